This design comes from an exercise in tuning for small area and a short achievable clock period on the open sky130 flow, not from production work. RTL that was checked went through simulation tests only; none was proved equivalent to the original. Order is by start time. A run may have started before the one above it ended, and the first run may already hold edits. The series may have gaps, and a smaller design here may also do less where the tests do not look. For runs 2, 5, 7 and 8, only the layout was checked, not whether the RTL still works. Power and IR drop assume default switching activity.

==> flow/design.v <==
`timescale 1ns/1ps
package rv_pkg;
    localparam int INST_WIDTH = 32;
    localparam int XLEN       = 32;
    localparam int GPR_ADDR_W = 5;
    localparam int OPCODE_W = 7;
    localparam int FUNCT3_W = 3;
    localparam int FUNCT7_W = 7;
    localparam int RD_LSB     = 7;
    localparam int FUNCT3_LSB = 12;
    localparam int RS1_LSB    = 15;
    localparam int RS2_LSB    = 20;
    localparam int FUNCT7_LSB = 25;
    localparam logic [OPCODE_W-1:0] OPC_OP_IMM = 7'b0010011;
    localparam logic [OPCODE_W-1:0] OPC_OP     = 7'b0110011;
    localparam logic [OPCODE_W-1:0] OPC_LOAD   = 7'b0000011;
    localparam logic [OPCODE_W-1:0] OPC_STORE  = 7'b0100011;
    localparam logic [OPCODE_W-1:0] OPC_LUI    = 7'b0110111;
    localparam logic [OPCODE_W-1:0] OPC_AUIPC  = 7'b0010111;
    typedef enum logic [5:0] {
        ADDI, SLTI, SLTIU, XORI, ORI, ANDI, SLLI, SRLI, SRAI,
        ADD, SUB, SLL, SLT, SLTU, XOR, SRL, SRA, OR, AND,
        LB, LH, LW, LBU, LHU,
        SB, SH, SW,
        LUI, AUIPC,
        ILLEGAL
    } instr_id_e;
    typedef struct packed {
        logic      rs1_re;
        logic      rs2_re;
        logic      rd_we;
        logic      mem_re;
        logic      mem_we;
        instr_id_e instr_id;
    } ctrl_t;
    typedef struct packed {
        logic [XLEN-1:0]       pc;
        logic [INST_WIDTH-1:0] instr;
    } if_id_t;
    typedef struct packed {
        logic [XLEN-1:0]       pc;
        logic [GPR_ADDR_W-1:0] rd_addr;
        logic [GPR_ADDR_W-1:0] rs1_addr;
        logic [GPR_ADDR_W-1:0] rs2_addr;
        logic [XLEN-1:0]       rs1_val;
        logic [XLEN-1:0]       rs2_val;
        logic [XLEN-1:0]       imm;
        ctrl_t                 ctrl;
    } id_ex_t;
endpackage
`timescale 1ns/1ps
module pipe_reg #(
    parameter int W = 32
) (
    input  logic         clk_i,
    input  logic         reset_i,
    input  logic         stall_i,
    input  logic         valid_i,
    input  logic [W-1:0] data_i,
    output logic         valid_o,
    output logic [W-1:0] data_o
);
    always_ff @(posedge clk_i) begin
        if (reset_i) begin
            valid_o <= 1'b0;
        end else if (!stall_i) begin
            valid_o <= valid_i;
        end
    end
    always_ff @(posedge clk_i) begin
        if (!stall_i) begin
            data_o <= data_i;
        end
    end
endmodule
`timescale 1ns/1ps
module ctrl_unit (
    input  logic [rv_pkg::OPCODE_W-1:0] opcode_i,
    input  logic [rv_pkg::FUNCT3_W-1:0] funct3_i,
    input  logic [rv_pkg::FUNCT7_W-1:0] funct7_i,
    output rv_pkg::ctrl_t               ctrl_o
);
    rv_pkg::instr_id_e id;
    logic              alt;
    assign alt = funct7_i[5];
    always_comb begin
        id = rv_pkg::ILLEGAL;
        case (opcode_i)
            rv_pkg::OPC_OP_IMM: begin
                case (funct3_i)
                    3'b000: id = rv_pkg::ADDI;
                    3'b001: id = rv_pkg::SLLI;
                    3'b010: id = rv_pkg::SLTI;
                    3'b011: id = rv_pkg::SLTIU;
                    3'b100: id = rv_pkg::XORI;
                    3'b101: id = alt ? rv_pkg::SRAI : rv_pkg::SRLI;
                    3'b110: id = rv_pkg::ORI;
                    default: id = rv_pkg::ANDI;
                endcase
            end
            rv_pkg::OPC_OP: begin
                case (funct3_i)
                    3'b000: id = alt ? rv_pkg::SUB : rv_pkg::ADD;
                    3'b001: id = rv_pkg::SLL;
                    3'b010: id = rv_pkg::SLT;
                    3'b011: id = rv_pkg::SLTU;
                    3'b100: id = rv_pkg::XOR;
                    3'b101: id = alt ? rv_pkg::SRA : rv_pkg::SRL;
                    3'b110: id = rv_pkg::OR;
                    default: id = rv_pkg::AND;
                endcase
            end
            rv_pkg::OPC_LOAD: begin
                case (funct3_i)
                    3'b000: id = rv_pkg::LB;
                    3'b001: id = rv_pkg::LH;
                    3'b010: id = rv_pkg::LW;
                    3'b100: id = rv_pkg::LBU;
                    3'b101: id = rv_pkg::LHU;
                    default: id = rv_pkg::ILLEGAL;
                endcase
            end
            rv_pkg::OPC_STORE: begin
                case (funct3_i)
                    3'b000: id = rv_pkg::SB;
                    3'b001: id = rv_pkg::SH;
                    3'b010: id = rv_pkg::SW;
                    default: id = rv_pkg::ILLEGAL;
                endcase
            end
            rv_pkg::OPC_LUI:   id = rv_pkg::LUI;
            rv_pkg::OPC_AUIPC: id = rv_pkg::AUIPC;
            default:           id = rv_pkg::ILLEGAL;
        endcase
    end
    always_comb begin
        ctrl_o          = '0;
        ctrl_o.instr_id = id;
        if (id != rv_pkg::ILLEGAL) begin
            case (opcode_i)
                rv_pkg::OPC_OP: begin
                    ctrl_o.rs1_re = 1'b1;
                    ctrl_o.rs2_re = 1'b1;
                    ctrl_o.rd_we  = 1'b1;
                end
                rv_pkg::OPC_OP_IMM: begin
                    ctrl_o.rs1_re = 1'b1;
                    ctrl_o.rd_we  = 1'b1;
                end
                rv_pkg::OPC_LOAD: begin
                    ctrl_o.rs1_re = 1'b1;
                    ctrl_o.rd_we  = 1'b1;
                    ctrl_o.mem_re = 1'b1;
                end
                rv_pkg::OPC_STORE: begin
                    ctrl_o.rs1_re = 1'b1;
                    ctrl_o.rs2_re = 1'b1;
                    ctrl_o.mem_we = 1'b1;
                end
                default: begin
                    ctrl_o.rd_we = 1'b1;
                end
            endcase
        end
    end
endmodule
`timescale 1ns/1ps
module regfile (
    input  logic                          clk_i,
    input  logic                          reset_i,
    input  logic [rv_pkg::GPR_ADDR_W-1:0] rs1_addr_i,
    input  logic [rv_pkg::GPR_ADDR_W-1:0] rs2_addr_i,
    output logic [rv_pkg::XLEN-1:0]       rs1_val_o,
    output logic [rv_pkg::XLEN-1:0]       rs2_val_o,
    input  logic                          we_i,
    input  logic [rv_pkg::GPR_ADDR_W-1:0] waddr_i,
    input  logic [rv_pkg::XLEN-1:0]       wdata_i
);
    logic [rv_pkg::XLEN-1:0] regs [1:31];
    always_ff @(posedge clk_i) begin
        if (reset_i) begin
            for (int i = 1; i < 32; i++) begin
                regs[i] <= '0;
            end
        end else if (we_i && waddr_i != '0) begin
            regs[waddr_i] <= wdata_i;
        end
    end
    function automatic logic [rv_pkg::XLEN-1:0] read_gpr(
        input logic [rv_pkg::GPR_ADDR_W-1:0] addr
    );
        if (addr == '0) begin
            read_gpr = '0;
        end else if (we_i && addr == waddr_i) begin
            read_gpr = wdata_i;
        end else begin
            read_gpr = regs[addr];
        end
    endfunction
    always_comb begin
        rs1_val_o = read_gpr(rs1_addr_i);
        rs2_val_o = read_gpr(rs2_addr_i);
    end
endmodule
`timescale 1ns/1ps
module id_stage (
    input  rv_pkg::if_id_t                if_id_i,
    output logic [rv_pkg::OPCODE_W-1:0]   opcode_o,
    output logic [rv_pkg::FUNCT3_W-1:0]   funct3_o,
    output logic [rv_pkg::FUNCT7_W-1:0]   funct7_o,
    input  rv_pkg::ctrl_t                 ctrl_i,
    output logic [rv_pkg::GPR_ADDR_W-1:0] rs1_addr_o,
    output logic [rv_pkg::GPR_ADDR_W-1:0] rs2_addr_o,
    input  logic [rv_pkg::XLEN-1:0]       rs1_val_i,
    input  logic [rv_pkg::XLEN-1:0]       rs2_val_i,
    output rv_pkg::id_ex_t                id_ex_o
);
    logic [rv_pkg::INST_WIDTH-1:0] instr;
    logic [rv_pkg::XLEN-1:0]       imm;
    assign instr      = if_id_i.instr;
    assign opcode_o   = instr[rv_pkg::OPCODE_W-1:0];
    assign funct3_o   = instr[rv_pkg::FUNCT3_LSB +: rv_pkg::FUNCT3_W];
    assign funct7_o   = instr[rv_pkg::FUNCT7_LSB +: rv_pkg::FUNCT7_W];
    assign rs1_addr_o = instr[rv_pkg::RS1_LSB +: rv_pkg::GPR_ADDR_W];
    assign rs2_addr_o = instr[rv_pkg::RS2_LSB +: rv_pkg::GPR_ADDR_W];
    always_comb begin
        case (opcode_o)
            rv_pkg::OPC_OP_IMM, rv_pkg::OPC_LOAD: begin
                imm = {{20{instr[31]}}, instr[31:20]};
            end
            rv_pkg::OPC_STORE: begin
                imm = {{20{instr[31]}}, instr[31:25], instr[11:7]};
            end
            rv_pkg::OPC_LUI, rv_pkg::OPC_AUIPC: begin
                imm = {instr[31:12], 12'b0};
            end
            default: begin
                imm = '0;
            end
        endcase
    end
    always_comb begin
        id_ex_o.pc       = if_id_i.pc;
        id_ex_o.rd_addr  = instr[rv_pkg::RD_LSB +: rv_pkg::GPR_ADDR_W];
        id_ex_o.rs1_addr = rs1_addr_o;
        id_ex_o.rs2_addr = rs2_addr_o;
        id_ex_o.rs1_val  = ctrl_i.rs1_re ? rs1_val_i : '0;
        id_ex_o.rs2_val  = ctrl_i.rs2_re ? rs2_val_i : '0;
        id_ex_o.imm      = imm;
        id_ex_o.ctrl     = ctrl_i;
    end
endmodule
`timescale 1ns/1ps
module decode_top (
    input  logic                          clk_i,
    input  logic                          reset_i,
    input  logic                          if_valid_i,
    input  logic [rv_pkg::XLEN-1:0]       if_pc_i,
    input  logic [rv_pkg::INST_WIDTH-1:0] if_instr_i,
    input  logic                          stall_i,
    input  logic                          wb_we_i,
    input  logic [rv_pkg::GPR_ADDR_W-1:0] wb_addr_i,
    input  logic [rv_pkg::XLEN-1:0]       wb_data_i,
    output logic                          id_ex_valid_o,
    output logic [rv_pkg::XLEN-1:0]       id_ex_pc_o,
    output logic [rv_pkg::GPR_ADDR_W-1:0] id_ex_rd_addr_o,
    output logic [rv_pkg::GPR_ADDR_W-1:0] id_ex_rs1_addr_o,
    output logic [rv_pkg::GPR_ADDR_W-1:0] id_ex_rs2_addr_o,
    output logic [rv_pkg::XLEN-1:0]       id_ex_rs1_val_o,
    output logic [rv_pkg::XLEN-1:0]       id_ex_rs2_val_o,
    output logic [rv_pkg::XLEN-1:0]       id_ex_imm_o,
    output logic                          id_ex_rs1_re_o,
    output logic                          id_ex_rs2_re_o,
    output logic                          id_ex_rd_we_o,
    output logic                          id_ex_mem_re_o,
    output logic                          id_ex_mem_we_o,
    output logic [5:0]                    id_ex_instr_id_o
);
    localparam int IF_ID_W = rv_pkg::XLEN + rv_pkg::INST_WIDTH;
    localparam int ID_EX_W = 4 * rv_pkg::XLEN + 3 * rv_pkg::GPR_ADDR_W + 11;
    rv_pkg::if_id_t                if_id_in;
    rv_pkg::if_id_t                if_id_q;
    logic                          if_id_valid;
    logic [rv_pkg::OPCODE_W-1:0]   opcode;
    logic [rv_pkg::FUNCT3_W-1:0]   funct3;
    logic [rv_pkg::FUNCT7_W-1:0]   funct7;
    rv_pkg::ctrl_t                 ctrl;
    logic [rv_pkg::GPR_ADDR_W-1:0] rs1_addr;
    logic [rv_pkg::GPR_ADDR_W-1:0] rs2_addr;
    logic [rv_pkg::XLEN-1:0]       rs1_val;
    logic [rv_pkg::XLEN-1:0]       rs2_val;
    rv_pkg::id_ex_t                id_ex_d;
    rv_pkg::id_ex_t                id_ex_q;
    assign if_id_in = {if_pc_i, if_instr_i};
    pipe_reg #(
        .W(IF_ID_W)
    ) if_id_reg (
        .clk_i  (clk_i),
        .reset_i(reset_i),
        .stall_i(stall_i),
        .valid_i(if_valid_i),
        .data_i (if_id_in),
        .valid_o(if_id_valid),
        .data_o (if_id_q)
    );
    id_stage u_id_stage (
        .if_id_i   (if_id_q),
        .opcode_o  (opcode),
        .funct3_o  (funct3),
        .funct7_o  (funct7),
        .ctrl_i    (ctrl),
        .rs1_addr_o(rs1_addr),
        .rs2_addr_o(rs2_addr),
        .rs1_val_i (rs1_val),
        .rs2_val_i (rs2_val),
        .id_ex_o   (id_ex_d)
    );
    ctrl_unit u_ctrl_unit (
        .opcode_i(opcode),
        .funct3_i(funct3),
        .funct7_i(funct7),
        .ctrl_o  (ctrl)
    );
    regfile u_regfile (
        .clk_i     (clk_i),
        .reset_i   (reset_i),
        .rs1_addr_i(rs1_addr),
        .rs2_addr_i(rs2_addr),
        .rs1_val_o (rs1_val),
        .rs2_val_o (rs2_val),
        .we_i      (wb_we_i),
        .waddr_i   (wb_addr_i),
        .wdata_i   (wb_data_i)
    );
    pipe_reg #(
        .W(ID_EX_W)
    ) id_ex_reg (
        .clk_i  (clk_i),
        .reset_i(reset_i),
        .stall_i(stall_i),
        .valid_i(if_id_valid),
        .data_i (id_ex_d),
        .valid_o(id_ex_valid_o),
        .data_o (id_ex_q)
    );
    assign id_ex_pc_o       = id_ex_q.pc;
    assign id_ex_rd_addr_o  = id_ex_q.rd_addr;
    assign id_ex_rs1_addr_o = id_ex_q.rs1_addr;
    assign id_ex_rs2_addr_o = id_ex_q.rs2_addr;
    assign id_ex_rs1_val_o  = id_ex_q.rs1_val;
    assign id_ex_rs2_val_o  = id_ex_q.rs2_val;
    assign id_ex_imm_o      = id_ex_q.imm;
    assign id_ex_rs1_re_o   = id_ex_q.ctrl.rs1_re;
    assign id_ex_rs2_re_o   = id_ex_q.ctrl.rs2_re;
    assign id_ex_rd_we_o    = id_ex_q.ctrl.rd_we;
    assign id_ex_mem_re_o   = id_ex_q.ctrl.mem_re;
    assign id_ex_mem_we_o   = id_ex_q.ctrl.mem_we;
    assign id_ex_instr_id_o = id_ex_q.ctrl.instr_id;
endmodule
==> flow/run.sh <==
#!/bin/bash
# synth_recipe.tcl (not shown) runs the flow's synth.tcl, then flattens the netlist and writes it again
# the make line also repeats each setting of config.mk as NAME=value (left out here)
make -C /OpenROAD-flow-scripts/flow DESIGN_CONFIG=/design/flow/config.mk WORK_HOME=/design/flow/orfs CLKGATE_MAP_FILE= SYNTH_SCRIPT=/design/flow/synth_recipe.tcl finish
==> flow/config.mk <==
export PLATFORM = sky130hd
export DESIGN_NAME = decode_top
export DESIGN_NICKNAME = decode_top
export VERILOG_FILES = /design/flow/design.v
export SDC_FILE = /design/flow/constraint.sdc
export NUM_CORES = 4
export LEC_CHECK = 0
export CAP_MARGIN = 20
export CORE_MARGIN = 2
export CORE_UTILIZATION = 40
export SLEW_MARGIN = 20
==> flow/constraint.sdc <==
create_clock -name core_clock -period 3.6 [get_ports {clk_i}]
set_input_delay 0.7200 -clock core_clock [delete_from_list [all_inputs] [get_ports {clk_i}]]
set_output_delay 0.7200 -clock core_clock [all_outputs]
set_load 0.01 [all_outputs]
==> impl_metrics.csv, run 1 <==
group,metric,value,unit
status,status,"timing/DRC/antenna clean",
hold_path,whs_endpoint,"id_ex_reg.data_o[142]$_DFFE_PN_",
synth,ys_warn_count,5,
synth,postSynthAreaPerCell,15.5,sq um
cts,cts-root-buf,"clkbuf_16",
cts,cts_buffers,139,
worst_setup_path,path_max_fanout,13,
synth,synth.area.top_cells,"edfxtp_1 60%, mux4_2 19%, and2_1 10%",
synth,synth_edf_count,1241,
cts,cts_tree,"built",
sta,clock_skew,0.0289,ns
worst_setup_path,crit_chain,"and2_2 -> buf_4 -> a22oi_1 -> a21oi_1 -> a21oi_1 -> a2111oi_0",
hold_path,worst_hold_path_type,"reg -> reg",
synth,synthCells,4005,
routing,drc,0,
pwr,ir_drop,0.454,mV
sta,tightest_slew,0.996,ns
layout,fill_cells,13200,
synth,synth_area,62100,sq um
worst_setup_path,slowest_delay,0.91,ns
floorplan,die_x,398,um
synth,ys_types,52,
layout,fin_util,0.474,
pwr,power_leakage,24.9,nW
synth,synth_seq_cells,1253,
worst_setup_path,r2r_end,"id_ex_reg.data_o[50]$_SDFFCE_PP0N_",
worst_setup_path,cp_top_family,"compound AO/OA/AOI/OAI gates",
routing,wl_per_cell,33.3,um
routing,antenna_left,0,
worst_setup_path,setup.worst_path.class,"reg -> reg",
sta,fin_crit_sh,0.926,
synth,ys.flop_type,"edfxtp_1",
worst_setup_path,cp-end-kind,"flip-flop",
layout,area_growth,17.7,%
floorplan,start_util,0.403,
grt,antenna_found_initial,13,
sta,period_minus_slack,3.33,ns
grt,grt_usage,0.269,
grt,grt_max_degree,70,
cts,cts_resized,0,
worst_setup_path,arrival,3.84,ns
worst_setup_path,path_buf_inv,1,
cts,clockBufferDepth,3,
hold_path,hold_path_depth,0,
synth,synth_area_leader_cell,"edfxtp_1",
cts,worstSkewPairLatency,0.79,ns
cts,h-tree-depth,4,
run,maxCapViolations,0,
sta,setup_viol,0,
place,dp_hpwl,134000,um
cts,post_cts_buffers,0,
synth,async_flop_share,0,
floorplan,fp.dieArea,158000,sq um
synth,synth-seq-area-share,0.604,
place,gp_congestion,0.918,
sta,rsz0062_at_grt,"false",
grt,first_global_vias,39100,
cts,ctsHoldBuffers,0,
floorplan,die_y,398,um
layout,fin_nets,4372,
synth,yosysTopAreaCellShare,0.600,
cts,clock-sinks,1253,
pwr,total_power,0.0368,W
layout,mostFrequentLayoutCells,"1241 x edfxtp_1, 1001 x and2_1, 512 x mux4_2",
routing,vias_per_cell,6.20,
sta,fmax,300,MHz
cts,clk_pin_slew,0.06,ns
worst_setup_path,cp_slowest_cell,"dfxtp_1",
worst_setup_path,r2r_slack,0.27,ns
grt,grt_overflow,0,
sta,slew_headroom,0.334,
place,numPortBuffers,259,
grt,grt_pass1_wl,299000,um
sta,maxSlewViolCount,0,
floorplan,coreArea,154000,sq um
hold_path,hp-start,"if_id_reg.data_o[52]$_DFFE_PN_",
sta,tns,0,ns
sta,holdWs,0.415,ns
worst_setup_path,r2r_cells,6,
routing,first_iter_violations,5618,
routing,via_count,39800,
pwr,power_density,504,nW/um^2
worst_setup_path,start_kind,"flip-flop",
floorplan,io_pins,261,
sta,hold_viol,0,
layout,final_common_cell,"edfxtp_1",
worst_setup_path,cp_common_cell,"a21oi_1",
routing,wl,214000,um
worst_setup_path,cp.required,4.11,ns
routing,drtPass1Iterations,5,
floorplan,core.rowCount,144,
layout,drive_above_1_share,0.243,
-- where the power goes --
group	internal, W	switching (W)
sequential	0.0169	0.000579
clock	0.00830	0.00592
combinational	0.00229	0.00290
-- area by class of cell --
type | count | area [sq um] | area share
well taps | 2044 | 2560 | 0.0350
inverters | 5 | 22.5 | 0.000308
flip-flops and latches | 1253 | 37500 | 0.514
multi-input cells | 2351 | 23300 | 0.319
clock buffers | 176 | 3800 | 0.0519
repair buffers | 516 | 5190 | 0.0710
diodes | 8 | 20.0 | 0.000274
clock inverters | 69 | 661 | 0.00904
-- through the flow --
step / setup WS (ns) / area (sq um) / instances
after floorplan: -0.848 / 62300 / 4037
after global placement: 0.211 / 68600 / 6169
after detailed placement: 0.227 / 68600 / 6169
after CTS: 0.329 / 73100 / 6414
after global routing: 0.215 / 73100 / 6414
final: 0.268 / 73100 / 6422
-- worst max-delay path by stage --
stage | from | end | slack (ns) | cells past startpoint
finish | flip-flop | id_ex_reg.data_o[50]$_SDFFCE_PP0N_ | 0.27 | 6
CTS | flip-flop | id_ex_reg.data_o[50]$_SDFFCE_PP0N_ | 0.33 | 6
floorplan | stall_i | id_ex_reg.data_o[0]$_DFFE_PN_ | -0.85 | 2
detailed placement | wb_addr_i[2] | id_ex_reg.data_o[85]$_SDFFCE_PP0N_ | 0.23 | 8
global route | flip-flop | id_ex_reg.data_o[50]$_SDFFCE_PP0N_ | 0.21 | 6
global placement | wb_addr_i[2] | id_ex_reg.data_o[83]$_SDFFCE_PP0N_ | 0.21 | 8
-- logic make-up (layout without fill, tap and decap cells) --
| logic type | Yosys count | after routing | synth area share |
|---|---|---|---|
| multiplexers | 525 | 525 | 0.188 |
| flip-flops | 1253 | 1253 | 0.604 |
| other | 1 | 41 | 0.0000604 |
| XOR/XNOR | 11 | 11 | 0.00155 |
| buffers and inverters | 433 | 766 | 0.0288 |
| AND/OR/NAND/NOR | 1337 | 1337 | 0.127 |
| AO/OA/AOI/OAI | 445 | 445 | 0.0507 |
-- metal layers --
metal | wire, um | part of all wire | GRT usage | up-vias
met5 | 42 | 0.00020 | 0 | -
met2 | 95500 | 0.45 | 0.405 | 2694
met1 | 84100 | 0.39 | 0.374 | 20700
met3 | 25600 | 0.12 | 0.0695 | 406
li1 | - | - | - | 16100
met4 | 8720 | 0.041 | 0.104 | 6
-- cell usage after synthesis, types with 8 or more instances --
cell / instances
nor2_1: 116
dfxtp_1: 12
mux4_2: 512
edfxtp_1: 1241
clkbuf_1: 310
a21oi_1: 75
o21ai_0: 10
buf_1: 33
or2_2: 32
buf_2: 71
and2_1: 1004
nor2b_1: 11
nand2_1: 77
mux2_2: 11
a22oi_1: 258
nor4_1: 61
buf_4: 8
xor2_1: 8
a21o_1: 19
a211oi_1: 62
-- worst reg2reg max path, cell delays in order, from the launching register on --
cell and delay [ns]:
dfxtp_1 0.91, and2_2 0.64, buf_4 0.27, a22oi_1 0.10, a21oi_1 0.50, a21oi_1 0.08
a2111oi_0 0.58
-- flip-flops by register name, summed over array words and instances (netlist names), named ones only --
signal             count
if_id_reg.valid_o      1
id_ex_reg.valid_o      1
u_regfile.regs      1024
if_id_reg.data_o      64
id_ex_reg.data_o     153
==> run 2: changes to the inputs <==
--- a/flow/design.v
+++ b/flow/design.v
@@ -35,6 +35,13 @@
     } ctrl_t;
     typedef struct packed {
-        logic [XLEN-1:0]       pc;
-        logic [INST_WIDTH-1:0] instr;
+        logic imm_i;
+        logic imm_s;
+        logic imm_u;
+        logic x;
+    } opc_cls_t;
+    typedef struct packed {
+        logic [XLEN-1:0] pc;
+        opc_cls_t        cls;
+        logic [31:7]     instr;
     } if_id_t;
     typedef struct packed {
@@ -76,91 +83,73 @@
 `timescale 1ns/1ps
 module ctrl_unit (
-    input  logic [rv_pkg::OPCODE_W-1:0] opcode_i,
+    input  rv_pkg::opc_cls_t            cls_i,
     input  logic [rv_pkg::FUNCT3_W-1:0] funct3_i,
-    input  logic [rv_pkg::FUNCT7_W-1:0] funct7_i,
+    input  logic                        alt_i,
     output rv_pkg::ctrl_t               ctrl_o
 );
+    logic op_imm, op, load, store, lui, auipc;
+    logic load_ok, store_ok;
+    assign op_imm = cls_i.imm_i & ~cls_i.x;
+    assign load   = cls_i.imm_i &  cls_i.x;
+    assign store  = cls_i.imm_s;
+    assign lui    = cls_i.imm_u & ~cls_i.x;
+    assign auipc  = cls_i.imm_u &  cls_i.x;
+    assign op     = ~cls_i.imm_i & ~cls_i.imm_s & ~cls_i.imm_u & cls_i.x;
+    assign load_ok  = ~(funct3_i[1] & (funct3_i[0] | funct3_i[2]));
+    assign store_ok = ~funct3_i[2] & ~(funct3_i[1] & funct3_i[0]);
     rv_pkg::instr_id_e id;
-    logic              alt;
-    assign alt = funct7_i[5];
     always_comb begin
         id = rv_pkg::ILLEGAL;
-        case (opcode_i)
-            rv_pkg::OPC_OP_IMM: begin
-                case (funct3_i)
-                    3'b000: id = rv_pkg::ADDI;
-                    3'b001: id = rv_pkg::SLLI;
-                    3'b010: id = rv_pkg::SLTI;
-                    3'b011: id = rv_pkg::SLTIU;
-                    3'b100: id = rv_pkg::XORI;
-                    3'b101: id = alt ? rv_pkg::SRAI : rv_pkg::SRLI;
-                    3'b110: id = rv_pkg::ORI;
-                    default: id = rv_pkg::ANDI;
-                endcase
-            end
-            rv_pkg::OPC_OP: begin
-                case (funct3_i)
-                    3'b000: id = alt ? rv_pkg::SUB : rv_pkg::ADD;
-                    3'b001: id = rv_pkg::SLL;
-                    3'b010: id = rv_pkg::SLT;
-                    3'b011: id = rv_pkg::SLTU;
-                    3'b100: id = rv_pkg::XOR;
-                    3'b101: id = alt ? rv_pkg::SRA : rv_pkg::SRL;
-                    3'b110: id = rv_pkg::OR;
-                    default: id = rv_pkg::AND;
-                endcase
-            end
-            rv_pkg::OPC_LOAD: begin
-                case (funct3_i)
-                    3'b000: id = rv_pkg::LB;
-                    3'b001: id = rv_pkg::LH;
-                    3'b010: id = rv_pkg::LW;
-                    3'b100: id = rv_pkg::LBU;
-                    3'b101: id = rv_pkg::LHU;
-                    default: id = rv_pkg::ILLEGAL;
-                endcase
-            end
-            rv_pkg::OPC_STORE: begin
-                case (funct3_i)
-                    3'b000: id = rv_pkg::SB;
-                    3'b001: id = rv_pkg::SH;
-                    3'b010: id = rv_pkg::SW;
-                    default: id = rv_pkg::ILLEGAL;
-                endcase
-            end
-            rv_pkg::OPC_LUI:   id = rv_pkg::LUI;
-            rv_pkg::OPC_AUIPC: id = rv_pkg::AUIPC;
-            default:           id = rv_pkg::ILLEGAL;
-        endcase
+        if (op_imm) begin
+            case (funct3_i)
+                3'b000: id = rv_pkg::ADDI;
+                3'b001: id = rv_pkg::SLLI;
+                3'b010: id = rv_pkg::SLTI;
+                3'b011: id = rv_pkg::SLTIU;
+                3'b100: id = rv_pkg::XORI;
+                3'b101: id = alt_i ? rv_pkg::SRAI : rv_pkg::SRLI;
+                3'b110: id = rv_pkg::ORI;
+                default: id = rv_pkg::ANDI;
+            endcase
+        end else if (op) begin
+            case (funct3_i)
+                3'b000: id = alt_i ? rv_pkg::SUB : rv_pkg::ADD;
+                3'b001: id = rv_pkg::SLL;
+                3'b010: id = rv_pkg::SLT;
+                3'b011: id = rv_pkg::SLTU;
+                3'b100: id = rv_pkg::XOR;
+                3'b101: id = alt_i ? rv_pkg::SRA : rv_pkg::SRL;
+                3'b110: id = rv_pkg::OR;
+                default: id = rv_pkg::AND;
+            endcase
+        end else if (load) begin
+            case (funct3_i)
+                3'b000: id = rv_pkg::LB;
+                3'b001: id = rv_pkg::LH;
+                3'b010: id = rv_pkg::LW;
+                3'b100: id = rv_pkg::LBU;
+                3'b101: id = rv_pkg::LHU;
+                default: id = rv_pkg::ILLEGAL;
+            endcase
+        end else if (store) begin
+            case (funct3_i)
+                3'b000: id = rv_pkg::SB;
+                3'b001: id = rv_pkg::SH;
+                3'b010: id = rv_pkg::SW;
+                default: id = rv_pkg::ILLEGAL;
+            endcase
+        end else if (lui) begin
+            id = rv_pkg::LUI;
+        end else if (auipc) begin
+            id = rv_pkg::AUIPC;
+        end
     end
     always_comb begin
-        ctrl_o          = '0;
         ctrl_o.instr_id = id;
-        if (id != rv_pkg::ILLEGAL) begin
-            case (opcode_i)
-                rv_pkg::OPC_OP: begin
-                    ctrl_o.rs1_re = 1'b1;
-                    ctrl_o.rs2_re = 1'b1;
-                    ctrl_o.rd_we  = 1'b1;
-                end
-                rv_pkg::OPC_OP_IMM: begin
-                    ctrl_o.rs1_re = 1'b1;
-                    ctrl_o.rd_we  = 1'b1;
-                end
-                rv_pkg::OPC_LOAD: begin
-                    ctrl_o.rs1_re = 1'b1;
-                    ctrl_o.rd_we  = 1'b1;
-                    ctrl_o.mem_re = 1'b1;
-                end
-                rv_pkg::OPC_STORE: begin
-                    ctrl_o.rs1_re = 1'b1;
-                    ctrl_o.rs2_re = 1'b1;
-                    ctrl_o.mem_we = 1'b1;
-                end
-                default: begin
-                    ctrl_o.rd_we = 1'b1;
-                end
-            endcase
-        end
+        ctrl_o.rs1_re   = op | op_imm | (load & load_ok) | (store & store_ok);
+        ctrl_o.rs2_re   = op | (store & store_ok);
+        ctrl_o.rd_we    = op | op_imm | (load & load_ok) | lui | auipc;
+        ctrl_o.mem_re   = load & load_ok;
+        ctrl_o.mem_we   = store & store_ok;
     end
 endmodule
@@ -177,36 +166,46 @@
     input  logic [rv_pkg::XLEN-1:0]       wdata_i
 );
-    logic [rv_pkg::XLEN-1:0] regs [1:31];
-    always_ff @(posedge clk_i) begin
-        if (reset_i) begin
-            for (int i = 1; i < 32; i++) begin
-                regs[i] <= '0;
-            end
-        end else if (we_i && waddr_i != '0) begin
-            regs[waddr_i] <= wdata_i;
+    logic [31:1][rv_pkg::XLEN-1:0] regs;
+    logic [rv_pkg::XLEN-1:0]       wd_m;
+    assign wd_m = reset_i ? '0 : wdata_i;
+    for (genvar i = 1; i < 32; i++) begin : g_reg
+        logic en;
+        assign en = reset_i | (we_i && waddr_i == i);
+        always_ff @(posedge clk_i) begin
+            if (en) regs[i] <= wd_m;
         end
     end
-    function automatic logic [rv_pkg::XLEN-1:0] read_gpr(
-        input logic [rv_pkg::GPR_ADDR_W-1:0] addr
-    );
-        if (addr == '0) begin
-            read_gpr = '0;
-        end else if (we_i && addr == waddr_i) begin
-            read_gpr = wdata_i;
-        end else begin
-            read_gpr = regs[addr];
+    logic [31:1] sel1, sel2;
+    logic [rv_pkg::XLEN-1:0] rd1, rd2;
+    for (genvar i = 1; i < 32; i++) begin : g_sel
+        assign sel1[i] = rs1_addr_i == i;
+        assign sel2[i] = rs2_addr_i == i;
+    end
+    for (genvar b = 0; b < rv_pkg::XLEN; b++) begin : g_rd
+        logic [31:1] col;
+        for (genvar i = 1; i < 32; i++) begin : g_col
+            assign col[i] = regs[i][b];
         end
-    endfunction
-    always_comb begin
-        rs1_val_o = read_gpr(rs1_addr_i);
-        rs2_val_o = read_gpr(rs2_addr_i);
+        rd_bit u_rd1 (.d_i(col), .sel_i(sel1), .y_o(rd1[b]));
+        rd_bit u_rd2 (.d_i(col), .sel_i(sel2), .y_o(rd2[b]));
     end
+    logic hit1, hit2;
+    assign hit1 = we_i && rs1_addr_i == waddr_i && rs1_addr_i != '0;
+    assign hit2 = we_i && rs2_addr_i == waddr_i && rs2_addr_i != '0;
+    assign rs1_val_o = hit1 ? wdata_i : rd1;
+    assign rs2_val_o = hit2 ? wdata_i : rd2;
+endmodule
+module rd_bit (
+    input  logic [31:1] d_i,
+    input  logic [31:1] sel_i,
+    output logic        y_o
+);
+    assign y_o = |(d_i & sel_i);
 endmodule
 `timescale 1ns/1ps
 module id_stage (
     input  rv_pkg::if_id_t                if_id_i,
-    output logic [rv_pkg::OPCODE_W-1:0]   opcode_o,
     output logic [rv_pkg::FUNCT3_W-1:0]   funct3_o,
-    output logic [rv_pkg::FUNCT7_W-1:0]   funct7_o,
+    output logic                          alt_o,
     input  rv_pkg::ctrl_t                 ctrl_i,
     output logic [rv_pkg::GPR_ADDR_W-1:0] rs1_addr_o,
@@ -216,31 +215,21 @@
     output rv_pkg::id_ex_t                id_ex_o
 );
-    logic [rv_pkg::INST_WIDTH-1:0] instr;
-    logic [rv_pkg::XLEN-1:0]       imm;
+    logic [31:7]             instr;
+    rv_pkg::opc_cls_t        cls;
+    logic [rv_pkg::XLEN-1:0] imm;
     assign instr      = if_id_i.instr;
-    assign opcode_o   = instr[rv_pkg::OPCODE_W-1:0];
-    assign funct3_o   = instr[rv_pkg::FUNCT3_LSB +: rv_pkg::FUNCT3_W];
-    assign funct7_o   = instr[rv_pkg::FUNCT7_LSB +: rv_pkg::FUNCT7_W];
-    assign rs1_addr_o = instr[rv_pkg::RS1_LSB +: rv_pkg::GPR_ADDR_W];
-    assign rs2_addr_o = instr[rv_pkg::RS2_LSB +: rv_pkg::GPR_ADDR_W];
+    assign cls        = if_id_i.cls;
+    assign funct3_o   = instr[14:12];
+    assign alt_o      = instr[30];
+    assign rs1_addr_o = instr[19:15];
+    assign rs2_addr_o = instr[24:20];
     always_comb begin
-        case (opcode_o)
-            rv_pkg::OPC_OP_IMM, rv_pkg::OPC_LOAD: begin
-                imm = {{20{instr[31]}}, instr[31:20]};
-            end
-            rv_pkg::OPC_STORE: begin
-                imm = {{20{instr[31]}}, instr[31:25], instr[11:7]};
-            end
-            rv_pkg::OPC_LUI, rv_pkg::OPC_AUIPC: begin
-                imm = {instr[31:12], 12'b0};
-            end
-            default: begin
-                imm = '0;
-            end
-        endcase
+        imm = ({32{cls.imm_i}} & {{20{instr[31]}}, instr[31:20]})
+            | ({32{cls.imm_s}} & {{20{instr[31]}}, instr[31:25], instr[11:7]})
+            | ({32{cls.imm_u}} & {instr[31:12], 12'b0});
     end
     always_comb begin
         id_ex_o.pc       = if_id_i.pc;
-        id_ex_o.rd_addr  = instr[rv_pkg::RD_LSB +: rv_pkg::GPR_ADDR_W];
+        id_ex_o.rd_addr  = instr[11:7];
         id_ex_o.rs1_addr = rs1_addr_o;
         id_ex_o.rs2_addr = rs2_addr_o;
@@ -277,12 +266,13 @@
     output logic [5:0]                    id_ex_instr_id_o
 );
-    localparam int IF_ID_W = rv_pkg::XLEN + rv_pkg::INST_WIDTH;
+    localparam int IF_ID_W = rv_pkg::XLEN + 4 + 25;
     localparam int ID_EX_W = 4 * rv_pkg::XLEN + 3 * rv_pkg::GPR_ADDR_W + 11;
+    logic [rv_pkg::OPCODE_W-1:0]   opc;
+    rv_pkg::opc_cls_t              cls;
     rv_pkg::if_id_t                if_id_in;
     rv_pkg::if_id_t                if_id_q;
     logic                          if_id_valid;
-    logic [rv_pkg::OPCODE_W-1:0]   opcode;
     logic [rv_pkg::FUNCT3_W-1:0]   funct3;
-    logic [rv_pkg::FUNCT7_W-1:0]   funct7;
+    logic                          alt;
     rv_pkg::ctrl_t                 ctrl;
     logic [rv_pkg::GPR_ADDR_W-1:0] rs1_addr;
@@ -292,5 +282,11 @@
     rv_pkg::id_ex_t                id_ex_d;
     rv_pkg::id_ex_t                id_ex_q;
-    assign if_id_in = {if_pc_i, if_instr_i};
+    assign opc       = if_instr_i[rv_pkg::OPCODE_W-1:0];
+    assign cls.imm_i = (opc == rv_pkg::OPC_OP_IMM) || (opc == rv_pkg::OPC_LOAD);
+    assign cls.imm_s = (opc == rv_pkg::OPC_STORE);
+    assign cls.imm_u = (opc == rv_pkg::OPC_LUI) || (opc == rv_pkg::OPC_AUIPC);
+    assign cls.x     = (opc == rv_pkg::OPC_LOAD) || (opc == rv_pkg::OPC_AUIPC)
+                    || (opc == rv_pkg::OPC_OP);
+    assign if_id_in = {if_pc_i, cls, if_instr_i[31:7]};
     pipe_reg #(
         .W(IF_ID_W)
@@ -306,7 +302,6 @@
     id_stage u_id_stage (
         .if_id_i   (if_id_q),
-        .opcode_o  (opcode),
         .funct3_o  (funct3),
-        .funct7_o  (funct7),
+        .alt_o     (alt),
         .ctrl_i    (ctrl),
         .rs1_addr_o(rs1_addr),
@@ -317,7 +312,7 @@
     );
     ctrl_unit u_ctrl_unit (
-        .opcode_i(opcode),
+        .cls_i   (if_id_q.cls),
         .funct3_i(funct3),
-        .funct7_i(funct7),
+        .alt_i   (alt),
         .ctrl_o  (ctrl)
     );
--- a/flow/config.mk
+++ b/flow/config.mk
@@ -8,4 +8,8 @@
 export CAP_MARGIN = 20
 export CORE_MARGIN = 2
-export CORE_UTILIZATION = 40
+export CORE_UTILIZATION = 60
+export CTS_CLUSTER_DIAMETER = 60
+export CTS_CLUSTER_SIZE = 30
 export SLEW_MARGIN = 20
+export SYNTH_HIERARCHICAL = 1
+export SYNTH_MINIMUM_KEEP_SIZE = 0
==> impl_metrics.csv, run 2 <==
group,metric,value,unit
floorplan,coreArea,83300,sq um
hold_path,worst_hold_path_type,"reg -> reg",
grt,grt_pass1_wl,250000,um
layout,mostFrequentLayoutCells,"1207 x edfxtp_1, 770 x a22oi_1, 259 x clkdlybuf4s50_1",
hold_path,hold_path_depth,0,
hold_path,whs_endpoint,"id_ex_reg.data_o[140]$_DFFE_PN_",
cts,clk_pin_slew,0.09,ns
sta,maxSlewViolCount,0,
worst_setup_path,cp_slowest_cell,"or4_1",
synth,synth_mux_area_frac,0.0198,
synth,ys.flop_type,"edfxtp_1",
layout,drive_above_1_share,0.193,
grt,grt_max_degree,57,
cts,cts_tree,"built",
layout,largest_reg_flops,992,
sta,fmax,284,MHz
layout,top_regs,"u_regfile.regs: 992 flops, id_ex_reg.data_o: 154 flops, if_id_reg.data_o: 61 flops",
grt,antenna_found_initial,15,
routing,vias_per_cell,7.73,
pwr,p_clk_frac,0.346,
pwr,swShare,0.267,
synth,yosysTopAreaCellShare,0.722,
sta,period_minus_slack,3.52,ns
layout,fin_nets,3675,
pwr,power_leakage,20.2,nW
pwr,power_density,533,nW/um^2
layout,fill_cells,5237,
synth,synthXorXnorAreaFrac,0.00157,
place,numPortBuffers,260,
synth,synth_comb_area_leader,"compound AO/OA/AOI/OAI gates",
sta,holdWs,0.423,ns
synth,synth_compound_area_frac,0.168,
pwr,power.switching,0.00857,W
routing,wl,181000,um
worst_setup_path,start_kind,"flip-flop",
synth,synth-seq-area-share,0.723,
sta,slew_headroom,0.144,
layout,layout.cells.non_filler,4731,
worst_setup_path,slowest_delay,0.60,ns
worst_setup_path,r2r_end,"id_ex_reg.data_o[89]$_DFFE_PN_",
routing,via_count,36600,
pwr,ir_drop,0.556,mV
synth,synthCells,3066,
worst_setup_path,crit-reg2reg-launch,"if_id_reg.data_o[8]$_DFFE_PN_",
routing,antenna_left,0,
worst_setup_path,path_max_fanout,12,
worst_setup_path,cp-end-kind,"flip-flop",
place,gp_congestion,0.989,
synth,synth_area_leader_cell,"edfxtp_1",
worst_setup_path,r2r_slack,0.08,ns
place,dp_hpwl,116000,um
grt,first_global_vias,35200,
worst_setup_path,crit_chain,"buf_4 -> nand2_1 -> nor2_2 -> a22oi_1 -> nand4_1 -> or4_1 -> mux2_4 -> and2_1",
routing,drtPass1Iterations,10,
cts,worstSkewPairLatency,0.70,ns
status,status,"timing/DRC/antenna clean",
synth,yosysMostFrequentCell,"edfxtp_1",
synth,async_flop_share,0,
worst_setup_path,setup.worst_path.class,"reg -> reg",
worst_setup_path,path_buf_inv,1,
cts,cts-root-buf,"clkbuf_16",
place,dp_cells,4558,
worst_setup_path,cp.required,4.04,ns
layout,final_common_cell,"edfxtp_1",
synth,postSynthAreaPerCell,16.4,sq um
synth,synth_top_cells_by_count,"1207 x edfxtp_1, 770 x a22oi_1, 136 x nand3_1",
worst_setup_path,arrival,3.96,ns
floorplan,fp.dieArea,86000,sq um
synth,ys_types,60,
sta,fin_crit_sh,0.978,
sta,tightest_slew,1.28,ns
worst_setup_path,r2r_cells,8,
synth,synthSimpleGateAreaFrac,0.0701,
pwr,combPwrFrac,0.107,
floorplan,io_pins,261,
layout,area_growth,19.8,%
synth,synth_area,50200,sq um
layout,max_flop_register,"u_regfile.regs",
cts,clock-sinks,1209,
cts,clockBufferDepth,3,
routing,wl_per_cell,38.2,um
sta,setup_viol,0,
synth,ys_warn_count,11,
grt,grt_overflow,0,
routing,first_iter_violations,7015,
worst_setup_path,cp_top_family,"simple AND/OR/NAND/NOR gates",
sta,clock_skew,0.0391,ns
floorplan,start_util,0.603,
synth,synth-adder-area-share,0,
sta,hold_viol,0,
layout,fin_util,0.722,
synth,synth.area.top_cells,"edfxtp_1 72%, a22oi_1 12%, a221oi_2 1.9%",
grt,grt_usage,0.414,
hold_path,hp-start,"if_id_reg.data_o[47]$_DFFE_PN_",
sta,rsz0062_at_grt,"false",
floorplan,die_y,293,um
cts,h-tree-depth,3,
synth,synth_seq_cells,1209,
floorplan,die_x,293,um
floorplan,core.rowCount,106,
pwr,p_seq_frac,0.547,
pwr,p_int,0.0235,W
routing,drc,0,
run,maxCapViolations,0,
cts,cts_buffers,88,
synth,synth_edf_count,1207,
==> run 2: per-module statistics from Yosys (local to each module, per instance), excerpt <==
module,cell area [sq um],flip-flops and latches,cells
ctrl_unit,444,0,70
decode_top,80.1,0,8
id_stage,1280,0,201
rd_bit,154,0,20
regfile,32000,992,1284
==> run 2: timing repair <==
item | 4_1_cts | 5_1_grt
setup buffers | 0 | 1
gates resized for setup | 0 | 1
endpoints found under the setup margin | 0 | 1
hold buffers | 0 | 0
==> run 2: worst max-delay path by stage <==
stage	from	endpoint	slack [ns]	cells past startpoint
final	if_id_reg.data_o[8]$_DFFE_PN_	id_ex_reg.data_o[89]$_DFFE_PN_	0.08	8
after global routing	if_id_reg.data_o[9]$_DFFE_PN_	id_ex_reg.data_o[85]$_DFFE_PN_	0.02	9
after CTS	if_id_reg.data_o[8]$_DFFE_PN_	id_ex_reg.data_o[85]$_DFFE_PN_	0.22	9
after detailed placement	if_id_reg.data_o[8]$_DFFE_PN_	id_ex_reg.data_o[85]$_DFFE_PN_	0.22	9
after global placement	if_id_reg.data_o[8]$_DFFE_PN_	id_ex_reg.data_o[95]$_DFFE_PN_	0.31	8
after floorplan	wb_addr_i[3]	u_regfile.regs[768]$_DFFE_PP_	-0.53	4
==> run 2: kinds of logic after synthesis <==
logic type,count (synthesis)
flops,1209
compound gates,1019
simple gates,630
buf+inv,129
mux,69
xor+xnor,9
other cells,1
==> run 2: final cells by class <==
type                            count  area [sq um]  share of cell area
Inverter                            8          33.8            0.000562
Antenna cell                        7          17.5            0.000291
Clock buffer                       92          2260              0.0376
Clock inverter                     73          1020              0.0169
Sequential cell                  1209         36300               0.603
Timing Repair Buffer              534          5620              0.0934
Multi-Input combinational cell   1728         13600               0.225
Tap cell                         1080          1350              0.0225
==> run 2: per-stage QoR <==
stage	setup WS, ns	cell area [sq um]	TNS, ns	total power (W)
2_1_floorplan	-0.531	50300	-50.98	0.0193
3_3_place_gp	0.307	56800	0	0.0210
3_5_place_dp	0.218	56800	0	0.0211
4_1_cts	0.225	60100	0	0.0319
5_1_grt	0.0181	60100	0	0.0328
6_report	0.0789	60100	0	0.0321
==> run 2: metal layers <==
metal,up-vias,track usage,wire (um)
met5,-,0,253
met4,16,0.190,9470
met3,718,0.149,28800
met2,3528,0.622,79900
met1,18000,0.545,62500
li1,14300,-,-
==> run 2: power groups by stage <==
stage | clock network, W | registers [W] | logic, W
3_5_place_dp | 0 | 0.0178 | 0.00331
3_3_place_gp | 0 | 0.0177 | 0.00324
6_report | 0.0111 | 0.0175 | 0.00344
4_1_cts | 0.0111 | 0.0175 | 0.00332
5_1_grt | 0.0117 | 0.0176 | 0.00351
2_1_floorplan | 0 | 0.0177 | 0.00157
==> run 3: changes to the inputs <==
--- a/flow/design.v
+++ b/flow/design.v
@@ -43,4 +43,6 @@
         logic [XLEN-1:0] pc;
         opc_cls_t        cls;
+        logic [31:1]     sel1;
+        logic [31:1]     sel2;
         logic [31:7]     instr;
     } if_id_t;
@@ -160,4 +162,8 @@
     input  logic [rv_pkg::GPR_ADDR_W-1:0] rs1_addr_i,
     input  logic [rv_pkg::GPR_ADDR_W-1:0] rs2_addr_i,
+    input  logic [31:1]                   rs1_sel_i,
+    input  logic [31:1]                   rs2_sel_i,
+    input  logic                          rs1_re_i,
+    input  logic                          rs2_re_i,
     output logic [rv_pkg::XLEN-1:0]       rs1_val_o,
     output logic [rv_pkg::XLEN-1:0]       rs2_val_o,
@@ -176,10 +182,10 @@
         end
     end
-    logic [31:1] sel1, sel2;
-    logic [rv_pkg::XLEN-1:0] rd1, rd2;
-    for (genvar i = 1; i < 32; i++) begin : g_sel
-        assign sel1[i] = rs1_addr_i == i;
-        assign sel2[i] = rs2_addr_i == i;
-    end
+    logic hit1, hit2;
+    logic fw1, fw2;
+    assign hit1 = we_i && rs1_addr_i == waddr_i && rs1_addr_i != '0;
+    assign hit2 = we_i && rs2_addr_i == waddr_i && rs2_addr_i != '0;
+    assign fw1  = rs1_re_i & hit1;
+    assign fw2  = rs2_re_i & hit2;
     for (genvar b = 0; b < rv_pkg::XLEN; b++) begin : g_rd
         logic [31:1] col;
@@ -187,19 +193,19 @@
             assign col[i] = regs[i][b];
         end
-        rd_bit u_rd1 (.d_i(col), .sel_i(sel1), .y_o(rd1[b]));
-        rd_bit u_rd2 (.d_i(col), .sel_i(sel2), .y_o(rd2[b]));
+        rd_bit u_rd1 (.d_i(col), .sel_i(rs1_sel_i), .fw_i(fw1), .nh_i(~hit1), .wd_i(wdata_i[b]),
+                      .y_o(rs1_val_o[b]));
+        rd_bit u_rd2 (.d_i(col), .sel_i(rs2_sel_i), .fw_i(fw2), .nh_i(~hit2), .wd_i(wdata_i[b]),
+                      .y_o(rs2_val_o[b]));
     end
-    logic hit1, hit2;
-    assign hit1 = we_i && rs1_addr_i == waddr_i && rs1_addr_i != '0;
-    assign hit2 = we_i && rs2_addr_i == waddr_i && rs2_addr_i != '0;
-    assign rs1_val_o = hit1 ? wdata_i : rd1;
-    assign rs2_val_o = hit2 ? wdata_i : rd2;
 endmodule
 module rd_bit (
     input  logic [31:1] d_i,
     input  logic [31:1] sel_i,
+    input  logic        fw_i,
+    input  logic        nh_i,
+    input  logic        wd_i,
     output logic        y_o
 );
-    assign y_o = |(d_i & sel_i);
+    assign y_o = (fw_i & wd_i) | (nh_i & |(d_i & sel_i));
 endmodule
 `timescale 1ns/1ps
@@ -234,6 +240,6 @@
         id_ex_o.rs1_addr = rs1_addr_o;
         id_ex_o.rs2_addr = rs2_addr_o;
-        id_ex_o.rs1_val  = ctrl_i.rs1_re ? rs1_val_i : '0;
-        id_ex_o.rs2_val  = ctrl_i.rs2_re ? rs2_val_i : '0;
+        id_ex_o.rs1_val  = rs1_val_i;
+        id_ex_o.rs2_val  = rs2_val_i;
         id_ex_o.imm      = imm;
         id_ex_o.ctrl     = ctrl_i;
@@ -266,5 +272,5 @@
     output logic [5:0]                    id_ex_instr_id_o
 );
-    localparam int IF_ID_W = rv_pkg::XLEN + 4 + 25;
+    localparam int IF_ID_W = rv_pkg::XLEN + 4 + 2 * 31 + 25;
     localparam int ID_EX_W = 4 * rv_pkg::XLEN + 3 * rv_pkg::GPR_ADDR_W + 11;
     logic [rv_pkg::OPCODE_W-1:0]   opc;
@@ -288,5 +294,18 @@
     assign cls.x     = (opc == rv_pkg::OPC_LOAD) || (opc == rv_pkg::OPC_AUIPC)
                     || (opc == rv_pkg::OPC_OP);
-    assign if_id_in = {if_pc_i, cls, if_instr_i[31:7]};
+    rv_pkg::ctrl_t ctrl_in;
+    logic [31:1]   sel1_in;
+    logic [31:1]   sel2_in;
+    ctrl_unit u_ctrl_in (
+        .cls_i   (cls),
+        .funct3_i(if_instr_i[14:12]),
+        .alt_i   (if_instr_i[30]),
+        .ctrl_o  (ctrl_in)
+    );
+    for (genvar i = 1; i < 32; i++) begin : g_sel
+        assign sel1_in[i] = ctrl_in.rs1_re && if_instr_i[19:15] == i;
+        assign sel2_in[i] = ctrl_in.rs2_re && if_instr_i[24:20] == i;
+    end
+    assign if_id_in = {if_pc_i, cls, sel1_in, sel2_in, if_instr_i[31:7]};
     pipe_reg #(
         .W(IF_ID_W)
@@ -324,4 +343,8 @@
         .rs1_val_o (rs1_val),
         .rs2_val_o (rs2_val),
+        .rs1_sel_i (if_id_q.sel1),
+        .rs2_sel_i (if_id_q.sel2),
+        .rs1_re_i  (ctrl.rs1_re),
+        .rs2_re_i  (ctrl.rs2_re),
         .we_i      (wb_we_i),
         .waddr_i   (wb_addr_i),
==> flow/flow/run.sh (new file) <==
#!/bin/bash
# Layout flow: the standard ORFS flow (standard.sh) with two extra ORFS
# variables: port buffers are buf_2 instead of the default delay buffer, and
# the resizer may swap cells across footprints. Full tool output goes to
# standard.log here, and ORFS's own logs stay under orfs/logs.
set -euo pipefail
bash standard.sh MATCH_CELL_FOOTPRINT=0 \
    "BUFFER_PORTS_ARGS=-buffer_cell sky130_fd_sc_hd__buf_2" \
    finish > standard.log 2>&1
==> flow/standard.sh (new file) <==
#!/bin/bash
# synth_recipe.tcl (not shown) runs the flow's synth.tcl, then flattens the netlist and writes it again
# the make line also repeats each setting of config.mk as NAME=value (left out here)
make -C /OpenROAD-flow-scripts/flow DESIGN_CONFIG=/design/flow/config.mk WORK_HOME=/design/flow/orfs CLKGATE_MAP_FILE= SYNTH_SCRIPT=/design/flow/synth_recipe.tcl "${@:-finish}"
--- a/flow/config.mk
+++ b/flow/config.mk
@@ -8,7 +8,8 @@
 export CAP_MARGIN = 20
 export CORE_MARGIN = 2
-export CORE_UTILIZATION = 60
+export CORE_UTILIZATION = 50
 export CTS_CLUSTER_DIAMETER = 60
 export CTS_CLUSTER_SIZE = 30
+export SETUP_SLACK_MARGIN = 1.7
 export SLEW_MARGIN = 20
 export SYNTH_HIERARCHICAL = 1
removed: flow/run.sh
==> impl_metrics.csv, run 3 <==
group,metric,value,unit
pwr,ir_drop,0.416,mV
sta,rsz0062_at_grt,"true",
sta,tns,0,ns
sta,fmax,454,MHz
cts,cts-root-buf,"clkbuf_16",
layout,final_common_cell,"edfxtp_1",
sta,hold_viol,0,
grt,first_global_vias,36400,
synth,synthCells,3181,
worst_setup_path,slowest_delay,0.55,ns
worst_setup_path,setup.worst_path.class,"reg -> out",
worst_setup_path,arrival,1.48,ns
pwr,power_density,542,nW/um^2
cts,clockBufferDepth,3,
floorplan,core.rowCount,118,
hold_path,whs_endpoint,"if_id_reg.data_o[118]$_DFFE_PN_",
place,numPortBuffers,260,
routing,first_iter_violations,6778,
sta,setup_viol,0,
layout,mostFrequentLayoutCells,"1269 x edfxtp_1, 760 x a22oi_1, 241 x buf_2",
synth,synth_area,51800,sq um
floorplan,die_y,326,um
floorplan,io_pins,261,
routing,vias_per_cell,7.28,
sta,period_minus_slack,2.20,ns
sta,slew_headroom,0.193,
cts,cts_buffers,95,
worst_setup_path,cp_top_family,"flip-flops",
worst_setup_path,r2r_end,"id_ex_reg.data_o[64]$_DFFE_PN_",
worst_setup_path,r2r_cells,8,
synth,ys_warn_count,11,
layout,fin_util,0.602,
worst_setup_path,crit_chain,"buf_2",
worst_setup_path,path_depth,1,
layout,fin_nets,3750,
sta,tightest_slew,1.21,ns
grt,grt_max_degree,93,
cts,clock-sinks,1271,
place,gp_congestion,0.854,
sta,clock_skew,0.0396,ns
routing,wl_per_cell,37.9,um
synth,postSynthAreaPerCell,16.3,sq um
layout,finalInstanceArea,62200,sq um
cts,h-tree-depth,3,
routing,wl,194000,um
worst_setup_path,cp_slowest_cell,"edfxtp_1",
routing,via_count,37200,
routing,drc,0,
worst_setup_path,r2r_slack,1.40,ns
sta,fin_crit_sh,0.612,
hold_path,worst_hold_path_type,"in -> reg",
cts,clk_pin_slew,0.09,ns
sta,holdWs,0.167,ns
worst_setup_path,cp.required,2.88,ns
worst_setup_path,path_buf_inv,1,
floorplan,coreArea,103000,sq um
grt,grt_pass1_wl,266000,um
sta,maxSlewViolCount,0,
place,dp_hpwl,106000,um
floorplan,die_x,326,um
layout,area_growth,20.0,%
hold_path,hold_path_depth,1,
status,status,"timing/DRC/antenna clean",
worst_setup_path,path_max_fanout,1,
routing,antenna_left,0,
hold_path,hp-start,"if_pc_i[27]",
floorplan,start_util,0.502,
worst_setup_path,cp-end-kind,"output pin",
pwr,power_leakage,21.6,nW
grt,grt_usage,0.355,
place,place_area,55500,sq um
cts,cts_tree,"built",
pwr,total_power,0.0337,W
layout,max_flop_register,"u_regfile.regs",
grt,antenna_found_initial,4,
layout,largest_reg_flops,992,
floorplan,fp.dieArea,106000,sq um
run,maxCapViolations,0,
layout,top_regs,"u_regfile.regs: 992 flops, id_ex_reg.data_o: 154 flops, if_id_reg.data_o: 123 flops",
worst_setup_path,crit-reg2reg-launch,"if_id_reg.data_o[88]$_DFFE_PN_",
cts,worstSkewPairLatency,0.73,ns
layout,drive_above_1_share,0.288,
cts,ctsHoldBuffers,0,
worst_setup_path,start_kind,"flip-flop",
grt,grt_overflow,0,
routing,drtPass1Iterations,8,
-- run 3: worst max path at each step --
stage / start / to / slack (ns)
after floorplan: stall_i / id_ex_reg.data_o[0]$_DFFE_PN_ / 0.26
after global placement: if_instr_i[3] / if_id_reg.data_o[38]$_DFFE_PN_ / 0.60
after detailed placement: if_instr_i[3] / if_id_reg.data_o[38]$_DFFE_PN_ / 0.55
after CTS: id_ex_reg.data_o[72]$_DFFE_PN_ / id_ex_rs2_val_o[29] / 1.45
after global routing: if_id_reg.data_o[59]$_DFFE_PN_ / id_ex_reg.data_o[100]$_DFFE_PN_ / 1.32
final: id_ex_reg.data_o[72]$_DFFE_PN_ / id_ex_rs2_val_o[29] / 1.40
-- run 3: metal layers --
metal,part of all wire,GRT usage,vias up
met5,0.00012,0,-
met4,0.067,0.213,4
met3,0.13,0.103,785
met2,0.46,0.550,3178
met1,0.34,0.443,18600
li1,-,-,14600
-- run 3: power by group --
| group | internal, W | total, W | leakage (nW) | switching [W] |
|---|---|---|---|---|
| logic | 0.00121 | 0.00371 | 7.69 | 0.00250 |
| clock network | 0.00562 | 0.0117 | 1.67 | 0.00610 |
| registers | 0.0176 | 0.0183 | 12.2 | 0.000659 |
-- run 3: per-stage QoR --
stage	std cells	setup WS, ns
after detailed placement	4808	0.550
after floorplan	3181	0.260
after global routing	5107	1.32
final	5111	1.40
after global placement	4808	0.597
after CTS	5088	1.45
-- run 3: layout make-up --
cell class | instances | area (sq um)
fill | 7537 | 41000
inverter | 10 | 48.8
tap | 1380 | 1730
multi-input combinational | 1726 | 14100
antenna | 4 | 10.0
sequential | 1271 | 38100
clock buffer | 96 | 2400
timing repair buffer | 540 | 4640
clock inverter | 84 | 1080
-- run 3: timing repair --
item	CTS	global route
gates cloned	12	1
setup buffers	88	17
gates resized for setup	272	129
setup endpoints to repair	386	370
pin swaps	127	67
==> run 4: changes to the inputs <==
==> flow/run.sh (new file) <==
#!/bin/bash
# synth_recipe.tcl (not shown) runs the flow's synth.tcl, then flattens the netlist and writes it again
# the make line also repeats each setting of config.mk as NAME=value (left out here)
make -C /OpenROAD-flow-scripts/flow DESIGN_CONFIG=/design/flow/config.mk WORK_HOME=/design/flow/orfs CLKGATE_MAP_FILE= SYNTH_SCRIPT=/design/flow/synth_recipe.tcl finish
removed: flow/flow/run.sh
removed: flow/standard.sh
==> impl_metrics.csv, run 4 <==
group,metric,value,unit
status,status,"timing/DRC/antenna clean",
cts,clock-sinks,1271,
grt,first_global_vias,36200,
layout,area_growth,23.7,%
routing,first_iter_violations,6826,
pwr,p_seq_frac,0.536,
hold_path,worst_hold_path_type,"in -> reg",
synth,postSynthAreaPerCell,16.3,sq um
cts,cts-root-buf,"clkbuf_16",
pwr,swShare,0.273,
worst_setup_path,cp_common_cell,"buf_6",
routing,wl_per_cell,37.0,um
sta,holdWs,0.358,ns
sta,clock_skew,0.0474,ns
sta,rsz0062_at_grt,"true",
sta,period_minus_slack,2.38,ns
pwr,power_density,532,nW/um^2
place,numPortBuffers,260,
worst_setup_path,path_max_fanout,6,
layout,drive_above_1_share,0.269,
floorplan,start_util,0.502,
layout,final_common_cell,"edfxtp_1",
routing,met3_length,25700,um
sta,fmax,420,MHz
pwr,power_leakage,23.1,nW
layout,top_regs,"u_regfile.regs: 992 flops, id_ex_reg.data_o: 154 flops, if_id_reg.data_o: 123 flops",
layout,fin_nets,3802,
synth,synth_area,51800,sq um
cts,ctsHoldBuffers,0,
pwr,p_int,0.0248,W
routing,dr_wl_met2,84600,um
cts,clk_pin_slew,0.09,ns
worst_setup_path,critPathLaunch,"if_id_reg.data_o[28]$_DFFE_PN_",
routing,maxUsedRoutingLayer,"met5",
routing,antenna_left,0,
routing,drt-met1-wl,68700,um
sta,slew_headroom,0.463,
place,gp_congestion,0.931,
cts,clockBufferDepth,3,
pwr,ir_drop,0.436,mV
worst_setup_path,setup.worst_path.class,"reg -> reg",
sta,maxSlewViolCount,0,
layout,diodes,0,
hold_path,hp-start,"if_instr_i[5]",
routing,drtPass1Iterations,9,
sta,setup_viol,0,
routing,wl,191000,um
cts,h-tree-depth,3,
sta,fin_crit_sh,0.661,
pwr,combPwrFrac,0.118,
run,maxCapViolations,0,
cts,cts_buffers,97,
cts,cts_tree,"built",
sta,tns,0,ns
layout,max_flop_register,"u_regfile.regs",
routing,via_count,37200,
floorplan,io_pins,261,
routing,drc,0,
floorplan,coreArea,103000,sq um
grt,grt_overflow,0,
cts,worstSkewPairLatency,0.71,ns
routing,vias_per_cell,7.22,
worst_setup_path,crit-reg2reg-launch,"if_id_reg.data_o[28]$_DFFE_PN_",
worst_setup_path,path_buf_inv,3,
pwr,power.switching,0.00930,W
synth,ys_warn_count,11,
grt,grt_max_degree,72,
sta,tightest_slew,0.805,ns
worst_setup_path,crit_chain,"buf_6 -> buf_12 -> buf_6 -> a22o_1 -> a221oi_2 -> nand3_2 -> o41ai_4 -> nand2_1",
synth,synthCells,3181,
worst_setup_path,cp_slowest_cell,"o41ai_4",
worst_setup_path,slowest_delay,0.53,ns
worst_setup_path,cp.required,4.06,ns
layout,largest_reg_flops,992,
worst_setup_path,cp-end-kind,"flip-flop",
worst_setup_path,arrival,2.84,ns
worst_setup_path,cp_top_family,"compound AO/OA/AOI/OAI gates",
grt,grt_usage,0.347,
pwr,p_clk_frac,0.347,
place,dp_hpwl,106000,um
floorplan,die_x,326,um
floorplan,die_y,326,um
layout,mostFrequentLayoutCells,"1269 x edfxtp_1, 763 x a22oi_1, 174 x buf_4",
sta,hold_viol,0,
floorplan,core.rowCount,118,
worst_setup_path,start_kind,"flip-flop",
floorplan,fp.dieArea,106000,sq um
grt,grt_pass1_wl,263000,um
grt,antenna_found_initial,2,
run 4: cell count changes in the layout (fill, tap and decap cells not counted), moves of 18 or more:
cell / previous run / this run
nand2_4: 32 / 9
clkdlybuf4s50_1: 0 / 91
nand2_2: 50 / 31
buf_2: 241 / 156
o41ai_4: 15 / 63
o41ai_2: 49 / 5
nand3_4: 4 / 22
nand3_1: 101 / 68
nand2_1: 100 / 142
run 4: through the flow:
stage | power [W] | setup slack [ns] | cell area, sq um | utilization | std cells
final | 0.0341 | 1.22 | 64100 | 0.621 | 5158
after global routing | 0.0349 | 1.15 | 64100 | 0.621 | 5158
after CTS | 0.0339 | 1.24 | 63300 | 0.613 | 5130
after detailed placement | 0.0219 | 0.428 | 57000 | 0.552 | 4820
after global placement | 0.0217 | 0.422 | 57000 | 0.552 | 4820
after floorplan | 0.0202 | 0.260 | 52300 | - | 3181
run 4: area by class of cell:
| cell class | instances | area [sq um] |
|---|---|---|
| timing repair inverter | 1 | 7.51 |
| multi-input combinational | 1727 | 14900 |
| timing repair buffer | 588 | 5770 |
| clock buffer | 102 | 2490 |
| inverter | 10 | 48.8 |
| fill | 7401 | 39100 |
| clock inverter | 79 | 1020 |
| sequential | 1271 | 38100 |
| tap | 1380 | 1730 |
run 4: path summary, 6_finish.rpt:
path | to | cells after the start | slack, ns
min reg2reg | id_ex_reg.data_o[151]$_DFFE_PN_ | 0 | 0.42
max | id_ex_reg.data_o[60]$_DFFE_PN_ | 8 | 1.22
max reg2reg | id_ex_reg.data_o[60]$_DFFE_PN_ | 8 | 1.22
min | if_id_reg.data_o[90]$_DFFE_PN_ | 2 | 0.36
run 4: timing repair:
item,4_1_cts,5_1_grt
pin swaps,182,58
setup buffers,112,23
gates resized for setup,1026,106
endpoints found under the setup margin,1425,605
gates cloned,17,5
run 4: metal layers:
metal  vias to the layer above  GRT usage
met4                         2      0.183
met5                         -          0
met2                      3042      0.520
met3                       699      0.103
met1                     18700      0.461
li1                      14700          -
run 4: power by group through the flow:
stage	logic (W)	registers [W]	clock network, W
finish	0.00401	0.0183	0.0118
CTS	0.00376	0.0182	0.0119
global placement	0.00321	0.0185	0
floorplan	0.00158	0.0187	0
global route	0.00412	0.0184	0.0124
detailed placement	0.00329	0.0186	0
==> run 5: changes to the inputs <==
--- a/flow/design.v
+++ b/flow/design.v
@@ -43,4 +43,6 @@
         logic [XLEN-1:0] pc;
         opc_cls_t        cls;
+        logic            rs1_re;
+        logic            rs2_re;
         logic [31:1]     sel1;
         logic [31:1]     sel2;
@@ -60,5 +62,6 @@
 `timescale 1ns/1ps
 module pipe_reg #(
-    parameter int W = 32
+    parameter int W = 32,
+    parameter bit HOLD_MUX = 0
 ) (
     input  logic         clk_i,
@@ -77,10 +80,33 @@
         end
     end
-    always_ff @(posedge clk_i) begin
-        if (!stall_i) begin
-            data_o <= data_i;
+    if (HOLD_MUX) begin : g_mux
+        logic [W-1:0] data_d;
+        hold_mux #(.W(W)) u_hold (
+            .hold_i(stall_i),
+            .q_i   (data_o),
+            .d_i   (data_i),
+            .y_o   (data_d)
+        );
+        always_ff @(posedge clk_i) begin
+            data_o <= data_d;
+        end
+    end else begin : g_en
+        always_ff @(posedge clk_i) begin
+            if (!stall_i) begin
+                data_o <= data_i;
+            end
         end
     end
 endmodule
+module hold_mux #(
+    parameter int W = 32
+) (
+    input  logic         hold_i,
+    input  logic [W-1:0] q_i,
+    input  logic [W-1:0] d_i,
+    output logic [W-1:0] y_o
+);
+    assign y_o = hold_i ? q_i : d_i;
+endmodule
 `timescale 1ns/1ps
 module ctrl_unit (
@@ -189,17 +215,18 @@
     assign fw2  = rs2_re_i & hit2;
     for (genvar b = 0; b < rv_pkg::XLEN; b++) begin : g_rd
-        logic [31:1] col;
+        logic [31:0] col;
+        assign col[0] = regs[31][b];
         for (genvar i = 1; i < 32; i++) begin : g_col
             assign col[i] = regs[i][b];
         end
-        rd_bit u_rd1 (.d_i(col), .sel_i(rs1_sel_i), .fw_i(fw1), .nh_i(~hit1), .wd_i(wdata_i[b]),
+        rd_bit u_rd1 (.d_i(col), .sel_i({rs1_sel_i, rs1_sel_i[31]}), .fw_i(fw1), .nh_i(~hit1), .wd_i(wdata_i[b]),
                       .y_o(rs1_val_o[b]));
-        rd_bit u_rd2 (.d_i(col), .sel_i(rs2_sel_i), .fw_i(fw2), .nh_i(~hit2), .wd_i(wdata_i[b]),
+        rd_bit u_rd2 (.d_i(col), .sel_i({rs2_sel_i, rs2_sel_i[31]}), .fw_i(fw2), .nh_i(~hit2), .wd_i(wdata_i[b]),
                       .y_o(rs2_val_o[b]));
     end
 endmodule
 module rd_bit (
-    input  logic [31:1] d_i,
-    input  logic [31:1] sel_i,
+    input  logic [31:0] d_i,
+    input  logic [31:0] sel_i,
     input  logic        fw_i,
     input  logic        nh_i,
@@ -207,5 +234,34 @@
     output logic        y_o
 );
-    assign y_o = (fw_i & wd_i) | (nh_i & |(d_i & sel_i));
+    logic [3:0]  p;
+    logic [1:0]  q;
+    for (genvar k = 0; k < 4; k++) begin : g_grp
+        rd_grp8 u_grp (.d_i(d_i[8*k+:8]), .s_i(sel_i[8*k+:8]), .y_o(p[k]));
+    end
+    rd_nor2 u_nor0 (.a_i(p[1:0]), .y_o(q[0]));
+    rd_nor2 u_nor1 (.a_i(p[3:2]), .y_o(q[1]));
+    rd_out  u_out  (.q_i(q), .fw_i(fw_i), .nh_i(nh_i), .wd_i(wd_i), .y_o(y_o));
+endmodule
+module rd_grp8 (
+    input  logic [7:0] d_i,
+    input  logic [7:0] s_i,
+    output logic       y_o
+);
+    assign y_o = |(d_i & s_i);
+endmodule
+module rd_nor2 (
+    input  logic [1:0] a_i,
+    output logic       y_o
+);
+    assign y_o = ~|a_i;
+endmodule
+module rd_out (
+    input  logic [1:0] q_i,
+    input  logic       fw_i,
+    input  logic       nh_i,
+    input  logic       wd_i,
+    output logic       y_o
+);
+    assign y_o = (fw_i & wd_i) | (nh_i & ~&q_i);
 endmodule
 `timescale 1ns/1ps
@@ -272,5 +328,5 @@
     output logic [5:0]                    id_ex_instr_id_o
 );
-    localparam int IF_ID_W = rv_pkg::XLEN + 4 + 2 * 31 + 25;
+    localparam int IF_ID_W = rv_pkg::XLEN + 4 + 2 + 2 * 31 + 25;
     localparam int ID_EX_W = 4 * rv_pkg::XLEN + 3 * rv_pkg::GPR_ADDR_W + 11;
     logic [rv_pkg::OPCODE_W-1:0]   opc;
@@ -307,7 +363,8 @@
         assign sel2_in[i] = ctrl_in.rs2_re && if_instr_i[24:20] == i;
     end
-    assign if_id_in = {if_pc_i, cls, sel1_in, sel2_in, if_instr_i[31:7]};
+    assign if_id_in = {if_pc_i, cls, ctrl_in.rs1_re, ctrl_in.rs2_re, sel1_in, sel2_in, if_instr_i[31:7]};
     pipe_reg #(
-        .W(IF_ID_W)
+        .W(IF_ID_W),
+        .HOLD_MUX(1)
     ) if_id_reg (
         .clk_i  (clk_i),
@@ -345,6 +402,6 @@
         .rs1_sel_i (if_id_q.sel1),
         .rs2_sel_i (if_id_q.sel2),
-        .rs1_re_i  (ctrl.rs1_re),
-        .rs2_re_i  (ctrl.rs2_re),
+        .rs1_re_i  (if_id_q.rs1_re),
+        .rs2_re_i  (if_id_q.rs2_re),
         .we_i      (wb_we_i),
         .waddr_i   (wb_addr_i),
@@ -352,5 +409,6 @@
     );
     pipe_reg #(
-        .W(ID_EX_W)
+        .W(ID_EX_W),
+        .HOLD_MUX(1)
     ) id_ex_reg (
         .clk_i  (clk_i),
==> flow/flow/run.sh (new file) <==
#!/bin/bash
# Layout flow: the standard ORFS flow (standard.sh) with two extra ORFS
# variables: port buffers are buf_2 instead of the default delay buffer, and
# the resizer may swap cells across footprints. Full tool output goes to
# standard.log here, and ORFS's own logs stay under orfs/logs.
set -euo pipefail
bash standard.sh MATCH_CELL_FOOTPRINT=0 \
    "BUFFER_PORTS_ARGS=-buffer_cell sky130_fd_sc_hd__buf_2" \
    finish > standard.log 2>&1
==> flow/standard.sh (new file) <==
#!/bin/bash
# synth_recipe.tcl (not shown) runs the flow's synth.tcl, then flattens the netlist and writes it again
# the make line also repeats each setting of config.mk as NAME=value (left out here)
make -C /OpenROAD-flow-scripts/flow DESIGN_CONFIG=/design/flow/config.mk WORK_HOME=/design/flow/orfs CLKGATE_MAP_FILE= SYNTH_SCRIPT=/design/flow/synth_recipe.tcl "${@:-finish}"
removed: flow/run.sh
==> impl_metrics.csv, run 5 <==
group,metric,value,unit
worst_setup_path,start_kind,"flip-flop",
worst_setup_path,critPathLaunch,"if_id_reg.data_o[78]$_DFF_P_",
cts,clockBufferDepth,3,
worst_setup_path,r2r_end,"id_ex_reg.data_o[90]$_DFF_P_",
grt,grt_pass1_wl,261000,um
worst_setup_path,r2r_slack,1.61,ns
cts,cts-root-buf,"clkbuf_16",
synth,synthCells,3620,
status,status,"timing/DRC/antenna clean",
grt,antenna_found_initial,3,
sta,holdWs,0.226,ns
sta,fmax,503,MHz
floorplan,die_x,330,um
cts,clock-sinks,1273,
cts,clk_pin_slew,0.10,ns
layout,top_regs,"u_regfile.regs: 992 flops, id_ex_reg.data_o: 154 flops, if_id_reg.data_o: 125 flops",
sta,rsz0062_at_grt,"true",
layout,diodes,0,
run,maxCapViolations,0,
layout,final_common_cell,"edfxtp_1",
synth,postSynthAreaPerCell,14.7,sq um
sta,maxSlewViolCount,0,
pwr,total_power,0.0318,W
routing,via_count,38500,
floorplan,start_util,0.504,
floorplan,io_pins,261,
synth,synth_area,53000,sq um
hold_path,worst_hold_path_type,"in -> reg",
routing,wl_per_cell,34.4,um
grt,first_global_vias,36800,
cts,h-tree-depth,3,
layout,max_flop_register,"u_regfile.regs",
layout,mostFrequentLayoutCells,"992 x edfxtp_1, 917 x a22oi_1, 262 x nand4_1",
sta,setup_viol,0,
cts,worstSkewPairLatency,0.71,ns
grt,grt_usage,0.335,
grt,grt_max_degree,72,
routing,drtPass1Iterations,8,
place,numPortBuffers,260,
sta,period_minus_slack,1.99,ns
worst_setup_path,slowest_delay,0.35,ns
worst_setup_path,setup.worst_path.class,"reg -> reg",
worst_setup_path,cp-end-kind,"flip-flop",
layout,fill_cells,8115,
cts,ctsHoldBuffers,0,
pwr,power_density,497,nW/um^2
routing,antenna_left,0,
layout,area_growth,20.7,%
cts,cts_tree,"built",
worst_setup_path,crit_chain,"buf_8 -> a22oi_1 -> nand4_1 -> nor2_2 -> nand2_1 -> a22o_1 -> mux2_2",
routing,first_iter_violations,5516,
layout,fin_nets,4162,
worst_setup_path,path_max_fanout,31,
worst_setup_path,arrival,2.59,ns
worst_setup_path,critPathCapture,"id_ex_reg.data_o[90]$_DFF_P_",
sta,tns,0,ns
layout,drive_above_1_share,0.354,
synth,ys_warn_count,11,
sta,slew_headroom,0.334,
sta,tightest_slew,0.994,ns
routing,vias_per_cell,6.96,
sta,fin_crit_sh,0.552,
floorplan,fp.dieArea,109000,sq um
grt,grt_overflow,0,
worst_setup_path,crit-reg2reg-launch,"if_id_reg.data_o[78]$_DFF_P_",
hold_path,hp-start,"if_pc_i[27]",
worst_setup_path,cp.required,4.20,ns
worst_setup_path,r2r_cells,7,
sta,clock_skew,0.0397,ns
pwr,power_leakage,22.5,nW
worst_setup_path,cp_slowest_cell,"dfxtp_1",
floorplan,core.rowCount,119,
routing,drc,0,
routing,wl,190000,um
layout,largest_reg_flops,992,
floorplan,die_y,330,um
floorplan,coreArea,105000,sq um
sta,hold_viol,0,
place,dp_hpwl,106000,um
place,gp_congestion,0.862,
pwr,ir_drop,0.563,mV
cts,cts_buffers,97,
run 5: power by group:
part / leakage (nW) / internal [W] / switching [W] / total, W
clock: 1.72 / 0.00570 / 0.00632 / 0.0120
sequential: 12.0 / 0.0171 / 0.000711 / 0.0178
combinational: 8.80 / 0.000812 / 0.00112 / 0.00193
run 5: stage by stage:
step	util	std cells	setup slack [ns]	cell area, sq um
finish	0.608	5529	1.61	64000
global route	0.608	5529	1.57	64000
CTS	0.594	5491	1.62	62500
detailed placement	0.536	5231	0.602	56400
global placement	0.536	5230	0.476	56400
floorplan	-	3620	0.802	53300
run 5: worst max-delay path, delay by kind of cell (launching register included):
kind            cells  cell delay [ns]
flops               1             0.35
buf+inv             1             0.20
compound gates      2             0.44
mux                 1             0.26
simple gates        3             0.57
run 5: how the worst min path moves through the flow:
| stage | to | slack [ns] | cells after the start |
|---|---|---|---|
| 2_1_floorplan | if_id_reg.data_o[87]$_DFF_P_ | 0.45 | 1 |
| 3_3_place_gp | id_ex_reg.data_o[22]$_DFF_P_ | 0.46 | 1 |
| 3_5_place_dp | id_ex_reg.data_o[16]$_DFF_P_ | 0.46 | 1 |
| 4_1_cts | if_id_reg.data_o[98]$_DFF_P_ | 0.19 | 2 |
| 5_1_grt | if_id_reg.data_o[98]$_DFF_P_ | 0.21 | 2 |
| 6_report | if_id_reg.data_o[120]$_DFF_P_ | 0.23 | 2 |
run 5: cell type report:
type	count	area, sq um	area share
clock buffer	101	2460	0.0385
clock inverter	80	1130	0.0177
inverter	7	26.3	0.000411
multi-input combinational	2134	17400	0.271
sequential	1273	35700	0.558
tap	1391	1740	0.0272
timing repair buffer	543	5540	0.0865
run 5: timing repair:
item,in CTS,in global routing
pin swaps,51,156
cloned,8,10
gates resized for setup,498,230
setup buffers,71,28
endpoints found under the setup margin,432,325
run 5: routing by layer:
| layer | vias to the layer above | part of all wire | GRT usage |
|---|---|---|---|
| li1 | 15900 | - | - |
| met1 | 19300 | 0.38 | 0.446 |
| met2 | 2721 | 0.44 | 0.517 |
| met3 | 527 | 0.12 | 0.0792 |
| met4 | 2 | 0.059 | 0.170 |
| met5 | - | 0.000089 | 0.00174 |
==> run 6: changes to the inputs <==
--- a/flow/design.v
+++ b/flow/design.v
@@ -43,6 +43,4 @@
         logic [XLEN-1:0] pc;
         opc_cls_t        cls;
-        logic            rs1_re;
-        logic            rs2_re;
         logic [31:1]     sel1;
         logic [31:1]     sel2;
@@ -62,6 +60,5 @@
 `timescale 1ns/1ps
 module pipe_reg #(
-    parameter int W = 32,
-    parameter bit HOLD_MUX = 0
+    parameter int W = 32
 ) (
     input  logic         clk_i,
@@ -80,33 +77,10 @@
         end
     end
-    if (HOLD_MUX) begin : g_mux
-        logic [W-1:0] data_d;
-        hold_mux #(.W(W)) u_hold (
-            .hold_i(stall_i),
-            .q_i   (data_o),
-            .d_i   (data_i),
-            .y_o   (data_d)
-        );
-        always_ff @(posedge clk_i) begin
-            data_o <= data_d;
-        end
-    end else begin : g_en
-        always_ff @(posedge clk_i) begin
-            if (!stall_i) begin
-                data_o <= data_i;
-            end
+    always_ff @(posedge clk_i) begin
+        if (!stall_i) begin
+            data_o <= data_i;
         end
     end
 endmodule
-module hold_mux #(
-    parameter int W = 32
-) (
-    input  logic         hold_i,
-    input  logic [W-1:0] q_i,
-    input  logic [W-1:0] d_i,
-    output logic [W-1:0] y_o
-);
-    assign y_o = hold_i ? q_i : d_i;
-endmodule
 `timescale 1ns/1ps
 module ctrl_unit (
@@ -328,5 +302,5 @@
     output logic [5:0]                    id_ex_instr_id_o
 );
-    localparam int IF_ID_W = rv_pkg::XLEN + 4 + 2 + 2 * 31 + 25;
+    localparam int IF_ID_W = rv_pkg::XLEN + 4 + 2 * 31 + 25;
     localparam int ID_EX_W = 4 * rv_pkg::XLEN + 3 * rv_pkg::GPR_ADDR_W + 11;
     logic [rv_pkg::OPCODE_W-1:0]   opc;
@@ -363,8 +337,7 @@
         assign sel2_in[i] = ctrl_in.rs2_re && if_instr_i[24:20] == i;
     end
-    assign if_id_in = {if_pc_i, cls, ctrl_in.rs1_re, ctrl_in.rs2_re, sel1_in, sel2_in, if_instr_i[31:7]};
+    assign if_id_in = {if_pc_i, cls, sel1_in, sel2_in, if_instr_i[31:7]};
     pipe_reg #(
-        .W(IF_ID_W),
-        .HOLD_MUX(1)
+        .W(IF_ID_W)
     ) if_id_reg (
         .clk_i  (clk_i),
@@ -402,6 +375,6 @@
         .rs1_sel_i (if_id_q.sel1),
         .rs2_sel_i (if_id_q.sel2),
-        .rs1_re_i  (if_id_q.rs1_re),
-        .rs2_re_i  (if_id_q.rs2_re),
+        .rs1_re_i  (ctrl.rs1_re),
+        .rs2_re_i  (ctrl.rs2_re),
         .we_i      (wb_we_i),
         .waddr_i   (wb_addr_i),
@@ -409,6 +382,5 @@
     );
     pipe_reg #(
-        .W(ID_EX_W),
-        .HOLD_MUX(1)
+        .W(ID_EX_W)
     ) id_ex_reg (
         .clk_i  (clk_i),
==> impl_metrics.csv, run 6 <==
group,metric,value,unit
floorplan,core.rowCount,118,
layout,finalInstanceArea,61200,sq um
grt,antenna_found_initial,7,
sta,setup_viol,0,
hold_path,worst_hold_path_type,"in -> reg",
floorplan,die_x,326,um
layout,diodes,0,
cts,worstSkewPairLatency,0.72,ns
routing,drt-met1-wl,66700,um
synth,ys_warn_count,11,
synth,postSynthAreaPerCell,15.7,sq um
routing,via_count,37000,
sta,fmax,457,MHz
routing,drtPass1Iterations,7,
layout,layout.cells.non_filler,5232,
grt,grt_overflow,0,
place,dp_hpwl,103000,um
pwr,ir_drop,0.387,mV
floorplan,io_pins,261,
cts,h-tree-depth,3,
routing,drc,0,
cts,cts_tree,"built",
routing,antenna_left,0,
worst_setup_path,crit_chain,"buf_2",
place,place_area,55300,sq um
grt,grt_usage,0.320,
layout,final_common_cell,"edfxtp_1",
layout,fin_util,0.592,
worst_setup_path,r2r_cells,7,
cts,cts_buffers,100,
cts,clk_pin_slew,0.08,ns
pwr,power_leakage,21.0,nW
status,status,"timing/DRC/antenna clean",
worst_setup_path,start_kind,"flip-flop",
synth,synthCells,3309,
worst_setup_path,slowest_delay,0.55,ns
layout,mostFrequentLayoutCells,"1269 x edfxtp_1, 1004 x a22oi_1, 261 x nand4_1",
worst_setup_path,setup.worst_path.class,"reg -> out",
worst_setup_path,cp.required,2.88,ns
layout,max_flop_register,"u_regfile.regs",
worst_setup_path,r2r_end,"id_ex_reg.data_o[106]$_DFFE_PN_",
sta,rsz0062_at_grt,"true",
cts,clockBufferDepth,3,
grt,grt_max_degree,124,
layout,area_growth,17.7,%
routing,vias_per_cell,7.07,
worst_setup_path,r2r_slack,1.48,ns
routing,wl_per_cell,33.7,um
worst_setup_path,cp_slowest_cell,"edfxtp_1",
worst_setup_path,path_max_fanout,1,
routing,dr_wl_met2,80500,um
floorplan,die_y,326,um
hold_path,hold_path_depth,1,
layout,largest_reg_flops,992,
worst_setup_path,critPathLaunch,"id_ex_reg.data_o[84]$_DFFE_PN_",
routing,met3_length,23500,um
sta,period_minus_slack,2.19,ns
routing,maxUsedRoutingLayer,"met5",
layout,fin_nets,3872,
place,dp_cells,4914,
grt,first_global_vias,35300,
synth,synth_area,52000,sq um
run,maxCapViolations,0,
sta,maxSlewViolCount,0,
worst_setup_path,cp_top_family,"flip-flops",
hold_path,hp-start,"if_pc_i[28]",
floorplan,coreArea,103000,sq um
layout,drive_above_1_share,0.236,
sta,clock_skew,0.0401,ns
hold_path,whs_endpoint,"if_id_reg.data_o[119]$_DFFE_PN_",
routing,wl,176000,um
sta,tightest_slew,0.792,ns
cts,ctsHoldBuffers,0,
worst_setup_path,path_buf_inv,1,
place,numPortBuffers,260,
cts,clock-sinks,1271,
cts,cts-root-buf,"clkbuf_16",
floorplan,start_util,0.503,
grt,grt_pass1_wl,246000,um
place,gp_congestion,0.868,
sta,fin_crit_sh,0.607,
sta,tns,0,ns
worst_setup_path,arrival,1.47,ns
sta,slew_headroom,0.470,
routing,first_iter_violations,5724,
pwr,power_density,547,nW/um^2
sta,holdWs,0.184,ns
floorplan,fp.dieArea,107000,sq um
layout,top_regs,"u_regfile.regs: 992 flops, id_ex_reg.data_o: 154 flops, if_id_reg.data_o: 123 flops",
worst_setup_path,crit-reg2reg-launch,"if_id_reg.data_o[88]$_DFFE_PN_",
worst_setup_path,cp-end-kind,"output pin",
sta,hold_viol,0,
==> run 6: final cells by class <==
type                       count  area (sq um)
inverter                      10          48.8
fill                        7824         42200
tap                         1380          1730
timing repair buffer         528          4160
clock buffer                 106          2590
sequential                  1271         38100
clock inverter                82           971
multi-input combinational   1855         13500
==> run 6: worst max-delay path by stage <==
stage	cells after the start	slack (ns)	to
3_5_place_dp	7	0.76	if_id_reg.data_o[26]$_DFFE_PN_
4_1_cts	1	1.42	id_ex_rs2_val_o[23]
6_report	1	1.41	id_ex_rs1_val_o[9]
2_1_floorplan	1	0.26	id_ex_reg.data_o[0]$_DFFE_PN_
3_3_place_gp	7	0.82	if_id_reg.data_o[26]$_DFFE_PN_
5_1_grt	1	1.40	id_ex_rs1_val_o[9]
==> run 6: metal layers <==
metal / up-vias / GRT usage
met1: 18600 / 0.449
li1: 15000 / -
met2: 2925 / 0.489
met5: - / 0
met3: 414 / 0.0780
met4: 2 / 0.113
==> run 6: timing repair <==
action,in CTS,in global routing
pin swaps,49,73
gates cloned,8,2
resized for setup,115,147
setup endpoints to repair,622,831
setup buffers,108,12
==> run 6: through the flow <==
| step | power, W | setup WS [ns] |
|---|---|---|
| 6_report | 0.0335 | 1.41 |
| 5_1_grt | 0.0344 | 1.40 |
| 4_1_cts | 0.0334 | 1.42 |
| 3_5_place_dp | 0.0215 | 0.764 |
| 3_3_place_gp | 0.0214 | 0.817 |
| 2_1_floorplan | 0.0202 | 0.260 |
==> run 6: report_power, final <==
| group | internal [W] | switching (W) |
|---|---|---|
| combinational | 0.00114 | 0.00222 |
| clock | 0.00580 | 0.00606 |
| sequential | 0.0176 | 0.000676 |
| total | 0.0245 | 0.00896 |
==> run 7: changes to the inputs <==
--- a/flow/design.v
+++ b/flow/design.v
@@ -43,4 +43,6 @@
         logic [XLEN-1:0] pc;
         opc_cls_t        cls;
+        logic            rs1_re;
+        logic            rs2_re;
         logic [31:1]     sel1;
         logic [31:1]     sel2;
@@ -52,6 +54,4 @@
         logic [GPR_ADDR_W-1:0] rs1_addr;
         logic [GPR_ADDR_W-1:0] rs2_addr;
-        logic [XLEN-1:0]       rs1_val;
-        logic [XLEN-1:0]       rs2_val;
         logic [XLEN-1:0]       imm;
         ctrl_t                 ctrl;
@@ -60,5 +60,6 @@
 `timescale 1ns/1ps
 module pipe_reg #(
-    parameter int W = 32
+    parameter int W = 32,
+    parameter bit HOLD_MUX = 0
 ) (
     input  logic         clk_i,
@@ -77,10 +78,33 @@
         end
     end
-    always_ff @(posedge clk_i) begin
-        if (!stall_i) begin
-            data_o <= data_i;
+    if (HOLD_MUX) begin : g_mux
+        logic [W-1:0] data_d;
+        hold_mux #(.W(W)) u_hold (
+            .hold_i(stall_i),
+            .q_i   (data_o),
+            .d_i   (data_i),
+            .y_o   (data_d)
+        );
+        always_ff @(posedge clk_i) begin
+            data_o <= data_d;
+        end
+    end else begin : g_en
+        always_ff @(posedge clk_i) begin
+            if (!stall_i) begin
+                data_o <= data_i;
+            end
         end
     end
 endmodule
+module hold_mux #(
+    parameter int W = 32
+) (
+    input  logic         hold_i,
+    input  logic [W-1:0] q_i,
+    input  logic [W-1:0] d_i,
+    output logic [W-1:0] y_o
+);
+    assign y_o = hold_i ? q_i : d_i;
+endmodule
 `timescale 1ns/1ps
 module ctrl_unit (
@@ -166,4 +190,5 @@
     input  logic                          rs1_re_i,
     input  logic                          rs2_re_i,
+    input  logic                          hold_i,
     output logic [rv_pkg::XLEN-1:0]       rs1_val_o,
     output logic [rv_pkg::XLEN-1:0]       rs2_val_o,
@@ -184,8 +209,16 @@
     logic hit1, hit2;
     logic fw1, fw2;
+    logic rd1, rd2;
     assign hit1 = we_i && rs1_addr_i == waddr_i && rs1_addr_i != '0;
     assign hit2 = we_i && rs2_addr_i == waddr_i && rs2_addr_i != '0;
     assign fw1  = rs1_re_i & hit1;
     assign fw2  = rs2_re_i & hit2;
+    assign rd1  = rs1_re_i & ~hit1;
+    assign rd2  = rs2_re_i & ~hit2;
+    logic [rv_pkg::XLEN-1:0] rs1_val_d, rs2_val_d;
+    always_ff @(posedge clk_i) begin
+        rs1_val_o <= rs1_val_d;
+        rs2_val_o <= rs2_val_d;
+    end
     for (genvar b = 0; b < rv_pkg::XLEN; b++) begin : g_rd
         logic [31:0] col;
@@ -194,8 +227,8 @@
             assign col[i] = regs[i][b];
         end
-        rd_bit u_rd1 (.d_i(col), .sel_i({rs1_sel_i, rs1_sel_i[31]}), .fw_i(fw1), .nh_i(~hit1), .wd_i(wdata_i[b]),
-                      .y_o(rs1_val_o[b]));
-        rd_bit u_rd2 (.d_i(col), .sel_i({rs2_sel_i, rs2_sel_i[31]}), .fw_i(fw2), .nh_i(~hit2), .wd_i(wdata_i[b]),
-                      .y_o(rs2_val_o[b]));
+        rd_bit u_rd1 (.d_i(col), .sel_i({rs1_sel_i, rs1_sel_i[31]}), .fw_i(fw1), .nh_i(rd1), .wd_i(wdata_i[b]),
+                      .hold_i(hold_i), .o_i(rs1_val_o[b]), .y_o(rs1_val_d[b]));
+        rd_bit u_rd2 (.d_i(col), .sel_i({rs2_sel_i, rs2_sel_i[31]}), .fw_i(fw2), .nh_i(rd2), .wd_i(wdata_i[b]),
+                      .hold_i(hold_i), .o_i(rs2_val_o[b]), .y_o(rs2_val_d[b]));
     end
 endmodule
@@ -204,6 +237,8 @@
     input  logic [31:0] sel_i,
     input  logic        fw_i,
-    input  logic        nh_i,
+    input  logic        nh_i,   
     input  logic        wd_i,
+    input  logic        hold_i,
+    input  logic        o_i,
     output logic        y_o
 );
@@ -215,5 +250,6 @@
     rd_nor2 u_nor0 (.a_i(p[1:0]), .y_o(q[0]));
     rd_nor2 u_nor1 (.a_i(p[3:2]), .y_o(q[1]));
-    rd_out  u_out  (.q_i(q), .fw_i(fw_i), .nh_i(nh_i), .wd_i(wd_i), .y_o(y_o));
+    rd_out  u_out  (.q_i(q), .fw_i(fw_i), .nh_i(nh_i), .wd_i(wd_i), .hold_i(hold_i), .o_i(o_i),
+                    .y_o(y_o));
 endmodule
 module rd_grp8 (
@@ -235,7 +271,9 @@
     input  logic       nh_i,
     input  logic       wd_i,
+    input  logic       hold_i,
+    input  logic       o_i,
     output logic       y_o
 );
-    assign y_o = (fw_i & wd_i) | (nh_i & ~&q_i);
+    assign y_o = hold_i ? o_i : ((fw_i & wd_i) | (nh_i & ~&q_i));
 endmodule
 `timescale 1ns/1ps
@@ -247,6 +285,4 @@
     output logic [rv_pkg::GPR_ADDR_W-1:0] rs1_addr_o,
     output logic [rv_pkg::GPR_ADDR_W-1:0] rs2_addr_o,
-    input  logic [rv_pkg::XLEN-1:0]       rs1_val_i,
-    input  logic [rv_pkg::XLEN-1:0]       rs2_val_i,
     output rv_pkg::id_ex_t                id_ex_o
 );
@@ -270,6 +306,4 @@
         id_ex_o.rs1_addr = rs1_addr_o;
         id_ex_o.rs2_addr = rs2_addr_o;
-        id_ex_o.rs1_val  = rs1_val_i;
-        id_ex_o.rs2_val  = rs2_val_i;
         id_ex_o.imm      = imm;
         id_ex_o.ctrl     = ctrl_i;
@@ -302,6 +336,6 @@
     output logic [5:0]                    id_ex_instr_id_o
 );
-    localparam int IF_ID_W = rv_pkg::XLEN + 4 + 2 * 31 + 25;
-    localparam int ID_EX_W = 4 * rv_pkg::XLEN + 3 * rv_pkg::GPR_ADDR_W + 11;
+    localparam int IF_ID_W = rv_pkg::XLEN + 4 + 2 + 2 * 31 + 25;
+    localparam int ID_EX_W = 2 * rv_pkg::XLEN + 3 * rv_pkg::GPR_ADDR_W + 11;
     logic [rv_pkg::OPCODE_W-1:0]   opc;
     rv_pkg::opc_cls_t              cls;
@@ -334,10 +368,11 @@
     );
     for (genvar i = 1; i < 32; i++) begin : g_sel
-        assign sel1_in[i] = ctrl_in.rs1_re && if_instr_i[19:15] == i;
-        assign sel2_in[i] = ctrl_in.rs2_re && if_instr_i[24:20] == i;
+        assign sel1_in[i] = if_instr_i[19:15] == i;
+        assign sel2_in[i] = if_instr_i[24:20] == i;
     end
-    assign if_id_in = {if_pc_i, cls, sel1_in, sel2_in, if_instr_i[31:7]};
+    assign if_id_in = {if_pc_i, cls, ctrl_in.rs1_re, ctrl_in.rs2_re, sel1_in, sel2_in, if_instr_i[31:7]};
     pipe_reg #(
-        .W(IF_ID_W)
+        .W(IF_ID_W),
+        .HOLD_MUX(1)
     ) if_id_reg (
         .clk_i  (clk_i),
@@ -356,6 +391,4 @@
         .rs1_addr_o(rs1_addr),
         .rs2_addr_o(rs2_addr),
-        .rs1_val_i (rs1_val),
-        .rs2_val_i (rs2_val),
         .id_ex_o   (id_ex_d)
     );
@@ -371,10 +404,11 @@
         .rs1_addr_i(rs1_addr),
         .rs2_addr_i(rs2_addr),
+        .hold_i    (stall_i),
         .rs1_val_o (rs1_val),
         .rs2_val_o (rs2_val),
         .rs1_sel_i (if_id_q.sel1),
         .rs2_sel_i (if_id_q.sel2),
-        .rs1_re_i  (ctrl.rs1_re),
-        .rs2_re_i  (ctrl.rs2_re),
+        .rs1_re_i  (if_id_q.rs1_re),
+        .rs2_re_i  (if_id_q.rs2_re),
         .we_i      (wb_we_i),
         .waddr_i   (wb_addr_i),
@@ -382,5 +416,6 @@
     );
     pipe_reg #(
-        .W(ID_EX_W)
+        .W(ID_EX_W),
+        .HOLD_MUX(1)
     ) id_ex_reg (
         .clk_i  (clk_i),
@@ -396,6 +431,6 @@
     assign id_ex_rs1_addr_o = id_ex_q.rs1_addr;
     assign id_ex_rs2_addr_o = id_ex_q.rs2_addr;
-    assign id_ex_rs1_val_o  = id_ex_q.rs1_val;
-    assign id_ex_rs2_val_o  = id_ex_q.rs2_val;
+    assign id_ex_rs1_val_o  = rs1_val;
+    assign id_ex_rs2_val_o  = rs2_val;
     assign id_ex_imm_o      = id_ex_q.imm;
     assign id_ex_rs1_re_o   = id_ex_q.ctrl.rs1_re;
==> impl_metrics.csv, run 7 <==
group,metric,value,unit
synth,synth_area,52800,sq um
pwr,power_density,530,nW/um^2
cts,clk_pin_slew,0.08,ns
layout,max_flop_register,"u_regfile.regs",
cts,clockBufferDepth,3,
floorplan,die_x,329,um
sta,maxSlewViolCount,0,
cts,h-tree-depth,3,
cts,cts_buffers,103,
layout,largest_reg_flops,992,
layout,fill_cells,8044,
routing,drc,0,
worst_setup_path,cp_slowest_cell,"o21bai_4",
sta,tightest_slew,1.10,ns
sta,slew_headroom,0.269,
grt,first_global_vias,35600,
routing,antenna_left,0,
pwr,power_leakage,21.8,nW
hold_path,worst_hold_path_type,"in -> reg",
layout,drive_above_1_share,0.295,
layout,area_growth,19.1,%
routing,wl,178000,um
routing,wl_per_cell,31.7,um
sta,setup_viol,0,
worst_setup_path,crit_chain,"buf_2 -> nand4_1 -> buf_4 -> buf_4 -> o21bai_4",
layout,final_common_cell,"a22oi_1",
floorplan,io_pins,261,
floorplan,start_util,0.503,
run,maxCapViolations,0,
floorplan,die_y,329,um
worst_setup_path,path_buf_inv,3,
pwr,total_power,0.0334,W
synth,synthCells,3613,
floorplan,fp.dieArea,108000,sq um
routing,via_count,38300,
cts,cts_tree,"built",
sta,rsz0062_at_grt,"true",
sta,fin_ws,1.55,ns
sta,clock_skew,0.0481,ns
sta,hold_viol,0,
layout,fin_nets,4232,
worst_setup_path,cp.required,3.94,ns
place,place_area,56500,sq um
place,gp_congestion,0.927,
routing,drtPass1Iterations,9,
synth,ys_warn_count,11,
sta,fmax,488,MHz
grt,antenna_found_initial,0,
grt,grt_max_degree,69,
layout,mostFrequentLayoutCells,"1026 x a22oi_1, 992 x edfxtp_1, 259 x nand4_1",
synth,postSynthAreaPerCell,14.6,sq um
routing,vias_per_cell,6.83,
grt,grt_usage,0.315,
sta,tns,0,ns
layout,diodes,0,
status,status,"timing/DRC/antenna clean",
worst_setup_path,path_max_fanout,32,
grt,grt_pass1_wl,249000,um
sta,period_minus_slack,2.05,ns
place,numPortBuffers,260,
worst_setup_path,r2r_slack,1.62,ns
place,dp_hpwl,108000,um
worst_setup_path,arrival,2.39,ns
cts,clock-sinks,1273,
cts,cts-root-buf,"clkbuf_16",
worst_setup_path,cp_top_family,"compound AO/OA/AOI/OAI gates",
sta,fin_crit_sh,0.569,
floorplan,core.rowCount,119,
floorplan,coreArea,105000,sq um
worst_setup_path,setup.worst_path.class,"in -> reg",
layout,finalInstanceArea,62900,sq um
worst_setup_path,slowest_delay,0.80,ns
pwr,ir_drop,0.424,mV
worst_setup_path,cp-end-kind,"flip-flop",
cts,worstSkewPairLatency,0.73,ns
worst_setup_path,start_kind,"input port",
sta,holdWs,0.230,ns
worst_setup_path,cp_common_cell,"buf_4",
grt,grt_overflow,0,
routing,first_iter_violations,5891,
layout,top_regs,"u_regfile.regs: 992 flops, if_id_reg.data_o: 125 flops, id_ex_reg.data_o: 90 flops",
place,place_ws,0.451,ns
## run 7: changes by cell type in the layout (fill, tap and decap cells not counted), moves of 55 or more
cell      delta
buf_4       +67
a22o_1      -64
dfxtp_2    +136
dfxtp_1    +105
edfxtp_1   -277
mux2_2      +75
a21bo_1     +64
mux2_4     +140
buf_6       +94
nor2b_1     +55
a21oi_1    +110
buf_2      -144
## run 7: per-stage QoR
step                cells  utilization
floorplan            3613            -
global placement     5296        0.538
detailed placement   5296        0.538
CTS                  5565        0.592
global route         5607        0.599
finish               5607        0.599
## run 7: per-layer routing
metal,routed length (um),track usage,vias up
met5,0,0,-
met4,7820,0.131,0
met3,19900,0.0561,392
met2,79700,0.485,2682
met1,70600,0.445,19100
li1,-,-,16100
## run 7: report_power, final
group	total [W]	switching (W)	internal [W]	leakage (nW)
registers	0.0180	0.000803	0.0172	12.0
logic	0.00313	0.00191	0.00122	8.07
clock network	0.0123	0.00628	0.00598	1.80
## run 7: path summary, 6_finish.rpt
path / start / depth (start not counted) / to
max reg2reg: if_id_reg.data_o[9]$_DFF_P_ / 7 / u_regfile.rs1_val_o[14]$_DFF_P_
min reg2reg: id_ex_reg.data_o[65]$_DFF_P_ / 1 / id_ex_reg.data_o[65]$_DFF_P_
max: wb_addr_i[3] / 5 / u_regfile.regs[984]$_DFFE_PP_
min: if_pc_i[22] / 2 / if_id_reg.data_o[115]$_DFF_P_
## run 7: layout make-up
type	instances	area, sq um	share of cell area
Sequential cell	1273	35700	0.568
Multi-Input combinational cell	2205	17000	0.269
Timing Repair Buffer	534	4760	0.0757
Clock buffer	113	2710	0.0431
Tap cell	1391	1740	0.0277
Clock inverter	82	986	0.0157
Inverter	9	33.8	0.000537
## run 7: timing repair
item	4_1_cts	5_1_grt
gates resized for setup	399	55
setup endpoints to repair	942	660
hold buffers	0	0
pin swaps	26	26
setup buffers	68	35
gates cloned	6	6
==> run 8: changes to the inputs <==
--- a/flow/design.v
+++ b/flow/design.v
@@ -358,18 +358,21 @@
     assign cls.x     = (opc == rv_pkg::OPC_LOAD) || (opc == rv_pkg::OPC_AUIPC)
                     || (opc == rv_pkg::OPC_OP);
-    rv_pkg::ctrl_t ctrl_in;
-    logic [31:1]   sel1_in;
-    logic [31:1]   sel2_in;
-    ctrl_unit u_ctrl_in (
-        .cls_i   (cls),
-        .funct3_i(if_instr_i[14:12]),
-        .alt_i   (if_instr_i[30]),
-        .ctrl_o  (ctrl_in)
-    );
+    logic [rv_pkg::FUNCT3_W-1:0] f3_in;
+    logic                        load_ok, store_ok;
+    logic                        rs1_re_in, rs2_re_in;
+    logic [31:1]                 sel1_in;
+    logic [31:1]                 sel2_in;
+    assign f3_in     = if_instr_i[14:12];
+    assign load_ok   = ~(f3_in[1] & (f3_in[0] | f3_in[2]));
+    assign store_ok  = ~f3_in[2] & ~(f3_in[1] & f3_in[0]);
+    assign rs1_re_in = (opc == rv_pkg::OPC_OP) || (opc == rv_pkg::OPC_OP_IMM)
+                    || ((opc == rv_pkg::OPC_LOAD) && load_ok)
+                    || ((opc == rv_pkg::OPC_STORE) && store_ok);
+    assign rs2_re_in = (opc == rv_pkg::OPC_OP) || ((opc == rv_pkg::OPC_STORE) && store_ok);
     for (genvar i = 1; i < 32; i++) begin : g_sel
         assign sel1_in[i] = if_instr_i[19:15] == i;
         assign sel2_in[i] = if_instr_i[24:20] == i;
     end
-    assign if_id_in = {if_pc_i, cls, ctrl_in.rs1_re, ctrl_in.rs2_re, sel1_in, sel2_in, if_instr_i[31:7]};
+    assign if_id_in = {if_pc_i, cls, rs1_re_in, rs2_re_in, sel1_in, sel2_in, if_instr_i[31:7]};
     pipe_reg #(
         .W(IF_ID_W),
==> impl_metrics.csv, run 8 <==
group,metric,value,unit
status,status,"timing/DRC/antenna clean",
worst_setup_path,path_max_fanout,12,
floorplan,core.rowCount,119,
grt,grt_overflow,0,
synth,synth_area_leader_cell,"edfxtp_1",
grt,grt_pass1_wl,247000,um
sta,tns,0,ns
routing,first_iter_violations,6014,
cts,ctsHoldBuffers,0,
floorplan,die_y,329,um
synth,synth_mux_area_frac,0.0568,
routing,dr_wl_met2,79700,um
routing,met3_length,19400,um
worst_setup_path,start_kind,"input port",
synth,ys.flop_type,"edfxtp_1",
floorplan,fp.dieArea,108000,sq um
synth,synth_area,52800,sq um
grt,antenna_found_initial,2,
synth,yosysTopAreaCellShare,0.564,
sta,fin_ws,1.51,ns
layout,drive_above_1_share,0.297,
routing,wl,176000,um
sta,tightest_slew,0.865,ns
layout,top_regs,"u_regfile.regs: 992 flops, if_id_reg.data_o: 125 flops, id_ex_reg.data_o: 90 flops",
layout,largest_reg_flops,992,
cts,clockBufferDepth,3,
sta,clock_skew,0.0251,ns
sta,holdWs,0.247,ns
routing,drt-met1-wl,70700,um
layout,fin_nets,4226,
synth,synthSimpleGateAreaFrac,0.0697,
synth,synthCells,3606,
synth,postSynthAreaPerCell,14.6,sq um
run,maxCapViolations,0,
routing,wl_per_cell,31.5,um
synth,synth-adder-area-share,0,
layout,final_common_cell,"a22oi_1",
routing,vias_per_cell,6.82,
floorplan,start_util,0.503,
cts,clk_pin_slew,0.08,ns
synth,async_flop_share,0,
worst_setup_path,arrival,2.42,ns
synth,synth_edf_count,992,
sta,period_minus_slack,2.09,ns
grt,grt_usage,0.313,
pwr,power_density,529,nW/um^2
place,gp_congestion,0.900,
synth,synth_seq_cells,1273,
routing,via_count,38200,
sta,fin_crit_sh,0.581,
cts,h-tree-depth,3,
sta,hold_viol,0,
synth,ys_warn_count,11,
worst_setup_path,cp-end-kind,"flip-flop",
routing,drtPass1Iterations,6,
routing,drc,0,
synth,ys_types,66,
layout,mostFrequentLayoutCells,"1026 x a22oi_1, 992 x edfxtp_1, 259 x nand4_1",
pwr,total_power,0.0334,W
synth,synthXorXnorAreaFrac,0.00149,
synth,synth_top_cells_by_count,"1026 x a22oi_1, 992 x edfxtp_1, 281 x dfxtp_1",
layout,area_growth,19.7,%
synth,synth-seq-area-share,0.671,
place,place_ws,0.543,ns
floorplan,coreArea,105000,sq um
grt,grt_max_degree,60,
pwr,ir_drop,0.593,mV
synth,synth_comb_area_leader,"compound AO/OA/AOI/OAI gates",
place,numPortBuffers,260,
place,dp_hpwl,109000,um
sta,setup_viol,0,
synth,synth_compound_area_frac,0.181,
cts,cts_buffers,103,
floorplan,io_pins,261,
layout,max_flop_register,"u_regfile.regs",
routing,antenna_left,0,
cts,cts-root-buf,"clkbuf_16",
sta,slew_headroom,0.423,
worst_setup_path,setup.worst_path.class,"in -> reg",
grt,first_global_vias,35400,
pwr,power_leakage,21.9,nW
cts,clock-sinks,1273,
synth,synth.area.top_cells,"edfxtp_1 56%, a22oi_1 15%, dfxtp_1 11%",
synth,yosysMostFrequentCell,"a22oi_1",
sta,rsz0062_at_grt,"true",
hold_path,worst_hold_path_type,"in -> reg",
worst_setup_path,cp.required,3.93,ns
floorplan,die_x,329,um
cts,cts_tree,"built",
sta,fmax,478,MHz
sta,maxSlewViolCount,0,
worst_setup_path,r2r_slack,1.63,ns
cts,worstSkewPairLatency,0.71,ns
routing,maxUsedRoutingLayer,"met5",
run 8: stage by stage:
step            util  instance area (sq um)  cells
3_3_place_gp   0.540                  56700   5296
6_report       0.602                  63200   5601
5_1_grt        0.602                  63200   5600
2_1_floorplan      -                  53100   3606
4_1_cts        0.597                  62600   5572
3_5_place_dp   0.540                  56700   5296
run 8: logic make-up after synthesis:
group,after synthesis
buf+inv,138
mux,220
flops,1273
simple gates,676
xor+xnor,9
other cells,1
compound gates,1289
run 8: worst max-delay path, cell delays in order:
cell	delay [ns]
buf_2	0.29
nor2b_4	0.33
nand3_4	0.28
o21bai_2	0.77
run 8: power by group:
group	switching, W	leakage [nW]	internal (W)
combinational	0.00186	8.08	0.00122
clock	0.00624	1.84	0.00610
sequential	0.000824	12.0	0.0172
run 8: final timing paths:
| path | depth (start not counted) | from | endpoint |
|---|---|---|---|
| hold / removal | 2 | if_instr_i[26] | if_id_reg.data_o[19]$_DFF_P_ |
| setup / recovery | 4 | wb_addr_i[3] | u_regfile.regs[744]$_DFFE_PP_ |
| setup reg to reg | 7 | if_id_reg.data_o[9]$_DFF_P_ | u_regfile.rs1_val_o[25]$_DFF_P_ |
| hold reg to reg | 1 | if_id_reg.data_o[104]$_DFF_P_ | id_ex_reg.data_o[69]$_DFF_P_ |
run 8: layer usage:
metal / GRT usage / up-vias
met3: 0.0523 / 336
li1: - / 16100
met1: 0.452 / 19100
met2: 0.484 / 2614
met4: 0.105 / 2
met5: 0 / -
run 8: timing repair:
item / in CTS / in global routing
setup buffers: 71 / 25
endpoints found under the hold margin: 0 / 0
cloned: 11 / 3
setup endpoints to repair: 737 / 617
resized for setup: 408 / 62
pin swaps: 45 / 7
run 8: layout make-up:
| class | instances | area [sq um] |
|---|---|---|
| antenna | 1 | 2.50 |
| clock buffer | 110 | 2700 |
| clock inverter | 84 | 1070 |
| fill | 7968 | 41800 |
| inverter | 9 | 33.8 |
| multi-input combinational | 2206 | 17000 |
| sequential | 1273 | 35700 |
| tap | 1391 | 1740 |
| timing repair buffer | 527 | 4870 |
run 8: modules after synthesis, one instance, submodules excluded, a selection:
module | cells inside | times used | flip-flops and latches
rd_nor2 | 1 | 128 | 0
regfile | 1172 | 1 | 1056
id_stage | 131 | 1 | 0
ctrl_unit | 69 | 1 | 0
decode_top | 110 | 1 | 0
rd_grp8 | 5 | 256 | 0
rd_out | 4 | 64 | 0
==> run 9: changes to the inputs <==
--- a/flow/design.v
+++ b/flow/design.v
@@ -43,6 +43,6 @@
         logic [XLEN-1:0] pc;
         opc_cls_t        cls;
-        logic            rs1_re;
-        logic            rs2_re;
+        logic            rs1_rd;
+        logic            rs2_rd;
         logic [31:1]     sel1;
         logic [31:1]     sel2;
@@ -188,6 +188,6 @@
     input  logic [31:1]                   rs1_sel_i,
     input  logic [31:1]                   rs2_sel_i,
-    input  logic                          rs1_re_i,
-    input  logic                          rs2_re_i,
+    input  logic                          rs1_rd_i,
+    input  logic                          rs2_rd_i,
     input  logic                          hold_i,
     output logic [rv_pkg::XLEN-1:0]       rs1_val_o,
@@ -200,9 +200,11 @@
     logic [rv_pkg::XLEN-1:0]       wd_m;
     assign wd_m = reset_i ? '0 : wdata_i;
-    for (genvar i = 1; i < 32; i++) begin : g_reg
-        logic en;
-        assign en = reset_i | (we_i && waddr_i == i);
-        always_ff @(posedge clk_i) begin
-            if (en) regs[i] <= wd_m;
+    for (genvar l = 0; l < 4; l++) begin : g_lane
+        logic [31:1] en;
+        wen_dec u_dec (.reset_i(reset_i), .we_i(we_i), .waddr_i(waddr_i), .en_o(en));
+        for (genvar i = 1; i < 32; i++) begin : g_reg
+            always_ff @(posedge clk_i) begin
+                if (en[i]) regs[i][8*l+:8] <= wd_m[8*l+:8];
+            end
         end
     end
@@ -210,10 +212,10 @@
     logic fw1, fw2;
     logic rd1, rd2;
-    assign hit1 = we_i && rs1_addr_i == waddr_i && rs1_addr_i != '0;
-    assign hit2 = we_i && rs2_addr_i == waddr_i && rs2_addr_i != '0;
-    assign fw1  = rs1_re_i & hit1;
-    assign fw2  = rs2_re_i & hit2;
-    assign rd1  = rs1_re_i & ~hit1;
-    assign rd2  = rs2_re_i & ~hit2;
+    assign hit1 = we_i && rs1_rd_i && rs1_addr_i == waddr_i;
+    assign hit2 = we_i && rs2_rd_i && rs2_addr_i == waddr_i;
+    assign fw1  = hit1;
+    assign fw2  = hit2;
+    assign rd1  = rs1_rd_i & ~hit1;
+    assign rd2  = rs2_rd_i & ~hit2;
     logic [rv_pkg::XLEN-1:0] rs1_val_d, rs2_val_d;
     always_ff @(posedge clk_i) begin
@@ -233,4 +235,14 @@
     end
 endmodule
+module wen_dec (
+    input  logic                          reset_i,
+    input  logic                          we_i,
+    input  logic [rv_pkg::GPR_ADDR_W-1:0] waddr_i,
+    output logic [31:1]                   en_o
+);
+    for (genvar i = 1; i < 32; i++) begin : g_en
+        assign en_o[i] = reset_i | (we_i && waddr_i == i);
+    end
+endmodule
 module rd_bit (
     input  logic [31:0] d_i,
@@ -374,5 +386,6 @@
         assign sel2_in[i] = if_instr_i[24:20] == i;
     end
-    assign if_id_in = {if_pc_i, cls, rs1_re_in, rs2_re_in, sel1_in, sel2_in, if_instr_i[31:7]};
+    assign if_id_in = {if_pc_i, cls, rs1_re_in && (if_instr_i[19:15] != '0),
+                       rs2_re_in && (if_instr_i[24:20] != '0), sel1_in, sel2_in, if_instr_i[31:7]};
     pipe_reg #(
         .W(IF_ID_W),
@@ -412,6 +425,6 @@
         .rs1_sel_i (if_id_q.sel1),
         .rs2_sel_i (if_id_q.sel2),
-        .rs1_re_i  (if_id_q.rs1_re),
-        .rs2_re_i  (if_id_q.rs2_re),
+        .rs1_rd_i  (if_id_q.rs1_rd),
+        .rs2_rd_i  (if_id_q.rs2_rd),
         .we_i      (wb_we_i),
         .waddr_i   (wb_addr_i),
==> impl_metrics.csv, run 9 <==
group,metric,value,unit
synth,async_flop_share,0,
layout,largest_reg_flops,992,
hold_path,hp-start,"if_pc_i[20]",
worst_setup_path,arrival,2.62,ns
sta,setup_viol,0,
cts,clockBufferDepth,3,
layout,top_regs,"u_regfile.regs: 992 flops, if_id_reg.data_o: 125 flops, id_ex_reg.data_o: 90 flops",
cts,h-tree-depth,3,
sta,rsz0062_at_grt,"true",
synth,postSynthAreaPerCell,14.3,sq um
synth,ys.flop_type,"edfxtp_1",
layout,fill_cells,8281,
pwr,ir_drop,0.420,mV
grt,grt_pass1_wl,262000,um
layout,fin_util,0.598,
cts,ctsHoldBuffers,0,
routing,wl_per_cell,32.7,um
cts,cts-root-buf,"clkbuf_16",
floorplan,fp.dieArea,110000,sq um
cts,clk_pin_slew,0.08,ns
sta,hold_viol,0,
layout,drive_above_1_share,0.301,
synth,ys_types,65,
sta,slew_headroom,0.351,
run,maxCapViolations,0,
synth,synth-seq-area-share,0.657,
sta,clock_skew,0.0292,ns
worst_setup_path,crit-reg2reg-launch,"if_id_reg.data_o[71]$_DFF_P_",
layout,area_growth,18.7,%
synth,synth_seq_cells,1273,
routing,drc,0,
floorplan,coreArea,107000,sq um
worst_setup_path,cp-end-kind,"flip-flop",
floorplan,core.rowCount,120,
hold_path,worst_hold_path_type,"in -> reg",
sta,period_minus_slack,2.01,ns
floorplan,start_util,0.504,
worst_setup_path,cp.required,4.21,ns
sta,tns,0,ns
worst_setup_path,setup.worst_path.class,"reg -> reg",
grt,grt_usage,0.327,
synth,yosysMostFrequentCell,"a22oi_1",
sta,maxSlewViolCount,0,
floorplan,die_x,332,um
routing,first_iter_violations,5986,
status,status,"timing/DRC/antenna clean",
routing,antenna_left,0,
worst_setup_path,path_max_fanout,29,
sta,fmax,497,MHz
synth,synth_edf_count,992,
cts,clock-sinks,1273,
synth,ys_warn_count,11,
routing,wl,188000,um
cts,cts_tree,"built",
cts,cts_buffers,113,
layout,fin_nets,4339,
pwr,power_density,534,nW/um^2
worst_setup_path,start_kind,"flip-flop",
grt,first_global_vias,37800,
place,gp_congestion,0.886,
synth,synth_area,53900,sq um
worst_setup_path,critPathLaunch,"if_id_reg.data_o[71]$_DFF_P_",
floorplan,die_y,332,um
synth,synth_area_leader_cell,"edfxtp_1",
synth,synth_top_cells_by_count,"1026 x a22oi_1, 992 x edfxtp_1, 281 x dfxtp_1",
synth,synth.area.top_cells,"edfxtp_1 55%, a22oi_1 14%, dfxtp_1 10%",
synth,synthCells,3780,
place,dp_hpwl,117000,um
layout,mostFrequentLayoutCells,"1026 x a22oi_1, 992 x edfxtp_1, 261 x nand4_1",
routing,vias_per_cell,6.88,
layout,max_flop_register,"u_regfile.regs",
worst_setup_path,r2r_slack,1.59,ns
pwr,power_leakage,22.2,nW
grt,grt_max_degree,85,
floorplan,io_pins,261,
routing,drtPass1Iterations,7,
grt,antenna_found_initial,10,
worst_setup_path,r2r_cells,6,
worst_setup_path,critPathCapture,"u_regfile.rs1_val_o[11]$_DFF_P_",
cts,worstSkewPairLatency,0.74,ns
synth,yosysTopAreaCellShare,0.552,
routing,via_count,39500,
sta,tightest_slew,0.968,ns
layout,final_common_cell,"a22oi_1",
grt,grt_overflow,0,
worst_setup_path,r2r_end,"u_regfile.rs1_val_o[11]$_DFF_P_",
place,numPortBuffers,260,
sta,fin_crit_sh,0.558,
## run 9: changes by cell type after synthesis, sizes merged, moves of 11 or more
cell,previous run,this run
a21o,12,32
a31o,8,28
and4bb,0,13
buf,113,129
inv,9,20
nand4b,0,12
nor2,186,207
nor3,22,2
o21ai,7,68
o21bai,12,0
## run 9: worst min path at each step
| stage | slack (ns) | endpoint | cells after the start |
|---|---|---|---|
| floorplan | 0.46 | if_id_reg.data_o[122]$_DFF_P_ | 1 |
| global placement | 0.46 | id_ex_reg.data_o[89]$_DFF_P_ | 1 |
| detailed placement | 0.46 | id_ex_reg.data_o[1]$_DFF_P_ | 1 |
| CTS | 0.16 | if_id_reg.data_o[113]$_DFF_P_ | 2 |
| global route | 0.18 | if_id_reg.data_o[106]$_DFF_P_ | 2 |
| finish | 0.21 | if_id_reg.data_o[113]$_DFF_P_ | 2 |
## run 9: metrics by stage
stage | cell area (sq um) | hold WS (ns) | std cells | worst slack (ns) | power, W
3_5_place_dp | 57600 | 0.463 | 5459 | 0.513 | 0.0209
6_report | 64000 | 0.205 | 5743 | 1.59 | 0.0342
5_1_grt | 64000 | 0.180 | 5742 | 1.59 | 0.0351
4_1_cts | 63500 | 0.163 | 5711 | 1.60 | 0.0342
3_3_place_gp | 57600 | 0.460 | 5459 | 0.556 | 0.0208
2_1_floorplan | 54200 | 0.458 | 3780 | 1.52 | 0.0196
## run 9: timing repair
action,in CTS,in global routing
setup buffers,36,22
pin swaps,7,11
gates resized for setup,417,61
gates cloned,0,4
setup endpoints to repair,548,498
## run 9: area by class of cell
class	count	area [sq um]	area share
flip-flops and latches	1273	35900	0.561
clock inverters	97	1170	0.0184
multi-input cells	2339	17800	0.278
well taps	1403	1760	0.0274
inverters	20	75.1	0.00117
repair buffers	486	4340	0.0679
clock buffers	119	2960	0.0462
diodes	6	15.0	0.000235
## run 9: where the power goes
| part | switching [W] | leakage [nW] | internal [W] | total (W) |
|---|---|---|---|---|
| clock | 0.00657 | 2.01 | 0.00662 | 0.0132 |
| sequential | 0.000966 | 12.0 | 0.0172 | 0.0181 |
| combinational | 0.00171 | 8.18 | 0.00114 | 0.00285 |
| total | 0.00925 | 22.2 | 0.0249 | 0.0342 |
## run 9: logic make-up (layout without fill, tap and decap cells)
group                  count (synthesis)  count (layout)  synth area share
XOR/XNOR                              11              11           0.00179
multiplexers                         220             220            0.0556
AND/OR/NAND/NOR                      726             726            0.0762
AO/OA/AOI/OAI                       1381            1381             0.187
buffers and inverters                168             722            0.0228
other                                  1               7         0.0000695
flip-flops                          1273            1273             0.657
## run 9: worst max-delay path, stage by stage (launching register included)
cell and delay (ns):
dfxtp_4 0.52, buf_4 0.26, a22oi_1 0.20, nand4_1 0.19, nor2_1 0.45, a21bo_1 0.19
a21oi_1 0.06
## run 9: Yosys stat by module (local to each module, per instance), a selection
module	flops+latches	cells inside	copies in the design
ctrl_unit	0	69	1
regfile	1056	1109	1
rd_nor2	0	1	128
decode_top	0	111	1
rd_out	0	4	64
wen_dec	0	59	4
## run 9: metal layers
metal / up-vias / wire [um] / share of wire / GRT usage
met5: - / 0 / 0 / 0
met4: 0 / 10300 / 0.055 / 0.155
met3: 517 / 20000 / 0.11 / 0.0716
met2: 2674 / 86100 / 0.46 / 0.517
met1: 19700 / 71700 / 0.38 / 0.432
li1: 16600 / - / - / -
==> run 10: changes to the inputs <==
--- a/flow/config.mk
+++ b/flow/config.mk
@@ -11,5 +11,5 @@
 export CTS_CLUSTER_DIAMETER = 60
 export CTS_CLUSTER_SIZE = 30
-export SETUP_SLACK_MARGIN = 1.7
+export SETUP_SLACK_MARGIN = 1.4
 export SLEW_MARGIN = 20
 export SYNTH_HIERARCHICAL = 1
==> impl_metrics.csv, run 10 <==
group,metric,value,unit
status,status,"timing/DRC/antenna clean",
worst_setup_path,setup.worst_path.class,"reg -> reg",
floorplan,core.rowCount,120,
pwr,combPwrFrac,0.079,
sta,tightest_slew,1.23,ns
grt,grt_usage,0.319,
sta,fin_crit_sh,0.610,
floorplan,fp.dieArea,110000,sq um
cts,h-tree-depth,3,
sta,period_minus_slack,2.20,ns
layout,area_growth,13.6,%
floorplan,coreArea,107000,sq um
layout,largest_reg_flops,992,
synth,ys_types,65,
worst_setup_path,path_buf_inv,0,
pwr,power_leakage,21.3,nW
routing,drc,0,
run,maxCapViolations,0,
worst_setup_path,path_max_fanout,29,
place,place_ws,0.609,ns
routing,vias_per_cell,6.92,
grt,grt_pass1_wl,258000,um
worst_setup_path,cp-end-kind,"flip-flop",
sta,maxSlewViolCount,0,
cts,worstSkewPairLatency,0.72,ns
routing,drt-met1-wl,73400,um
synth,synth.area.top_cells,"edfxtp_1 55%, a22oi_1 14%, dfxtp_1 10%",
sta,rsz0062_at_grt,"false",
pwr,p_seq_frac,0.547,
cts,clk_pin_slew,0.08,ns
cts,clockBufferDepth,3,
grt,first_global_vias,37000,
layout,mostFrequentLayoutCells,"1026 x a22oi_1, 992 x edfxtp_1, 261 x nand4_1",
routing,dr_wl_met2,80300,um
synth,postSynthAreaPerCell,14.3,sq um
worst_setup_path,slowest_delay,1.07,ns
worst_setup_path,cp.required,4.23,ns
sta,tns,0,ns
hold_path,worst_hold_path_type,"in -> reg",
layout,layout.cells.non_filler,5667,
sta,setup_viol,0,
layout,fin_util,0.572,
floorplan,start_util,0.504,
floorplan,io_pins,261,
routing,via_count,39200,
pwr,power_density,539,nW/um^2
worst_setup_path,cp_top_family,"flip-flops",
grt,grt_max_degree,91,
grt,grt_overflow,0,
worst_setup_path,start_kind,"flip-flop",
pwr,p_clk_frac,0.375,
worst_setup_path,crit_chain,"a22oi_1 -> nand4_1 -> nor2_1 -> a21bo_1 -> a21oi_1",
grt,antenna_found_initial,5,
cts,clock-sinks,1273,
cts,cts_buffers,105,
synth,synth_top_cells_by_count,"1026 x a22oi_1, 992 x edfxtp_1, 281 x dfxtp_1",
routing,wl,182000,um
pwr,ir_drop,0.418,mV
sta,clock_skew,0.0422,ns
synth,yosysTopAreaCellShare,0.552,
synth,async_flop_share,0,
routing,drtPass1Iterations,6,
layout,max_flop_register,"u_regfile.regs",
pwr,p_int,0.0244,W
synth,ys.flop_type,"edfxtp_1",
cts,ctsHoldBuffers,0,
sta,holdWs,0.223,ns
sta,hold_viol,0,
layout,fin_nets,4274,
routing,antenna_left,0,
worst_setup_path,cp_slowest_cell,"dfxtp_2",
sta,fin_ws,1.40,ns
floorplan,die_y,332,um
worst_setup_path,arrival,2.83,ns
synth,synth_area_leader_cell,"edfxtp_1",
sta,slew_headroom,0.177,
pwr,power.switching,0.00865,W
synth,synth_edf_count,992,
routing,maxUsedRoutingLayer,"met5",
place,numPortBuffers,260,
worst_setup_path,r2r_slack,1.40,ns
synth,synth-seq-area-share,0.657,
synth,synth_area,53900,sq um
pwr,swShare,0.262,
layout,drive_above_1_share,0.224,
routing,wl_per_cell,32.1,um
layout,final_common_cell,"a22oi_1",
place,dp_hpwl,116000,um
floorplan,die_x,332,um
synth,synth_seq_cells,1273,
routing,first_iter_violations,5872,
cts,cts-root-buf,"clkbuf_16",
synth,synthCells,3780,
synth,yosysMostFrequentCell,"a22oi_1",
place,gp_congestion,0.891,
cts,cts_tree,"built",
routing,met3_length,20900,um
place,dp_cells,5460,
layout,top_regs,"u_regfile.regs: 992 flops, if_id_reg.data_o: 125 flops, id_ex_reg.data_o: 90 flops",
sta,fmax,456,MHz
synth,ys_warn_count,11,
run 10: cell types whose count changed in the layout (fill, tap and decap cells not counted), moves of 16 or more:
| cell | before | now |
|---|---|---|
| a21oi_1 | 108 | 138 |
| a21oi_2 | 30 | 0 |
| buf_2 | 97 | 256 |
| buf_4 | 198 | 156 |
| buf_6 | 158 | 0 |
| clkinv_8 | 22 | 6 |
| dfxtp_1 | 52 | 222 |
| dfxtp_2 | 159 | 50 |
| dfxtp_4 | 70 | 9 |
| o21ai_1 | 14 | 44 |
| o21ai_2 | 34 | 6 |
run 10: per-stage QoR:
stage / total power [W] / instance area, sq um
after floorplan: 0.0195 / 53900
after global placement: 0.0208 / 57400
after detailed placement: 0.0209 / 57400
after CTS: 0.0331 / 61100
after global routing: 0.0339 / 61300
final: 0.0330 / 61300
run 10: logic make-up after synthesis:
kind of cell | synth area share
compound gates | 0.187
xor+xnor | 0.00179
buf+inv | 0.0228
flops | 0.657
mux | 0.0556
other cells | 0.0000695
simple gates | 0.0762
run 10: worst paths after layout:
| check | start | endpoint | depth (start not counted) |
|---|---|---|---|
| worst max-delay path | if_id_reg.data_o[43]$_DFF_P_ | u_regfile.rs2_val_o[25]$_DFF_P_ | 5 |
| worst min register to register | if_id_reg.data_o[96]$_DFF_P_ | id_ex_reg.data_o[61]$_DFF_P_ | 1 |
| worst min-delay path | if_pc_i[6] | if_id_reg.data_o[99]$_DFF_P_ | 2 |
| worst max register to register | if_id_reg.data_o[43]$_DFF_P_ | u_regfile.rs2_val_o[25]$_DFF_P_ | 5 |
run 10: cell type report:
type | count | area (sq um)
Antenna cell | 3 | 7.51
Inverter | 20 | 75.1
Clock buffer | 120 | 2780
Fill cell | 8523 | 45800
Clock inverter | 80 | 942
Sequential cell | 1273 | 35500
Timing Repair Buffer | 429 | 2760
Tap cell | 1403 | 1760
Multi-Input combinational cell | 2339 | 17400
run 10: worst reg2reg max path: cells and delay by family (launching register included):
| family | cells | cell delay [ns] |
|---|---|---|
| compound gates | 3 | 0.61 |
| flops | 1 | 1.07 |
| simple gates | 2 | 0.42 |
run 10: repair_timing:
action / 4_1_cts / 5_1_grt
gates resized for setup: 5 / 26
endpoints found under the hold margin: 0 / 0
endpoints found under the setup margin: 43 / 119
pin swaps: 0 / 2
setup buffers: 0 / 3
run 10: metal layers:
metal  vias up  global-route usage
met5         -                   0
met4         2               0.126
met3       388              0.0636
met2      2702               0.479
met1     19700               0.458
li1      16500                   -
run 10: power by group through the flow:
stage	combinational (W)	sequential (W)	clock, W
floorplan	0.00143	0.0181	0
global placement	0.00251	0.0183	0
detailed placement	0.00253	0.0184	0
CTS	0.00254	0.0180	0.0125
global route	0.00273	0.0182	0.0130
finish	0.00259	0.0181	0.0124
run 10: modules after synthesis, one instance, submodules excluded, excerpt:
module      cells inside  flip-flops and latches  area (sq um)  times used
id_stage             131                       0           861           1
rd_out                 4                       0          26.3          64
decode_top           111                       0           537           1
regfile             1109                    1056         31400           1
rd_grp8                5                       0          36.3         256
ctrl_unit             69                       0           439           1
wen_dec               59                       0           395           4
rd_nor2                1                       0          3.75         128
==> run 11: changes to the inputs <==
--- a/flow/config.mk
+++ b/flow/config.mk
@@ -9,7 +9,7 @@
 export CORE_MARGIN = 2
 export CORE_UTILIZATION = 50
-export CTS_CLUSTER_DIAMETER = 60
-export CTS_CLUSTER_SIZE = 30
-export SETUP_SLACK_MARGIN = 1.4
+export CTS_CLUSTER_DIAMETER = 75
+export CTS_CLUSTER_SIZE = 28
+export SETUP_SLACK_MARGIN = 1.7
 export SLEW_MARGIN = 20
 export SYNTH_HIERARCHICAL = 1
==> impl_metrics.csv, run 11 <==
group,metric,value,unit
synth,postSynthAreaPerCell,14.3,sq um
worst_setup_path,path_max_fanout,15,
synth,synth_area,53900,sq um
pwr,power_density,490,nW/um^2
sta,fmax,495,MHz
synth,ys_types,65,
synth,synth.area.top_cells,"edfxtp_1 55%, a22oi_1 14%, dfxtp_1 10%",
hold_path,hp-start,"if_instr_i[27]",
worst_setup_path,crit-reg2reg-launch,"if_id_reg.data_o[51]$_DFF_P_",
cts,clk_pin_slew,0.10,ns
pwr,power_leakage,21.4,nW
cts,h-tree-depth,3,
layout,fin_nets,4296,
cts,ctsHoldBuffers,0,
routing,drtPass1Iterations,7,
floorplan,coreArea,107000,sq um
layout,mostFrequentLayoutCells,"1026 x a22oi_1, 992 x edfxtp_1, 261 x nand4_1",
worst_setup_path,critPathLaunch,"wb_addr_i[1]",
layout,drive_above_1_share,0.289,
cts,clockBufferDepth,3,
routing,via_count,39000,
routing,first_iter_violations,6007,
worst_setup_path,arrival,2.63,ns
worst_setup_path,slowest_delay,0.47,ns
sta,holdWs,0.252,ns
sta,slew_headroom,0.357,
sta,clock_skew,0.0326,ns
worst_setup_path,cp.required,4.21,ns
cts,clock-sinks,1273,
grt,grt_usage,0.324,
floorplan,die_y,332,um
cts,cts_buffers,67,
place,numPortBuffers,260,
sta,period_minus_slack,2.02,ns
run,maxCapViolations,0,
layout,largest_reg_flops,992,
routing,vias_per_cell,6.90,
layout,layout.cells.non_filler,5654,
synth,synth_area_leader_cell,"edfxtp_1",
place,gp_congestion,0.886,
cts,worstSkewPairLatency,0.69,ns
floorplan,core.rowCount,120,
grt,first_global_vias,37100,
synth,synth-seq-area-share,0.657,
routing,wl,189000,um
synth,ys.flop_type,"edfxtp_1",
hold_path,worst_hold_path_type,"in -> reg",
floorplan,die_x,332,um
synth,synth_seq_cells,1273,
worst_setup_path,cp-end-kind,"flip-flop",
synth,async_flop_share,0,
cts,cts_tree,"built",
routing,drc,0,
place,dp_cells,5459,
synth,yosysMostFrequentCell,"a22oi_1",
worst_setup_path,setup.worst_path.class,"in -> reg",
synth,yosysTopAreaCellShare,0.552,
routing,wl_per_cell,33.4,um
layout,top_regs,"u_regfile.regs: 992 flops, if_id_reg.data_o: 125 flops, id_ex_reg.data_o: 90 flops",
synth,ys_warn_count,11,
sta,setup_viol,0,
place,dp_hpwl,117000,um
routing,antenna_left,0,
sta,hold_viol,0,
layout,max_flop_register,"u_regfile.regs",
sta,maxSlewViolCount,0,
cts,cts-root-buf,"clkbuf_16",
grt,grt_pass1_wl,260000,um
floorplan,start_util,0.504,
grt,antenna_found_initial,12,
layout,fin_util,0.583,
worst_setup_path,cp_top_family,"buffers and inverters",
worst_setup_path,cp_common_cell,"a21oi_1",
sta,fin_crit_sh,0.561,
worst_setup_path,start_kind,"input port",
grt,grt_max_degree,85,
floorplan,fp.dieArea,110000,sq um
worst_setup_path,path_buf_inv,3,
sta,tightest_slew,0.959,ns
layout,final_common_cell,"a22oi_1",
layout,area_growth,15.7,%
grt,grt_overflow,0,
floorplan,io_pins,261,
worst_setup_path,cp_slowest_cell,"and4_4",
pwr,ir_drop,0.430,mV
sta,rsz0062_at_grt,"true",
status,status,"timing/DRC/antenna clean",
synth,synthCells,3780,
sta,tns,0,ns
synth,synth_top_cells_by_count,"1026 x a22oi_1, 992 x edfxtp_1, 281 x dfxtp_1",
worst_setup_path,crit_chain,"clkbuf_4 -> buf_4 -> xnor2_1 -> and4_4 -> clkbuf_16 -> a21oi_1 -> a21oi_1",
synth,synth_edf_count,992,
[run 11: what timing repair did]
action / 4_1_cts / 5_1_grt
pin swaps: 9 / 47
gates cloned: 0 / 7
gates resized for setup: 333 / 125
setup buffers: 22 / 36
setup endpoints to repair: 658 / 499
[run 11: report_power, final]
group	total, W	internal, W	switching [W]
sequential	0.0181	0.0171	0.000948
combinational	0.00285	0.00111	0.00174
clock	0.00963	0.00447	0.00516
total	0.0306	0.0227	0.00785
[run 11: final timing paths]
path	to	slack [ns]	cells after the start
max	u_regfile.rs1_val_o[29]$_DFF_P_	1.58	7
min	if_id_reg.data_o[20]$_DFF_P_	0.25	2
max reg2reg	u_regfile.rs2_val_o[11]$_DFF_P_	1.66	6
min reg2reg	id_ex_reg.data_o[20]$_DFF_P_	0.48	1
[run 11: through the flow]
| step | area (sq um) | total power, W | setup slack, ns |
|---|---|---|---|
| floorplan | 54200 | 0.0196 | 1.52 |
| global placement | 57600 | 0.0208 | 0.556 |
| detailed placement | 57600 | 0.0209 | 0.513 |
| CTS | 61300 | 0.0304 | 1.57 |
| global route | 62400 | 0.0314 | 1.61 |
| finish | 62400 | 0.0306 | 1.58 |
[run 11: layout make-up]
type                    count  area [sq um]
repair buffers            489          4210
fillers                  8469         44700
clock buffers              80          1890
clock inverters            42           589
multi-input cells        2339         18000
flip-flops and latches   1273         35900
well taps                1403          1760
inverters                  20          75.1
diodes                      8          20.0
[run 11: layer usage]
metal  up-vias  share of wire  track usage
li1      16500              -            -
met1     19600           0.38        0.432
met2      2538           0.46        0.512
met3       446           0.11       0.0658
met4         6          0.050        0.151
met5         -        0.00020            0
[run 11: cells by family after synthesis]
group	synth area share
compound gates	0.187
xor+xnor	0.00179
buf+inv	0.0228
flops	0.657
mux	0.0556
other cells	0.0000695
simple gates	0.0762
[run 11: per-module statistics from Yosys, one instance, submodules excluded, excerpt]
module      flops+latches  cells  copies in the design
rd_nor2                 0      1                   128
wen_dec                 0     59                     4
rd_grp8                 0      5                   256
rd_out                  0      4                    64
id_stage                0    131                     1
ctrl_unit               0     69                     1
regfile              1056   1109                     1
decode_top              0    111                     1
==> run 12: changes to the inputs <==
--- a/flow/config.mk
+++ b/flow/config.mk
@@ -11,5 +11,5 @@
 export CTS_CLUSTER_DIAMETER = 75
 export CTS_CLUSTER_SIZE = 28
-export SETUP_SLACK_MARGIN = 1.7
+export SETUP_SLACK_MARGIN = 2.0
 export SLEW_MARGIN = 20
 export SYNTH_HIERARCHICAL = 1
==> impl_metrics.csv, run 12 <==
group,metric,value,unit
routing,drc,0,
synth,synth.area.top_cells,"edfxtp_1 55%, a22oi_1 14%, dfxtp_1 10%",
pwr,p_seq_frac,0.604,
place,gp_congestion,0.852,
floorplan,die_x,332,um
floorplan,core.rowCount,120,
pwr,ir_drop,0.409,mV
cts,worstSkewPairLatency,0.74,ns
grt,grt_max_degree,75,
grt,antenna_found_initial,8,
layout,drive_above_1_share,0.308,
grt,first_global_vias,37300,
cts,clk_pin_slew,0.11,ns
layout,largest_reg_flops,992,
worst_setup_path,start_kind,"flip-flop",
pwr,total_power,0.0299,W
synth,synth_area_leader_cell,"edfxtp_1",
cts,clock-sinks,1273,
pwr,combPwrFrac,0.107,
grt,grt_usage,0.326,
hold_path,worst_hold_path_type,"in -> reg",
worst_setup_path,cp.required,2.88,ns
synth,postSynthAreaPerCell,14.3,sq um
sta,fin_crit_sh,0.563,
routing,via_count,39600,
floorplan,io_pins,261,
synth,synth-seq-area-share,0.657,
sta,slew_headroom,0.397,
worst_setup_path,crit-reg2reg-launch,"if_id_reg.data_o[79]$_DFF_P_",
cts,cts_tree,"built",
worst_setup_path,path_buf_inv,1,
synth,async_flop_share,0,
routing,vias_per_cell,6.98,
worst_setup_path,path_max_fanout,2,
layout,area_growth,18.3,%
synth,synth_area,53900,sq um
worst_setup_path,crit_chain,"buf_6",
worst_setup_path,r2r_cells,6,
worst_setup_path,cp_top_family,"flip-flops",
hold_path,hold_path_depth,2,
sta,tightest_slew,0.902,ns
pwr,swShare,0.260,
synth,yosysMostFrequentCell,"a22oi_1",
worst_setup_path,cp-end-kind,"output pin",
worst_setup_path,cp_slowest_cell,"dfxtp_4",
worst_setup_path,r2r_end,"u_regfile.rs1_val_o[27]$_DFF_P_",
synth,synth_top_cells_by_count,"1026 x a22oi_1, 992 x edfxtp_1, 281 x dfxtp_1",
synth,ys.flop_type,"edfxtp_1",
cts,cts_buffers,60,
pwr,p_clk_frac,0.289,
pwr,power_density,468,nW/um^2
floorplan,start_util,0.504,
routing,drtPass1Iterations,9,
routing,wl,189000,um
pwr,p_int,0.0221,W
place,dp_hpwl,110000,um
synth,ys_warn_count,11,
place,dp_cells,5390,
pwr,power_leakage,21.7,nW
worst_setup_path,arrival,1.31,ns
layout,mostFrequentLayoutCells,"1026 x a22oi_1, 992 x edfxtp_1, 261 x nand4_1",
cts,h-tree-depth,2,
pwr,power.switching,0.00777,W
grt,grt_pass1_wl,262000,um
floorplan,die_y,332,um
sta,setup_viol,0,
synth,ys_types,65,
run,maxCapViolations,0,
synth,synthCells,3780,
layout,fin_nets,4320,
cts,ctsHoldBuffers,0,
layout,final_common_cell,"a22oi_1",
floorplan,coreArea,107000,sq um
worst_setup_path,r2r_slack,1.68,ns
worst_setup_path,slowest_delay,0.45,ns
layout,fill_cells,8335,
routing,antenna_left,0,
layout,layout.cells.non_filler,5667,
synth,synth_seq_cells,1273,
cts,cts-root-buf,"clkbuf_16",
sta,period_minus_slack,2.03,ns
routing,wl_per_cell,33.3,um
grt,grt_overflow,0,
sta,clock_skew,0.0269,ns
worst_setup_path,setup.worst_path.class,"reg -> out",
synth,synth_edf_count,992,
sta,rsz0062_at_grt,"true",
hold_path,whs_endpoint,"if_id_reg.data_o[121]$_DFF_P_",
sta,hold_viol,0,
sta,holdWs,0.196,ns
layout,max_flop_register,"u_regfile.regs",
floorplan,fp.dieArea,110000,sq um
sta,tns,0,ns
cts,clockBufferDepth,3,
layout,top_regs,"u_regfile.regs: 992 flops, if_id_reg.data_o: 125 flops, id_ex_reg.data_o: 90 flops",
place,numPortBuffers,260,
hold_path,hp-start,"if_pc_i[28]",
sta,maxSlewViolCount,0,
synth,yosysTopAreaCellShare,0.552,
routing,first_iter_violations,5842,
status,status,"timing/DRC/antenna clean",
sta,fmax,493,MHz
==> run 12: cell types whose count changed in the layout (fill, tap and decap cells not counted), moves of 17 or more <==
cell / before / now
nor2b_2: 32 / 6
o21ai_4: 20 / 48
a21o_4: 0 / 27
buf_6: 104 / 178
buf_12: 30 / 58
a21o_1: 21 / 2
nor2b_4: 0 / 31
buf_2: 152 / 98
dfxtp_2: 141 / 160
buf_4: 188 / 169
o21ai_2: 19 / 2
==> run 12: how the worst max path moves through the flow <==
| stage | from | to | slack [ns] | cells past startpoint |
|---|---|---|---|---|
| floorplan | wb_addr_i[3] | u_regfile.rs2_val_o[0]$_DFF_P_ | 1.61 | 5 |
| global placement | wb_addr_i[3] | u_regfile.rs1_val_o[22]$_DFF_P_ | 0.66 | 6 |
| detailed placement | wb_addr_i[3] | u_regfile.rs1_val_o[17]$_DFF_P_ | 0.61 | 6 |
| CTS | u_regfile.rs1_val_o[8]$_DFF_P_ | id_ex_rs1_val_o[8] | 1.53 | 1 |
| global route | u_regfile.rs1_val_o[8]$_DFF_P_ | id_ex_rs1_val_o[8] | 1.51 | 1 |
| finish | u_regfile.rs1_val_o[8]$_DFF_P_ | id_ex_rs1_val_o[8] | 1.57 | 1 |
==> run 12: per-module statistics from Yosys, one instance, submodules excluded, a selection <==
| module | area, sq um | times used | flip-flops and latches |
|---|---|---|---|
| ctrl_unit | 439 | 1 | 0 |
| decode_top | 537 | 1 | 0 |
| id_stage | 861 | 1 | 0 |
| rd_grp8 | 36.3 | 256 | 0 |
| rd_nor2 | 3.75 | 128 | 0 |
| rd_out | 26.3 | 64 | 0 |
| regfile | 31400 | 1 | 1056 |
| wen_dec | 395 | 4 | 0 |
==> run 12: repair_timing <==
action                     4_1_cts  5_1_grt
setup buffers                  132       21
hold endpoints to repair         0        0
setup endpoints to repair     1297      621
gates cloned                     9        3
pin swaps                       49       49
gates resized for setup        502       69
==> run 12: metrics by stage <==
stage / instance area, sq um / setup WS, ns / util
6_report: 63800 / 1.57 / 0.596
5_1_grt: 63800 / 1.51 / 0.596
4_1_cts: 63200 / 1.53 / 0.591
3_5_place_dp: 57800 / 0.610 / 0.540
3_3_place_gp: 57800 / 0.661 / 0.540
2_1_floorplan: 55200 / 1.61 / -
==> run 12: cell families (layout without fill, tap and decap cells) <==
logic type             after synthesis  after routing  synth area share
AO/OA/AOI/OAI                     1381           1382             0.187
flip-flops                        1273           1273             0.657
AND/OR/NAND/NOR                    726            733            0.0762
multiplexers                       220            220            0.0556
buffers and inverters              168            642            0.0228
XOR/XNOR                            11             11           0.00179
other                                1              3         0.0000695
==> run 12: power groups by stage <==
stage	clock network [W]	registers, W	logic [W]
after floorplan	0	0.0181	0.00157
after global placement	0	0.0183	0.00262
after detailed placement	0	0.0183	0.00264
after CTS	0.00871	0.0180	0.00308
after global routing	0.00920	0.0181	0.00334
final	0.00863	0.0180	0.00321
==> run 12: final cells by class <==
| cell class | count | area, sq um | share of cell area |
|---|---|---|---|
| clock buffer | 73 | 1610 | 0.0253 |
| sequential | 1273 | 35800 | 0.562 |
| inverter | 20 | 85.1 | 0.00133 |
| clock inverter | 37 | 428 | 0.00671 |
| tap | 1403 | 1760 | 0.0275 |
| timing repair buffer | 512 | 5110 | 0.0802 |
| antenna | 2 | 5.00 | 0.0000784 |
| multi-input combinational | 2347 | 19000 | 0.297 |
==> run 12: per-layer routing <==
metal | vias to the layer above | wire length, um | global-route usage
li1 | 16500 | - | -
met1 | 19900 | 73500 | 0.449
met2 | 2739 | 84300 | 0.498
met3 | 401 | 22300 | 0.0786
met4 | 0 | 8650 | 0.132
met5 | - | 0 | 0.00217
==> run 13: changes to the inputs <==
==> flow/design.v: back to that of run 6 <==
--- a/flow/config.mk
+++ b/flow/config.mk
@@ -11,5 +11,5 @@
 export CTS_CLUSTER_DIAMETER = 75
 export CTS_CLUSTER_SIZE = 28
-export SETUP_SLACK_MARGIN = 2.0
+export SETUP_SLACK_MARGIN = 1.7
 export SLEW_MARGIN = 20
 export SYNTH_HIERARCHICAL = 1
==> impl_metrics.csv, run 13 <==
group,metric,value,unit
grt,grt_max_degree,124,
layout,fin_util,0.579,
worst_setup_path,cp_slowest_cell,"edfxtp_1",
place,dp_cells,4914,
layout,drive_above_1_share,0.226,
routing,first_iter_violations,5986,
layout,fin_nets,3838,
floorplan,io_pins,261,
pwr,power_density,504,nW/um^2
grt,grt_pass1_wl,245000,um
place,gp_congestion,0.868,
worst_setup_path,cp_top_family,"flip-flops",
grt,antenna_found_initial,5,
worst_setup_path,path_buf_inv,1,
worst_setup_path,cp.required,2.88,ns
routing,wl_per_cell,34.0,um
cts,clk_pin_slew,0.11,ns
routing,via_count,36600,
sta,maxSlewViolCount,0,
sta,fmax,447,MHz
sta,period_minus_slack,2.24,ns
layout,area_growth,15.0,%
cts,ctsHoldBuffers,0,
cts,cts_buffers,61,
synth,ys_warn_count,11,
sta,hold_viol,0,
layout,largest_reg_flops,992,
worst_setup_path,path_max_fanout,1,
sta,tns,0,ns
place,dp_hpwl,103000,um
sta,fin_crit_sh,0.621,
cts,worstSkewPairLatency,0.74,ns
routing,wl,175000,um
floorplan,fp.dieArea,107000,sq um
synth,synth_area,52000,sq um
worst_setup_path,arrival,1.52,ns
status,status,"timing/DRC/antenna clean",
place,place_area,55300,sq um
sta,holdWs,0.176,ns
sta,clock_skew,0.0410,ns
pwr,power_leakage,20.3,nW
place,numPortBuffers,260,
worst_setup_path,start_kind,"flip-flop",
grt,grt_overflow,0,
floorplan,die_y,326,um
cts,clockBufferDepth,3,
worst_setup_path,setup.worst_path.class,"reg -> out",
hold_path,worst_hold_path_type,"in -> reg",
layout,max_flop_register,"u_regfile.regs",
pwr,ir_drop,0.491,mV
worst_setup_path,crit_chain,"buf_2",
sta,setup_viol,0,
cts,cts_tree,"built",
routing,vias_per_cell,7.10,
layout,mostFrequentLayoutCells,"1269 x edfxtp_1, 991 x a22oi_1, 261 x nand4_1",
synth,postSynthAreaPerCell,15.7,sq um
layout,top_regs,"u_regfile.regs: 992 flops, id_ex_reg.data_o: 154 flops, if_id_reg.data_o: 123 flops",
floorplan,coreArea,103000,sq um
routing,drtPass1Iterations,8,
layout,finalInstanceArea,59800,sq um
layout,layout.cells.non_filler,5158,
grt,grt_usage,0.318,
worst_setup_path,slowest_delay,0.56,ns
cts,clock-sinks,1271,
routing,antenna_left,0,
floorplan,start_util,0.503,
sta,tightest_slew,0.762,ns
floorplan,core.rowCount,118,
routing,drc,0,
cts,cts-root-buf,"clkbuf_16",
sta,rsz0062_at_grt,"true",
grt,first_global_vias,34800,
worst_setup_path,cp-end-kind,"output pin",
sta,slew_headroom,0.492,
cts,h-tree-depth,2,
floorplan,die_x,326,um
run,maxCapViolations,0,
synth,synthCells,3309,
layout,final_common_cell,"edfxtp_1",
[run 13: worst paths after layout]
path                                    from                         endpoint  slack, ns  depth (start not counted)
max           id_ex_reg.data_o[73]$_DFFE_PN_              id_ex_rs2_val_o[30]       1.36                          1
min                           if_instr_i[27]   if_id_reg.data_o[20]$_DFFE_PN_       0.18                          1
max reg2reg   if_id_reg.data_o[42]$_DFFE_PN_   id_ex_reg.data_o[57]$_DFFE_PN_       1.45                          7
min reg2reg  if_id_reg.data_o[108]$_DFFE_PN_  id_ex_reg.data_o[139]$_DFFE_PN_       0.42                          0
[run 13: area by class of cell]
type / instances / area [sq um]
sequential: 1271 / 38100
clock inverter: 40 / 467
inverter: 10 / 48.8
tap: 1380 / 1730
clock buffer: 67 / 1590
fill: 8003 / 43600
multi-input combinational: 1855 / 13600
timing repair buffer: 533 / 4190
antenna: 2 / 5.00
[run 13: per-stage QoR]
| step | worst slack, ns | total power, W |
|---|---|---|
| finish | 1.36 | 0.0302 |
| CTS | 1.35 | 0.0301 |
| detailed placement | 0.764 | 0.0215 |
| global placement | 0.817 | 0.0214 |
| floorplan | 0.260 | 0.0202 |
| global route | 1.36 | 0.0310 |
[run 13: layer usage]
metal | track usage | vias up | wire length, um
li1 | - | 14900 | -
met1 | 0.452 | 18500 | 66000
met3 | 0.0716 | 358 | 23900
met5 | 0 | - | 0
met4 | 0.110 | 0 | 5870
met2 | 0.489 | 2892 | 79700
[run 13: power by group]
group / leakage [nW] / switching [W] / internal [W] / total (W)
logic: 7.06 / 0.00222 / 0.00115 / 0.00337
registers: 12.2 / 0.000679 / 0.0176 / 0.0183
clock network: 0.987 / 0.00492 / 0.00358 / 0.00850
total: 20.3 / 0.00782 / 0.0223 / 0.0302
[run 13: what timing repair did]
action / CTS / global route
pin swaps: 60 / 74
hold endpoints to repair: 0 / 0
resized for setup: 173 / 105
setup buffers: 122 / 3
setup endpoints to repair: 446 / 614
cloned: 10 / 0
==> run 14: changes to the inputs <==
==> flow/design.v: back to that of run 9 <==
--- a/flow/config.mk
+++ b/flow/config.mk
@@ -11,5 +11,5 @@
 export CTS_CLUSTER_DIAMETER = 75
 export CTS_CLUSTER_SIZE = 28
-export SETUP_SLACK_MARGIN = 1.7
+export SETUP_SLACK_MARGIN = 2.4
 export SLEW_MARGIN = 20
 export SYNTH_HIERARCHICAL = 1
==> impl_metrics.csv, run 14 <==
group,metric,value,unit
grt,grt_pass1_wl,288000,um
sta,tightest_slew,0.798,ns
routing,drc,0,
cts,clockBufferDepth,3,
pwr,power_density,458,nW/um^2
synth,yosysMostFrequentCell,"a22oi_1",
synth,ys_types,65,
layout,fin_nets,4559,
pwr,power_leakage,24.3,nW
sta,fin_crit_sh,0.544,
routing,first_iter_violations,6846,
cts,h-tree-depth,3,
grt,grt_max_degree,85,
layout,area_growth,28.1,%
routing,wl_per_cell,35.8,um
grt,grt_usage,0.364,
worst_setup_path,slowest_delay,0.41,ns
synth,yosysTopAreaCellShare,0.552,
grt,first_global_vias,39300,
sta,hold_viol,0,
floorplan,io_pins,261,
worst_setup_path,r2r_cells,6,
sta,fin_ws,1.64,ns
hold_path,hold_path_depth,2,
worst_setup_path,setup.worst_path.class,"reg -> out",
worst_setup_path,cp_top_family,"flip-flops",
layout,final_common_cell,"a22oi_1",
floorplan,fp.dieArea,110000,sq um
layout,mostFrequentLayoutCells,"1025 x a22oi_1, 992 x edfxtp_1, 261 x nand4_1",
synth,postSynthAreaPerCell,14.3,sq um
routing,drtPass1Iterations,7,
sta,holdWs,0.242,ns
layout,fill_cells,7650,
worst_setup_path,cp_slowest_cell,"dfxtp_4",
synth,synth_top_cells_by_count,"1026 x a22oi_1, 992 x edfxtp_1, 281 x dfxtp_1",
cts,worstSkewPairLatency,0.71,ns
routing,wl,212000,um
sta,slew_headroom,0.466,
grt,grt_overflow,0,
status,status,"timing/DRC/antenna clean",
sta,clock_skew,0.0438,ns
synth,synth_seq_cells,1273,
cts,cts_buffers,69,
synth,synth.area.top_cells,"edfxtp_1 55%, a22oi_1 14%, dfxtp_1 10%",
sta,fmax,510,MHz
grt,antenna_found_initial,10,
cts,clk_pin_slew,0.11,ns
worst_setup_path,path_buf_inv,1,
cts,clock-sinks,1273,
hold_path,worst_hold_path_type,"in -> reg",
cts,cts_tree,"built",
run,maxCapViolations,0,
routing,antenna_left,0,
floorplan,start_util,0.504,
place,dp_hpwl,119000,um
worst_setup_path,arrival,1.24,ns
routing,vias_per_cell,7.08,
worst_setup_path,crit-reg2reg-launch,"if_id_reg.data_o[79]$_DFF_P_",
place,place_ws,0.628,ns
floorplan,die_y,332,um
sta,maxSlewViolCount,0,
layout,max_flop_register,"u_regfile.regs",
synth,synth_edf_count,992,
floorplan,core.rowCount,120,
worst_setup_path,cp.required,2.88,ns
cts,cts-root-buf,"clkbuf_16",
synth,ys.flop_type,"edfxtp_1",
layout,top_regs,"u_regfile.regs: 992 flops, if_id_reg.data_o: 125 flops, id_ex_reg.data_o: 90 flops",
synth,synthCells,3780,
sta,rsz0062_at_grt,"true",
sta,tns,0,ns
worst_setup_path,r2r_end,"u_regfile.rs1_val_o[19]$_DFF_P_",
synth,synth_area,53900,sq um
hold_path,hp-start,"if_instr_i[10]",
layout,fin_util,0.645,
floorplan,coreArea,107000,sq um
routing,via_count,41900,
hold_path,whs_endpoint,"if_id_reg.data_o[3]$_DFF_P_",
synth,synth-seq-area-share,0.657,
synth,async_flop_share,0,
worst_setup_path,r2r_slack,1.71,ns
worst_setup_path,start_kind,"flip-flop",
synth,ys_warn_count,11,
place,numPortBuffers,260,
worst_setup_path,crit_chain,"buf_6",
worst_setup_path,cp-end-kind,"output pin",
synth,synth_area_leader_cell,"edfxtp_1",
worst_setup_path,path_max_fanout,2,
floorplan,die_x,332,um
layout,largest_reg_flops,992,
sta,setup_viol,0,
sta,period_minus_slack,1.96,ns
place,gp_congestion,0.864,
layout,drive_above_1_share,0.368,
pwr,ir_drop,0.437,mV
==> run 14: repair_timing <==
action,in CTS,in global routing
pin swaps,189,108
endpoints found under the hold margin,0,0
setup buffers,288,61
gates cloned,52,5
gates resized for setup,847,132
hold buffers,0,0
endpoints found under the setup margin,2390,2069
==> run 14: report_power, final <==
group	internal, W	switching, W
registers	0.0171	0.000956
clock network	0.00419	0.00542
logic	0.00173	0.00217
total	0.0231	0.00855
==> run 14: area by class of cell <==
type | count | area (sq um) | area share
antenna | 7 | 17.5 | 0.000254
clock buffer | 77 | 1830 | 0.0265
clock inverter | 49 | 612 | 0.00886
inverter | 20 | 85.1 | 0.00123
multi-input combinational | 2371 | 20300 | 0.293
sequential | 1273 | 35900 | 0.519
tap | 1403 | 1760 | 0.0254
timing repair buffer | 718 | 8640 | 0.125
==> run 14: kinds of logic (layout without fill, tap and decap cells) <==
kind of cell / count (synthesis) / count (layout) / share of synthesized area
xor gates and xnor gates: 11 / 11 / 0.00179
other: 1 / 8 / 0.0000695
buffers and inverters: 168 / 864 / 0.0228
muxes: 220 / 220 / 0.0556
DFF: 1273 / 1273 / 0.657
and+or+nand+nor: 726 / 757 / 0.0762
AOI/OAI and AO/OA: 1381 / 1382 / 0.187
==> run 14: worst max path at each step <==
stage                                         start                             end  slack (ns)  depth (start not counted)
global route        u_regfile.rs2_val_o[23]$_DFF_P_             id_ex_rs2_val_o[23]        1.61                          1
finish              u_regfile.rs2_val_o[23]$_DFF_P_             id_ex_rs2_val_o[23]        1.64                          1
CTS                 u_regfile.rs2_val_o[23]$_DFF_P_             id_ex_rs2_val_o[23]        1.62                          1
global placement                       wb_addr_i[0]    u_regfile.regs[84]$_DFFE_PP_        0.69                          4
floorplan                              wb_addr_i[3]  u_regfile.rs2_val_o[0]$_DFF_P_        1.61                          5
detailed placement                     wb_addr_i[0]    u_regfile.regs[81]$_DFFE_PP_        0.63                          4
==> run 14: Yosys stat by module, one instance, submodules excluded, excerpt <==
| module | flip-flops and latches | times used |
|---|---|---|
| wen_dec | 0 | 4 |
| rd_nor2 | 0 | 128 |
| rd_out | 0 | 64 |
| rd_grp8 | 0 | 256 |
| decode_top | 0 | 1 |
| regfile | 1056 | 1 |
| ctrl_unit | 0 | 1 |
| id_stage | 0 | 1 |
==> run 14: per-layer routing <==
layer | part of all wire | up-vias | global-route usage
met5 | 0.00012 | - | 0
met4 | 0.071 | 4 | 0.206
met3 | 0.12 | 666 | 0.0810
met1 | 0.36 | 20900 | 0.473
met2 | 0.45 | 3223 | 0.566
li1 | - | 17100 | -
==> run 14: stage by stage <==
step | instance area, sq um | total power, W | std cells
2_1_floorplan | 55800 | 0.0198 | 3780
3_3_place_gp | 58200 | 0.0210 | 5378
3_5_place_dp | 58200 | 0.0211 | 5379
4_1_cts | 67700 | 0.0313 | 5845
5_1_grt | 69100 | 0.0323 | 5915
6_report | 69100 | 0.0316 | 5918
==> run 15: changes to the inputs <==
--- a/flow/config.mk
+++ b/flow/config.mk
@@ -8,8 +8,8 @@
 export CAP_MARGIN = 20
 export CORE_MARGIN = 2
-export CORE_UTILIZATION = 50
+export CORE_UTILIZATION = 45
 export CTS_CLUSTER_DIAMETER = 75
 export CTS_CLUSTER_SIZE = 28
-export SETUP_SLACK_MARGIN = 2.4
+export SETUP_SLACK_MARGIN = 2.2
 export SLEW_MARGIN = 20
 export SYNTH_HIERARCHICAL = 1
==> impl_metrics.csv, run 15 <==
group,metric,value,unit
sta,tightest_slew,0.915,ns
worst_setup_path,cp-end-kind,"output pin",
grt,first_global_vias,38400,
synth,postSynthAreaPerCell,14.3,sq um
hold_path,worst_hold_path_type,"in -> reg",
sta,hold_viol,0,
sta,holdWs,0.262,ns
cts,cts_buffers,69,
routing,antenna_left,0,
cts,worstSkewPairLatency,0.71,ns
grt,grt_overflow,0,
layout,max_flop_register,"u_regfile.regs",
place,gp_congestion,0.892,
layout,fill_cells,9610,
worst_setup_path,r2r_end,"u_regfile.rs1_val_o[3]$_DFF_P_",
sta,tns,0,ns
cts,cts_tree,"built",
worst_setup_path,path_max_fanout,2,
synth,synth_area_leader_cell,"edfxtp_1",
routing,wl_per_cell,33.3,um
worst_setup_path,path_depth,1,
worst_setup_path,r2r_slack,1.67,ns
layout,fin_nets,4383,
worst_setup_path,slowest_delay,0.40,ns
status,status,"timing/DRC/antenna clean",
cts,ctsHoldBuffers,0,
floorplan,core.rowCount,127,
grt,grt_max_degree,78,
routing,first_iter_violations,5886,
grt,grt_pass1_wl,272000,um
sta,maxSlewViolCount,0,
synth,synth-seq-area-share,0.657,
floorplan,io_pins,261,
layout,area_growth,22.0,%
pwr,ir_drop,0.345,mV
synth,yosysMostFrequentCell,"a22oi_1",
worst_setup_path,cp_top_family,"flip-flops",
sta,fin_crit_sh,0.536,
layout,mostFrequentLayoutCells,"1023 x a22oi_1, 992 x edfxtp_1, 261 x nand4_1",
synth,synth_top_cells_by_count,"1026 x a22oi_1, 992 x edfxtp_1, 281 x dfxtp_1",
cts,h-tree-depth,3,
sta,rsz0062_at_grt,"true",
pwr,power_leakage,22.5,nW
sta,slew_headroom,0.389,
worst_setup_path,critPathCapture,"id_ex_rs2_val_o[19]",
routing,drtPass1Iterations,9,
sta,period_minus_slack,1.93,ns
worst_setup_path,cp.required,2.88,ns
sta,setup_viol,0,
layout,largest_reg_flops,992,
worst_setup_path,arrival,1.21,ns
worst_setup_path,cp_slowest_cell,"dfxtp_4",
synth,synth_edf_count,992,
layout,top_regs,"u_regfile.regs: 992 flops, if_id_reg.data_o: 125 flops, id_ex_reg.data_o: 90 flops",
worst_setup_path,crit-reg2reg-launch,"if_id_reg.data_o[11]$_DFF_P_",
grt,grt_usage,0.308,
synth,synth_seq_cells,1273,
layout,drive_above_1_share,0.324,
worst_setup_path,r2r_cells,8,
synth,yosysTopAreaCellShare,0.552,
worst_setup_path,setup.worst_path.class,"reg -> out",
worst_setup_path,critPathLaunch,"u_regfile.rs2_val_o[19]$_DFF_P_",
synth,ys_types,65,
cts,clockBufferDepth,3,
worst_setup_path,crit_chain,"buf_6",
floorplan,coreArea,119000,sq um
worst_setup_path,start_kind,"flip-flop",
routing,via_count,40400,
synth,synthCells,3780,
layout,final_common_cell,"a22oi_1",
pwr,power_density,469,nW/um^2
synth,synth.area.top_cells,"edfxtp_1 55%, a22oi_1 14%, dfxtp_1 10%",
synth,synth_area,53900,sq um
worst_setup_path,path_buf_inv,1,
floorplan,fp.dieArea,123000,sq um
floorplan,die_y,350,um
floorplan,die_x,350,um
cts,clock-sinks,1273,
synth,ys.flop_type,"edfxtp_1",
routing,wl,198000,um
grt,antenna_found_initial,12,
synth,ys_warn_count,11,
cts,cts-root-buf,"clkbuf_16",
place,numPortBuffers,260,
floorplan,start_util,0.452,
sta,clock_skew,0.0462,ns
run,maxCapViolations,0,
cts,clk_pin_slew,0.10,ns
synth,async_flop_share,0,
routing,vias_per_cell,6.79,
routing,drc,0,
sta,fmax,518,MHz
place,dp_hpwl,117000,um
-- run 15: cell count changes in the layout (fill, tap and decap cells not counted), moves of 11 or more --
cell / delta
mux2_2: +70
mux2_4: -70
buf_12: -63
buf_6: -46
a21oi_2: -33
a21oi_1: +32
buf_4: -23
buf_8: -18
nor2b_4: -18
nand2b_1: +13
nand2_1: +12
nand2b_4: -12
nand2_2: -11
-- run 15: cells by family after synthesis --
kind of cell | share of synthesized area
other cells | 0.0000695
flops | 0.657
simple gates | 0.0762
xor+xnor | 0.00179
compound gates | 0.187
mux | 0.0556
buf+inv | 0.0228
-- run 15: cell type report --
type	instances	area, sq um	share of cell area
multi-input combinational	2359	19400	0.294
clock buffer	80	1870	0.0285
timing repair buffer	554	6010	0.0914
antenna	1	2.50	0.0000380
clock inverter	45	553	0.00840
inverter	20	85.1	0.00129
sequential	1273	35900	0.546
tap	1612	2020	0.0306
-- run 15: worst min path at each step --
stage	start	to	slack, ns	depth (start not counted)
floorplan	if_id_reg.data_o[122]$_DFF_P_	if_id_reg.data_o[122]$_DFF_P_	0.46	1
CTS	if_pc_i[24]	if_id_reg.data_o[117]$_DFF_P_	0.23	2
finish	if_pc_i[3]	if_id_reg.data_o[96]$_DFF_P_	0.26	2
global route	if_pc_i[3]	if_id_reg.data_o[96]$_DFF_P_	0.25	2
global placement	if_id_reg.data_o[122]$_DFF_P_	id_ex_reg.data_o[87]$_DFF_P_	0.46	1
detailed placement	if_id_reg.data_o[122]$_DFF_P_	id_ex_reg.data_o[87]$_DFF_P_	0.47	1
-- run 15: metal layers --
layer  track usage  vias up  wire length [um]
met5             0        -                43
met4         0.149        6              9940
met3        0.0712      465             23900
met2         0.470     2904             88000
met1         0.415    20300             75900
li1              -    16700                 -
-- run 15: repair_timing --
action,in CTS,in global routing
pin swaps,62,60
cloned,28,7
gates resized for setup,596,112
setup buffers,130,37
setup endpoints to repair,2150,892
endpoints found under the hold margin,0,0
-- run 15: stage by stage --
| step | setup slack, ns | area [sq um] | util | total power (W) | instances |
|---|---|---|---|---|---|
| after floorplan | 1.61 | 55500 | - | 0.0197 | 3780 |
| after global placement | 0.598 | 58400 | 0.489 | 0.0209 | 5616 |
| after detailed placement | 0.532 | 58400 | 0.489 | 0.0210 | 5616 |
| after CTS | 1.64 | 64700 | 0.542 | 0.0308 | 5899 |
| after global routing | 1.65 | 65800 | 0.551 | 0.0317 | 5944 |
| final | 1.67 | 65800 | 0.551 | 0.0309 | 5944 |
-- run 15: per-module statistics from Yosys, one instance, submodules excluded, a selection --
module,flops+latches,copies in the design
ctrl_unit,0,1
decode_top,0,1
id_stage,0,1
rd_grp8,0,256
rd_nor2,0,128
rd_out,0,64
regfile,1056,1
wen_dec,0,4
-- run 15: power by group --
group | total [W] | internal, W | leakage (nW) | switching, W
clock | 0.00948 | 0.00416 | 1.16 | 0.00532
combinational | 0.00335 | 0.00139 | 9.36 | 0.00195
sequential | 0.0181 | 0.0171 | 12.0 | 0.000909
total | 0.0309 | 0.0227 | 22.5 | 0.00819

afterwards: timing with drivers on the ports:
The results above use ideal ports. As a check the final layouts listed here were re-extracted and re-timed, cells and wires unchanged.
Step 1 (the two cells are an assumption about what drives the block):
set clk [get_ports {clk_i}]
set_driving_cell -lib_cell sky130_fd_sc_hd__clkbuf_16 $clk
set_driving_cell -lib_cell sky130_fd_sc_hd__buf_2 [delete_from_list [all_inputs] $clk]
Step 2 adds t to the input delays and takes it off the output delays; t is the mean of the earliest and latest rising clock arrival at the registers after step 1. Input paths then give back, and output paths get back, about the clock's delay inside the block.
Three values: ideal ports, drivers, drivers and shift; two values: the first two.
| run | t (ns) | setup slack, ns | worst setup path at the end | slew at the worst register clock pin (ns) |
|---|---|---|---|---|
| run 1 | 0.852 | 0.268 / 0.268 / 0.127 | input to register | 0.06 / 0.06 |
| run 2 | 0.753 | 0.079 / 0.079 / 0.079 | register to register | 0.10 / 0.10 |
| run 3 | 0.792 | 1.396 / 1.317 / 0.927 | input to register | 0.09 / 0.09 |
| run 4 | 0.762 | 1.221 / 1.221 / 0.751 | input to register | 0.10 / 0.10 |
| run 5 | 0.774 | 1.612 / 1.586 / 0.933 | input to register | 0.11 / 0.11 |
| run 6 | 0.780 | 1.413 / 1.329 / 0.895 | input to register | 0.09 / 0.09 |
| run 7 | 0.780 | 1.552 / 1.537 / 0.810 | input to register | 0.09 / 0.09 |
| run 8 | 0.771 | 1.508 / 1.519 / 0.748 | input to register | 0.09 / 0.09 |
| run 9 | 0.793 | 1.590 / 1.519 / 0.726 | input to register | 0.09 / 0.09 |
| run 10 | 0.784 | 1.405 / 1.405 / 0.633 | input to register | 0.09 / 0.09 |
| run 11 | 0.744 | 1.579 / 1.612 / 0.888 | input to register | 0.11 / 0.11 |
| run 12 | 0.799 | 1.573 / 1.499 / 0.997 | input to register | 0.11 / 0.11 |
| run 13 | 0.802 | 1.363 / 1.280 / 0.886 | input to register | 0.11 / 0.11 |
| run 14 | 0.766 | 1.641 / 1.559 / 1.179 | input to register | 0.11 / 0.11 |
| run 15 | 0.762 | 1.670 / 1.589 / 0.980 | input to register | 0.11 / 0.11 |
After both steps setup and hold are still met in every run listed. The setup slack of run 9, which loses most, moves by -0.071 ns with the drivers and by -0.864 ns with both steps.
